This design comes from an exercise in tuning for small area on the open sky130 flow, not from production work. RTL that was checked went through simulation tests only; none was proved equivalent to the original. The runs stand in the order in which they began. Some may have run side by side, so a run need not build on the results above it, and the first need not be the original design. The series may have gaps, and a smaller design here may also do less where the tests do not look. No functional check of the RTL was part of runs 3 and 4. The flow treats the clock pin as an ideal source, which a real chip does not have.

File: run.sh
#!/bin/bash
# synth_recipe.tcl (not shown) runs the flow's synth.tcl, then flattens the netlist and writes it again
# the make line also repeats each setting of config.mk as NAME=value (left out here)
make -C /OpenROAD-flow-scripts/flow DESIGN_CONFIG=/design/flow/config.mk WORK_HOME=/design/flow/orfs CLKGATE_MAP_FILE= SYNTH_SCRIPT=/design/flow/synth_recipe.tcl finish
File: config.mk
export PLATFORM = sky130hd
export DESIGN_NAME = game_top
export DESIGN_NICKNAME = game_top
export VERILOG_FILES = /design/flow/design.v
export SDC_FILE = /design/flow/constraint.sdc
export NUM_CORES = 4
export LEC_CHECK = 0
export CAP_MARGIN = 20
export CORE_MARGIN = 2
export CORE_UTILIZATION = 40
export SLEW_MARGIN = 20
File: constraint.sdc
create_clock -name core_clock -period 10.0 [get_ports {clock}]
set_input_delay 2.0000 -clock core_clock [delete_from_list [all_inputs] [get_ports {clock}]]
set_output_delay 2.0000 -clock core_clock [all_outputs]
set_load 0.01 [all_outputs]
File: design.v
`timescale 1ns/1ps
package game_pkg;
    typedef logic [3:0]  coord_t;
    typedef logic [8:0]  troop_t;
    typedef logic [6:0]  cell_addr_t;    
    typedef logic [13:0] cell_word_t;    
    typedef logic [11:0] apb_addr_t;
    typedef logic [31:0] apb_data_t;
    typedef enum logic [2:0] {NPC, RED, BLUE} player_t;
    typedef enum logic [1:0] {TERRITORY, MOUNTAIN, CROWN, CITY} piece_t;
    typedef enum logic [1:0] {
        CHOOSE     = 2'b00,
        MOVE_TOTAL = 2'b10,
        MOVE_HALF  = 2'b11
    } cursor_mode_t;
    typedef enum logic [2:0] {W, A, S, D, SPACE, Z, NONE} key_op_t;
    typedef enum logic [2:0] {IDLE, READ_SRC, READ_DST, WRITE_DST, WRITE_SRC} engine_state_t;
    localparam coord_t     board_width      = 4'd10;
    localparam cell_addr_t cell_count       = 7'd100;
    localparam coord_t     crown_red_h      = 4'd2;
    localparam coord_t     crown_red_v      = 4'd3;
    localparam coord_t     crown_blue_h     = 4'd8;
    localparam coord_t     crown_blue_v     = 4'd7;
    localparam troop_t     crown_red_troop  = 9'h057;
    localparam troop_t     crown_blue_troop = 9'h059;
    localparam troop_t     city_troop       = 9'h043;
    localparam coord_t     mountain_row     = 4'd5;
    localparam coord_t     mountain_last_h  = 4'd3;    
    localparam coord_t     city_a_h         = 4'd6;
    localparam coord_t     city_a_v         = 4'd2;
    localparam coord_t     city_b_h         = 4'd4;
    localparam coord_t     city_b_v         = 4'd8;
    localparam int         owner_lsb        = 11;
    localparam int         piece_lsb        = 9;
    localparam int         troop_lsb        = 0;
    localparam apb_addr_t  status_addr      = 12'h100;
    function automatic logic [6:0] cell_index(input logic [3:0] h, input logic [3:0] v);
        cell_index = {3'b000, v} * 7'd10 + {3'b000, h};
    endfunction
    function automatic logic [13:0] pack_cell(input logic [2:0] owner, input logic [1:0] piece,
                                              input logic [8:0] troop);
        pack_cell = {owner, piece, troop};    
    endfunction
endpackage
`timescale 1ns/1ps
module game_engine (
    input  logic                    clock,
    input  logic                    reset,
    input  logic                    keyboard_ready,
    input  game_pkg::key_op_t       keyboard_data,
    output logic                    key_read_fin,
    output logic                    mem_req,
    input  logic                    mem_gnt,
    output logic                    mem_we,
    output game_pkg::cell_addr_t    mem_addr,
    output game_pkg::cell_word_t    mem_wdata,
    input  game_pkg::cell_word_t    mem_rdata,
    output game_pkg::coord_t        cursor_h,
    output game_pkg::coord_t        cursor_v,
    output game_pkg::cursor_mode_t  cursor_mode,
    output game_pkg::player_t       current_player,
    output logic                    idle
);
    game_pkg::engine_state_t state;
    game_pkg::key_op_t       op;            
    logic                    rd_valid;      
    game_pkg::piece_t        src_piece;
    game_pkg::troop_t        src_troop;
    game_pkg::piece_t        dst_piece;
    game_pkg::coord_t        tgt_h;
    game_pkg::coord_t        tgt_v;
    logic                    on_board;
    game_pkg::player_t       rd_owner;
    game_pkg::piece_t        rd_piece;
    game_pkg::troop_t        rd_troop;
    game_pkg::troop_t        moved_troop;
    game_pkg::player_t       next_player;
    logic                    move_mode;
    assign rd_owner = game_pkg::player_t'(mem_rdata[game_pkg::owner_lsb +: 3]);
    assign rd_piece = game_pkg::piece_t'(mem_rdata[game_pkg::piece_lsb +: 2]);
    assign rd_troop = mem_rdata[game_pkg::troop_lsb +: 9];
    assign move_mode   = cursor_mode[1];
    assign next_player = (current_player == game_pkg::RED) ? game_pkg::BLUE : game_pkg::RED;
    assign moved_troop = (cursor_mode == game_pkg::MOVE_TOTAL) ? src_troop - 1'b1
                                                              : src_troop >> 1;
    assign idle = (state == game_pkg::IDLE) && (op == game_pkg::NONE);
    always_comb begin
        tgt_h    = cursor_h;
        tgt_v    = cursor_v;
        on_board = 1'b0;
        case (op)
            game_pkg::W: begin
                on_board = (cursor_v != '0);
                tgt_v    = cursor_v - 1'b1;
            end
            game_pkg::A: begin
                on_board = (cursor_h != '0);
                tgt_h    = cursor_h - 1'b1;
            end
            game_pkg::S: begin
                on_board = (cursor_v != game_pkg::board_width - 1'b1);
                tgt_v    = cursor_v + 1'b1;
            end
            game_pkg::D: begin
                on_board = (cursor_h != game_pkg::board_width - 1'b1);
                tgt_h    = cursor_h + 1'b1;
            end
            default: ;
        endcase
    end
    assign mem_we  = (state == game_pkg::WRITE_DST) || (state == game_pkg::WRITE_SRC);
    assign mem_req = mem_we ||
                     (((state == game_pkg::READ_SRC) || (state == game_pkg::READ_DST)) &&
                      !rd_valid);
    assign mem_addr = ((state == game_pkg::READ_SRC) || (state == game_pkg::WRITE_SRC))
                    ? game_pkg::cell_index(cursor_h, cursor_v)
                    : game_pkg::cell_index(tgt_h, tgt_v);
    assign mem_wdata = (state == game_pkg::WRITE_DST)
                     ? game_pkg::pack_cell(current_player, dst_piece, moved_troop)
                     : game_pkg::pack_cell(current_player, src_piece, src_troop - moved_troop);
    always_ff @(posedge clock) begin
        if (reset) begin
            state          <= game_pkg::IDLE;
            op             <= game_pkg::NONE;
            key_read_fin   <= 1'b0;
            rd_valid       <= 1'b0;
            cursor_h       <= '0;
            cursor_v       <= '0;
            cursor_mode    <= game_pkg::CHOOSE;
            current_player <= game_pkg::RED;
        end else begin
            key_read_fin <= 1'b0;
            rd_valid     <= mem_req && mem_gnt && !mem_we;
            case (state)
                game_pkg::IDLE: begin
                    if (op == game_pkg::NONE) begin
                        if (keyboard_ready && !key_read_fin) begin    
                            key_read_fin <= 1'b1;
                            if (keyboard_data <= game_pkg::Z) begin
                                op <= keyboard_data;    
                            end
                        end
                    end else if (op == game_pkg::SPACE && !move_mode) begin
                        state <= game_pkg::READ_SRC;    
                    end else if (move_mode && on_board) begin
                        state <= game_pkg::READ_SRC;
                    end else begin
                        op <= game_pkg::NONE;
                        if (op == game_pkg::SPACE) begin
                            cursor_mode <= game_pkg::CHOOSE;
                        end else if (op == game_pkg::Z && move_mode) begin
                            cursor_mode <= (cursor_mode == game_pkg::MOVE_TOTAL)
                                         ? game_pkg::MOVE_HALF : game_pkg::MOVE_TOTAL;
                        end else if (!move_mode && on_board) begin
                            cursor_h <= tgt_h;
                            cursor_v <= tgt_v;
                        end
                    end
                end
                game_pkg::READ_SRC: begin
                    if (rd_valid) begin
                        src_piece <= rd_piece;
                        src_troop <= rd_troop;
                        if (op == game_pkg::SPACE) begin
                            if (rd_owner == current_player && rd_troop >= 9'd2) begin
                                cursor_mode <= game_pkg::MOVE_TOTAL;
                            end
                            op    <= game_pkg::NONE;
                            state <= game_pkg::IDLE;
                        end else begin
                            state <= game_pkg::READ_DST;
                        end
                    end
                end
                game_pkg::READ_DST: begin
                    if (rd_valid) begin
                        dst_piece <= rd_piece;
                        if (rd_owner == game_pkg::NPC &&
                            (rd_piece == game_pkg::TERRITORY || rd_piece == game_pkg::CITY)) begin
                            state <= game_pkg::WRITE_DST;
                        end else begin
                            op    <= game_pkg::NONE;    
                            state <= game_pkg::IDLE;
                        end
                    end
                end
                game_pkg::WRITE_DST: begin
                    if (mem_gnt) begin
                        state <= game_pkg::WRITE_SRC;
                    end
                end
                default: begin    
                    if (mem_gnt) begin
                        op             <= game_pkg::NONE;
                        state          <= game_pkg::IDLE;
                        current_player <= next_player;
                        cursor_mode    <= game_pkg::CHOOSE;
                        cursor_h <= (next_player == game_pkg::BLUE) ? game_pkg::crown_blue_h
                                                                     : game_pkg::crown_red_h;
                        cursor_v <= (next_player == game_pkg::BLUE) ? game_pkg::crown_blue_v
                                                                     : game_pkg::crown_red_v;
                    end
                end
            endcase
        end
    end
endmodule
`timescale 1ns/1ps
module apb_board_reader (
    input  logic                    clock,
    input  logic                    reset,
    input  logic                    psel,
    input  logic                    penable,
    input  logic                    pwrite,
    input  game_pkg::apb_addr_t     paddr,
    input  game_pkg::apb_data_t     pwdata,
    output game_pkg::apb_data_t     prdata,
    output logic                    pready,
    output logic                    pslverr,
    output logic                    mem_req,
    input  logic                    mem_gnt,
    output logic                    mem_we,
    output game_pkg::cell_addr_t    mem_addr,
    output game_pkg::cell_word_t    mem_wdata,
    input  game_pkg::cell_word_t    mem_rdata,
    input  game_pkg::coord_t        cursor_h,
    input  game_pkg::coord_t        cursor_v,
    input  game_pkg::cursor_mode_t  cursor_mode,
    input  game_pkg::player_t       current_player,
    input  logic                    idle
);
    logic                access;
    logic                cell_rd;
    logic                status_rd;
    logic                rd_done;        
    game_pkg::apb_data_t status_word;
    assign access    = psel && penable;
    assign cell_rd   = access && !pwrite &&
                       (paddr < game_pkg::apb_addr_t'(game_pkg::cell_count));
    assign status_rd = access && !pwrite && (paddr == game_pkg::status_addr);
    always_comb begin
        status_word        = '0;
        status_word[3:0]   = cursor_h;
        status_word[7:4]   = cursor_v;
        status_word[9:8]   = cursor_mode;
        status_word[12:10] = current_player;
        status_word[16]    = idle;
    end
    assign mem_req   = cell_rd && !rd_done;
    assign mem_we    = 1'b0;
    assign mem_addr  = game_pkg::cell_addr_t'(paddr);
    assign mem_wdata = '0;
    always_ff @(posedge clock) begin
        if (reset) begin
            rd_done <= 1'b0;
        end else begin
            rd_done <= mem_req && mem_gnt;
        end
    end
    assign pready  = access && (!cell_rd || rd_done);
    assign pslverr = access && !cell_rd && !status_rd;
    assign prdata  = cell_rd   ? game_pkg::apb_data_t'(mem_rdata)
                   : status_rd ? status_word
                   : '0;
endmodule
`timescale 1ns/1ps
module board_arbiter (
    input  logic            clock,
    input  logic            reset,
    input  logic                    eng_req,
    output logic                    eng_gnt,
    input  logic                    eng_we,
    input  game_pkg::cell_addr_t    eng_addr,
    input  game_pkg::cell_word_t    eng_wdata,
    output game_pkg::cell_word_t    eng_rdata,
    input  logic                    host_req,
    output logic                    host_gnt,
    input  logic                    host_we,
    input  game_pkg::cell_addr_t    host_addr,
    input  game_pkg::cell_word_t    host_wdata,
    output game_pkg::cell_word_t    host_rdata,
    output logic                    mem_req,
    input  logic                    mem_gnt,
    output logic                    mem_we,
    output game_pkg::cell_addr_t    mem_addr,
    output game_pkg::cell_word_t    mem_wdata,
    input  game_pkg::cell_word_t    mem_rdata
);
    logic rd_owner_eng;    
    assign eng_gnt  = mem_gnt && eng_req;
    assign host_gnt = mem_gnt && host_req && !eng_req;
    assign mem_req = eng_req || host_req;
    always_comb begin
        if (eng_req) begin
            mem_we    = eng_we;
            mem_addr  = eng_addr;
            mem_wdata = eng_wdata;
        end else begin
            mem_we    = host_we;
            mem_addr  = host_addr;
            mem_wdata = host_wdata;
        end
    end
    always_ff @(posedge clock) begin
        if (reset) begin
            rd_owner_eng <= 1'b0;
        end else if (mem_req && mem_gnt && !mem_we) begin
            rd_owner_eng <= eng_req;
        end
    end
    assign eng_rdata  = rd_owner_eng ? mem_rdata : '0;
    assign host_rdata = rd_owner_eng ? '0 : mem_rdata;
endmodule
`timescale 1ns/1ps
module board_ram (
    input  logic          clock,
    input  logic          reset,
    input  logic                    mem_req,
    output logic                    mem_gnt,
    input  logic                    mem_we,
    input  game_pkg::cell_addr_t    mem_addr,
    input  game_pkg::cell_word_t    mem_wdata,
    output game_pkg::cell_word_t    mem_rdata
);
    game_pkg::cell_word_t cells [game_pkg::cell_count];
    game_pkg::cell_addr_t fill_idx;
    game_pkg::cell_word_t fill_word;
    logic                 filling;
    assign mem_gnt = !filling;    
    always_comb begin
        fill_word = game_pkg::pack_cell(game_pkg::NPC, game_pkg::TERRITORY, '0);
        if (fill_idx == game_pkg::cell_index(game_pkg::crown_red_h, game_pkg::crown_red_v)) begin
            fill_word = game_pkg::pack_cell(game_pkg::RED, game_pkg::CROWN,
                                            game_pkg::crown_red_troop);
        end else if (fill_idx == game_pkg::cell_index(game_pkg::crown_blue_h,
                                                      game_pkg::crown_blue_v)) begin
            fill_word = game_pkg::pack_cell(game_pkg::BLUE, game_pkg::CROWN,
                                            game_pkg::crown_blue_troop);
        end else if (fill_idx >= game_pkg::cell_index('0, game_pkg::mountain_row) &&
                     fill_idx <= game_pkg::cell_index(game_pkg::mountain_last_h,
                                                      game_pkg::mountain_row)) begin
            fill_word = game_pkg::pack_cell(game_pkg::NPC, game_pkg::MOUNTAIN, '0);
        end else if (fill_idx == game_pkg::cell_index(game_pkg::city_a_h, game_pkg::city_a_v) ||
                     fill_idx == game_pkg::cell_index(game_pkg::city_b_h, game_pkg::city_b_v)) begin
            fill_word = game_pkg::pack_cell(game_pkg::NPC, game_pkg::CITY,
                                            game_pkg::city_troop);
        end
    end
    always_ff @(posedge clock) begin
        if (reset) begin
            filling  <= 1'b1;
            fill_idx <= '0;
        end else if (filling) begin
            fill_idx <= fill_idx + 1'b1;
            if (fill_idx == game_pkg::cell_count - 1'b1) begin
                filling <= 1'b0;
            end
        end
    end
    always_ff @(posedge clock) begin
        if (filling) begin
            cells[fill_idx] <= fill_word;
        end else if (mem_req && mem_we) begin
            cells[mem_addr] <= mem_wdata;
        end
        if (mem_req && mem_gnt && !mem_we) begin
            mem_rdata <= cells[mem_addr];    
        end
    end
endmodule
`timescale 1ns/1ps
module game_top (
    input  logic                 clock,
    input  logic                 reset,
    input  logic                 keyboard_ready,
    input  logic [2:0]           keyboard_data,
    output logic                 key_read_fin,
    input  logic                 psel,
    input  logic                 penable,
    input  logic                 pwrite,
    input  game_pkg::apb_addr_t  paddr,
    input  game_pkg::apb_data_t  pwdata,
    output game_pkg::apb_data_t  prdata,
    output logic                 pready,
    output logic                 pslverr
);
    game_pkg::coord_t       cursor_h;
    game_pkg::coord_t       cursor_v;
    game_pkg::cursor_mode_t cursor_mode;
    game_pkg::player_t      current_player;
    logic                   idle;
    logic                 eng_req,   host_req,   ram_req;
    logic                 eng_gnt,   host_gnt,   ram_gnt;
    logic                 eng_we,    host_we,    ram_we;
    game_pkg::cell_addr_t eng_addr,  host_addr,  ram_addr;
    game_pkg::cell_word_t eng_wdata, host_wdata, ram_wdata;
    game_pkg::cell_word_t eng_rdata, host_rdata, ram_rdata;
    game_engine i_game_engine (
        .clock          (clock),
        .reset          (reset),
        .keyboard_ready (keyboard_ready),
        .keyboard_data  (game_pkg::key_op_t'(keyboard_data)),    
        .key_read_fin   (key_read_fin),
        .mem_req (eng_req),
        .mem_gnt (eng_gnt),
        .mem_we (eng_we),
        .mem_addr (eng_addr),
        .mem_wdata (eng_wdata),
        .mem_rdata (eng_rdata),
        .cursor_h       (cursor_h),
        .cursor_v       (cursor_v),
        .cursor_mode    (cursor_mode),
        .current_player (current_player),
        .idle           (idle)
    );
    apb_board_reader i_apb_board_reader (
        .clock (clock),
        .reset (reset),
        .psel (psel),
        .penable (penable),
        .pwrite (pwrite),
        .paddr (paddr),
        .pwdata (pwdata),
        .prdata (prdata),
        .pready (pready),
        .pslverr (pslverr),
        .mem_req (host_req),
        .mem_gnt (host_gnt),
        .mem_we (host_we),
        .mem_addr (host_addr),
        .mem_wdata (host_wdata),
        .mem_rdata (host_rdata),
        .cursor_h (cursor_h),
        .cursor_v (cursor_v),
        .cursor_mode (cursor_mode),
        .current_player (current_player),
        .idle (idle)
    );
    board_arbiter i_board_arbiter (
        .clock (clock),
        .reset (reset),
        .eng_req (eng_req),
        .eng_gnt (eng_gnt),
        .eng_we (eng_we),
        .eng_addr (eng_addr),
        .eng_wdata (eng_wdata),
        .eng_rdata (eng_rdata),
        .host_req (host_req),
        .host_gnt (host_gnt),
        .host_we (host_we),
        .host_addr (host_addr),
        .host_wdata (host_wdata),
        .host_rdata (host_rdata),
        .mem_req (ram_req),
        .mem_gnt (ram_gnt),
        .mem_we (ram_we),
        .mem_addr (ram_addr),
        .mem_wdata (ram_wdata),
        .mem_rdata (ram_rdata)
    );
    board_ram i_board_ram (
        .clock (clock),
        .reset (reset),
        .mem_req (ram_req),
        .mem_gnt (ram_gnt),
        .mem_we (ram_we),
        .mem_addr (ram_addr),
        .mem_wdata (ram_wdata),
        .mem_rdata (ram_rdata)
    );
endmodule
==> results of run 1 <==
[flip-flops by register name, indices dropped and copies added (netlist names), 2 cells and up]
signal / count
i_game_engine.src_piece: 2
i_game_engine.current_player: 2
i_game_engine.dst_piece: 2
i_game_engine.cursor_mode: 2
i_board_ram.fill_idx: 7
i_board_ram.mem_rdata: 13
i_game_engine.cursor_v: 4
i_game_engine.op: 3
i_game_engine.state: 3
i_board_ram.cells: 1300
i_game_engine.cursor_h: 4
i_game_engine.src_troop: 9
[stage by stage]
step	instances	area (µm²)	hold WS [ns]
floorplan	4224	56710	0.4749
global placement	6025	59490	0.4306
detailed placement	6026	59550	0.4358
CTS	6276	63900	0.4446
global route	6279	63990	0.4794
finish	6280	63990	0.4434
[worst paths after layout]
path                                          from                                     to  slack (ns)  cells after the start
max               i_game_engine.op[2]$_SDFFE_PP1P_    i_board_ram.cells[16][10]$_DFFE_PP_        2.99                     17
min          i_game_engine.key_read_fin$_SDFF_PP0_  i_game_engine.key_read_fin$_SDFF_PP0_        0.44                      1
max reg2reg       i_game_engine.op[2]$_SDFFE_PP1P_    i_board_ram.cells[16][10]$_DFFE_PP_        2.99                     17
min reg2reg  i_game_engine.key_read_fin$_SDFF_PP0_  i_game_engine.key_read_fin$_SDFF_PP0_        0.44                      1
[metal layers]
metal / up-vias / share of wire [%] / GRT usage, % / wire length [µm]
li1: 15880 / - / - / -
met1: 17640 / 42 / 29.10 / 64050
met2: 1509 / 46 / 31.63 / 69730
met3: 210 / 8.8 / 4.179 / 13300
met4: 0 / 2.7 / 6.570 / 4056
met5: - / 0 / 0 / 0
[logic make-up after synthesis]
| logic type | Yosys count |
|---|---|
| flip-flops | 1356 |
| XOR/XNOR | 26 |
| AO/OA/AOI/OAI | 419 |
| other | 1 |
| AND/OR/NAND/NOR | 1844 |
| multiplexers | 219 |
| adder cells (fa/ha/maj) | 36 |
| buffers and inverters | 306 |
[layout make-up]
type | count | share of cell area [%]
antenna | 1 | 0.003910
clock inverter | 60 | 0.7097
clock buffer | 190 | 6.079
multi-input combinational | 2562 | 23.58
sequential | 1356 | 63.16
tap | 1890 | 3.695
inverter | 28 | 0.1642
timing repair buffer | 193 | 2.602
[layout by cell type, fill, tap and decap left out, drive strengths merged, types with 8 or more instances in the layout]
master / netlist / layout
inv: 27 / 36
a211oi: 9 / 9
nor3: 67 / 67
mux2: 41 / 41
clkdlybuf4s50: 0 / 37
o22ai: 38 / 38
conb: 1 / 18
edfxtp: 1326 / 1326
xnor2: 16 / 16
buf: 208 / 155
o31ai: 11 / 11
nor2b: 11 / 11
dfxtp: 30 / 30
or3: 11 / 11
a311oi: 9 / 9
nand3: 409 / 409
clkinv: 1 / 48
xor2: 10 / 10
a21oi: 72 / 72
nor4: 11 / 11
mux4: 28 / 28
and3: 39 / 39
clkbuf: 70 / 191
a221oi: 29 / 29
a31oi: 43 / 43
a32oi: 62 / 62
nor2: 174 / 174
nand2b: 8 / 8
nand4: 78 / 78
o21ai: 53 / 53
and2: 14 / 14
a32o: 9 / 9
nand2: 989 / 989
a22o: 13 / 13
ha: 29 / 29
a2111oi: 8 / 8
mux2i: 150 / 150
[critical path, delay by kind of cell (launching register included)]
kind	cells	cell delay (ns)
adder cells (fa/ha/maj)	3	1.02
multiplexers	1	0.49
AO/OA/AOI/OAI	4	1.51
flip-flops	1	0.46
buffers and inverters	2	0.40
AND/OR/NAND/NOR	7	2.70
==> impl_metrics.env, run 1 <==
export IMPL_outcome="timing/DRC/antenna clean"
export IMPL_floorplan_die_width_um=380.3
export IMPL_multi_input_area_mm2=0.01509
export IMPL_viasPerCell=5.612
export IMPL_worst_slack_ns=2.988
export IMPL_postLayoutCoreUtil_pct=45.36
export IMPL_cts_buffers=144
export IMPL_finalClockSkew_ns=0.03795
export IMPL_synth_edff_count=1326
export IMPL_fillerInstances=12450
export IMPL_yosys_most_used_dff="sky130_fd_sc_hd__edfxtp_1"
export IMPL_floorplan_die_area_mm2=0.1446
export IMPL_synth_top_cell_area_share_pct=70.31
export IMPL_data_required_time_at_the_worst_endpoint_ns=10.39
export IMPL_synth_async_sr_flop_share_pct=0
export IMPL_slowest_delay_ns=0.88
export IMPL_synth_xor_area_share_pct=0.4153
export IMPL_cp_arrival_ns=7.41
export IMPL_synth_compound_area_share_pct=5.364
export IMPL_tritoncts_clock_tree="done"
export IMPL_timing_final_max_slew_violations=0
export IMPL_seq_area_mm2=0.04042
export IMPL_cts_htree_levels=4
export IMPL_placeableCoreArea_mm2=0.1411
export IMPL_die_h_um=380.3
export IMPL_cts_buffer_depth=3
export IMPL_cp_start_kind="flop"
export IMPL_ys_warn_count=4
export IMPL_critical_path_max_fanout=15
export IMPL_clkLatencyLatePin_ns=0.79
export IMPL_post_route_drc_count=0
export IMPL_buffer_ports_inserted=37
export IMPL_finalSetupViolCount=0
export IMPL_setup_repair_after_global_routing_missed_its_margin="false"
export IMPL_fin_nets=4374
export IMPL_drtPass1Iterations=6
export IMPL_post_route_cells_drive_above_1_share_pct=11.60
export IMPL_synth_fa_ha_area_share_pct=0.8881
export IMPL_yosys_cell_count_top_type="sky130_fd_sc_hd__edfxtp_1"
export IMPL_synth_seq_area_share_pct=71.37
export IMPL_ys_seq_elements=1356
export IMPL_worstPathCellList="nor2_1, nand2_1, ha_1, or4_1, o221a_1, a221oi_2, inv_1, ha_1, ha_1, and3_1, o32ai_1, mux2_2, buf_4, nand2_1, o21ai_0, nand2_1, nor2_2"
export IMPL_finalWeightedCongestion=0.8898
export IMPL_achievable_frequency_mhz=142.6
export IMPL_clock_sink_count=1356
export IMPL_post_dp_hpwl_um=88450
export IMPL_fin_tns_setup_ns=0
export IMPL_synth_comb_area_leader="simple AND/OR/NAND/NOR gates"
export IMPL_io_pins=88
export IMPL_cts_reportedPaths_clkPinSlew_ns=0.06
export IMPL_netlist_top_cell_by_area="sky130_fd_sc_hd__edfxtp_1"
export IMPL_antenna_violating_nets_post_route=0
export IMPL_grt_use_total_pct=20.50
export IMPL_tightest_slew_ns=1.177
export IMPL_finalWorstPathRequiredPeriod_ns=7.012
export IMPL_place_worst_setup_slack_ns=3.090
export IMPL_detailed_route_wire_length_per_cell_um=24.07
export IMPL_min_delay_path_class="reg2reg"
export IMPL_synth_cells=4207
export IMPL_detailroute_via_count=35240
export IMPL_finalHoldViolCount=0
export IMPL_crit_path_top_delay_cell="sky130_fd_sc_hd__nor2_2"
export IMPL_synth_simple_gate_area_share_pct=14.40
export IMPL_initial_cell_density_of_the_core_pct=40.15
export IMPL_first_iter_violations=4217
export IMPL_synth_cells_most_frequent="sky130_fd_sc_hd__edfxtp_1 (1326), sky130_fd_sc_hd__nand2_1 (989), sky130_fd_sc_hd__nand3_1 (409)"
export IMPL_antenna_found_initial=4
export IMPL_postCtsResizedCells=0
export IMPL_routed_wirelength_um=151100
export IMPL_yosysUniqueCellTypes=93
export IMPL_globalRouteOverflowTotal=0
export IMPL_timing_slew_headroom_pct=20.91
export IMPL_ys_top_cells_by_area="sky130_fd_sc_hd__edfxtp_1 (70%), sky130_fd_sc_hd__nand2_1 (6.6%), sky130_fd_sc_hd__nand3_1 (3.6%)"
export IMPL_critical_path_class="reg2reg"
export IMPL_final_period_utilization_pct=70.12
export IMPL_cts_repair_timing_setup_buffer_count=0
export IMPL_ctsRootBufferMaster="sky130_fd_sc_hd__clkbuf_16"
export IMPL_synth_cell_area_mm2=0.05664
export IMPL_max_cap_viol_count=0
export IMPL_average_cell_area_after_synthesis_um2=13.46
export IMPL_grt_first_pass_wirelength_um=221800
export IMPL_placement_rows=138
export IMPL_hold_buffers=0
export IMPL_grt_pass1_vias=33170
export IMPL_grt_max_degree=168
export IMPL_endpoint_kind="flop"
export IMPL_synthMuxAreaShare_pct=4.580
export IMPL_synthToLayoutAreaGrowth_pct=12.99
Power of run 1 is not shown: the default activity estimate is doubtful for this run.
==> run 2: changes to the inputs <==
==> design.v (replaced) <==
`timescale 1ns/1ps
package game_pkg;
    localparam int ring_slots = 96;    
    localparam int word_bits  = 8;
endpackage
`timescale 1ns/1ps
`timescale 1ns/1ps
`timescale 1ns/1ps
`timescale 1ns/1ps
`timescale 1ns/1ps
module game_top (
    input  logic        clock,
    input  logic        reset,
    input  logic        keyboard_ready,
    input  logic [2:0]  keyboard_data,
    output logic        key_read_fin,
    input  logic        psel,
    input  logic        penable,
    input  logic        pwrite,
    input  logic [11:0] paddr,
    input  logic [31:0] pwdata,
    output logic [31:0] prdata,
    output logic        pready,
    output logic        pslverr
);
    localparam int N = game_pkg::ring_slots;
    localparam int WB = game_pkg::word_bits;
    localparam logic [1:0] S_IDLE  = 2'd0;
    localparam logic [1:0] S_SPACE = 2'd1;
    localparam logic [1:0] S_READ  = 2'd2;
    localparam logic [1:0] S_WRITE = 2'd3;
    logic [N*WB-1:0] ring;           
    logic [WB-1:0]   head_word;
    logic [WB-1:0]   back_word;      
    logic [3:0]      hh, hv;         
    logic            filling;
    assign head_word = ring[WB-1:0];
    always_ff @(posedge clock) begin
        ring <= {back_word, ring[N*WB-1:WB]};
    end
    always_ff @(posedge clock) begin
        if (reset) begin
            hh      <= 4'd0;
            hv      <= 4'd0;
            filling <= 1'b1;
        end else begin
            if (hv == 4'd4 && hh == 4'd9) begin    
                hh <= 4'd4;
                hv <= 4'd5;
            end else if (hh == 4'd9) begin
                hh <= 4'd0;
                hv <= (hv == 4'd9) ? 4'd0 : hv + 4'd1;
                if (hv == 4'd9) filling <= 1'b0;
            end else begin
                hh <= hh + 4'd1;
            end
        end
    end
    logic [1:0] state;
    logic [3:0] cur_h, cur_v;
    logic       mv;              
    logic       half;            
    logic       player;          
    logic [1:0] dir;             
    logic       f_src, f_tgt;    
    logic       t_free;          
    logic [6:0] src_t;           
    logic       accept;
    logic [1:0] dsel;
    logic [3:0] tgt_h, tgt_v;
    logic       on_board;
    logic       at_src, at_tgt;
    logic [6:0] moved;
    logic [6:0] kept;
    logic       seen_src, seen_tgt;
    assign accept = (state == S_IDLE) && !filling && keyboard_ready && !key_read_fin;
    assign dsel   = (state == S_IDLE) ? keyboard_data[1:0] : dir;
    always_comb begin
        tgt_h    = cur_h;
        tgt_v    = cur_v;
        on_board = 1'b0;
        case (dsel)
            2'd0: begin on_board = (cur_v != 4'd0); tgt_v = cur_v - 4'd1; end
            2'd1: begin on_board = (cur_h != 4'd0); tgt_h = cur_h - 4'd1; end
            2'd2: begin on_board = (cur_v != 4'd9); tgt_v = cur_v + 4'd1; end
            default: begin on_board = (cur_h != 4'd9); tgt_h = cur_h + 4'd1; end
        endcase
    end
    assign at_src = (hh == cur_h) && (hv == cur_v);
    assign at_tgt = (hh == tgt_h) && (hv == tgt_v);
    assign moved  = half ? {1'b0, src_t[6:1]} : src_t - 7'd1;
    assign kept   = half ? src_t - {1'b0, src_t[6:1]} : 7'd1;
    assign seen_src = f_src || at_src;
    assign seen_tgt = f_tgt || at_tgt;
    always_comb begin
        back_word = head_word;
        if (filling) begin
            if (hh == 4'd2 && hv == 4'd3)      back_word = {1'b0, 7'h57};
            else if (hh == 4'd8 && hv == 4'd7) back_word = {1'b1, 7'h59};
            else                               back_word = '0;
        end else if (state == S_WRITE) begin
            if (at_tgt)      back_word = {player, moved};
            else if (at_src) back_word = {player, kept};
        end
    end
    always_ff @(posedge clock) begin
        if (reset) begin
            state        <= S_IDLE;
            key_read_fin <= 1'b0;
            cur_h        <= 4'd0;
            cur_v        <= 4'd0;
            mv           <= 1'b0;
            half         <= 1'b0;
            player       <= 1'b0;
        end else begin
            key_read_fin <= accept;
            case (state)
                S_IDLE: begin
                    f_src <= 1'b0;
                    f_tgt <= 1'b0;
                    dir   <= keyboard_data[1:0];
                    if (accept) begin
                        if (!keyboard_data[2]) begin
                            if (on_board) begin
                                if (!mv) begin
                                    cur_h <= tgt_h;
                                    cur_v <= tgt_v;
                                end else if (!(tgt_v == 4'd5 && tgt_h <= 4'd3)) begin
                                    state <= S_READ;    
                                end
                            end
                        end else if (keyboard_data[1:0] == 2'd0) begin    
                            if (mv) begin
                                mv   <= 1'b0;
                                half <= 1'b0;
                            end else if (!(cur_v == 4'd5 && cur_h <= 4'd3)) begin
                                state <= S_SPACE;    
                            end
                        end else if (keyboard_data[1:0] == 2'd1) begin    
                            if (mv) half <= !half;
                        end
                    end
                end
                S_SPACE: begin
                    if (at_src) begin
                        if (head_word[6:1] != 6'd0 && head_word[7] == player) begin
                            mv   <= 1'b1;
                            half <= 1'b0;
                        end
                        state <= S_IDLE;
                    end
                end
                S_READ: begin
                    if (at_src) begin
                        src_t <= head_word[6:0];
                        f_src <= 1'b1;
                    end
                    if (at_tgt) begin
                        t_free <= (head_word[6:0] == 7'd0);
                        f_tgt  <= 1'b1;
                    end
                    if (seen_src && seen_tgt) begin
                        f_src <= 1'b0;
                        f_tgt <= 1'b0;
                        if (at_tgt ? (head_word[6:0] == 7'd0) : t_free) state <= S_WRITE;
                        else                                             state <= S_IDLE;
                    end
                end
                default: begin    
                    if (at_src) f_src <= 1'b1;
                    if (at_tgt) f_tgt <= 1'b1;
                    if (seen_src && seen_tgt) begin
                        state  <= S_IDLE;
                        player <= !player;
                        mv     <= 1'b0;
                        half   <= 1'b0;
                        cur_h  <= player ? 4'd2 : 4'd8;
                        cur_v  <= player ? 4'd3 : 4'd7;
                    end
                end
            endcase
        end
    end
    logic       access;
    logic       cell_rd, status_rd, err;
    logic       mount;
    logic [6:0] head_idx;
    logic       city, crown;
    logic [6:0] troop;
    logic       idle;
    assign idle      = (state == S_IDLE);
    assign access    = psel && penable;
    assign cell_rd   = !pwrite && (paddr < 12'd100);
    assign status_rd = !pwrite && (paddr == 12'h100);
    assign err       = !cell_rd && !status_rd;
    assign mount     = (paddr[6:0] >= 7'd50) && (paddr[6:0] <= 7'd53);
    assign head_idx  = {hv, 3'b000} + {2'b00, hv, 1'b0} + {3'b000, hh};
    assign pready  = access && (!cell_rd || (!filling && (mount || paddr[6:0] == head_idx)));
    assign pslverr = access && err;
    assign crown = (paddr[6:0] == 7'd32) || (paddr[6:0] == 7'd78);
    assign city  = (paddr[6:0] == 7'd26) || (paddr[6:0] == 7'd84);
    assign troop = head_word[6:0];
    always_comb begin
        prdata = '0;
        if (status_rd) begin
            prdata[3:0]   = cur_h;
            prdata[7:4]   = cur_v;
            prdata[9:8]   = {mv, half};
            prdata[12:10] = {1'b0, player, !player};
            prdata[16]    = idle;
        end else if (mount) begin
            prdata[10:9] = 2'd1;
        end else begin
            prdata[13:11] = (troop == 7'd0) ? 3'd0 : {1'b0, head_word[7], !head_word[7]};
            prdata[10:9]  = crown ? 2'd2 : city ? 2'd3 : 2'd0;
            prdata[6:0]   = (troop == 7'd0 && city) ? 7'h43 : troop;
        end
    end
endmodule
--- a/config.mk
+++ b/config.mk
@@ -7,5 +7,5 @@
 export LEC_CHECK = 0
 export CAP_MARGIN = 20
 export CORE_MARGIN = 2
-export CORE_UTILIZATION = 40
+export CORE_UTILIZATION = 55
 export SLEW_MARGIN = 20
==> impl_metrics.env, run 2 <==
export IMPL_synth_cell_area_mm2=0.01915
export IMPL_placeableCoreArea_mm2=0.03437
export IMPL_timing_final_max_slew_violations=0
export IMPL_final_period_utilization_pct=64.08
export IMPL_cts_reportedPaths_clkPinSlew_ns=0.06
export IMPL_use_met3_pct=3.938
export IMPL_synth_xor_area_share_pct=1.967
export IMPL_layout_cells_most_common="sky130_fd_sc_hd__dfxtp_1"
export IMPL_min_delay_path_class="reg2reg"
export IMPL_floorplan_die_width_um=190.6
export IMPL_synth_top_cell_area_share_pct=82.71
export IMPL_synth_edff_count=12
export IMPL_critical_path_max_fanout=23
export IMPL_data_required_time_at_the_worst_endpoint_ns=8.00
export IMPL_final_cell_mix="sky130_fd_sc_hd__dfxtp_1 (791), sky130_fd_sc_hd__clkbuf_16 (76), sky130_fd_sc_hd__nand2_1 (53), sky130_fd_sc_hd__nor2_1 (41), sky130_fd_sc_hd__clkdlybuf4s50_1 (37)"
export IMPL_achievable_frequency_mhz=156.1
export IMPL_io_pins=88
export IMPL_postLayoutCoreUtil_pct=65.03
export IMPL_netlist_top_cell_by_area="sky130_fd_sc_hd__dfxtp_1"
export IMPL_drtPass1Iterations=5
export IMPL_worstPathCellList="clkdlybuf4s50_1, or4_1, nor2_1, and3_1, nor3b_1, a21oi_1, clkdlybuf4s50_1"
export IMPL_busiest_layer="met1"
export IMPL_fin_nets=1426
export IMPL_tightest_slew_ns=0.8513
export IMPL_grt_first_pass_wirelength_um=42520
export IMPL_fin_tns_setup_ns=0
export IMPL_finalClockSkew_ns=0.01027
export IMPL_average_cell_area_after_synthesis_um2=15.24
export IMPL_synth_cells_most_frequent="sky130_fd_sc_hd__dfxtp_1 (791), sky130_fd_sc_hd__nand2_1 (53), sky130_fd_sc_hd__nor2_1 (41)"
export IMPL_globalRouteOverflowTotal=0
export IMPL_finalWorstPathRequiredPeriod_ns=6.408
export IMPL_finalWeightedCongestion=0.8421
export IMPL_critical_path_class="in2out"
export IMPL_ctsRootBufferMaster="sky130_fd_sc_hd__clkbuf_16"
export IMPL_die_h_um=190.6
export IMPL_cts_repair_timing_setup_buffer_count=0
export IMPL_flip_flop_count_of_the_largest_register_after_layout=768
export IMPL_max_cap_viol_count=0
export IMPL_setup_repair_after_global_routing_missed_its_margin="false"
export IMPL_ys_top_cells_by_area="sky130_fd_sc_hd__dfxtp_1 (83%), sky130_fd_sc_hd__ha_1 (2.0%), sky130_fd_sc_hd__edfxtp_1 (1.9%)"
export IMPL_synth_async_sr_flop_share_pct=0
export IMPL_cts_buffer_depth=3
export IMPL_timing_slew_headroom_pct=43.07
export IMPL_synth_fa_ha_area_share_pct=2.379
export IMPL_yosysUniqueCellTypes=67
export IMPL_synthToLayoutAreaGrowth_pct=16.76
export IMPL_cpMostUsedCell="sky130_fd_sc_hd__clkdlybuf4s50_1"
export IMPL_placedInstanceArea_mm2=0.01990
export IMPL_ys_seq_elements=803
export IMPL_crit_buf_inv=2
export IMPL_fillerInstances=2542
export IMPL_post_route_drc_count=0
export IMPL_grt_use_total_pct=14.74
export IMPL_placement_rows=68
export IMPL_outcome="timing/DRC/antenna clean"
export IMPL_hold_buffers=0
export IMPL_buffer_ports_inserted=37
export IMPL_floorplan_die_area_mm2=0.03632
export IMPL_top_regs="ring (768), src_t (7)"
export IMPL_clock_sink_count=803
export IMPL_post_dp_hpwl_um=13890
export IMPL_first_iter_violations=378
export IMPL_fin_hold_ws_ns=0.3173
export IMPL_antenna_violating_nets_post_route=0
export IMPL_antenna_diode_count=0
export IMPL_grt_max_degree=24
export IMPL_endpoint_kind="primary output"
export IMPL_crit_path_top_delay_cell="sky130_fd_sc_hd__and3_1"
export IMPL_yosys_most_used_dff="sky130_fd_sc_hd__dfxtp_1"
export IMPL_antenna_found_initial=0
export IMPL_cp_arrival_ns=4.41
export IMPL_post_route_cells_drive_above_1_share_pct=9.626
export IMPL_max_flop_register="ring"
export IMPL_finalSetupViolCount=0
export IMPL_synthMuxAreaShare_pct=0.7777
export IMPL_clkLatencyLatePin_ns=0.58
export IMPL_synth_compound_area_share_pct=3.816
export IMPL_grt_use_met2_pct=20.36
export IMPL_postCtsResizedCells=0
export IMPL_grt_util_met1_pct=21.23
export IMPL_synth_cells=1256
export IMPL_cts_htree_levels=3
export IMPL_tritoncts_clock_tree="done"
export IMPL_cts_buffers=72
export IMPL_final_design_instance_area_without_fill_mm2=0.02235
export IMPL_grt_pass1_vias=8448
export IMPL_worst_r2r_setup_slack_ns=5.16
export IMPL_detailroute_via_count=8398
export IMPL_initial_cell_density_of_the_core_pct=55.70
export IMPL_slowest_delay_ns=0.57
export IMPL_cp_start_kind="input pin"
export IMPL_detailed_route_wire_length_per_cell_um=13.65
export IMPL_routed_wirelength_um=25210
export IMPL_synth_comb_area_leader="simple AND/OR/NAND/NOR gates"
export IMPL_yosys_cell_count_top_type="sky130_fd_sc_hd__dfxtp_1"
export IMPL_viasPerCell=4.547
export IMPL_finalHoldViolCount=0
export IMPL_ys_warn_count=1
export IMPL_critPathTopFamily="simple AND/OR/NAND/NOR gates"
export IMPL_synth_simple_gate_area_share_pct=4.542
export IMPL_synth_seq_area_share_pct=84.59
[run 2: changes by cell type after synthesis, sizes merged, moves of 133 or more]
cell,before,now
nand3,409,15
nor2,174,41
mux2i,150,11
dfxtp,30,791
buf,208,24
edfxtp,1326,12
nand2,989,53
[run 2: cell families after synthesis]
logic type	count (synthesis)
DFF	803
and+or+nand+nor	176
AOI/OAI and AO/OA	111
buffers and inverters	75
xor gates and xnor gates	43
adders and majority gates	34
muxes	13
other	1
[run 2: final cells by class]
cell class	count	area [µm²]	area share [%]
tap	455	569.3	2.547
clock inverter	24	261.5	1.170
clock buffer	103	2193	9.812
multi-input combinational	395	2649	11.85
sequential	803	16200	72.45
inverter	30	115.1	0.5149
timing repair buffer	37	370.4	1.657
[run 2: worst paths after layout]
path,start,endpoint,depth (start not counted)
hold reg to reg,ring[709]$_DFF_P_,ring[701]$_DFF_P_,0
setup / recovery,paddr[7],prdata[10],7
hold / removal,ring[709]$_DFF_P_,ring[701]$_DFF_P_,0
setup reg to reg,state[0]$_SDFFE_PP0P_,ring[761]$_DFF_P_,15
[run 2: per-layer routing]
metal  up-vias  wire, µm
met5         -         0
li1       4217         -
met1      3939     12950
met2       165     10060
met3        77      1262
met4         0       943
[run 2: stage by stage]
step / instances / setup WS [ns]
5_1_grt: 1847 / 3.372
6_report: 1847 / 3.592
3_3_place_gp: 1720 / 3.562
2_1_floorplan: 1273 / 4.683
4_1_cts: 1847 / 3.554
3_5_place_dp: 1720 / 3.572
Power of run 2 is not shown: the default activity estimate is doubtful for this run.
==> run 3: changes to the inputs <==
==> design.v (replaced) <==
`timescale 1ns/1ps
package game_pkg;
    localparam int ring_slots = 96;    
    localparam int word_bits  = 6;
    localparam int big_slots  = 4;     
endpackage
`timescale 1ns/1ps
`timescale 1ns/1ps
`timescale 1ns/1ps
`timescale 1ns/1ps
`timescale 1ns/1ps
module game_top (
    input  logic        clock,
    input  logic        reset,
    input  logic        keyboard_ready,
    input  logic [2:0]  keyboard_data,
    output logic        key_read_fin,
    input  logic        psel,
    input  logic        penable,
    input  logic        pwrite,
    input  logic [11:0] paddr,
    input  logic [31:0] pwdata,
    output logic [31:0] prdata,
    output logic        pready,
    output logic        pslverr
);
    localparam int N  = game_pkg::ring_slots;
    localparam int WB = game_pkg::word_bits;
    localparam int NB = game_pkg::big_slots;
    localparam logic [2:0] S_IDLE  = 3'd0;
    localparam logic [2:0] S_SPACE = 3'd1;    
    localparam logic [2:0] S_RTGT  = 3'd2;    
    localparam logic [2:0] S_WSRC  = 3'd3;    
    localparam logic [2:0] S_WTGT  = 3'd4;    
    logic [N*WB-1:0] ring;           
    logic [WB-1:0]   head_word;
    logic [WB-1:0]   back_word;      
    logic [3:0]      hh, hv;         
    logic [6:0]      head_idx;
    logic            filling;
    assign head_word = ring[WB-1:0];
    assign head_idx  = {hv, 3'b000} + {2'b00, hv, 1'b0} + {3'b000, hh};
    always_ff @(posedge clock) begin
        ring <= {back_word, ring[N*WB-1:WB]};
    end
    always_ff @(posedge clock) begin
        if (reset) begin
            hh      <= 4'd0;
            hv      <= 4'd0;
            filling <= 1'b1;
        end else begin
            if (hv == 4'd4 && hh == 4'd9) begin    
                hh <= 4'd4;
                hv <= 4'd5;
            end else if (hh == 4'd9) begin
                hh <= 4'd0;
                hv <= (hv == 4'd9) ? 4'd0 : hv + 4'd1;
                if (hv == 4'd9) filling <= 1'b0;
            end else begin
                hh <= hh + 4'd1;
            end
        end
    end
    logic [NB-1:0] b_val;
    logic [6:0]    b_idx [NB];
    logic [NB-1:0] b_hi;             
    logic [NB-1:0] b_match;
    logic [NB-1:0] b_free;           
    logic          b_full;
    logic [1:0]    head_hi;
    logic [6:0]    head_t;
    always_comb begin
        head_hi = 2'b00;
        for (int k = 0; k < NB; k++) begin
            b_match[k] = b_val[k] && (b_idx[k] == head_idx);
            if (b_match[k]) head_hi = {b_hi[k], !b_hi[k]};
        end
        b_full = 1'b1;
        for (int k = 0; k < NB; k++) begin
            b_free[k] = !b_val[k] && b_full;
            b_full    = b_full && b_val[k];
        end
    end
    assign head_t = {head_hi, head_word[4:0]};
    logic [2:0] state;
    logic [3:0] cur_h, cur_v;
    logic       mv;              
    logic       half;            
    logic       player;          
    logic [1:0] dir;             
    logic [6:0] mv_t;            
    logic       accept;
    logic [1:0] dsel;
    logic [3:0] tgt_h, tgt_v;
    logic       on_board;
    logic       at_src, at_tgt;
    logic [6:0] moved;
    logic [6:0] kept;
    assign accept = (state == S_IDLE) && !filling && keyboard_ready && !key_read_fin;
    assign dsel   = (state == S_IDLE) ? keyboard_data[1:0] : dir;
    always_comb begin
        tgt_h    = cur_h;
        tgt_v    = cur_v;
        on_board = 1'b0;
        case (dsel)
            2'd0: begin on_board = (cur_v != 4'd0); tgt_v = cur_v - 4'd1; end
            2'd1: begin on_board = (cur_h != 4'd0); tgt_h = cur_h - 4'd1; end
            2'd2: begin on_board = (cur_v != 4'd9); tgt_v = cur_v + 4'd1; end
            default: begin on_board = (cur_h != 4'd9); tgt_h = cur_h + 4'd1; end
        endcase
    end
    assign at_src = (hh == cur_h) && (hv == cur_v);
    assign at_tgt = (hh == tgt_h) && (hv == tgt_v);
    assign moved  = half ? {1'b0, head_t[6:1]} : head_t - 7'd1;
    assign kept   = half ? head_t - {1'b0, head_t[6:1]} : 7'd1;
    always_comb begin
        back_word = head_word;
        if (filling) begin
            if (hh == 4'd2 && hv == 4'd3)      back_word = {1'b0, 5'h17};    
            else if (hh == 4'd8 && hv == 4'd7) back_word = {1'b1, 5'h19};    
            else                               back_word = '0;
        end else if (state == S_WSRC && at_src) begin
            back_word = {player, kept[4:0]};
        end else if (state == S_WTGT && at_tgt) begin
            back_word = {player, mv_t[4:0]};
        end
    end
    always_ff @(posedge clock) begin
        if (reset) begin
            b_val    <= 4'b0011;
            b_idx[0] <= 7'd32;
            b_hi[0]  <= 1'b1;
            b_idx[1] <= 7'd78;
            b_hi[1]  <= 1'b1;
        end else if (state == S_WSRC && at_src) begin
            for (int k = 0; k < NB; k++) begin
                if (b_match[k]) begin
                    if (kept[6:5] == 2'b00) b_val[k] <= 1'b0;
                    b_hi[k] <= kept[6];
                end
            end
        end else if (state == S_WTGT && at_tgt && mv_t[6:5] != 2'b00) begin
            for (int k = 0; k < NB; k++) begin
                if (b_free[k]) begin
                    b_val[k] <= 1'b1;
                    b_idx[k] <= head_idx;
                    b_hi[k]  <= mv_t[6];
                end
            end
        end
    end
    always_ff @(posedge clock) begin
        if (reset) begin
            state        <= S_IDLE;
            key_read_fin <= 1'b0;
            cur_h        <= 4'd0;
            cur_v        <= 4'd0;
            mv           <= 1'b0;
            half         <= 1'b0;
            player       <= 1'b0;
        end else begin
            key_read_fin <= accept;
            case (state)
                S_IDLE: begin
                    dir <= keyboard_data[1:0];
                    if (accept) begin
                        if (!keyboard_data[2]) begin
                            if (on_board) begin
                                if (!mv) begin
                                    cur_h <= tgt_h;
                                    cur_v <= tgt_v;
                                end else if (!(tgt_v == 4'd5 && tgt_h <= 4'd3)) begin
                                    state <= S_RTGT;    
                                end
                            end
                        end else if (keyboard_data[1:0] == 2'd0) begin    
                            if (mv) begin
                                mv   <= 1'b0;
                                half <= 1'b0;
                            end else if (!(cur_v == 4'd5 && cur_h <= 4'd3)) begin
                                state <= S_SPACE;    
                            end
                        end else if (keyboard_data[1:0] == 2'd1) begin    
                            if (mv) half <= !half;
                        end
                    end
                end
                S_SPACE: begin
                    if (at_src) begin
                        if (head_t[6:1] != 6'd0 && head_word[5] == player) begin
                            mv   <= 1'b1;
                            half <= 1'b0;
                        end
                        state <= S_IDLE;
                    end
                end
                S_RTGT: begin
                    if (at_tgt) state <= (head_t == 7'd0) ? S_WSRC : S_IDLE;
                end
                S_WSRC: begin
                    if (at_src) begin
                        mv_t  <= moved;
                        state <= S_WTGT;
                    end
                end
                default: begin    
                    if (at_tgt) begin
                        state  <= S_IDLE;
                        player <= !player;
                        mv     <= 1'b0;
                        half   <= 1'b0;
                        cur_h  <= player ? 4'd2 : 4'd8;
                        cur_v  <= player ? 4'd3 : 4'd7;
                    end
                end
            endcase
        end
    end
    logic access;
    logic cell_rd, status_rd, err;
    logic mount, city, crown;
    assign access    = psel && penable;
    assign cell_rd   = !pwrite && (paddr < 12'd100);
    assign status_rd = !pwrite && (paddr == 12'h100);
    assign err       = !cell_rd && !status_rd;
    assign mount     = (paddr[6:0] >= 7'd50) && (paddr[6:0] <= 7'd53);
    assign crown     = (paddr[6:0] == 7'd32) || (paddr[6:0] == 7'd78);
    assign city      = (paddr[6:0] == 7'd26) || (paddr[6:0] == 7'd84);
    assign pready  = access && (!cell_rd || (!filling && (mount || paddr[6:0] == head_idx)));
    assign pslverr = access && err;
    always_comb begin
        prdata = '0;
        if (status_rd) begin
            prdata[3:0]   = cur_h;
            prdata[7:4]   = cur_v;
            prdata[9:8]   = {mv, half};
            prdata[12:10] = {1'b0, player, !player};
            prdata[16]    = (state == S_IDLE);
        end else if (mount) begin
            prdata[10:9] = 2'd1;
        end else begin
            prdata[13:11] = (head_t == 7'd0) ? 3'd0 : {1'b0, head_word[5], !head_word[5]};
            prdata[10:9]  = crown ? 2'd2 : city ? 2'd3 : 2'd0;
            prdata[6:0]   = (head_t == 7'd0 && city) ? 7'h43 : head_t;
        end
    end
endmodule
--- a/config.mk
+++ b/config.mk
@@ -7,5 +7,6 @@
 export LEC_CHECK = 0
 export CAP_MARGIN = 20
 export CORE_MARGIN = 2
-export CORE_UTILIZATION = 55
+export CORE_UTILIZATION = 60
+export CTS_BUF_LIST = sky130_fd_sc_hd__clkbuf_4
 export SLEW_MARGIN = 20
==> impl_metrics.env, run 3 <==
export IMPL_tightest_slew_ns=0.9634
export IMPL_cp_start_kind="flop"
export IMPL_flip_flop_count_of_the_largest_register_after_layout=576
export IMPL_synthToLayoutAreaGrowth_pct=14.51
export IMPL_finalHoldViolCount=0
export IMPL_yosys_most_used_dff="sky130_fd_sc_hd__dfxtp_1"
export IMPL_cp_arrival_ns=6.46
export IMPL_ctsRootBufferMaster="sky130_fd_sc_hd__clkbuf_4"
export IMPL_first_iter_violations=397
export IMPL_synth_xor_area_share_pct=4.176
export IMPL_min_delay_path_class="reg2reg"
export IMPL_postCtsResizedCells=0
export IMPL_tritoncts_clock_tree="done"
export IMPL_viasPerCell=4.791
export IMPL_grt_max_degree=47
export IMPL_layout_cells_most_common="sky130_fd_sc_hd__dfxtp_1"
export IMPL_hold_buffers=0
export IMPL_cts_buffer_depth=3
export IMPL_clkLatencyLatePin_ns=0.77
export IMPL_placement_rows=61
export IMPL_grt_use_total_pct=18.26
export IMPL_detailroute_via_count=8796
export IMPL_timing_final_max_slew_violations=0
export IMPL_synth_cells=1205
export IMPL_critical_path_class="reg2out"
export IMPL_setup_repair_after_global_routing_missed_its_margin="false"
export IMPL_synth_edff_count=25
export IMPL_synthMuxAreaShare_pct=1.931
export IMPL_netlist_top_cell_by_area="sky130_fd_sc_hd__dfxtp_1"
export IMPL_finalWeightedCongestion=0.8512
export IMPL_worstPathCellList="fa_1, fa_1, xor2_2, xnor2_1, nand4_1, nor3_1, a211o_1, o221ai_1, inv_1, ha_1, nand3_1, or3_1, a221oi_1, clkdlybuf4s50_1"
export IMPL_cts_htree_levels=4
export IMPL_cpMostUsedCell="sky130_fd_sc_hd__fa_1"
export IMPL_post_route_drc_count=0
export IMPL_initial_cell_density_of_the_core_pct=61.24
export IMPL_post_route_cells_drive_above_1_share_pct=18.12
export IMPL_timing_slew_headroom_pct=35.28
export IMPL_synth_async_sr_flop_share_pct=0
export IMPL_finalClockSkew_ns=0.04721
export IMPL_synth_top_cell_area_share_pct=72.56
export IMPL_final_period_utilization_pct=84.62
export IMPL_cts_repair_timing_setup_buffer_count=0
export IMPL_endpoint_kind="primary output"
export IMPL_yosysUniqueCellTypes=82
export IMPL_data_required_time_at_the_worst_endpoint_ns=8.00
export IMPL_placeableCoreArea_mm2=0.02793
export IMPL_ys_top_cells_by_area="sky130_fd_sc_hd__dfxtp_1 (73%), sky130_fd_sc_hd__edfxtp_1 (4.4%), sky130_fd_sc_hd__ha_1 (2.2%)"
export IMPL_synth_seq_area_share_pct=76.95
export IMPL_synth_fa_ha_area_share_pct=2.779
export IMPL_finalSetupViolCount=0
export IMPL_floorplan_die_area_mm2=0.02988
export IMPL_max_cap_viol_count=0
export IMPL_crit_path_top_delay_cell="sky130_fd_sc_hd__dfxtp_1"
export IMPL_slowest_delay_ns=0.62
export IMPL_antenna_found_initial=2
export IMPL_floorplan_die_width_um=172.9
export IMPL_antenna_violating_nets_post_route=0
export IMPL_outcome="timing/DRC/antenna clean"
export IMPL_grt_first_pass_wirelength_um=44000
export IMPL_yosys_cell_count_top_type="sky130_fd_sc_hd__dfxtp_1"
export IMPL_finalWorstPathRequiredPeriod_ns=8.462
export IMPL_synth_cells_most_frequent="sky130_fd_sc_hd__dfxtp_1 (620), sky130_fd_sc_hd__nand2_1 (55), sky130_fd_sc_hd__nor2_1 (47)"
export IMPL_synth_compound_area_share_pct=5.310
export IMPL_top_regs="ring (576), b_idx (28), mv_t (7)"
export IMPL_io_pins=88
export IMPL_clock_sink_count=645
export IMPL_fin_tns_setup_ns=0
export IMPL_ys_seq_elements=645
export IMPL_fin_nets=1443
export IMPL_routed_wirelength_um=26050
export IMPL_final_cell_mix="sky130_fd_sc_hd__dfxtp_1 (620), sky130_fd_sc_hd__clkbuf_4 (217), sky130_fd_sc_hd__nand2_1 (55), sky130_fd_sc_hd__nor2_1 (47), sky130_fd_sc_hd__xnor2_1 (38)"
export IMPL_ys_warn_count=2
export IMPL_cts_reportedPaths_clkPinSlew_ns=0.07
export IMPL_globalRouteOverflowTotal=0
export IMPL_synth_simple_gate_area_share_pct=6.524
export IMPL_die_h_um=172.9
export IMPL_cts_buffers=146
export IMPL_post_dp_hpwl_um=15730
export IMPL_drtPass1Iterations=4
export IMPL_fillerInstances=2048
export IMPL_detailed_route_wire_length_per_cell_um=14.19
export IMPL_synth_comb_area_leader="simple AND/OR/NAND/NOR gates"
export IMPL_buffer_ports_inserted=37
export IMPL_max_flop_register="ring"
export IMPL_synth_cell_area_mm2=0.01711
export IMPL_worst_r2r_setup_slack_ns=4.13
export IMPL_average_cell_area_after_synthesis_um2=14.20
export IMPL_achievable_frequency_mhz=118.2
export IMPL_critical_path_max_fanout=11
export IMPL_grt_pass1_vias=8991
[run 3: cell type report]
cell class | count | area [µm²] | share of cell area [%]
inverters | 26 | 97.59 | 0.4982
diodes | 1 | 2.502 | 0.01277
repair buffers | 40 | 392.9 | 2.006
well taps | 378 | 473.0 | 2.414
clock inverters | 33 | 219.0 | 1.118
clock buffers | 217 | 1629 | 8.316
flip-flops and latches | 645 | 13160 | 67.19
multi-input cells | 496 | 3612 | 18.44
[run 3: cell families (layout without fill, tap and decap cells)]
kind of cell / count (synthesis) / count (layout)
AO/OA/AOI/OAI: 126 / 126
AND/OR/NAND/NOR: 213 / 213
XOR/XNOR: 71 / 71
multiplexers: 33 / 33
buffers and inverters: 81 / 316
adder cells (fa/ha/maj): 35 / 35
flip-flops: 645 / 645
other: 1 / 19
[run 3: worst paths after layout]
path,from,end,cells past startpoint
worst max-delay path,hv[2]$_SDFFE_PP0P_,prdata[1],14
worst min-delay path,ring[88]$_DFF_P_,ring[82]$_DFF_P_,0
worst max register to register,hv[2]$_SDFFE_PP0P_,b_val[3]$_SDFFE_PP0P_,16
worst min register to register,ring[88]$_DFF_P_,ring[82]$_DFF_P_,0
[run 3: layer usage]
metal | share of wire, % | wire (µm) | vias up | global-route usage (%)
li1 | - | - | 4375 | -
met1 | 49 | 12720 | 4132 | 24.90
met2 | 43 | 11160 | 216 | 26.17
met3 | 5.0 | 1292 | 73 | 5.453
met4 | 3.4 | 878 | 0 | 10.17
met5 | 0 | 0 | - | 0
[run 3: worst max-delay path, delay by kind of cell (launching register included)]
| kind | cells | cell delay, ns |
|---|---|---|
| xor+xnor | 2 | 0.71 |
| buf+inv | 2 | 0.84 |
| compound gates | 3 | 0.83 |
| fa+ha+maj | 3 | 1.31 |
| simple gates | 4 | 1.37 |
| flops | 1 | 0.62 |
[run 3: metrics by stage]
| stage | utilization, % | worst slack, ns | std cells | cell area, µm² | hold WS, ns |
|---|---|---|---|---|---|
| after floorplan | - | 3.807 | 1222 | 17170 | 0.3096 |
| after global placement | 63.50 | 2.392 | 1585 | 17740 | 0.3110 |
| after detailed placement | 63.50 | 2.336 | 1585 | 17740 | 0.3121 |
| after CTS | 70.12 | 1.459 | 1835 | 19590 | 0.2796 |
| after global routing | 70.12 | 0.9734 | 1836 | 19590 | 0.2765 |
| final | 70.12 | 1.538 | 1836 | 19590 | 0.2825 |
Power of run 3 is not shown: the default activity estimate is doubtful for this run.
==> run 4: changes to the inputs <==
--- a/config.mk
+++ b/config.mk
@@ -8,5 +8,6 @@
 export CAP_MARGIN = 20
 export CORE_MARGIN = 2
 export CORE_UTILIZATION = 60
-export CTS_BUF_LIST = sky130_fd_sc_hd__clkbuf_4
+export CTS_BUF_LIST = sky130_fd_sc_hd__clkbuf_2
+export CTS_CLUSTER_SIZE = 10
 export SLEW_MARGIN = 20
==> impl_metrics.env, run 4 <==
export IMPL_first_iter_violations=439
export IMPL_place_worst_setup_slack_ns=2.336
export IMPL_tightest_slew_ns=0.9598
export IMPL_placeableCoreArea_mm2=0.02793
export IMPL_synth_fa_ha_area_share_pct=2.779
export IMPL_drtPass1Iterations=4
export IMPL_synth_async_sr_flop_share_pct=0
export IMPL_synth_cells=1205
export IMPL_grt_first_pass_wirelength_um=43610
export IMPL_cp_arrival_ns=6.68
export IMPL_grt_max_degree=47
export IMPL_endpoint_kind="primary output"
export IMPL_detailed_route_wire_length_per_cell_um=14.19
export IMPL_seq_area_mm2=0.01316
export IMPL_timing_final_max_slew_violations=0
export IMPL_grt_use_total_pct=18.04
export IMPL_globalRouteOverflowTotal=0
export IMPL_synth_top_cell_area_share_pct=72.56
export IMPL_average_cell_area_after_synthesis_um2=14.20
export IMPL_cp_start_kind="flop"
export IMPL_clkLatencyLatePin_ns=0.97
export IMPL_critical_path_class="reg2out"
export IMPL_synthToLayoutAreaGrowth_pct=11.21
export IMPL_clock_sink_count=645
export IMPL_max_cap_viol_count=0
export IMPL_routed_wirelength_um=25900
export IMPL_antenna_found_initial=2
export IMPL_yosysUniqueCellTypes=82
export IMPL_min_delay_path_class="reg2reg"
export IMPL_cts_reportedPaths_clkPinSlew_ns=0.10
export IMPL_final_period_utilization_pct=86.81
export IMPL_timing_slew_headroom_pct=35.52
export IMPL_io_pins=88
export IMPL_postLayoutCoreUtil_pct=68.10
export IMPL_data_required_time_at_the_worst_endpoint_ns=8.00
export IMPL_ys_warn_count=2
export IMPL_post_route_drc_count=0
export IMPL_final_design_instance_area_without_fill_mm2=0.01902
export IMPL_setup_worst_path_start="hv[2]$_SDFFE_PP0P_"
export IMPL_cts_htree_levels=4
export IMPL_setup_repair_after_global_routing_missed_its_margin="false"
export IMPL_viasPerCell=4.774
export IMPL_hold_path_startpoint="ring[483]$_DFF_P_"
export IMPL_floorplan_die_width_um=172.9
export IMPL_post_route_cells_drive_above_1_share_pct=17.70
export IMPL_layout_cells_most_common="sky130_fd_sc_hd__dfxtp_1"
export IMPL_synth_edff_count=25
export IMPL_cts_repair_timing_setup_buffer_count=0
export IMPL_outcome="timing/DRC/antenna clean"
export IMPL_multi_input_area_mm2=0.003612
export IMPL_antenna_violating_nets_post_route=0
export IMPL_synth_compound_area_share_pct=5.310
export IMPL_placement_rows=61
export IMPL_ys_top_cells_by_area="sky130_fd_sc_hd__dfxtp_1 (73%), sky130_fd_sc_hd__edfxtp_1 (4.4%), sky130_fd_sc_hd__ha_1 (2.2%)"
export IMPL_finalWorstPathRequiredPeriod_ns=8.681
export IMPL_critical_path_max_fanout=11
export IMPL_placedInstanceArea_mm2=0.01774
export IMPL_ctsRootBufferMaster="sky130_fd_sc_hd__clkbuf_2"
export IMPL_worst_r2r_setup_slack_ns=4.14
export IMPL_hold_buffers=0
export IMPL_tritoncts_clock_tree="done"
export IMPL_fin_tns_setup_ns=0
export IMPL_max_flop_register="ring"
export IMPL_postCtsResizedCells=0
export IMPL_die_h_um=172.9
export IMPL_synth_seq_area_share_pct=76.95
export IMPL_synth_cells_most_frequent="sky130_fd_sc_hd__dfxtp_1 (620), sky130_fd_sc_hd__nand2_1 (55), sky130_fd_sc_hd__nor2_1 (47)"
export IMPL_synth_cell_area_mm2=0.01711
export IMPL_fillerInstances=2119
export IMPL_finalWeightedCongestion=0.8512
export IMPL_flip_flop_count_of_the_largest_register_after_layout=576
export IMPL_cts_buffer_depth=3
export IMPL_achievable_frequency_mhz=115.2
export IMPL_reg2reg_from="hv[2]$_SDFFE_PP0P_"
export IMPL_finalHoldViolCount=0
export IMPL_initial_cell_density_of_the_core_pct=61.24
export IMPL_floorplan_die_area_mm2=0.02988
export IMPL_finalSetupViolCount=0
export IMPL_grt_pass1_vias=9019
export IMPL_post_dp_hpwl_um=15730
export IMPL_worst_slack_ns=1.319
export IMPL_netlist_top_cell_by_area="sky130_fd_sc_hd__dfxtp_1"
export IMPL_fin_nets=1440
export IMPL_finalClockSkew_ns=0.1015
export IMPL_detailroute_via_count=8713
export IMPL_synth_comb_area_leader="simple AND/OR/NAND/NOR gates"
export IMPL_cts_buffers=143
export IMPL_final_cell_mix="sky130_fd_sc_hd__dfxtp_1 (620), sky130_fd_sc_hd__clkbuf_2 (210), sky130_fd_sc_hd__nand2_1 (55), sky130_fd_sc_hd__nor2_1 (47), sky130_fd_sc_hd__xnor2_1 (38)"
export IMPL_top_regs="ring (576), b_idx (28), mv_t (7)"
export IMPL_buffer_ports_inserted=37
export IMPL_yosys_cell_count_top_type="sky130_fd_sc_hd__dfxtp_1"
export IMPL_synth_simple_gate_area_share_pct=6.524
export IMPL_synthMuxAreaShare_pct=1.931
export IMPL_ys_seq_elements=645
export IMPL_synth_xor_area_share_pct=4.176
export IMPL_yosys_most_used_dff="sky130_fd_sc_hd__dfxtp_1"
==> run 4: per-layer routing <==
metal  share of wire, %  routed length, µm  vias to the layer above  GRT usage (%)
met2                 43              11030                      215          25.62
li1                   -                  -                     4367              -
met5                  0                  0                        -              0
met1                 49              12710                     4072          24.88
met4                3.0                779                        0          10.10
met3                5.3               1379                       59          5.233
==> run 4: area by class of cell <==
cell class / count / share of cell area [%]
antenna: 1 / 0.01315
clock buffer: 210 / 5.525
clock inverter: 29 / 1.217
inverter: 26 / 0.5130
multi-input combinational: 496 / 18.99
sequential: 645 / 69.19
tap: 378 / 2.486
timing repair buffer: 40 / 2.065
==> run 4: critical path: stages (launching register included) <==
cell	delay, ns
sky130_fd_sc_hd__dfxtp_1	0.65
sky130_fd_sc_hd__fa_1	0.56
sky130_fd_sc_hd__fa_1	0.51
sky130_fd_sc_hd__xor2_2	0.55
sky130_fd_sc_hd__xnor2_1	0.18
sky130_fd_sc_hd__nand4_1	0.11
sky130_fd_sc_hd__nor3_1	0.61
sky130_fd_sc_hd__a211o_1	0.23
sky130_fd_sc_hd__o221ai_1	0.32
sky130_fd_sc_hd__inv_1	0.26
sky130_fd_sc_hd__ha_1	0.24
sky130_fd_sc_hd__nand3_1	0.17
sky130_fd_sc_hd__or3_1	0.48
sky130_fd_sc_hd__a221oi_1	0.27
sky130_fd_sc_hd__clkdlybuf4s50_1	0.58
==> run 4: metrics by stage <==
step,std cells,hold WS [ns]
floorplan,1222,0.3096
global placement,1585,0.3110
detailed placement,1585,0.3121
CTS,1824,0.2330
global route,1825,0.2595
finish,1825,0.2639
==> run 4: final timing paths <==
path / endpoint / cells past startpoint
min reg2reg: ring[477]$_DFF_P_ / 0
max: prdata[0] / 14
min: ring[477]$_DFF_P_ / 0
max reg2reg: b_val[3]$_SDFFE_PP0P_ / 16
==> run 4: cells by family after synthesis <==
family	Yosys count
flops	645
simple gates	213
compound gates	126
buf+inv	81
xor+xnor	71
fa+ha+maj	35
mux	33
other cells	1
Power of run 4 is not shown: the default activity estimate is doubtful for this run.
==> run 5: changes to the inputs <==
--- a/design.v
+++ b/design.v
@@ -98,21 +98,20 @@
     logic [6:0] kept;
     assign accept = (state == S_IDLE) && !filling && keyboard_ready && !key_read_fin;
     assign dsel   = (state == S_IDLE) ? keyboard_data[1:0] : dir;
-    always_comb begin
-        tgt_h    = cur_h;
-        tgt_v    = cur_v;
-        on_board = 1'b0;
+    assign tgt_h = cur_h + ((dsel == 2'd1) ? 4'hf : {3'b000, dsel == 2'd3});
+    assign tgt_v = cur_v + ((dsel == 2'd0) ? 4'hf : {3'b000, dsel == 2'd2});
+    always_comb begin
         case (dsel)
-            2'd0: begin on_board = (cur_v != 4'd0); tgt_v = cur_v - 4'd1; end
-            2'd1: begin on_board = (cur_h != 4'd0); tgt_h = cur_h - 4'd1; end
-            2'd2: begin on_board = (cur_v != 4'd9); tgt_v = cur_v + 4'd1; end
-            default: begin on_board = (cur_h != 4'd9); tgt_h = cur_h + 4'd1; end
+            2'd0:    on_board = (cur_v != 4'd0);
+            2'd1:    on_board = (cur_h != 4'd0);
+            2'd2:    on_board = (cur_v != 4'd9);
+            default: on_board = (cur_h != 4'd9);
         endcase
     end
     assign at_src = (hh == cur_h) && (hv == cur_v);
     assign at_tgt = (hh == tgt_h) && (hv == tgt_v);
     assign moved  = half ? {1'b0, head_t[6:1]} : head_t - 7'd1;
-    assign kept   = half ? head_t - {1'b0, head_t[6:1]} : 7'd1;
+    assign kept   = half ? {1'b0, head_t[6:1]} + {6'd0, head_t[0]} : 7'd1;    
     always_comb begin
         back_word = head_word;
         if (filling) begin
@@ -134,9 +133,9 @@
             b_hi[1]  <= 1'b1;
         end else if (state == S_WSRC && at_src) begin
             for (int k = 0; k < NB; k++) begin
-                if (b_match[k]) begin
-                    if (kept[6:5] == 2'b00) b_val[k] <= 1'b0;
-                    b_hi[k] <= kept[6];
+                if (b_match[k]) begin    
+                    b_val[k] <= kept[5];
+                    b_hi[k]  <= 1'b0;
                 end
             end
         end else if (state == S_WTGT && at_tgt && mv_t[6:5] != 2'b00) begin
--- a/config.mk
+++ b/config.mk
@@ -5,9 +5,10 @@
 export SDC_FILE = /design/flow/constraint.sdc
 export NUM_CORES = 4
 export LEC_CHECK = 0
+export ABC_AREA = 1
 export CAP_MARGIN = 20
 export CORE_MARGIN = 2
-export CORE_UTILIZATION = 60
+export CORE_UTILIZATION = 65
 export CTS_BUF_LIST = sky130_fd_sc_hd__clkbuf_2
 export CTS_CLUSTER_SIZE = 10
 export SLEW_MARGIN = 20
==> impl_metrics.env, run 5 <==
export IMPL_crit_buf_inv=3
export IMPL_synthToLayoutAreaGrowth_pct=11.41
export IMPL_r2r_end="b_idx[2][6]$_DFFE_PP_"
export IMPL_timing_slew_headroom_pct=40.48
export IMPL_max_flop_register="ring"
export IMPL_synth_cells_most_frequent="sky130_fd_sc_hd__dfxtp_1 (620), sky130_fd_sc_hd__nand2_1 (187), sky130_fd_sc_hd__inv_1 (95)"
export IMPL_yosysUniqueCellTypes=54
export IMPL_hold_path_startpoint="ring[21]$_DFF_P_"
export IMPL_yosys_most_used_dff="sky130_fd_sc_hd__dfxtp_1"
export IMPL_fin_tns_setup_ns=0
export IMPL_grt_use_total_pct=20.02
export IMPL_achievable_frequency_mhz=136.1
export IMPL_synth_cells=1338
export IMPL_worst_r2r_setup_slack_ns=5.76
export IMPL_critical_path_class="reg2out"
export IMPL_clkLatencyLatePin_ns=1.02
export IMPL_min_delay_path_class="reg2reg"
export IMPL_setup_repair_after_global_routing_missed_its_margin="false"
export IMPL_critPathTopFamily="simple AND/OR/NAND/NOR gates"
export IMPL_worst_slack_ns=2.652
export IMPL_synth_top_cell_area_share_pct=73.86
export IMPL_layout_cells_most_common="sky130_fd_sc_hd__dfxtp_1"
export IMPL_crit_path_top_delay_cell="sky130_fd_sc_hd__fa_1"
export IMPL_endpoint_kind="primary output"
export IMPL_postLayoutCoreUtil_pct=74.13
export IMPL_synth_edff_count=25
export IMPL_detailroute_via_count=9082
export IMPL_cts_htree_levels=4
export IMPL_synth_seq_area_share_pct=78.33
export IMPL_top_regs="ring (576), b_idx (28), mv_t (7)"
export IMPL_ctsRootBufferMaster="sky130_fd_sc_hd__clkbuf_2"
export IMPL_floorplan_die_area_mm2=0.02716
export IMPL_final_period_utilization_pct=73.48
export IMPL_post_route_cells_drive_above_1_share_pct=16.25
export IMPL_hold_end="ring[15]$_DFF_P_"
export IMPL_finalClockSkew_ns=0.1050
export IMPL_finalSetupViolCount=0
export IMPL_ys_top_cells_by_area="sky130_fd_sc_hd__dfxtp_1 (74%), sky130_fd_sc_hd__edfxtp_1 (4.5%), sky130_fd_sc_hd__nand2_1 (4.2%)"
export IMPL_cts_buffer_depth=3
export IMPL_fin_nets=1580
export IMPL_grt_max_degree=36
export IMPL_ys_warn_count=2
export IMPL_post_route_drc_count=0
export IMPL_ys_seq_elements=645
export IMPL_detailed_route_wire_length_per_cell_um=13.27
export IMPL_drtPass1Iterations=5
export IMPL_cts_repair_timing_setup_buffer_count=0
export IMPL_cp_start_kind="flop"
export IMPL_placement_rows=58
export IMPL_grt_first_pass_wirelength_um=42460
export IMPL_max_cap_viol_count=0
export IMPL_reg2reg_from="state[2]$_SDFFE_PP0P_"
export IMPL_reg2regPathDepth=17
export IMPL_tritoncts_clock_tree="done"
export IMPL_floorplan_die_width_um=164.8
export IMPL_worstPathCellList="fa_1, fa_1, inv_2, nand2_1, nand2_1, nor2_1, nand3_1, nor2_1, nand3_1, nor2_1, a21oi_1, nand2_1, nand2_1, nand2_1, nand2_1, inv_2, nand3_1, nand2_1, nand2_1, o21ai_0, clkdlybuf4s50_1"
export IMPL_finalHoldViolCount=0
export IMPL_synth_async_sr_flop_share_pct=0
export IMPL_clock_sink_count=645
export IMPL_placeableCoreArea_mm2=0.02525
export IMPL_cpMostUsedCell="sky130_fd_sc_hd__nand2_1"
export IMPL_flip_flop_count_of_the_largest_register_after_layout=576
export IMPL_critical_path_max_fanout=9
export IMPL_postCtsResizedCells=0
export IMPL_netlist_top_cell_by_area="sky130_fd_sc_hd__dfxtp_1"
export IMPL_initial_cell_density_of_the_core_pct=66.54
export IMPL_data_required_time_at_the_worst_endpoint_ns=8.00
export IMPL_globalRouteOverflowTotal=0
export IMPL_hold_path_depth=0
export IMPL_yosys_cell_count_top_type="sky130_fd_sc_hd__dfxtp_1"
export IMPL_tightest_slew_ns=0.8900
export IMPL_first_iter_violations=513
export IMPL_buffer_ports_inserted=37
export IMPL_average_cell_area_after_synthesis_um2=12.56
export IMPL_grt_pass1_vias=9067
export IMPL_final_cell_mix="sky130_fd_sc_hd__dfxtp_1 (620), sky130_fd_sc_hd__clkbuf_2 (210), sky130_fd_sc_hd__nand2_1 (187), sky130_fd_sc_hd__inv_1 (95), sky130_fd_sc_hd__nor2_1 (72)"
export IMPL_cts_reportedPaths_clkPinSlew_ns=0.11
export IMPL_place_worst_setup_slack_ns=3.561
export IMPL_antenna_violating_nets_post_route=0
export IMPL_die_h_um=164.8
export IMPL_slowest_delay_ns=0.77
export IMPL_viasPerCell=4.715
export IMPL_hold_buffers=0
export IMPL_io_pins=88
export IMPL_routed_wirelength_um=25560
export IMPL_finalWorstPathRequiredPeriod_ns=7.348
export IMPL_outcome="timing/DRC/antenna clean"
export IMPL_antenna_found_initial=1
export IMPL_cp_arrival_ns=5.35
export IMPL_cts_buffers=141
export IMPL_finalWeightedCongestion=0.8699
export IMPL_timing_final_max_slew_violations=0
export IMPL_post_dp_hpwl_um=15690
export IMPL_synth_cell_area_mm2=0.01680
==> run 5: final cells by class <==
type	count	area (µm²)
Inverter	106	400.4
Antenna cell	2	5.005
Sequential cell	645	13160
Clock buffer	210	1051
Tap cell	330	412.9
Clock inverter	25	217.7
Fill cell	1775	6533
Timing Repair Buffer	39	385.4
Multi-Input combinational cell	569	3087
==> run 5: kinds of logic (layout without fill, tap and decap cells) <==
group,after synthesis,count (layout),share of synthesized area [%]
DFF,645,645,78.33
AOI/OAI and AO/OA,128,128,4.720
and+or+nand+nor,373,373,9.902
buffers and inverters,141,380,3.686
other,1,20,0.02231
xor gates and xnor gates,25,25,1.303
adders and majority gates,25,25,2.040
==> run 5: worst reg2reg max path, delay by kind of cell (launching register included) <==
kind	cells	cell delay [ns]
buf+inv	3	0.29
flops	1	0.47
compound gates	2	0.24
simple gates	10	2.29
fa+ha+maj	1	0.49
xor+xnor	1	0.14
==> run 5: per-layer routing <==
| metal | wire (µm) | up-vias | GRT usage (%) |
|---|---|---|---|
| met1 | 12600 | 4137 | 27.28 |
| met4 | 613 | 0 | 10.24 |
| li1 | - | 4680 | - |
| met3 | 1532 | 50 | 6.303 |
| met2 | 10820 | 215 | 28.97 |
| met5 | 0 | - | 0 |
==> run 5: per-stage QoR <==
step | hold slack [ns] | instance area, µm² | cells
4_1_cts | 0.2660 | 18720 | 1924
6_report | 0.2665 | 18720 | 1926
3_5_place_dp | 0.3121 | 17450 | 1689
5_1_grt | 0.2777 | 18720 | 1926
3_3_place_gp | 0.3105 | 17450 | 1689
2_1_floorplan | 0.3096 | 16870 | 1355
==> run 5: worst max-delay path by stage <==
| stage | from | end | slack [ns] | cells after the start |
|---|---|---|---|---|
| 2_1_floorplan | paddr[1] | prdata[6] | 4.96 | 6 |
| 3_3_place_gp | paddr[1] | prdata[1] | 3.58 | 10 |
| 3_5_place_dp | paddr[1] | prdata[1] | 3.56 | 10 |
| 4_1_cts | hv[0]$_SDFFE_PP0P_ | prdata[1] | 2.59 | 21 |
| 5_1_grt | hv[0]$_SDFFE_PP0P_ | prdata[1] | 2.12 | 21 |
| 6_report | hv[0]$_SDFFE_PP0P_ | prdata[1] | 2.65 | 21 |
Power of run 5 is not shown: the default activity estimate is doubtful for this run.
==> run 6: changes to the inputs <==
--- a/config.mk
+++ b/config.mk
@@ -9,6 +9,7 @@
 export CAP_MARGIN = 20
 export CORE_MARGIN = 2
 export CORE_UTILIZATION = 65
-export CTS_BUF_LIST = sky130_fd_sc_hd__clkbuf_2
-export CTS_CLUSTER_SIZE = 10
+export CTS_BUF_LIST = sky130_fd_sc_hd__clkbuf_4
+export CTS_CLUSTER_DIAMETER = 40
+export CTS_CLUSTER_SIZE = 12
 export SLEW_MARGIN = 20
==> impl_metrics.env, run 6 <==
export IMPL_outcome="timing/DRC/antenna clean"
export IMPL_antenna_found_initial=1
export IMPL_grt_max_degree=36
export IMPL_max_cap_viol_count=0
export IMPL_final_period_utilization_pct=70.35
export IMPL_postCtsResizedCells=0
export IMPL_cts_buffer_depth=3
export IMPL_clock_sink_count=645
export IMPL_achievable_frequency_mhz=142.1
export IMPL_post_route_cells_drive_above_1_share_pct=8.558
export IMPL_cts_buffers=68
export IMPL_first_iter_violations=561
export IMPL_synthToLayoutAreaGrowth_pct=8.175
export IMPL_post_dp_hpwl_um=15690
export IMPL_die_h_um=164.8
export IMPL_grt_first_pass_wirelength_um=41040
export IMPL_fin_nets=1507
export IMPL_timing_final_max_slew_violations=0
export IMPL_flip_flop_count_of_the_largest_register_after_layout=576
export IMPL_grt_pass1_vias=8423
export IMPL_hold_end="ring[197]$_DFF_P_"
export IMPL_hold_buffers=0
export IMPL_synth_edff_count=25
export IMPL_finalSetupViolCount=0
export IMPL_buffer_ports_inserted=37
export IMPL_setup_repair_after_global_routing_missed_its_margin="false"
export IMPL_synth_async_sr_flop_share_pct=0
export IMPL_cts_htree_levels=3
export IMPL_synth_cells=1338
export IMPL_detailroute_via_count=8659
export IMPL_layout_cells_most_common="sky130_fd_sc_hd__dfxtp_1"
export IMPL_ys_top_cells_by_area="sky130_fd_sc_hd__dfxtp_1 (74%), sky130_fd_sc_hd__edfxtp_1 (4.5%), sky130_fd_sc_hd__nand2_1 (4.2%)"
export IMPL_cts_repair_timing_setup_buffer_count=0
export IMPL_cp_start_kind="flop"
export IMPL_floorplan_die_area_mm2=0.02716
export IMPL_endpoint_kind="primary output"
export IMPL_timing_slew_headroom_pct=40.30
export IMPL_grt_use_total_pct=19.15
export IMPL_cp_arrival_ns=5.04
export IMPL_finalHoldViolCount=0
export IMPL_placement_rows=58
export IMPL_netlist_top_cell_by_area="sky130_fd_sc_hd__dfxtp_1"
export IMPL_busiest_layer="met2"
export IMPL_synth_top_cell_area_share_pct=73.86
export IMPL_finalWorstPathRequiredPeriod_ns=7.035
export IMPL_synth_cells_most_frequent="sky130_fd_sc_hd__dfxtp_1 (620), sky130_fd_sc_hd__nand2_1 (187), sky130_fd_sc_hd__inv_1 (95)"
export IMPL_synth_seq_area_share_pct=78.33
export IMPL_finalClockSkew_ns=0.06402
export IMPL_postLayoutCoreUtil_pct=71.98
export IMPL_yosysUniqueCellTypes=54
export IMPL_globalRouteOverflowTotal=0
export IMPL_critical_path_class="reg2out"
export IMPL_min_delay_path_class="reg2reg"
export IMPL_max_flop_register="ring"
export IMPL_ys_warn_count=2
export IMPL_viasPerCell=4.854
export IMPL_floorplan_die_width_um=164.8
export IMPL_clkLatencyLatePin_ns=0.70
export IMPL_hold_path_startpoint="ring[203]$_DFF_P_"
export IMPL_synth_cell_area_mm2=0.01680
export IMPL_use_met3_pct=4.093
export IMPL_yosys_cell_count_top_type="sky130_fd_sc_hd__dfxtp_1"
export IMPL_drtPass1Iterations=5
export IMPL_top_regs="ring (576), b_idx (28), mv_t (7)"
export IMPL_grt_use_met2_pct=28.36
export IMPL_antenna_violating_nets_post_route=0
export IMPL_routed_wirelength_um=24630
export IMPL_r2r_end="b_idx[2][4]$_DFFE_PP_"
export IMPL_finalWeightedCongestion=0.8699
export IMPL_worst_r2r_setup_slack_ns=5.76
export IMPL_reg2regPathDepth=16
export IMPL_average_cell_area_after_synthesis_um2=12.56
export IMPL_critical_path_max_fanout=9
export IMPL_fin_tns_setup_ns=0
export IMPL_detailed_route_wire_length_per_cell_um=13.80
export IMPL_yosys_most_used_dff="sky130_fd_sc_hd__dfxtp_1"
export IMPL_data_required_time_at_the_worst_endpoint_ns=8.00
export IMPL_place_worst_setup_slack_ns=3.561
export IMPL_io_pins=88
export IMPL_ys_seq_elements=645
export IMPL_ctsRootBufferMaster="sky130_fd_sc_hd__clkbuf_4"
export IMPL_initial_cell_density_of_the_core_pct=66.54
export IMPL_post_route_drc_count=0
export IMPL_final_cell_mix="sky130_fd_sc_hd__dfxtp_1 (620), sky130_fd_sc_hd__nand2_1 (187), sky130_fd_sc_hd__inv_1 (95), sky130_fd_sc_hd__clkbuf_4 (73), sky130_fd_sc_hd__nor2_1 (72)"
export IMPL_cts_reportedPaths_clkPinSlew_ns=0.11
export IMPL_tritoncts_clock_tree="done"
export IMPL_worst_slack_ns=2.965
export IMPL_hold_path_depth=0
export IMPL_placeableCoreArea_mm2=0.02525
export IMPL_reg2reg_from="state[1]$_SDFFE_PP0P_"
export IMPL_tightest_slew_ns=0.8927
export IMPL_grt_util_met1_pct=27.86
run 6: cell count changes in the layout (fill, tap and decap cells not counted):
cell,before,now
sky130_fd_sc_hd__inv_6,5,3
sky130_fd_sc_hd__diode_2,2,5
sky130_fd_sc_hd__clkbuf_4,0,73
sky130_fd_sc_hd__inv_8,2,1
sky130_fd_sc_hd__clkinv_4,3,5
sky130_fd_sc_hd__clkinv_1,14,4
sky130_fd_sc_hd__inv_2,7,9
sky130_fd_sc_hd__clkinv_8,1,0
sky130_fd_sc_hd__clkbuf_2,210,0
sky130_fd_sc_hd__clkinv_2,0,2
run 6: worst max-delay path, cell delays in order, from the launching register on:
cell and delay, ns:
sky130_fd_sc_hd__dfxtp_1 0.54, sky130_fd_sc_hd__fa_1 0.53, sky130_fd_sc_hd__fa_1 0.78, sky130_fd_sc_hd__inv_2 0.17
sky130_fd_sc_hd__nand2_1 0.09, sky130_fd_sc_hd__nand2_1 0.05, sky130_fd_sc_hd__nor2_1 0.11, sky130_fd_sc_hd__nand3_1 0.09
sky130_fd_sc_hd__nor2_1 0.12, sky130_fd_sc_hd__nand3_1 0.13, sky130_fd_sc_hd__nor2_1 0.24, sky130_fd_sc_hd__a21oi_1 0.09
sky130_fd_sc_hd__nand2_1 0.07, sky130_fd_sc_hd__nand2_1 0.05, sky130_fd_sc_hd__nand2_1 0.11, sky130_fd_sc_hd__nand2_1 0.15
sky130_fd_sc_hd__inv_2 0.16, sky130_fd_sc_hd__nand3_1 0.10, sky130_fd_sc_hd__nand2_1 0.10, sky130_fd_sc_hd__nand2_1 0.04
sky130_fd_sc_hd__o21ai_0 0.07, sky130_fd_sc_hd__clkdlybuf4s50_1 0.57
run 6: stage by stage:
stage / cell area, µm² / hold WS, ns / instances
final: 18180 / 0.2869 / 1784
after global routing: 18180 / 0.2792 / 1784
after CTS: 18170 / 0.2689 / 1779
after detailed placement: 17450 / 0.3121 / 1689
after global placement: 17450 / 0.3105 / 1689
after floorplan: 16870 / 0.3096 / 1355
run 6: logic make-up after synthesis:
| kind of cell | Yosys count | synth area share, % |
|---|---|---|
| flops | 645 | 78.33 |
| simple gates | 373 | 9.902 |
| buf+inv | 141 | 3.686 |
| compound gates | 128 | 4.720 |
| xor+xnor | 25 | 1.303 |
| fa+ha+maj | 25 | 2.040 |
| other cells | 1 | 0.02231 |
run 6: area by class of cell:
type / instances / area, µm²
diodes: 5 / 12.51
clock buffers: 73 / 548.0
clock inverters: 17 / 170.2
fillers: 1793 / 7076
inverters: 106 / 400.4
multi-input cells: 569 / 3087
flip-flops and latches: 645 / 13160
well taps: 330 / 412.9
repair buffers: 39 / 385.4
run 6: how the worst max path moves through the flow:
stage | depth (start not counted) | slack [ns] | startpoint | to
6_report | 21 | 2.96 | hv[0]$_SDFFE_PP0P_ | prdata[1]
2_1_floorplan | 6 | 4.96 | paddr[1] | prdata[6]
3_3_place_gp | 10 | 3.58 | paddr[1] | prdata[1]
5_1_grt | 21 | 2.50 | hv[0]$_SDFFE_PP0P_ | prdata[1]
3_5_place_dp | 10 | 3.56 | paddr[1] | prdata[1]
4_1_cts | 22 | 2.93 | hv[1]$_SDFFE_PP0P_ | prdata[1]
run 6: metal layers:
metal | vias up | share of wire [%]
li1 | 4452 | -
met1 | 3953 | 50
met2 | 204 | 42
met3 | 50 | 5.4
met4 | 0 | 2.3
met5 | - | 0
Power of run 6 is not shown: the default activity estimate is doubtful for this run.
==> run 7: changes to the inputs <==
==> flow/run.sh (new file) <==
#!/bin/bash
# Standard layout, with a dummy-load-free clock tree of large clusters and single-drive port buffers.
export CTS_ARGS="-sink_clustering_enable -repair_clock_nets -buf_list sky130_fd_sc_hd__clkbuf_16 -sink_clustering_size 40 -sink_clustering_max_diameter 70 -dont_use_dummy_load"
export BUFFER_PORTS_ARGS="-buffer_cell sky130_fd_sc_hd__buf_1"
bash standard.sh > standard.log 2>&1
==> standard.sh (new file) <==
#!/bin/bash
# synth_recipe.tcl (not shown) runs the flow's synth.tcl, then flattens the netlist and writes it again
# the make line also repeats each setting of config.mk as NAME=value (left out here)
make -C /OpenROAD-flow-scripts/flow DESIGN_CONFIG=/design/flow/config.mk WORK_HOME=/design/flow/orfs CLKGATE_MAP_FILE= SYNTH_SCRIPT=/design/flow/synth_recipe.tcl "${@:-finish}"
--- a/config.mk
+++ b/config.mk
@@ -9,7 +9,6 @@
 export CAP_MARGIN = 20
 export CORE_MARGIN = 2
 export CORE_UTILIZATION = 65
-export CTS_BUF_LIST = sky130_fd_sc_hd__clkbuf_4
-export CTS_CLUSTER_DIAMETER = 40
-export CTS_CLUSTER_SIZE = 12
+export CTS_BUF_LIST = sky130_fd_sc_hd__clkbuf_2
+export CTS_CLUSTER_SIZE = 10
 export SLEW_MARGIN = 20
removed: run.sh
==> impl_metrics.env, run 7 <==
export IMPL_placement_rows=58
export IMPL_achievable_frequency_mhz=156.1
export IMPL_clkLatencyLatePin_ns=0.55
export IMPL_yosysUniqueCellTypes=54
export IMPL_synth_top_cell_area_share_pct=73.86
export IMPL_post_dp_hpwl_um=15350
export IMPL_grt_max_degree=41
export IMPL_synth_edff_count=25
export IMPL_synthToLayoutAreaGrowth_pct=5.770
export IMPL_cts_buffer_depth=3
export IMPL_routed_wirelength_um=24390
export IMPL_layout_cells_most_common="sky130_fd_sc_hd__dfxtp_1"
export IMPL_synth_cells_most_frequent="sky130_fd_sc_hd__dfxtp_1 (620), sky130_fd_sc_hd__nand2_1 (187), sky130_fd_sc_hd__inv_1 (95)"
export IMPL_cts_repair_timing_setup_buffer_count=0
export IMPL_synth_cells=1338
export IMPL_timing_final_max_slew_violations=0
export IMPL_worstPathCellList="fa_1, fa_1, inv_2, nand2_1, nand2_1, nor2_1, nand3_1, nor2_1, nand3_1, nor2_1, a21oi_1, nand2_1, nand2_1, nand2_1, nand2_1, inv_2, nand3_1, nand2_1, nand2_1, o21ai_0, buf_1"
export IMPL_grt_pass1_vias=7717
export IMPL_io_pins=88
export IMPL_cts_buffers=22
export IMPL_post_route_drc_count=0
export IMPL_fillerInstances=1813
export IMPL_post_route_cells_drive_above_1_share_pct=4.197
export IMPL_cpMostUsedCell="sky130_fd_sc_hd__nand2_1"
export IMPL_viasPerCell=4.912
export IMPL_antenna_diode_count=0
export IMPL_synth_async_sr_flop_share_pct=0
export IMPL_timing_slew_headroom_pct=39.16
export IMPL_yosys_cell_count_top_type="sky130_fd_sc_hd__dfxtp_1"
export IMPL_max_cap_viol_count=0
export IMPL_synth_seq_area_share_pct=78.33
export IMPL_detailroute_via_count=8410
export IMPL_crit_path_top_delay_cell="sky130_fd_sc_hd__fa_1"
export IMPL_setup_repair_after_global_routing_missed_its_margin="false"
export IMPL_final_period_utilization_pct=64.05
export IMPL_detailed_route_wire_length_per_cell_um=14.25
export IMPL_ys_seq_elements=645
export IMPL_endpoint_kind="primary output"
export IMPL_netlist_top_cell_by_area="sky130_fd_sc_hd__dfxtp_1"
export IMPL_antenna_violating_nets_post_route=0
export IMPL_cp_arrival_ns=4.41
export IMPL_globalRouteOverflowTotal=0
export IMPL_yosys_most_used_dff="sky130_fd_sc_hd__dfxtp_1"
export IMPL_clock_sink_count=645
export IMPL_floorplan_die_area_mm2=0.02716
export IMPL_die_h_um=164.8
export IMPL_placeableCoreArea_mm2=0.02525
export IMPL_data_required_time_at_the_worst_endpoint_ns=8.00
export IMPL_slowest_delay_ns=0.74
export IMPL_first_iter_violations=591
export IMPL_grt_use_total_pct=18.30
export IMPL_fin_tns_setup_ns=0
export IMPL_ctsRootBufferMaster="sky130_fd_sc_hd__clkbuf_16"
export IMPL_top_regs="ring (576), b_idx (28), mv_t (7)"
export IMPL_max_flop_register="ring"
export IMPL_drtPass1Iterations=5
export IMPL_hold_buffers=0
export IMPL_seq_area_mm2=0.01316
export IMPL_average_cell_area_after_synthesis_um2=12.56
export IMPL_min_delay_path_class="reg2reg"
export IMPL_floorplan_die_width_um=164.8
export IMPL_cp_start_kind="flop"
export IMPL_flip_flop_count_of_the_largest_register_after_layout=576
export IMPL_outcome="timing/DRC/antenna clean"
export IMPL_cts_htree_levels=1
export IMPL_antenna_found_initial=0
export IMPL_grt_first_pass_wirelength_um=39300
export IMPL_synth_cell_area_mm2=0.01680
export IMPL_cts_reportedPaths_clkPinSlew_ns=0.12
export IMPL_critical_path_class="reg2out"
export IMPL_finalWorstPathRequiredPeriod_ns=6.405
export IMPL_tightest_slew_ns=0.9043
export IMPL_tritoncts_clock_tree="done"
export IMPL_ys_warn_count=2
export IMPL_initial_cell_density_of_the_core_pct=66.54
export IMPL_postCtsResizedCells=0
export IMPL_finalClockSkew_ns=0.03934
export IMPL_finalHoldViolCount=0
export IMPL_finalWeightedCongestion=0.8673
export IMPL_ys_top_cells_by_area="sky130_fd_sc_hd__dfxtp_1 (74%), sky130_fd_sc_hd__edfxtp_1 (4.5%), sky130_fd_sc_hd__nand2_1 (4.2%)"
export IMPL_critical_path_max_fanout=9
export IMPL_finalSetupViolCount=0
export IMPL_fin_nets=1462
export IMPL_buffer_ports_inserted=37
export IMPL_multi_input_area_mm2=0.003087
export IMPL_final_cell_mix="sky130_fd_sc_hd__dfxtp_1 (620), sky130_fd_sc_hd__nand2_1 (187), sky130_fd_sc_hd__inv_1 (95), sky130_fd_sc_hd__nor2_1 (72), sky130_fd_sc_hd__nand3_1 (60)"
run 7: final timing paths:
path / from / to / slack [ns] / cells after the start
worst min register to register: ring[302]$_DFF_P_ / ring[296]$_DFF_P_ / 0.30 / 0
worst min-delay path: ring[302]$_DFF_P_ / ring[296]$_DFF_P_ / 0.30 / 0
worst max-delay path: hv[0]$_SDFFE_PP0P_ / prdata[1] / 3.59 / 21
worst max register to register: state[0]$_SDFFE_PP0P_ / b_idx[2][3]$_DFFE_PP_ / 5.70 / 16
run 7: cell type report:
type	count	area share, %
Clock buffer	22	3.097
Inverter	106	2.253
Multi-Input combinational cell	569	17.37
Sequential cell	645	74.05
Tap cell	330	2.323
Timing Repair Buffer	40	0.9081
run 7: through the flow:
stage / std cells / utilization (%) / hold slack (ns) / setup slack, ns / area (µm²)
floorplan: 1355 / - / 0.3096 / 4.959 / 16870
global placement: 1690 / 68.20 / 0.3113 / 4.200 / 17220
detailed placement: 1690 / 68.20 / 0.3121 / 4.115 / 17220
CTS: 1712 / 70.38 / 0.2975 / 3.535 / 17770
global route: 1712 / 70.38 / 0.2948 / 3.200 / 17770
finish: 1712 / 70.38 / 0.2952 / 3.595 / 17770
run 7: critical path: cells and delay by family (launching register included):
kind	cells	cell delay, ns
DFF	1	0.54
AOI/OAI and AO/OA	2	0.17
adders and majority gates	2	1.27
buffers and inverters	3	0.47
and+or+nand+nor	14	1.43
run 7: logic make-up after synthesis:
group	Yosys count	synth area share, %
buffers and inverters	141	3.686
adders and majority gates	25	2.040
AOI/OAI and AO/OA	128	4.720
and+or+nand+nor	373	9.902
other	1	0.02231
DFF	645	78.33
xor gates and xnor gates	25	1.303
run 7: metal layers:
layer  track usage [%]  part of all wire [%]  vias up  routed length [µm]
met5                 0                     0        -                   0
met2             27.63                    42      161               10350
met1             28.24                    51     3901               12530
met4             3.913                   1.8        0                 439
li1                  -                     -     4318                   -
met3             2.737                   4.4       30                1071
Power of run 7 is not shown: the default activity estimate is doubtful for this run.
==> run 8: changes to the inputs <==
==> flow/run.sh (replaced) <==
#!/bin/bash
# Standard layout, with a dummy-load-free clock tree of large clusters and single-drive port buffers.
export CTS_ARGS="-sink_clustering_enable -repair_clock_nets -buf_list sky130_fd_sc_hd__clkbuf_8 -sink_clustering_size 20 -sink_clustering_max_diameter 50 -dont_use_dummy_load"
export BUFFER_PORTS_ARGS="-buffer_cell sky130_fd_sc_hd__buf_1"
bash standard.sh > standard.log 2>&1
==> impl_metrics.env, run 8 <==
export IMPL_viasPerCell=4.888
export IMPL_grt_use_total_pct=18.19
export IMPL_synth_cell_area_mm2=0.01680
export IMPL_antenna_violating_nets_post_route=0
export IMPL_layout_cells_most_common="sky130_fd_sc_hd__dfxtp_1"
export IMPL_cpMostUsedCell="sky130_fd_sc_hd__nand2_1"
export IMPL_critical_path_max_fanout=9
export IMPL_postLayoutCoreUtil_pct=70.55
export IMPL_first_iter_violations=567
export IMPL_synth_cells=1338
export IMPL_fin_tns_setup_ns=0
export IMPL_final_cell_mix="sky130_fd_sc_hd__dfxtp_1 (620), sky130_fd_sc_hd__nand2_1 (187), sky130_fd_sc_hd__inv_1 (95), sky130_fd_sc_hd__nor2_1 (72), sky130_fd_sc_hd__nand3_1 (60)"
export IMPL_routed_wirelength_um=23960
export IMPL_yosys_cell_count_top_type="sky130_fd_sc_hd__dfxtp_1"
export IMPL_antenna_found_initial=0
export IMPL_detailroute_via_count=8471
export IMPL_drtPass1Iterations=5
export IMPL_achievable_frequency_mhz=156.6
export IMPL_ys_warn_count=2
export IMPL_finalWeightedCongestion=0.8673
export IMPL_floorplan_die_area_mm2=0.02716
export IMPL_yosysUniqueCellTypes=54
export IMPL_data_required_time_at_the_worst_endpoint_ns=8.00
export IMPL_tightest_slew_ns=0.8788
export IMPL_grt_first_pass_wirelength_um=38990
export IMPL_finalWorstPathRequiredPeriod_ns=6.384
export IMPL_tritoncts_clock_tree="done"
export IMPL_synth_cells_most_frequent="sky130_fd_sc_hd__dfxtp_1 (620), sky130_fd_sc_hd__nand2_1 (187), sky130_fd_sc_hd__inv_1 (95)"
export IMPL_postCtsResizedCells=0
export IMPL_post_route_drc_count=0
export IMPL_placeableCoreArea_mm2=0.02525
export IMPL_die_h_um=164.8
export IMPL_globalRouteOverflowTotal=0
export IMPL_cts_buffers=43
export IMPL_netlist_top_cell_by_area="sky130_fd_sc_hd__dfxtp_1"
export IMPL_worstPathCellList="fa_1, fa_1, inv_2, nand2_1, nand2_1, nor2_1, nand3_1, nor2_1, nand3_1, nor2_1, a21oi_1, nand2_1, nand2_1, nand2_1, nand2_1, inv_2, nand3_1, nand2_1, nand2_1, o21ai_0, buf_1"
export IMPL_critical_path_class="reg2out"
export IMPL_reg2reg_from="state[0]$_SDFFE_PP0P_"
export IMPL_cp_arrival_ns=4.38
export IMPL_buffer_ports_inserted=37
export IMPL_antenna_diode_count=0
export IMPL_outcome="timing/DRC/antenna clean"
export IMPL_placement_rows=58
export IMPL_average_cell_area_after_synthesis_um2=12.56
export IMPL_worst_r2r_setup_slack_ns=5.71
export IMPL_cts_repair_timing_setup_buffer_count=0
export IMPL_timing_slew_headroom_pct=40.87
export IMPL_critPathCapture="prdata[1]"
export IMPL_cts_buffer_depth=3
export IMPL_synth_seq_area_share_pct=78.33
export IMPL_clkLatencyLatePin_ns=0.56
export IMPL_ctsRootBufferMaster="sky130_fd_sc_hd__clkbuf_8"
export IMPL_slowest_delay_ns=0.73
export IMPL_max_cap_viol_count=0
export IMPL_post_dp_hpwl_um=15350
export IMPL_floorplan_die_width_um=164.8
export IMPL_reg2regPathDepth=16
export IMPL_post_route_cells_drive_above_1_share_pct=5.631
export IMPL_io_pins=88
export IMPL_cts_htree_levels=2
export IMPL_detailed_route_wire_length_per_cell_um=13.82
export IMPL_fin_nets=1483
export IMPL_initial_cell_density_of_the_core_pct=66.54
export IMPL_cts_reportedPaths_clkPinSlew_ns=0.10
export IMPL_flip_flop_count_of_the_largest_register_after_layout=576
export IMPL_synth_edff_count=25
export IMPL_cp_start_kind="flop"
export IMPL_top_regs="ring (576), b_idx (28), mv_t (7)"
export IMPL_min_delay_path_class="reg2reg"
export IMPL_endpoint_kind="primary output"
export IMPL_setup_repair_after_global_routing_missed_its_margin="false"
export IMPL_hold_buffers=0
export IMPL_grt_max_degree=36
export IMPL_ys_top_cells_by_area="sky130_fd_sc_hd__dfxtp_1 (74%), sky130_fd_sc_hd__edfxtp_1 (4.5%), sky130_fd_sc_hd__nand2_1 (4.2%)"
export IMPL_max_flop_register="ring"
export IMPL_finalHoldViolCount=0
export IMPL_r2r_end="b_idx[2][5]$_DFFE_PP_"
export IMPL_ys_seq_elements=645
export IMPL_crit_path_top_delay_cell="sky130_fd_sc_hd__fa_1"
export IMPL_final_period_utilization_pct=63.84
export IMPL_grt_pass1_vias=7841
export IMPL_synth_top_cell_area_share_pct=73.86
export IMPL_yosys_most_used_dff="sky130_fd_sc_hd__dfxtp_1"
export IMPL_hold_path_depth=0
export IMPL_finalClockSkew_ns=0.06201
export IMPL_timing_final_max_slew_violations=0
export IMPL_finalSetupViolCount=0
export IMPL_clock_sink_count=645
export IMPL_setup_worst_path_start="hv[0]$_SDFFE_PP0P_"
export IMPL_synthToLayoutAreaGrowth_pct=6.016
export IMPL_synth_async_sr_flop_share_pct=0
## run 8: changes by cell type in the layout (fill, tap and decap cells not counted)
cell and delta:
sky130_fd_sc_hd__clkbuf_8 +43, sky130_fd_sc_hd__clkbuf_16 -22
## run 8: area by class of cell
cell class / instances / area (µm²)
flip-flops and latches: 645 / 13160
inverters: 106 / 400.4
repair buffers: 40 / 161.4
fillers: 1810 / 7438
clock buffers: 43 / 591.8
multi-input cells: 569 / 3087
well taps: 330 / 412.9
## run 8: how the worst min path moves through the flow
stage,startpoint,endpoint,slack (ns)
finish,ring[24]$_DFF_P_,ring[18]$_DFF_P_,0.30
global placement,ring[18]$_DFF_P_,ring[12]$_DFF_P_,0.31
global route,ring[24]$_DFF_P_,ring[18]$_DFF_P_,0.29
CTS,ring[24]$_DFF_P_,ring[18]$_DFF_P_,0.28
detailed placement,ring[119]$_DFF_P_,ring[113]$_DFF_P_,0.31
floorplan,ring[6]$_DFF_P_,ring[0]$_DFF_P_,0.31
## run 8: worst max-delay path, delay by kind of cell (launching register included)
| family | cells | cell delay (ns) |
|---|---|---|
| fa+ha+maj | 2 | 1.26 |
| simple gates | 14 | 1.43 |
| flops | 1 | 0.53 |
| buf+inv | 3 | 0.47 |
| compound gates | 2 | 0.17 |
## run 8: kinds of logic after synthesis
group / count (synthesis) / share of synthesized area, %
fa+ha+maj: 25 / 2.040
compound gates: 128 / 4.720
flops: 645 / 78.33
simple gates: 373 / 9.902
buf+inv: 141 / 3.686
other cells: 1 / 0.02231
xor+xnor: 25 / 1.303
## run 8: per-stage QoR
stage / hold WS, ns / cells / instance area [µm²] / setup WS [ns]
after floorplan: 0.3096 / 1355 / 16870 / 4.959
after global placement: 0.3113 / 1690 / 17220 / 4.200
after detailed placement: 0.3121 / 1690 / 17220 / 4.115
after CTS: 0.2810 / 1733 / 17820 / 3.527
after global routing: 0.2916 / 1733 / 17820 / 3.196
final: 0.2983 / 1733 / 17820 / 3.616
## run 8: metal layers
| metal | GRT usage [%] | up-vias | share of wire (%) |
|---|---|---|---|
| met3 | 4.420 | 42 | 5.6 |
| met5 | 0 | - | 0 |
| met4 | 4.901 | 0 | 2.1 |
| met1 | 27.62 | 3878 | 52 |
| li1 | - | 4353 | - |
| met2 | 26.21 | 198 | 41 |
Power of run 8 is not shown: the default activity estimate is doubtful for this run.
==> run 9: changes to the inputs <==
==> flow/run.sh (replaced) <==
#!/bin/bash
# The standard layout with three changes that only affect how the cells are chosen:
#  - synthesis maps the logic with an area-only ABC script (flow/abc_area.script);
#    registers, their names and cell types are those of the standard synthesis;
#  - the clock tree uses large clusters of clkbuf_16 and no dummy loads;
#  - the port buffers are buf_1.
# Each tool's output goes to standard.log (make) in this folder.
set -euo pipefail
W=$PWD
{
  echo "proc abc {args} {"
  echo "  set i [lsearch -exact \$args -script]"
  echo "  set args [lreplace \$args \$i [expr {\$i + 1}] -script $W/flow/abc_area.script]"
  echo "  yosys abc {*}\$args"
  echo "}"
  cat synth_recipe.tcl
} > area_synth.tcl
sed "s|SYNTH_SCRIPT=[^ ]*|SYNTH_SCRIPT=$W/area_synth.tcl|" standard.sh > area_standard.sh
export CTS_ARGS="-sink_clustering_enable -repair_clock_nets -buf_list sky130_fd_sc_hd__clkbuf_16 -sink_clustering_size 32 -sink_clustering_max_diameter 50 -dont_use_dummy_load"
export BUFFER_PORTS_ARGS="-buffer_cell sky130_fd_sc_hd__buf_1"
bash area_standard.sh > standard.log 2>&1
==> flow/abc_area.script (new file) <==
strash
dch
map -a
mfs2
strash
dch
map -a
mfs2
strash
dch
map -a
topo
--- a/config.mk
+++ b/config.mk
@@ -9,6 +9,4 @@
 export CAP_MARGIN = 20
 export CORE_MARGIN = 2
 export CORE_UTILIZATION = 65
-export CTS_BUF_LIST = sky130_fd_sc_hd__clkbuf_2
-export CTS_CLUSTER_SIZE = 10
 export SLEW_MARGIN = 20
==> impl_metrics.env, run 9 <==
export IMPL_placement_rows=57
export IMPL_finalSetupViolCount=0
export IMPL_flip_flop_count_of_the_largest_register_after_layout=576
export IMPL_max_cap_viol_count=0
export IMPL_synth_xor_area_share_pct=1.680
export IMPL_finalWorstPathRequiredPeriod_ns=7.974
export IMPL_netlist_top_cell_by_area="sky130_fd_sc_hd__dfxtp_1"
export IMPL_synth_top_cell_area_share_pct=76.78
export IMPL_synth_cells_most_frequent="sky130_fd_sc_hd__dfxtp_1 (620), sky130_fd_sc_hd__clkinv_1 (87), sky130_fd_sc_hd__nor2_1 (77)"
export IMPL_routed_wirelength_um=23040
export IMPL_tritoncts_clock_tree="done"
export IMPL_finalWeightedCongestion=0.8917
export IMPL_hold_buffers=0
export IMPL_data_required_time_at_the_worst_endpoint_ns=8.00
export IMPL_tightest_slew_ns=0.8921
export IMPL_grt_use_total_pct=18.08
export IMPL_floorplan_die_width_um=161.7
export IMPL_average_cell_area_after_synthesis_um2=13.61
export IMPL_fin_hold_ws_ns=0.2960
export IMPL_outcome="timing/DRC/antenna clean"
export IMPL_max_flop_register="ring"
export IMPL_yosysUniqueCellTypes=38
export IMPL_synth_compound_area_share_pct=5.650
export IMPL_r2r_end="b_idx[1][1]$_SDFFE_PP1P_"
export IMPL_cts_htree_levels=1
export IMPL_buffer_ports_inserted=37
export IMPL_cts_buffer_depth=3
export IMPL_synth_fa_ha_area_share_pct=2.121
export IMPL_initial_cell_density_of_the_core_pct=66.28
export IMPL_grt_first_pass_wirelength_um=38020
export IMPL_detailed_route_wire_length_per_cell_um=14.57
export IMPL_viasPerCell=4.939
export IMPL_critPathCapture="prdata[6]"
export IMPL_worst_slack_ns=2.026
export IMPL_cts_buffers=31
export IMPL_synth_cell_area_mm2=0.01617
export IMPL_antenna_violating_nets_post_route=0
export IMPL_worst_r2r_setup_slack_ns=3.74
export IMPL_fillerInstances=1663
export IMPL_die_h_um=161.7
export IMPL_placeableCoreArea_mm2=0.02439
export IMPL_postCtsResizedCells=0
export IMPL_grt_pass1_vias=7534
export IMPL_clock_sink_count=645
export IMPL_critical_path_max_fanout=7
export IMPL_antenna_found_initial=1
export IMPL_multi_input_area_mm2=0.002605
export IMPL_ctsRootBufferMaster="sky130_fd_sc_hd__clkbuf_16"
export IMPL_min_delay_path_class="reg2reg"
export IMPL_fin_tns_setup_ns=0
export IMPL_layout_cells_most_common="sky130_fd_sc_hd__dfxtp_1"
export IMPL_post_route_drc_count=0
export IMPL_synthMuxAreaShare_pct=0.06966
export IMPL_grt_max_degree=33
export IMPL_cp_start_kind="flop"
export IMPL_fin_nets=1337
export IMPL_critical_path_class="reg2out"
export IMPL_ys_seq_elements=645
export IMPL_synth_cells=1188
export IMPL_first_iter_violations=623
export IMPL_clkLatencyLatePin_ns=0.58
export IMPL_post_dp_hpwl_um=14190
export IMPL_final_cell_mix="sky130_fd_sc_hd__dfxtp_1 (620), sky130_fd_sc_hd__clkinv_1 (87), sky130_fd_sc_hd__nor2_1 (77), sky130_fd_sc_hd__nand2_1 (76), sky130_fd_sc_hd__o21ai_0 (56)"
export IMPL_cts_reportedPaths_clkPinSlew_ns=0.11
export IMPL_timing_slew_headroom_pct=39.90
export IMPL_finalClockSkew_ns=0.06291
export IMPL_synth_edff_count=25
export IMPL_setup_worst_path_start="hv[2]$_SDFFE_PP0P_"
export IMPL_top_regs="ring (576), b_idx (28), mv_t (7)"
export IMPL_ys_warn_count=2
export IMPL_reg2regPathDepth=21
export IMPL_achievable_frequency_mhz=125.4
export IMPL_detailroute_via_count=7808
export IMPL_synth_async_sr_flop_share_pct=0
export IMPL_synth_comb_area_leader="simple AND/OR/NAND/NOR gates"
export IMPL_place_worst_setup_slack_ns=2.629
export IMPL_setup_repair_after_global_routing_missed_its_margin="false"
export IMPL_post_route_cells_drive_above_1_share_pct=3.421
export IMPL_cts_repair_timing_setup_buffer_count=0
export IMPL_reg2reg_from="state[1]$_SDFFE_PP0P_"
export IMPL_floorplan_die_area_mm2=0.02615
export IMPL_yosys_cell_count_top_type="sky130_fd_sc_hd__dfxtp_1"
export IMPL_io_pins=88
export IMPL_globalRouteOverflowTotal=0
export IMPL_cp_arrival_ns=5.97
export IMPL_synth_simple_gate_area_share_pct=6.176
export IMPL_ys_top_cells_by_area="sky130_fd_sc_hd__dfxtp_1 (77%), sky130_fd_sc_hd__edfxtp_1 (4.6%), sky130_fd_sc_hd__clkinv_1 (2.0%)"
export IMPL_final_period_utilization_pct=79.74
export IMPL_seq_area_mm2=0.01316
export IMPL_synthToLayoutAreaGrowth_pct=7.817
export IMPL_antenna_diode_count=0
export IMPL_drtPass1Iterations=6
export IMPL_yosys_most_used_dff="sky130_fd_sc_hd__dfxtp_1"
export IMPL_endpoint_kind="primary output"
export IMPL_finalHoldViolCount=0
export IMPL_timing_final_max_slew_violations=0
export IMPL_synth_seq_area_share_pct=81.42
==> run 9: cell families (layout without fill, tap and decap cells) <==
kind of cell | Yosys count | after routing
mux | 1 | 1
simple gates | 229 | 229
compound gates | 151 | 151
flops | 645 | 645
fa+ha+maj | 25 | 25
xor+xnor | 31 | 31
buf+inv | 105 | 157
other cells | 1 | 18
==> run 9: how the worst min path moves through the flow <==
stage               cells past startpoint         startpoint                end
floorplan                               0    ring[6]$_DFF_P_    ring[0]$_DFF_P_
global placement                        0  ring[446]$_DFF_P_  ring[440]$_DFF_P_
detailed placement                      0  ring[149]$_DFF_P_  ring[143]$_DFF_P_
global route                            0   ring[17]$_DFF_P_   ring[11]$_DFF_P_
CTS                                     0   ring[17]$_DFF_P_   ring[11]$_DFF_P_
finish                                  0   ring[17]$_DFF_P_   ring[11]$_DFF_P_
==> run 9: area by class of cell <==
| type | count | area share, % |
|---|---|---|
| clock buffers | 31 | 4.451 |
| inverters | 87 | 1.874 |
| multi-input cells | 455 | 14.95 |
| flip-flops and latches | 645 | 75.52 |
| well taps | 324 | 2.326 |
| repair buffers | 39 | 0.8830 |
==> run 9: critical path, cell delays in order (launching register included) <==
cell and delay (ns):
sky130_fd_sc_hd__dfxtp_1 0.53, sky130_fd_sc_hd__fa_1 0.53, sky130_fd_sc_hd__fa_1 0.45, sky130_fd_sc_hd__and2_2 0.21
sky130_fd_sc_hd__nor2_1 0.48, sky130_fd_sc_hd__xor2_1 0.14, sky130_fd_sc_hd__a2111oi_0 0.40, sky130_fd_sc_hd__nand3_1 0.22
sky130_fd_sc_hd__mux2_2 0.29, sky130_fd_sc_hd__nor2_1 0.04, sky130_fd_sc_hd__o21ai_0 0.69, sky130_fd_sc_hd__clkinv_1 0.22
sky130_fd_sc_hd__nor2_1 0.18, sky130_fd_sc_hd__clkinv_1 0.10, sky130_fd_sc_hd__nor2_1 0.13, sky130_fd_sc_hd__nand3_1 0.22
sky130_fd_sc_hd__nor2_1 0.22, sky130_fd_sc_hd__o21ai_0 0.09, sky130_fd_sc_hd__o21ai_0 0.11, sky130_fd_sc_hd__buf_1 0.18
==> run 9: layer usage <==
layer | GRT usage, % | vias to the layer above | routed length, µm
li1 | - | 3993 | -
met1 | 27.48 | 3619 | 11850
met2 | 27.21 | 135 | 9561
met3 | 3.013 | 59 | 991
met4 | 5.109 | 2 | 623
met5 | 0 | - | 13
==> run 9: per-stage QoR <==
stage / util (%) / instance area, µm² / instances
after global placement: 68.28 / 16650 / 1550
after global routing: 71.46 / 17430 / 1581
after floorplan: - / 16230 / 1205
after CTS: 71.46 / 17430 / 1581
final: 71.46 / 17430 / 1581
after detailed placement: 68.28 / 16650 / 1550
Power of run 9 is not shown: the default activity estimate is doubtful for this run.
==> run 10: changes to the inputs <==
--- a/flow/run.sh
+++ b/flow/run.sh
@@ -16,6 +16,6 @@
   cat synth_recipe.tcl
 } > area_synth.tcl
 sed "s|SYNTH_SCRIPT=[^ ]*|SYNTH_SCRIPT=$W/area_synth.tcl|" standard.sh > area_standard.sh
-export CTS_ARGS="-sink_clustering_enable -repair_clock_nets -buf_list sky130_fd_sc_hd__clkbuf_16 -sink_clustering_size 32 -sink_clustering_max_diameter 50 -dont_use_dummy_load"
+export CTS_ARGS="-sink_clustering_enable -repair_clock_nets -buf_list sky130_fd_sc_hd__clkbuf_16 -sink_clustering_size 40 -sink_clustering_max_diameter 60 -dont_use_dummy_load"
 export BUFFER_PORTS_ARGS="-buffer_cell sky130_fd_sc_hd__buf_1"
 bash area_standard.sh > standard.log 2>&1
==> impl_metrics.env, run 10 <==
export IMPL_synth_cells_most_frequent="sky130_fd_sc_hd__dfxtp_1 (620), sky130_fd_sc_hd__clkinv_1 (87), sky130_fd_sc_hd__nor2_1 (77)"
export IMPL_fin_nets=1335
export IMPL_slowest_delay_ns=0.67
export IMPL_netlist_top_cell_by_area="sky130_fd_sc_hd__dfxtp_1"
export IMPL_yosys_cell_count_top_type="sky130_fd_sc_hd__dfxtp_1"
export IMPL_cts_reportedPaths_clkPinSlew_ns=0.12
export IMPL_grt_use_total_pct=17.94
export IMPL_final_design_instance_area_without_fill_mm2=0.01738
export IMPL_post_route_drc_count=0
export IMPL_postCtsResizedCells=0
export IMPL_post_dp_hpwl_um=14190
export IMPL_synth_top_cell_area_share_pct=76.78
export IMPL_ctsRootBufferMaster="sky130_fd_sc_hd__clkbuf_16"
export IMPL_yosys_most_used_dff="sky130_fd_sc_hd__dfxtp_1"
export IMPL_place_worst_setup_slack_ns=2.629
export IMPL_yosysUniqueCellTypes=38
export IMPL_cts_buffers=29
export IMPL_finalHoldViolCount=0
export IMPL_tritoncts_clock_tree="done"
export IMPL_globalRouteOverflowTotal=0
export IMPL_grt_pass1_vias=7558
export IMPL_placedInstanceArea_mm2=0.01665
export IMPL_timing_slew_headroom_pct=41.81
export IMPL_finalClockSkew_ns=0.06592
export IMPL_finalWorstPathRequiredPeriod_ns=7.923
export IMPL_endpoint_kind="primary output"
export IMPL_flip_flop_count_of_the_largest_register_after_layout=576
export IMPL_first_iter_violations=542
export IMPL_reg2regPathDepth=21
export IMPL_synth_cell_area_mm2=0.01617
export IMPL_die_h_um=161.7
export IMPL_placement_rows=57
export IMPL_setup_repair_after_global_routing_missed_its_margin="false"
export IMPL_post_route_cells_drive_above_1_share_pct=3.267
export IMPL_hold_path_depth=0
export IMPL_fin_hold_ws_ns=0.2838
export IMPL_max_cap_viol_count=0
export IMPL_cpMostUsedCell="sky130_fd_sc_hd__nor2_1"
export IMPL_fillerInstances=1664
export IMPL_cp_depth=19
export IMPL_drtPass1Iterations=5
export IMPL_crit_buf_inv=3
export IMPL_top_regs="ring (576), b_idx (28), mv_t (7)"
export IMPL_worst_slack_ns=2.077
export IMPL_tightest_slew_ns=0.8638
export IMPL_hold_path_startpoint="ring[17]$_DFF_P_"
export IMPL_timing_final_max_slew_violations=0
export IMPL_r2r_end="b_idx[1][1]$_SDFFE_PP1P_"
export IMPL_critical_path_class="reg2out"
export IMPL_synth_seq_area_share_pct=81.42
export IMPL_finalSetupViolCount=0
export IMPL_cts_repair_timing_setup_buffer_count=0
export IMPL_detailroute_via_count=7839
export IMPL_viasPerCell=4.965
export IMPL_synth_async_sr_flop_share_pct=0
export IMPL_fin_tns_setup_ns=0
export IMPL_final_period_utilization_pct=79.23
export IMPL_critical_path_max_fanout=7
export IMPL_finalWeightedCongestion=0.8917
export IMPL_layout_cells_most_common="sky130_fd_sc_hd__dfxtp_1"
export IMPL_average_cell_area_after_synthesis_um2=13.61
export IMPL_outcome="timing/DRC/antenna clean"
export IMPL_buffer_ports_inserted=37
export IMPL_placeableCoreArea_mm2=0.02439
export IMPL_detailed_route_wire_length_per_cell_um=14.37
export IMPL_floorplan_die_area_mm2=0.02615
export IMPL_cts_htree_levels=1
export IMPL_ys_warn_count=2
export IMPL_synth_edff_count=25
export IMPL_grt_first_pass_wirelength_um=37870
export IMPL_initial_cell_density_of_the_core_pct=66.28
export IMPL_cp_arrival_ns=5.92
export IMPL_cts_buffer_depth=3
export IMPL_achievable_frequency_mhz=126.2
export IMPL_clock_sink_count=645
export IMPL_antenna_diode_count=0
export IMPL_min_delay_path_class="reg2reg"
export IMPL_clkLatencyLatePin_ns=0.57
export IMPL_cp_start_kind="flop"
export IMPL_ys_top_cells_by_area="sky130_fd_sc_hd__dfxtp_1 (77%), sky130_fd_sc_hd__edfxtp_1 (4.6%), sky130_fd_sc_hd__clkinv_1 (2.0%)"
export IMPL_antenna_found_initial=1
export IMPL_synth_cells=1188
export IMPL_antenna_violating_nets_post_route=0
export IMPL_reg2reg_from="state[0]$_SDFFE_PP0P_"
export IMPL_routed_wirelength_um=22690
export IMPL_hold_buffers=0
export IMPL_data_required_time_at_the_worst_endpoint_ns=8.00
export IMPL_final_cell_mix="sky130_fd_sc_hd__dfxtp_1 (620), sky130_fd_sc_hd__clkinv_1 (87), sky130_fd_sc_hd__nor2_1 (77), sky130_fd_sc_hd__nand2_1 (76), sky130_fd_sc_hd__o21ai_0 (56)"
export IMPL_hold_end="ring[11]$_DFF_P_"
export IMPL_max_flop_register="ring"
export IMPL_critPathTopFamily="simple AND/OR/NAND/NOR gates"
export IMPL_worstPathCellList="fa_1, fa_1, and2_2, nor2_1, xor2_1, a2111oi_0, nand3_1, mux2_2, nor2_1, o21ai_0, clkinv_1, nor2_1, clkinv_1, nor2_1, nand3_1, nor2_1, o21ai_0, o21ai_0, buf_1"
export IMPL_ys_seq_elements=645
export IMPL_grt_max_degree=41
export IMPL_io_pins=88
export IMPL_synthToLayoutAreaGrowth_pct=7.508
export IMPL_floorplan_die_width_um=161.7
export IMPL_worst_r2r_setup_slack_ns=3.73
export IMPL_crit_path_top_delay_cell="sky130_fd_sc_hd__o21ai_0"
-- run 10: cell counts after synthesis --
Identical to the previous run, type by type.
-- run 10: kinds of logic after synthesis --
kind of cell / Yosys count / synth area share [%]
AO/OA/AOI/OAI: 151 / 5.650
XOR/XNOR: 31 / 1.680
adder cells (fa/ha/maj): 25 / 2.121
buffers and inverters: 105 / 2.856
flip-flops: 645 / 81.42
multiplexers: 1 / 0.06965
other: 1 / 0.02320
AND/OR/NAND/NOR: 229 / 6.176
-- run 10: how the worst max path moves through the flow --
stage / startpoint / endpoint / slack, ns
5_1_grt: hv[2]$_SDFFE_PP0P_ / prdata[6] / 1.38
3_5_place_dp: hv[2]$_SDFFE_PP0P_ / prdata[6] / 2.63
6_report: hv[2]$_SDFFE_PP0P_ / prdata[6] / 2.08
3_3_place_gp: hv[2]$_SDFFE_PP0P_ / prdata[6] / 2.66
4_1_cts: hv[2]$_SDFFE_PP0P_ / prdata[6] / 2.06
2_1_floorplan: hv[2]$_SDFFE_PP0P_ / prdata[0] / 3.89
-- run 10: final cells by class --
cell class                      count  area, µm²  share of cell area (%)
Timing Repair Buffer               39      153.9                  0.8855
Multi-Input combinational cell    455       2605                   14.99
Tap cell                          324      405.4                   2.333
Clock buffer                       29      725.7                   4.176
Sequential cell                   645      13160                   75.74
Inverter                           87      326.6                   1.879
-- run 10: through the flow --
stage                     instances  utilization (%)
after floorplan                1205                -
after global placement         1550            68.28
after detailed placement       1550            68.28
after CTS                      1579            71.25
after global routing           1579            71.25
final                          1579            71.25
-- run 10: layer usage --
| layer | routed length [µm] | global-route usage, % | up-vias |
|---|---|---|---|
| met5 | 13 | 0 | - |
| met4 | 590 | 4.545 | 2 |
| met1 | 11470 | 27.39 | 3625 |
| met3 | 1141 | 3.039 | 51 |
| li1 | - | - | 3992 |
| met2 | 9478 | 27.06 | 169 |
Power of run 10 is not shown: the default activity estimate is doubtful for this run.
==> run 11: changes to the inputs <==
--- a/flow/run.sh
+++ b/flow/run.sh
@@ -16,6 +16,6 @@
   cat synth_recipe.tcl
 } > area_synth.tcl
 sed "s|SYNTH_SCRIPT=[^ ]*|SYNTH_SCRIPT=$W/area_synth.tcl|" standard.sh > area_standard.sh
-export CTS_ARGS="-sink_clustering_enable -repair_clock_nets -buf_list sky130_fd_sc_hd__clkbuf_16 -sink_clustering_size 40 -sink_clustering_max_diameter 60 -dont_use_dummy_load"
+export CTS_ARGS="-sink_clustering_enable -repair_clock_nets -buf_list sky130_fd_sc_hd__clkbuf_8 -root_buf sky130_fd_sc_hd__clkbuf_16 -sink_clustering_buffer sky130_fd_sc_hd__clkbuf_8 -sink_clustering_size 22 -sink_clustering_max_diameter 60 -dont_use_dummy_load"
 export BUFFER_PORTS_ARGS="-buffer_cell sky130_fd_sc_hd__buf_1"
 bash area_standard.sh > standard.log 2>&1
==> impl_metrics.env, run 11 <==
export IMPL_tritoncts_clock_tree="done"
export IMPL_cts_buffer_depth=3
export IMPL_flip_flop_count_of_the_largest_register_after_layout=576
export IMPL_hold_path_startpoint="ring[419]$_DFF_P_"
export IMPL_routed_wirelength_um=22420
export IMPL_hold_end="ring[413]$_DFF_P_"
export IMPL_synth_async_sr_flop_share_pct=0
export IMPL_initial_cell_density_of_the_core_pct=66.28
export IMPL_postCtsResizedCells=0
export IMPL_post_route_cells_drive_above_1_share_pct=3.880
export IMPL_ys_warn_count=2
export IMPL_ys_top_cells_by_area="sky130_fd_sc_hd__dfxtp_1 (77%), sky130_fd_sc_hd__edfxtp_1 (4.6%), sky130_fd_sc_hd__clkinv_1 (2.0%)"
export IMPL_final_period_utilization_pct=79.03
export IMPL_detailroute_via_count=7807
export IMPL_yosysUniqueCellTypes=38
export IMPL_cts_htree_levels=2
export IMPL_grt_pass1_vias=7531
export IMPL_placement_rows=57
export IMPL_ys_seq_elements=645
export IMPL_grt_use_total_pct=17.90
export IMPL_synth_cells_most_frequent="sky130_fd_sc_hd__dfxtp_1 (620), sky130_fd_sc_hd__clkinv_1 (87), sky130_fd_sc_hd__nor2_1 (77)"
export IMPL_cts_buffers=37
export IMPL_io_pins=88
export IMPL_grt_max_degree=23
export IMPL_synth_cell_area_mm2=0.01617
export IMPL_timing_slew_headroom_pct=41.24
export IMPL_critical_path_class="reg2out"
export IMPL_endpoint_kind="primary output"
export IMPL_max_flop_register="ring"
export IMPL_achievable_frequency_mhz=126.5
export IMPL_cts_reportedPaths_clkPinSlew_ns=0.11
export IMPL_yosys_cell_count_top_type="sky130_fd_sc_hd__dfxtp_1"
export IMPL_final_cell_mix="sky130_fd_sc_hd__dfxtp_1 (620), sky130_fd_sc_hd__clkinv_1 (87), sky130_fd_sc_hd__nor2_1 (77), sky130_fd_sc_hd__nand2_1 (76), sky130_fd_sc_hd__o21ai_0 (56)"
export IMPL_post_dp_hpwl_um=14190
export IMPL_finalWorstPathRequiredPeriod_ns=7.903
export IMPL_clkLatencyLatePin_ns=0.51
export IMPL_hold_path_depth=0
export IMPL_finalWeightedCongestion=0.8917
export IMPL_max_cap_viol_count=0
export IMPL_dpl_cell_count=1550
export IMPL_synth_seq_area_share_pct=81.42
export IMPL_synthToLayoutAreaGrowth_pct=6.517
export IMPL_data_required_time_at_the_worst_endpoint_ns=8.00
export IMPL_reg2regPathDepth=21
export IMPL_viasPerCell=4.919
export IMPL_fin_tns_setup_ns=0
export IMPL_cp_arrival_ns=5.90
export IMPL_final_design_instance_area_without_fill_mm2=0.01722
export IMPL_r2r_end="b_idx[1][1]$_SDFFE_PP1P_"
export IMPL_post_route_drc_count=0
export IMPL_drtPass1Iterations=5
export IMPL_timing_final_max_slew_violations=0
export IMPL_fillerInstances=1714
export IMPL_outcome="timing/DRC/antenna clean"
export IMPL_synth_edff_count=25
export IMPL_netlist_top_cell_by_area="sky130_fd_sc_hd__dfxtp_1"
export IMPL_clock_sink_count=645
export IMPL_first_iter_violations=597
export IMPL_top_regs="ring (576), b_idx (28), mv_t (7)"
export IMPL_worst_slack_ns=2.097
export IMPL_antenna_found_initial=0
export IMPL_finished_layout_cells=1587
export IMPL_buffer_ports_inserted=37
export IMPL_cp_start_kind="flop"
export IMPL_finalSetupViolCount=0
export IMPL_average_cell_area_after_synthesis_um2=13.61
export IMPL_grt_first_pass_wirelength_um=37430
export IMPL_placeableCoreArea_mm2=0.02439
export IMPL_synth_top_cell_area_share_pct=76.78
export IMPL_layout_cells_most_common="sky130_fd_sc_hd__dfxtp_1"
export IMPL_min_delay_path_class="reg2reg"
export IMPL_ctsRootBufferMaster="sky130_fd_sc_hd__clkbuf_16"
export IMPL_tightest_slew_ns=0.8722
export IMPL_place_worst_setup_slack_ns=2.629
export IMPL_synth_cells=1188
export IMPL_yosys_most_used_dff="sky130_fd_sc_hd__dfxtp_1"
export IMPL_reg2reg_from="state[1]$_SDFFE_PP0P_"
export IMPL_cts_repair_timing_setup_buffer_count=0
export IMPL_floorplan_die_width_um=161.7
export IMPL_die_h_um=161.7
export IMPL_placedInstanceArea_mm2=0.01665
export IMPL_hold_buffers=0
export IMPL_finalHoldViolCount=0
export IMPL_antenna_violating_nets_post_route=0
export IMPL_setup_repair_after_global_routing_missed_its_margin="false"
export IMPL_detailed_route_wire_length_per_cell_um=14.13
export IMPL_globalRouteOverflowTotal=0
export IMPL_antenna_diode_count=0
export IMPL_finalClockSkew_ns=0.07242
export IMPL_worst_r2r_setup_slack_ns=3.67
export IMPL_fin_nets=1343
export IMPL_critical_path_max_fanout=7
export IMPL_floorplan_die_area_mm2=0.02615
run 11: cell counts after synthesis:
Identical to the previous run, type by type.
run 11: cell type report:
class                   count  area [µm²]  area share, %
flip-flops and latches    645       13160          76.44
multi-input cells         455        2605          15.13
clock buffers              37       565.5          3.284
well taps                 324       405.4          2.354
inverters                  87       326.6          1.897
repair buffers             39       153.9         0.8938
run 11: worst max-delay path, stage by stage, from the launching register on:
cell and delay [ns]:
sky130_fd_sc_hd__dfxtp_1 0.53, sky130_fd_sc_hd__fa_1 0.53, sky130_fd_sc_hd__fa_1 0.45, sky130_fd_sc_hd__and2_2 0.21, sky130_fd_sc_hd__nor2_1 0.48, sky130_fd_sc_hd__xor2_1 0.14, sky130_fd_sc_hd__a2111oi_0 0.40, sky130_fd_sc_hd__nand3_1 0.21
sky130_fd_sc_hd__mux2_2 0.29, sky130_fd_sc_hd__nor2_1 0.04, sky130_fd_sc_hd__o21ai_0 0.68, sky130_fd_sc_hd__clkinv_1 0.21, sky130_fd_sc_hd__nor2_1 0.18, sky130_fd_sc_hd__clkinv_1 0.10, sky130_fd_sc_hd__nor2_1 0.13, sky130_fd_sc_hd__nand3_1 0.22
sky130_fd_sc_hd__nor2_1 0.22, sky130_fd_sc_hd__o21ai_0 0.09, sky130_fd_sc_hd__o21ai_0 0.12, sky130_fd_sc_hd__buf_1 0.19
run 11: metrics by stage:
step,hold WS [ns],utilization (%)
floorplan,0.3096,-
global placement,0.3115,68.28
global route,0.2592,70.60
detailed placement,0.3121,68.28
CTS,0.2659,70.60
finish,0.2657,70.60
run 11: kinds of logic after synthesis:
logic type	count (synthesis)	synth area share [%]
AOI/OAI and AO/OA	151	5.650
xor gates and xnor gates	31	1.680
adders and majority gates	25	2.121
buffers and inverters	105	2.856
DFF	645	81.42
muxes	1	0.06965
other	1	0.02320
and+or+nand+nor	229	6.176
run 11: how the worst max path moves through the flow:
stage / start / end / slack [ns] / cells after the start
global placement: hv[2]$_SDFFE_PP0P_ / prdata[6] / 2.66 / 19
CTS: hv[2]$_SDFFE_PP0P_ / prdata[6] / 2.09 / 19
finish: hv[2]$_SDFFE_PP0P_ / prdata[6] / 2.10 / 19
floorplan: hv[2]$_SDFFE_PP0P_ / prdata[0] / 3.89 / 18
global route: hv[2]$_SDFFE_PP0P_ / prdata[6] / 1.43 / 19
detailed placement: hv[2]$_SDFFE_PP0P_ / prdata[6] / 2.63 / 19
run 11: layer usage:
metal	global-route usage [%]	part of all wire, %	vias up
li1	-	-	4007
met1	27.32	52	3587
met2	25.99	41	163
met3	3.345	5.2	50
met4	6.195	2.5	0
met5	0	0	-
Power of run 11 is not shown: the default activity estimate is doubtful for this run.
==> run 12: changes to the inputs <==
--- a/design.v
+++ b/design.v
@@ -110,7 +110,7 @@
     end
     assign at_src = (hh == cur_h) && (hv == cur_v);
     assign at_tgt = (hh == tgt_h) && (hv == tgt_v);
-    assign moved  = half ? {1'b0, head_t[6:1]} : head_t - 7'd1;
+    assign moved  = half ? {1'b0, mv_t[6:1]} : mv_t - 7'd1;                    
     assign kept   = half ? {1'b0, head_t[6:1]} + {6'd0, head_t[0]} : 7'd1;    
     always_comb begin
         back_word = head_word;
@@ -121,7 +121,7 @@
         end else if (state == S_WSRC && at_src) begin
             back_word = {player, kept[4:0]};
         end else if (state == S_WTGT && at_tgt) begin
-            back_word = {player, mv_t[4:0]};
+            back_word = {player, moved[4:0]};
         end
     end
     always_ff @(posedge clock) begin
@@ -138,12 +138,12 @@
                     b_hi[k]  <= 1'b0;
                 end
             end
-        end else if (state == S_WTGT && at_tgt && mv_t[6:5] != 2'b00) begin
+        end else if (state == S_WTGT && at_tgt && moved[6:5] != 2'b00) begin
             for (int k = 0; k < NB; k++) begin
                 if (b_free[k]) begin
                     b_val[k] <= 1'b1;
                     b_idx[k] <= head_idx;
-                    b_hi[k]  <= mv_t[6];
+                    b_hi[k]  <= moved[6];
                 end
             end
         end
@@ -198,7 +198,7 @@
                 end
                 S_WSRC: begin
                     if (at_src) begin
-                        mv_t  <= moved;
+                        mv_t  <= head_t;
                         state <= S_WTGT;
                     end
                 end
@@ -227,20 +227,20 @@
     assign city      = (paddr[6:0] == 7'd26) || (paddr[6:0] == 7'd84);
     assign pready  = access && (!cell_rd || (!filling && (mount || paddr[6:0] == head_idx)));
     assign pslverr = access && err;
+    logic nz;
+    assign nz = (head_t != 7'd0);
     always_comb begin
         prdata = '0;
-        if (status_rd) begin
+        if (paddr[8]) begin
             prdata[3:0]   = cur_h;
             prdata[7:4]   = cur_v;
             prdata[9:8]   = {mv, half};
             prdata[12:10] = {1'b0, player, !player};
             prdata[16]    = (state == S_IDLE);
-        end else if (mount) begin
-            prdata[10:9] = 2'd1;
         end else begin
-            prdata[13:11] = (head_t == 7'd0) ? 3'd0 : {1'b0, head_word[5], !head_word[5]};
-            prdata[10:9]  = crown ? 2'd2 : city ? 2'd3 : 2'd0;
-            prdata[6:0]   = (head_t == 7'd0 && city) ? 7'h43 : head_t;
+            prdata[13:11] = {1'b0, nz && !mount && head_word[5], nz && !mount && !head_word[5]};
+            prdata[10:9]  = mount ? 2'd1 : crown ? 2'd2 : city ? 2'd3 : 2'd0;
+            prdata[6:0]   = mount ? 7'd0 : (!nz && city) ? 7'h43 : head_t;
         end
     end
 endmodule
==> impl_metrics.env, run 12 <==
export IMPL_clock_sink_count=645
export IMPL_antenna_diode_count=0
export IMPL_grt_pass1_vias=7426
export IMPL_floorplan_die_area_mm2=0.02616
export IMPL_io_pins=88
export IMPL_synth_edff_count=25
export IMPL_worstPathCellList="fa_1, fa_1, clkinv_1, a22oi_1, nand3_1, a2111oi_0, nand2_1, nor4_1, clkinv_1, nand2_1, nand2_1, nor2_1, clkinv_1, nor4_1, o21ai_0, o21ai_0, buf_1"
export IMPL_flip_flop_count_of_the_largest_register_after_layout=576
export IMPL_synth_top_cell_area_share_pct=76.75
export IMPL_ys_top_cells_by_area="sky130_fd_sc_hd__dfxtp_1 (77%), sky130_fd_sc_hd__edfxtp_1 (4.6%), sky130_fd_sc_hd__clkinv_1 (2.3%)"
export IMPL_yosys_cell_count_top_type="sky130_fd_sc_hd__dfxtp_1"
export IMPL_post_route_drc_count=0
export IMPL_min_delay_path_class="reg2reg"
export IMPL_r2r_end="b_val[3]$_SDFFE_PP0P_"
export IMPL_final_period_utilization_pct=73.42
export IMPL_fin_nets=1337
export IMPL_cts_buffers=37
export IMPL_finalWorstPathRequiredPeriod_ns=7.342
export IMPL_detailroute_via_count=7797
export IMPL_outcome="timing/DRC/antenna clean"
export IMPL_synth_cell_area_mm2=0.01617
export IMPL_synthToLayoutAreaGrowth_pct=6.546
export IMPL_synth_async_sr_flop_share_pct=0
export IMPL_viasPerCell=4.932
export IMPL_drtPass1Iterations=5
export IMPL_timing_slew_headroom_pct=34.10
export IMPL_buffer_ports_inserted=37
export IMPL_ctsRootBufferMaster="sky130_fd_sc_hd__clkbuf_16"
export IMPL_max_cap_viol_count=0
export IMPL_final_design_instance_area_without_fill_mm2=0.01723
export IMPL_tritoncts_clock_tree="done"
export IMPL_ys_seq_elements=645
export IMPL_worst_r2r_setup_slack_ns=3.83
export IMPL_synth_seq_area_share_pct=81.39
export IMPL_timing_final_max_slew_violations=0
export IMPL_cp_arrival_ns=5.34
export IMPL_post_dp_hpwl_um=14430
export IMPL_cts_buffer_depth=3
export IMPL_place_worst_setup_slack_ns=3.159
export IMPL_reg2reg_from="state[2]$_SDFFE_PP0P_"
export IMPL_cts_htree_levels=2
export IMPL_average_cell_area_after_synthesis_um2=13.68
export IMPL_grt_first_pass_wirelength_um=37530
export IMPL_antenna_violating_nets_post_route=0
export IMPL_floorplan_die_width_um=161.7
export IMPL_cp_start_kind="flop"
export IMPL_detailed_route_wire_length_per_cell_um=14.28
export IMPL_placement_rows=57
export IMPL_layout_cells_most_common="sky130_fd_sc_hd__dfxtp_1"
export IMPL_reg2regPathDepth=25
export IMPL_clkLatencyLatePin_ns=0.51
export IMPL_top_regs="ring (576), b_idx (28), mv_t (7)"
export IMPL_placeableCoreArea_mm2=0.02439
export IMPL_critical_path_max_fanout=9
export IMPL_placedInstanceArea_mm2=0.01666
export IMPL_crit_path_top_delay_cell="sky130_fd_sc_hd__fa_1"
export IMPL_routed_wirelength_um=22580
export IMPL_synth_cells=1182
export IMPL_post_route_cells_drive_above_1_share_pct=3.819
export IMPL_max_flop_register="ring"
export IMPL_tightest_slew_ns=0.9810
export IMPL_finalClockSkew_ns=0.06029
export IMPL_initial_cell_density_of_the_core_pct=66.30
export IMPL_seq_area_mm2=0.01316
export IMPL_yosysUniqueCellTypes=39
export IMPL_fillerInstances=1688
export IMPL_postCtsResizedCells=0
export IMPL_critPathCapture="prdata[1]"
export IMPL_cts_reportedPaths_clkPinSlew_ns=0.12
export IMPL_setup_worst_path_start="hv[2]$_SDFFE_PP0P_"
export IMPL_slowest_delay_ns=0.78
export IMPL_finalSetupViolCount=0
export IMPL_achievable_frequency_mhz=136.2
export IMPL_hold_path_startpoint="ring[501]$_DFF_P_"
export IMPL_multi_input_area_mm2=0.002575
export IMPL_ys_warn_count=2
export IMPL_finalWeightedCongestion=0.8816
export IMPL_final_cell_mix="sky130_fd_sc_hd__dfxtp_1 (620), sky130_fd_sc_hd__clkinv_1 (98), sky130_fd_sc_hd__nor2_1 (69), sky130_fd_sc_hd__nand2_1 (64), sky130_fd_sc_hd__o21ai_0 (56)"
export IMPL_finalHoldViolCount=0
export IMPL_setup_repair_after_global_routing_missed_its_margin="false"
export IMPL_worst_slack_ns=2.658
export IMPL_yosys_most_used_dff="sky130_fd_sc_hd__dfxtp_1"
export IMPL_cts_repair_timing_setup_buffer_count=0
export IMPL_first_iter_violations=414
export IMPL_fin_tns_setup_ns=0
export IMPL_endpoint_kind="primary output"
export IMPL_netlist_top_cell_by_area="sky130_fd_sc_hd__dfxtp_1"
export IMPL_antenna_found_initial=0
export IMPL_die_h_um=161.7
export IMPL_grt_max_degree=25
export IMPL_synth_cells_most_frequent="sky130_fd_sc_hd__dfxtp_1 (620), sky130_fd_sc_hd__clkinv_1 (98), sky130_fd_sc_hd__nor2_1 (69)"
export IMPL_critical_path_class="reg2out"
export IMPL_data_required_time_at_the_worst_endpoint_ns=8.00
export IMPL_hold_buffers=0
export IMPL_grt_use_total_pct=17.87
export IMPL_globalRouteOverflowTotal=0
-- run 12: cell types whose count changed after synthesis, sizes merged, moves of 6 or more --
cell    previous run  this run
nand3             24        18
a21oi             35        43
clkinv            87        98
nand2             76        64
xnor2             12        19
nor2              77        69
-- run 12: final cells by class --
class	count	area share (%)
flip-flops and latches	645	76.39
multi-input cells	438	14.94
clock buffers	37	3.282
well taps	324	2.353
inverters	98	2.135
repair buffers	39	0.8932
-- run 12: worst max-delay path, delay by kind of cell, from the launching register on --
kind / cells / cell delay, ns
fa+ha+maj: 2 / 1.32
compound gates: 4 / 0.84
simple gates: 7 / 1.38
flops: 1 / 0.55
buf+inv: 4 / 0.79
-- run 12: worst min path at each step --
stage,end,slack (ns),cells after the start
5_1_grt,ring[513]$_DFF_P_,0.31,0
4_1_cts,ring[471]$_DFF_P_,0.30,0
3_3_place_gp,ring[483]$_DFF_P_,0.31,0
2_1_floorplan,ring[0]$_DFF_P_,0.31,0
3_5_place_dp,ring[451]$_DFF_P_,0.31,0
6_report,ring[495]$_DFF_P_,0.30,0
-- run 12: cell families after synthesis --
group / after synthesis / synth area share (%)
buf+inv: 116 / 3.110
fa+ha+maj: 25 / 2.120
compound gates: 162 / 6.074
flops: 645 / 81.39
simple gates: 196 / 5.277
other cells: 1 / 0.02319
xor+xnor: 37 / 2.004
-- run 12: per-layer routing --
layer / GRT usage [%] / up-vias / routed length, µm
li1: - / 3978 / -
met1: 27.54 / 3591 / 11600
met2: 25.33 / 168 / 9223
met3: 3.447 / 60 / 1024
met4: 6.637 / 0 / 730
met5: 0 / - / 0
-- run 12: metrics by stage --
stage / util, % / instances / hold WS [ns]
final: 70.64 / 1581 / 0.2982
after detailed placement: 68.30 / 1544 / 0.3121
after CTS: 70.62 / 1581 / 0.3021
after floorplan: - / 1199 / 0.3096
after global placement: 68.30 / 1544 / 0.3105
after global routing: 70.64 / 1581 / 0.3083
Power of run 12 is not shown: the default activity estimate is doubtful for this run.
==> run 13: changes to the inputs <==
--- a/flow/run.sh
+++ b/flow/run.sh
@@ -1,13 +1,15 @@
 #!/bin/bash
 # The standard layout with three changes that only affect how the cells are chosen:
-#  - synthesis maps the logic with an area-only ABC script (flow/abc_area.script);
-#    registers, their names and cell types are those of the standard synthesis;
+#  - synthesis maps the logic with an area-only ABC script (flow/abc_area.script) and
+#    leaves adders to ABC instead of the adder cell map; registers, their names and
+#    cell types are those of the standard synthesis;
 #  - the clock tree uses large clusters of clkbuf_16 and no dummy loads;
 #  - the port buffers are buf_1.
 # Each tool's output goes to standard.log (make) in this folder.
 set -euo pipefail
 W=$PWD
 {
+  echo "if {[info exists ::env(ADDER_MAP_FILE)]} { unset ::env(ADDER_MAP_FILE) }"
   echo "proc abc {args} {"
   echo "  set i [lsearch -exact \$args -script]"
   echo "  set args [lreplace \$args \$i [expr {\$i + 1}] -script $W/flow/abc_area.script]"
==> impl_metrics.env, run 13 <==
export IMPL_floorplan_die_area_mm2=0.02590
export IMPL_final_period_utilization_pct=73.39
export IMPL_post_route_cells_drive_above_1_share_pct=3.505
export IMPL_grt_max_degree=32
export IMPL_routed_wirelength_um=22640
export IMPL_top_regs="ring (576), b_idx (28), mv_t (7)"
export IMPL_data_required_time_at_the_worst_endpoint_ns=8.00
export IMPL_ys_top_cells_by_area="sky130_fd_sc_hd__dfxtp_1 (78%), sky130_fd_sc_hd__edfxtp_1 (4.7%), sky130_fd_sc_hd__clkinv_1 (2.4%)"
export IMPL_finalClockSkew_ns=0.05272
export IMPL_max_cap_viol_count=0
export IMPL_cts_repair_timing_setup_buffer_count=0
export IMPL_initial_cell_density_of_the_core_pct=66.02
export IMPL_setup_repair_after_global_routing_missed_its_margin="false"
export IMPL_synth_cells_most_frequent="sky130_fd_sc_hd__dfxtp_1 (620), sky130_fd_sc_hd__clkinv_1 (103), sky130_fd_sc_hd__nor2_1 (102)"
export IMPL_tightest_slew_ns=0.9469
export IMPL_final_cell_mix="sky130_fd_sc_hd__dfxtp_1 (620), sky130_fd_sc_hd__clkinv_1 (103), sky130_fd_sc_hd__nor2_1 (102), sky130_fd_sc_hd__nand2_1 (72), sky130_fd_sc_hd__o21ai_0 (70)"
export IMPL_antenna_found_initial=0
export IMPL_netlist_top_cell_by_area="sky130_fd_sc_hd__dfxtp_1"
export IMPL_flip_flop_count_of_the_largest_register_after_layout=576
export IMPL_antenna_diode_count=0
export IMPL_detailroute_via_count=7937
export IMPL_finalWorstPathRequiredPeriod_ns=7.339
export IMPL_cts_htree_levels=2
export IMPL_achievable_frequency_mhz=136.3
export IMPL_postCtsResizedCells=0
export IMPL_yosys_most_used_dff="sky130_fd_sc_hd__dfxtp_1"
export IMPL_ys_warn_count=2
export IMPL_drtPass1Iterations=5
export IMPL_min_delay_path_class="reg2reg"
export IMPL_clock_sink_count=645
export IMPL_ctsRootBufferMaster="sky130_fd_sc_hd__clkbuf_16"
export IMPL_synth_cells=1209
export IMPL_critical_path_class="reg2out"
export IMPL_placedInstanceArea_mm2=0.01649
export IMPL_ys_seq_elements=645
export IMPL_timing_slew_headroom_pct=36.49
export IMPL_first_iter_violations=644
export IMPL_cpMostUsedCell="sky130_fd_sc_hd__clkinv_1"
export IMPL_timing_final_max_slew_violations=0
export IMPL_synth_seq_area_share_pct=82.22
export IMPL_finalHoldViolCount=0
export IMPL_yosys_cell_count_top_type="sky130_fd_sc_hd__dfxtp_1"
export IMPL_cp_start_kind="flop"
export IMPL_fillerInstances=1690
export IMPL_floorplan_die_width_um=160.9
export IMPL_fin_nets=1339
export IMPL_cp_arrival_ns=5.34
export IMPL_outcome="timing/DRC/antenna clean"
export IMPL_clkLatencyLatePin_ns=0.52
export IMPL_finalSetupViolCount=0
export IMPL_globalRouteOverflowTotal=0
export IMPL_antenna_violating_nets_post_route=0
export IMPL_endpoint_kind="primary output"
export IMPL_buffer_ports_inserted=37
export IMPL_detailed_route_wire_length_per_cell_um=14.08
export IMPL_yosysUniqueCellTypes=35
export IMPL_crit_path_top_delay_cell="sky130_fd_sc_hd__dfxtp_1"
export IMPL_placeableCoreArea_mm2=0.02425
export IMPL_io_pins=88
export IMPL_viasPerCell=4.936
export IMPL_cts_buffers=37
export IMPL_fin_tns_setup_ns=0
export IMPL_grt_first_pass_wirelength_um=37430
export IMPL_cts_buffer_depth=3
export IMPL_placement_rows=57
export IMPL_post_route_drc_count=0
export IMPL_grt_pass1_vias=7418
export IMPL_final_design_instance_area_without_fill_mm2=0.01707
export IMPL_hold_buffers=0
export IMPL_layout_cells_most_common="sky130_fd_sc_hd__dfxtp_1"
export IMPL_synth_top_cell_area_share_pct=77.53
export IMPL_die_h_um=160.9
export IMPL_finalWeightedCongestion=0.8906
export IMPL_grt_use_total_pct=18.07
export IMPL_tritoncts_clock_tree="done"
export IMPL_cts_reportedPaths_clkPinSlew_ns=0.11
export IMPL_synth_async_sr_flop_share_pct=0
export IMPL_slowest_delay_ns=0.43
export IMPL_synthToLayoutAreaGrowth_pct=6.604
export IMPL_worst_r2r_setup_slack_ns=4.60
export IMPL_synth_cell_area_mm2=0.01601
export IMPL_max_flop_register="ring"
export IMPL_critical_path_max_fanout=8
export IMPL_postLayoutCoreUtil_pct=70.38
export IMPL_average_cell_area_after_synthesis_um2=13.24
export IMPL_post_dp_hpwl_um=14200
export IMPL_synth_edff_count=25
run 13: area by class of cell:
type / instances / area (µm²) / share of cell area [%]
clock buffers: 37 / 565.5 / 3.314
inverters: 103 / 386.6 / 2.265
multi-input cells: 460 / 2389 / 14.00
flip-flops and latches: 645 / 13160 / 77.13
well taps: 324 / 405.4 / 2.375
repair buffers: 39 / 157.7 / 0.9238
run 13: kinds of logic (layout without fill, tap and decap cells):
logic type	after synthesis	after routing	synth area share (%)
flip-flops	645	645	82.22
AO/OA/AOI/OAI	181	181	6.831
buffers and inverters	121	179	3.259
XOR/XNOR	30	30	1.641
other	1	18	0.02342
AND/OR/NAND/NOR	231	231	6.026
run 13: worst paths after layout:
check | startpoint | end | cells after the start
worst min-delay path | ring[373]$_DFF_P_ | ring[367]$_DFF_P_ | 0
worst max-delay path | hh[1]$_SDFF_PP0_ | prdata[1] | 29
worst max register to register | state[2]$_SDFFE_PP0P_ | b_idx[0][0]$_SDFFE_PP0P_ | 22
worst min register to register | ring[373]$_DFF_P_ | ring[367]$_DFF_P_ | 0
run 13: critical path: cells and delay by family (launching register included):
family / cells / cell delay (ns)
AOI/OAI and AO/OA: 6 / 0.93
xor gates and xnor gates: 1 / 0.25
buffers and inverters: 9 / 1.11
DFF: 1 / 0.43
and+or+nand+nor: 13 / 2.11
run 13: per-layer routing:
layer	track usage, %	part of all wire (%)
met1	27.56	51
met2	25.87	41
met3	3.771	5.2
met4	6.169	2.8
met5	0	0
run 13: per-stage QoR:
| step | instances | hold slack (ns) | setup slack [ns] |
|---|---|---|---|
| 5_1_grt | 1608 | 0.2851 | 2.008 |
| 4_1_cts | 1607 | 0.2848 | 2.686 |
| 3_5_place_dp | 1570 | 0.3121 | 3.236 |
| 3_3_place_gp | 1570 | 0.3107 | 3.344 |
| 6_report | 1608 | 0.2812 | 2.661 |
| 2_1_floorplan | 1226 | 0.3096 | 4.357 |
Power of run 13 is not shown: the default activity estimate is doubtful for this run.
==> run 14: changes to the inputs <==
==> flow/abc_area.script (replaced) <==
strash
&get -n
&deepsyn -T 40
&put
dch
map -a
mfs2
strash
&get -n
&deepsyn -T 40
&put
dch
map -a
mfs2
strash
dch
map -a
topo
==> impl_metrics.env, run 14 <==
export IMPL_reg2regPathDepth=24
export IMPL_io_pins=88
export IMPL_critical_path_class="reg2out"
export IMPL_finalWeightedCongestion=0.9265
export IMPL_endpoint_kind="primary output"
export IMPL_finalSetupViolCount=0
export IMPL_grt_pass1_vias=7468
export IMPL_postCtsResizedCells=0
export IMPL_cp_arrival_ns=5.36
export IMPL_clock_sink_count=645
export IMPL_synth_edff_count=25
export IMPL_detailed_route_wire_length_per_cell_um=14.58
export IMPL_synth_top_cell_area_share_pct=78.17
export IMPL_r2r_end="ring[574]$_DFF_P_"
export IMPL_average_cell_area_after_synthesis_um2=13.33
export IMPL_data_required_time_at_the_worst_endpoint_ns=8.00
export IMPL_crit_buf_inv=5
export IMPL_cp_depth=23
export IMPL_routed_wirelength_um=23230
export IMPL_critPathCapture="prdata[6]"
export IMPL_ys_warn_count=2
export IMPL_cts_reportedPaths_clkPinSlew_ns=0.11
export IMPL_ys_seq_elements=645
export IMPL_final_cell_mix="sky130_fd_sc_hd__dfxtp_1 (620), sky130_fd_sc_hd__nor2_1 (109), sky130_fd_sc_hd__clkinv_1 (105), sky130_fd_sc_hd__nand2_1 (71), sky130_fd_sc_hd__o21ai_0 (49)"
export IMPL_fin_tns_setup_ns=0
export IMPL_synthToLayoutAreaGrowth_pct=6.816
export IMPL_clkLatencyLatePin_ns=0.51
export IMPL_first_iter_violations=567
export IMPL_timing_final_max_slew_violations=0
export IMPL_post_route_cells_drive_above_1_share_pct=3.625
export IMPL_critical_path_max_fanout=8
export IMPL_outcome="timing/DRC/antenna clean"
export IMPL_hold_buffers=0
export IMPL_floorplan_die_width_um=160.3
export IMPL_cts_htree_levels=2
export IMPL_achievable_frequency_mhz=135.9
export IMPL_max_cap_viol_count=0
export IMPL_setup_worst_path_start="hv[1]$_SDFFE_PP0P_"
export IMPL_timing_slew_headroom_pct=38.72
export IMPL_tritoncts_clock_tree="done"
export IMPL_synth_async_sr_flop_share_pct=0
export IMPL_cts_buffer_depth=3
export IMPL_place_worst_setup_slack_ns=3.175
export IMPL_cts_repair_timing_setup_buffer_count=0
export IMPL_grt_max_degree=23
export IMPL_fin_nets=1324
export IMPL_worstPathCellList="clkinv_1, nor2_1, clkinv_1, nand2_1, nand2_1, o21ai_0, nor2_1, clkinv_1, nand3_1, and2_2, o21ai_0, nand2_1, or2_2, nand2_1, xnor2_1, a2111oi_0, nand2_1, nor2_1, a221oi_1, o22ai_1, clkinv_1, o221ai_1, buf_1"
export IMPL_post_dp_hpwl_um=14920
export IMPL_floorplan_die_area_mm2=0.02569
export IMPL_worst_r2r_setup_slack_ns=4.89
export IMPL_reg2reg_from="hv[1]$_SDFFE_PP0P_"
export IMPL_grt_first_pass_wirelength_um=37730
export IMPL_initial_cell_density_of_the_core_pct=65.67
export IMPL_tightest_slew_ns=0.8960
export IMPL_critPathTopFamily="simple AND/OR/NAND/NOR gates"
export IMPL_cpMostUsedCell="sky130_fd_sc_hd__nand2_1"
export IMPL_top_regs="ring (576), b_idx (28), mv_t (7)"
export IMPL_yosys_most_used_dff="sky130_fd_sc_hd__dfxtp_1"
export IMPL_netlist_top_cell_by_area="sky130_fd_sc_hd__dfxtp_1"
export IMPL_ctsRootBufferMaster="sky130_fd_sc_hd__clkbuf_16"
export IMPL_seq_area_mm2=0.01316
export IMPL_buffer_ports_inserted=37
export IMPL_synth_seq_area_share_pct=82.90
export IMPL_min_delay_path_class="reg2reg"
export IMPL_synth_cells=1191
export IMPL_ys_top_cells_by_area="sky130_fd_sc_hd__dfxtp_1 (78%), sky130_fd_sc_hd__edfxtp_1 (4.7%), sky130_fd_sc_hd__nor2_1 (2.6%)"
export IMPL_yosysUniqueCellTypes=36
export IMPL_worst_slack_ns=2.641
export IMPL_setup_repair_after_global_routing_missed_its_margin="false"
export IMPL_yosys_cell_count_top_type="sky130_fd_sc_hd__dfxtp_1"
export IMPL_flip_flop_count_of_the_largest_register_after_layout=576
export IMPL_viasPerCell=4.881
export IMPL_post_route_drc_count=0
export IMPL_slowest_delay_ns=0.78
export IMPL_crit_path_top_delay_cell="sky130_fd_sc_hd__a2111oi_0"
export IMPL_final_period_utilization_pct=73.59
export IMPL_grt_use_total_pct=18.44
export IMPL_globalRouteOverflowTotal=0
export IMPL_synth_cell_area_mm2=0.01588
export IMPL_cts_buffers=38
export IMPL_antenna_found_initial=0
export IMPL_finalClockSkew_ns=0.06376
export IMPL_multi_input_area_mm2=0.002250
export IMPL_fillerInstances=1681
export IMPL_placeableCoreArea_mm2=0.02418
export IMPL_max_flop_register="ring"
export IMPL_synth_cells_most_frequent="sky130_fd_sc_hd__dfxtp_1 (620), sky130_fd_sc_hd__nor2_1 (109), sky130_fd_sc_hd__clkinv_1 (105)"
export IMPL_detailroute_via_count=7775
export IMPL_antenna_violating_nets_post_route=0
export IMPL_placement_rows=57
export IMPL_cp_start_kind="flop"
export IMPL_layout_cells_most_common="sky130_fd_sc_hd__dfxtp_1"
export IMPL_finalWorstPathRequiredPeriod_ns=7.359
export IMPL_die_h_um=160.3
export IMPL_finalHoldViolCount=0
export IMPL_drtPass1Iterations=5
export IMPL_antenna_diode_count=0
==> run 14: cell count changes in the layout (fill, tap and decap cells not counted), sizes merged, moves of 7 or more <==
cell,change
nand3,+11
a31oi,-7
o21ai,-21
o22ai,+7
nand4,-7
o211ai,-7
nor2,+7
==> run 14: kinds of logic after synthesis <==
group	after synthesis	synth area share, %
AND/OR/NAND/NOR	246	6.517
XOR/XNOR	31	1.710
flip-flops	645	82.90
buffers and inverters	123	3.333
other	1	0.02362
AO/OA/AOI/OAI	145	5.516
==> run 14: worst min-delay path by stage <==
stage / start / to / cells past startpoint
after global placement: ring[71]$_DFF_P_ / ring[65]$_DFF_P_ / 0
after floorplan: ring[6]$_DFF_P_ / ring[0]$_DFF_P_ / 0
final: ring[533]$_DFF_P_ / ring[527]$_DFF_P_ / 0
after global routing: ring[533]$_DFF_P_ / ring[527]$_DFF_P_ / 0
after detailed placement: ring[257]$_DFF_P_ / ring[251]$_DFF_P_ / 0
after CTS: ring[533]$_DFF_P_ / ring[527]$_DFF_P_ / 0
==> run 14: area by class of cell <==
type,instances,area share (%)
inverter,105,2.324
sequential,645,77.61
multi-input combinational,440,13.26
tap,324,2.390
clock buffer,38,3.416
timing repair buffer,41,0.9959
==> run 14: per-stage QoR <==
stage	utilization (%)	instances	hold slack [ns]	cell area [µm²]
2_1_floorplan	-	1208	0.3096	15940
3_3_place_gp	67.75	1555	0.3098	16380
3_5_place_dp	67.75	1555	0.3121	16380
4_1_cts	70.15	1593	0.2712	16960
5_1_grt	70.15	1593	0.2681	16960
6_report	70.15	1593	0.2748	16960
==> run 14: metal layers <==
layer  wire length [µm]  up-vias  part of all wire (%)  global-route usage, %
met5                  0        -                     0                      0
met4                552        0                   2.4                  5.733
met3               1296       39                   5.6                  3.280
met2               9478      168                    41                  26.68
met1              11910     3610                    51                  28.57
li1                   -     3958                     -                      -
Power of run 14 is not shown: the default activity estimate is doubtful for this run.
==> run 15: changes to the inputs <==
--- a/flow/run.sh
+++ b/flow/run.sh
@@ -18,6 +18,6 @@
   cat synth_recipe.tcl
 } > area_synth.tcl
 sed "s|SYNTH_SCRIPT=[^ ]*|SYNTH_SCRIPT=$W/area_synth.tcl|" standard.sh > area_standard.sh
-export CTS_ARGS="-sink_clustering_enable -repair_clock_nets -buf_list sky130_fd_sc_hd__clkbuf_8 -root_buf sky130_fd_sc_hd__clkbuf_16 -sink_clustering_buffer sky130_fd_sc_hd__clkbuf_8 -sink_clustering_size 22 -sink_clustering_max_diameter 60 -dont_use_dummy_load"
+export CTS_ARGS="-sink_clustering_enable -repair_clock_nets -buf_list sky130_fd_sc_hd__clkbuf_8 -root_buf sky130_fd_sc_hd__clkbuf_16 -sink_clustering_buffer sky130_fd_sc_hd__clkbuf_16 -sink_clustering_size 34 -sink_clustering_max_diameter 55 -dont_use_dummy_load"
 export BUFFER_PORTS_ARGS="-buffer_cell sky130_fd_sc_hd__buf_1"
 bash area_standard.sh > standard.log 2>&1
==> impl_metrics.env, run 15 <==
export IMPL_postCtsResizedCells=0
export IMPL_floorplan_die_area_mm2=0.02569
export IMPL_critical_path_max_fanout=8
export IMPL_grt_max_degree=35
export IMPL_grt_pass1_vias=7639
export IMPL_detailroute_via_count=7858
export IMPL_globalRouteOverflowTotal=0
export IMPL_grt_first_pass_wirelength_um=39440
export IMPL_grt_use_total_pct=19.43
export IMPL_synth_top_cell_area_share_pct=78.17
export IMPL_data_required_time_at_the_worst_endpoint_ns=8.00
export IMPL_first_iter_violations=598
export IMPL_routed_wirelength_um=24240
export IMPL_post_route_cells_drive_above_1_share_pct=3.397
export IMPL_worstPathCellList="clkinv_1, nor2_1, clkinv_1, nand2_1, nand2_1, o21ai_0, nor2_1, clkinv_1, nand3_1, and2_2, o21ai_0, nand2_1, or2_2, nand2_1, xnor2_1, a2111oi_0, nand2_1, nor2_1, a221oi_1, o22ai_1, clkinv_1, o221ai_1, buf_1"
export IMPL_floorplan_die_width_um=160.3
export IMPL_cts_htree_levels=2
export IMPL_cp_start_kind="flop"
export IMPL_viasPerCell=4.942
export IMPL_top_regs="ring (576), b_idx (28), mv_t (7)"
export IMPL_achievable_frequency_mhz=136.5
export IMPL_fin_nets=1321
export IMPL_max_flop_register="ring"
export IMPL_average_cell_area_after_synthesis_um2=13.33
export IMPL_r2r_end="ring[574]$_DFF_P_"
export IMPL_timing_slew_headroom_pct=41.28
export IMPL_buffer_ports_inserted=37
export IMPL_cts_repair_timing_setup_buffer_count=0
export IMPL_hold_path_startpoint="ring[11]$_DFF_P_"
export IMPL_synth_cells_most_frequent="sky130_fd_sc_hd__dfxtp_1 (620), sky130_fd_sc_hd__nor2_1 (109), sky130_fd_sc_hd__clkinv_1 (105)"
export IMPL_final_period_utilization_pct=73.27
export IMPL_timing_final_max_slew_violations=0
export IMPL_place_worst_setup_slack_ns=3.175
export IMPL_cpMostUsedCell="sky130_fd_sc_hd__nand2_1"
export IMPL_ys_seq_elements=645
export IMPL_finalClockSkew_ns=0.07692
export IMPL_hold_buffers=0
export IMPL_detailed_route_wire_length_per_cell_um=15.25
export IMPL_max_cap_viol_count=0
export IMPL_tritoncts_clock_tree="done"
export IMPL_slowest_delay_ns=0.75
export IMPL_clkLatencyLatePin_ns=0.54
export IMPL_outcome="timing/DRC/antenna clean"
export IMPL_routed_top_layer="met4"
export IMPL_synth_async_sr_flop_share_pct=0
export IMPL_synth_cell_area_mm2=0.01588
export IMPL_synth_compound_area_share_pct=5.516
export IMPL_reg2reg_from="hv[1]$_SDFFE_PP0P_"
export IMPL_placement_rows=57
export IMPL_wl_met2_um=10350
export IMPL_die_h_um=160.3
export IMPL_critPathTopFamily="simple AND/OR/NAND/NOR gates"
export IMPL_layout_cells_most_common="sky130_fd_sc_hd__dfxtp_1"
export IMPL_post_route_drc_count=0
export IMPL_synth_simple_gate_area_share_pct=6.517
export IMPL_setup_repair_after_global_routing_missed_its_margin="false"
export IMPL_finalWorstPathRequiredPeriod_ns=7.327
export IMPL_finalSetupViolCount=0
export IMPL_fin_tns_setup_ns=0
export IMPL_clock_sink_count=645
export IMPL_cts_reportedPaths_clkPinSlew_ns=0.10
export IMPL_yosys_cell_count_top_type="sky130_fd_sc_hd__dfxtp_1"
export IMPL_critical_path_class="reg2out"
export IMPL_reg2regPathDepth=24
export IMPL_antenna_diode_count=0
export IMPL_synth_cells=1191
export IMPL_cts_buffer_depth=3
export IMPL_synth_comb_area_leader="simple AND/OR/NAND/NOR gates"
export IMPL_wirelength_met1_um=11980
export IMPL_met3_length_um=1278
export IMPL_crit_path_top_delay_cell="sky130_fd_sc_hd__a2111oi_0"
export IMPL_crit_buf_inv=5
export IMPL_tightest_slew_ns=0.8586
export IMPL_final_cell_mix="sky130_fd_sc_hd__dfxtp_1 (620), sky130_fd_sc_hd__nor2_1 (109), sky130_fd_sc_hd__clkinv_1 (105), sky130_fd_sc_hd__nand2_1 (71), sky130_fd_sc_hd__o21ai_0 (49)"
export IMPL_placeableCoreArea_mm2=0.02418
export IMPL_cp_arrival_ns=5.33
export IMPL_io_pins=88
export IMPL_hold_end="ring[5]$_DFF_P_"
export IMPL_initial_cell_density_of_the_core_pct=65.67
export IMPL_ys_warn_count=2
export IMPL_yosysUniqueCellTypes=36
export IMPL_worst_r2r_setup_slack_ns=4.84
export IMPL_synth_fa_ha_area_share_pct=0
export IMPL_hold_path_depth=0
export IMPL_flip_flop_count_of_the_largest_register_after_layout=576
export IMPL_yosys_most_used_dff="sky130_fd_sc_hd__dfxtp_1"
export IMPL_antenna_violating_nets_post_route=0
export IMPL_drtPass1Iterations=5
export IMPL_antenna_found_initial=0
export IMPL_ctsRootBufferMaster="sky130_fd_sc_hd__clkbuf_16"
export IMPL_synthMuxAreaShare_pct=0
export IMPL_synth_edff_count=25
export IMPL_netlist_top_cell_by_area="sky130_fd_sc_hd__dfxtp_1"
export IMPL_synthToLayoutAreaGrowth_pct=8.684
export IMPL_min_delay_path_class="reg2reg"
export IMPL_finalWeightedCongestion=0.9265
export IMPL_synth_seq_area_share_pct=82.90
export IMPL_endpoint_kind="primary output"
export IMPL_cts_buffers=35
export IMPL_ys_top_cells_by_area="sky130_fd_sc_hd__dfxtp_1 (78%), sky130_fd_sc_hd__edfxtp_1 (4.7%), sky130_fd_sc_hd__nor2_1 (2.6%)"
export IMPL_post_dp_hpwl_um=14920
export IMPL_worst_slack_ns=2.673
export IMPL_synth_xor_area_share_pct=1.710
export IMPL_finalHoldViolCount=0
run 15: cell counts after synthesis:
Identical to the previous run, type by type.
run 15: kinds of logic after synthesis:
group,Yosys count
other,1
and+or+nand+nor,246
buffers and inverters,123
AOI/OAI and AO/OA,145
DFF,645
xor gates and xnor gates,31
run 15: layout make-up:
type                       count  area [µm²]
inverter                     105       394.1
tap                          324       405.4
multi-input combinational    440        2250
timing repair buffer          41       168.9
sequential                   645       13160
fill                        1620        6920
clock buffer                  35       875.8
run 15: stage by stage:
step	util [%]	hold slack, ns	instances	area (µm²)
finish	71.38	0.2604	1590	17260
global route	71.38	0.2473	1590	17260
CTS	71.38	0.2538	1590	17260
detailed placement	67.75	0.3121	1555	16380
global placement	67.75	0.3098	1555	16380
floorplan	-	0.3096	1208	15940
run 15: worst register-to-register path, delay by kind of cell, from the launching register on:
family          cells  cell delay, ns
compound gates      7            1.84
xor+xnor            2            0.29
buf+inv             3            0.40
flops               1            0.48
simple gates       12            2.03
run 15: worst max path at each step:
stage,start,to,cells past startpoint
3_3_place_gp,hv[1]$_SDFFE_PP0P_,prdata[6],23
5_1_grt,hv[1]$_SDFFE_PP0P_,prdata[6],23
2_1_floorplan,hv[1]$_SDFFE_PP0P_,prdata[6],23
4_1_cts,hv[1]$_SDFFE_PP0P_,prdata[6],23
3_5_place_dp,hv[1]$_SDFFE_PP0P_,prdata[6],23
6_report,hv[1]$_SDFFE_PP0P_,prdata[6],23
run 15: layer usage:
metal	track usage (%)	vias up
met3	2.944	49
li1	-	3972
met2	29.48	185
met4	6.143	0
met1	29.21	3652
met5	0	-
Power of run 15 is not shown: the default activity estimate is doubtful for this run.
==> run 16: changes to the inputs <==
--- a/flow/run.sh
+++ b/flow/run.sh
@@ -18,6 +18,6 @@
   cat synth_recipe.tcl
 } > area_synth.tcl
 sed "s|SYNTH_SCRIPT=[^ ]*|SYNTH_SCRIPT=$W/area_synth.tcl|" standard.sh > area_standard.sh
-export CTS_ARGS="-sink_clustering_enable -repair_clock_nets -buf_list sky130_fd_sc_hd__clkbuf_8 -root_buf sky130_fd_sc_hd__clkbuf_16 -sink_clustering_buffer sky130_fd_sc_hd__clkbuf_16 -sink_clustering_size 34 -sink_clustering_max_diameter 55 -dont_use_dummy_load"
+export CTS_ARGS="-sink_clustering_enable -repair_clock_nets -buf_list sky130_fd_sc_hd__clkbuf_8 -root_buf sky130_fd_sc_hd__clkbuf_16 -sink_clustering_buffer sky130_fd_sc_hd__clkbuf_4 -sink_clustering_size 11 -sink_clustering_max_diameter 35 -dont_use_dummy_load"
 export BUFFER_PORTS_ARGS="-buffer_cell sky130_fd_sc_hd__buf_1"
 bash area_standard.sh > standard.log 2>&1
==> impl_metrics.env, run 16 <==
export IMPL_seq_area_mm2=0.01316
export IMPL_routed_wirelength_um=23600
export IMPL_synth_async_sr_flop_share_pct=0
export IMPL_synth_compound_area_share_pct=5.516
export IMPL_synth_cells=1191
export IMPL_yosysUniqueCellTypes=36
export IMPL_cts_buffers=74
export IMPL_min_delay_path_class="reg2reg"
export IMPL_average_cell_area_after_synthesis_um2=13.33
export IMPL_synthToLayoutAreaGrowth_pct=7.660
export IMPL_antenna_diode_count=0
export IMPL_setup_repair_after_global_routing_missed_its_margin="false"
export IMPL_cpMostUsedCell="sky130_fd_sc_hd__nand2_1"
export IMPL_post_dp_hpwl_um=14920
export IMPL_multi_input_area_mm2=0.002250
export IMPL_post_route_drc_count=0
export IMPL_max_flop_register="ring"
export IMPL_finalSetupViolCount=0
export IMPL_globalRouteOverflowTotal=0
export IMPL_buffer_ports_inserted=37
export IMPL_top_regs="ring (576), b_idx (28), mv_t (7)"
export IMPL_placeableCoreArea_mm2=0.02418
export IMPL_post_route_cells_drive_above_1_share_pct=6.284
export IMPL_first_iter_violations=589
export IMPL_synth_top_cell_area_share_pct=78.17
export IMPL_fin_tns_setup_ns=0
export IMPL_cts_repair_timing_setup_buffer_count=0
export IMPL_hold_buffers=0
export IMPL_endpoint_kind="primary output"
export IMPL_flip_flop_count_of_the_largest_register_after_layout=576
export IMPL_ys_top_cells_by_area="sky130_fd_sc_hd__dfxtp_1 (78%), sky130_fd_sc_hd__edfxtp_1 (4.7%), sky130_fd_sc_hd__nor2_1 (2.6%)"
export IMPL_synth_edff_count=25
export IMPL_final_period_utilization_pct=73.43
export IMPL_synth_fa_ha_area_share_pct=0
export IMPL_achievable_frequency_mhz=136.2
export IMPL_critical_path_max_fanout=8
export IMPL_tightest_slew_ns=0.8894
export IMPL_max_cap_viol_count=0
export IMPL_finalClockSkew_ns=0.06007
export IMPL_ys_seq_elements=645
export IMPL_synth_cells_most_frequent="sky130_fd_sc_hd__dfxtp_1 (620), sky130_fd_sc_hd__nor2_1 (109), sky130_fd_sc_hd__clkinv_1 (105)"
export IMPL_synth_simple_gate_area_share_pct=6.517
export IMPL_floorplan_die_area_mm2=0.02569
export IMPL_antenna_violating_nets_post_route=0
export IMPL_synth_xor_area_share_pct=1.710
export IMPL_detailed_route_wire_length_per_cell_um=14.49
export IMPL_cts_htree_levels=3
export IMPL_clkLatencyLatePin_ns=0.53
export IMPL_slowest_delay_ns=0.78
export IMPL_outcome="timing/DRC/antenna clean"
export IMPL_worstPathCellList="clkinv_1, nor2_1, clkinv_1, nand2_1, nand2_1, o21ai_0, nor2_1, clkinv_1, nand3_1, and2_2, o21ai_0, nand2_1, or2_2, nand2_1, xnor2_1, a2111oi_0, nand2_1, nor2_1, a221oi_1, o22ai_1, clkinv_1, o221ai_1, buf_1"
export IMPL_cts_reportedPaths_clkPinSlew_ns=0.10
export IMPL_critical_path_class="reg2out"
export IMPL_synthMuxAreaShare_pct=0
export IMPL_drtPass1Iterations=5
export IMPL_placement_rows=57
export IMPL_crit_path_top_delay_cell="sky130_fd_sc_hd__a2111oi_0"
export IMPL_ctsRootBufferMaster="sky130_fd_sc_hd__clkbuf_16"
export IMPL_detailroute_via_count=8020
export IMPL_grt_pass1_vias=7831
export IMPL_synth_comb_area_leader="simple AND/OR/NAND/NOR gates"
export IMPL_viasPerCell=4.923
export IMPL_final_cell_mix="sky130_fd_sc_hd__dfxtp_1 (620), sky130_fd_sc_hd__nor2_1 (109), sky130_fd_sc_hd__clkinv_1 (105), sky130_fd_sc_hd__nand2_1 (71), sky130_fd_sc_hd__clkbuf_4 (65)"
export IMPL_synth_cell_area_mm2=0.01588
export IMPL_timing_final_max_slew_violations=0
export IMPL_postCtsResizedCells=0
export IMPL_timing_slew_headroom_pct=39.18
export IMPL_cp_start_kind="flop"
export IMPL_yosys_cell_count_top_type="sky130_fd_sc_hd__dfxtp_1"
export IMPL_cp_arrival_ns=5.34
export IMPL_grt_use_total_pct=19.03
export IMPL_finalHoldViolCount=0
export IMPL_finalWeightedCongestion=0.9265
export IMPL_finalWorstPathRequiredPeriod_ns=7.343
export IMPL_tritoncts_clock_tree="done"
export IMPL_io_pins=88
export IMPL_initial_cell_density_of_the_core_pct=65.67
export IMPL_grt_first_pass_wirelength_um=38780
export IMPL_cts_buffer_depth=3
export IMPL_ys_warn_count=2
export IMPL_layout_cells_most_common="sky130_fd_sc_hd__dfxtp_1"
export IMPL_antenna_found_initial=0
export IMPL_netlist_top_cell_by_area="sky130_fd_sc_hd__dfxtp_1"
export IMPL_yosys_most_used_dff="sky130_fd_sc_hd__dfxtp_1"
export IMPL_clock_sink_count=645
export IMPL_fin_nets=1360
export IMPL_grt_max_degree=18
export IMPL_floorplan_die_width_um=160.3
export IMPL_synth_seq_area_share_pct=82.90
export IMPL_die_h_um=160.3
export IMPL_fillerInstances=1677
export IMPL_data_required_time_at_the_worst_endpoint_ns=8.00
==> run 16: cell counts after synthesis <==
No cell type changed its count.
==> run 16: final cells by class <==
cell class / count / area share [%]
multi-input combinational: 440 / 13.16
timing repair buffer: 41 / 0.9881
inverter: 105 / 2.306
clock buffer: 74 / 4.172
sequential: 645 / 77.00
tap: 324 / 2.372
==> run 16: final timing paths <==
check | from | slack [ns] | depth (start not counted) | end
setup / recovery | hv[1]$_SDFFE_PP0P_ | 2.66 | 23 | prdata[6]
hold / removal | ring[575]$_DFF_P_ | 0.28 | 0 | ring[569]$_DFF_P_
setup reg to reg | hv[1]$_SDFFE_PP0P_ | 4.93 | 24 | ring[574]$_DFF_P_
hold reg to reg | ring[575]$_DFF_P_ | 0.28 | 0 | ring[569]$_DFF_P_
==> run 16: cells by family after synthesis <==
family	count (synthesis)
flops	645
simple gates	246
compound gates	145
buf+inv	123
xor+xnor	31
other cells	1
==> run 16: stage by stage <==
| stage | util, % | setup WS (ns) | hold WS, ns | cell area [µm²] | std cells |
|---|---|---|---|---|---|
| 2_1_floorplan | - | 4.136 | 0.3096 | 15940 | 1208 |
| 3_3_place_gp | 67.75 | 3.254 | 0.3098 | 16380 | 1555 |
| 3_5_place_dp | 67.75 | 3.175 | 0.3121 | 16380 | 1555 |
| 4_1_cts | 70.70 | 2.678 | 0.2805 | 17090 | 1629 |
| 5_1_grt | 70.70 | 2.177 | 0.2746 | 17090 | 1629 |
| 6_report | 70.70 | 2.657 | 0.2792 | 17090 | 1629 |
==> run 16: metal layers <==
metal	vias up	global-route usage [%]	wire (µm)
met5	-	0	0
li1	4056	-	-
met2	224	26.98	9706
met4	0	8.395	637
met3	57	4.029	1629
met1	3683	28.51	11620
==> run 16: worst max-delay path: cells and delay by family, from the launching register on <==
family                    cells  cell delay (ns)
and+or+nand+nor              11             1.89
AOI/OAI and AO/OA             6             1.66
buffers and inverters         5             0.76
DFF                           1             0.47
xor gates and xnor gates      1             0.11
Power of run 16 is not shown: the default activity estimate is doubtful for this run.
==> run 17: changes to the inputs <==
--- a/flow/run.sh
+++ b/flow/run.sh
@@ -18,6 +18,6 @@
   cat synth_recipe.tcl
 } > area_synth.tcl
 sed "s|SYNTH_SCRIPT=[^ ]*|SYNTH_SCRIPT=$W/area_synth.tcl|" standard.sh > area_standard.sh
-export CTS_ARGS="-sink_clustering_enable -repair_clock_nets -buf_list sky130_fd_sc_hd__clkbuf_8 -root_buf sky130_fd_sc_hd__clkbuf_16 -sink_clustering_buffer sky130_fd_sc_hd__clkbuf_4 -sink_clustering_size 11 -sink_clustering_max_diameter 35 -dont_use_dummy_load"
+export CTS_ARGS="-sink_clustering_enable -repair_clock_nets -buf_list sky130_fd_sc_hd__clkbuf_4 -root_buf sky130_fd_sc_hd__clkbuf_8 -sink_clustering_buffer sky130_fd_sc_hd__clkbuf_8 -sink_clustering_size 20 -sink_clustering_max_diameter 55 -dont_use_dummy_load"
 export BUFFER_PORTS_ARGS="-buffer_cell sky130_fd_sc_hd__buf_1"
 bash area_standard.sh > standard.log 2>&1
==> impl_metrics.env, run 17 <==
export IMPL_outcome="timing/DRC/antenna clean"
export IMPL_detailed_route_wire_length_per_cell_um=14.49
export IMPL_clkLatencyLatePin_ns=0.56
export IMPL_data_required_time_at_the_worst_endpoint_ns=8.00
export IMPL_final_period_utilization_pct=73.83
export IMPL_reg2reg_from="state[2]$_SDFFE_PP0P_"
export IMPL_routed_top_layer="met4"
export IMPL_average_cell_area_after_synthesis_um2=13.33
export IMPL_fin_tns_setup_ns=0
export IMPL_post_route_drc_count=0
export IMPL_achievable_frequency_mhz=135.5
export IMPL_clock_sink_count=645
export IMPL_grt_max_degree=21
export IMPL_grt_use_total_pct=18.27
export IMPL_setup_worst_path_start="hv[1]$_SDFFE_PP0P_"
export IMPL_antenna_violating_nets_post_route=0
export IMPL_top_regs="ring (576), b_idx (28), mv_t (7)"
export IMPL_layout_cells_most_common="sky130_fd_sc_hd__dfxtp_1"
export IMPL_synth_top_cell_area_share_pct=78.17
export IMPL_crit_path_top_delay_cell="sky130_fd_sc_hd__a2111oi_0"
export IMPL_yosysUniqueCellTypes=36
export IMPL_finalClockSkew_ns=0.06228
export IMPL_hold_path_startpoint="ring[233]$_DFF_P_"
export IMPL_cts_reportedPaths_clkPinSlew_ns=0.10
export IMPL_hold_buffers=0
export IMPL_postLayoutCoreUtil_pct=70.14
export IMPL_floorplan_die_area_mm2=0.02569
export IMPL_cts_repair_timing_setup_buffer_count=0
export IMPL_initial_cell_density_of_the_core_pct=65.67
export IMPL_ctsRootBufferMaster="sky130_fd_sc_hd__clkbuf_8"
export IMPL_antenna_found_initial=0
export IMPL_yosys_most_used_dff="sky130_fd_sc_hd__dfxtp_1"
export IMPL_detailroute_via_count=7782
export IMPL_max_flop_register="ring"
export IMPL_min_delay_path_class="reg2reg"
export IMPL_placement_rows=57
export IMPL_critical_path_max_fanout=8
export IMPL_flip_flop_count_of_the_largest_register_after_layout=576
export IMPL_netlist_top_cell_by_area="sky130_fd_sc_hd__dfxtp_1"
export IMPL_critPathTopFamily="simple AND/OR/NAND/NOR gates"
export IMPL_io_pins=88
export IMPL_ys_top_cells_by_area="sky130_fd_sc_hd__dfxtp_1 (78%), sky130_fd_sc_hd__edfxtp_1 (4.7%), sky130_fd_sc_hd__nor2_1 (2.6%)"
export IMPL_ys_warn_count=2
export IMPL_timing_final_max_slew_violations=0
export IMPL_fin_hold_ws_ns=0.2496
export IMPL_synth_cell_area_mm2=0.01588
export IMPL_cpMostUsedCell="sky130_fd_sc_hd__nand2_1"
export IMPL_synth_async_sr_flop_share_pct=0
export IMPL_worstPathCellList="clkinv_1, nor2_1, clkinv_1, nand2_1, nand2_1, o21ai_0, nor2_1, clkinv_1, nand3_1, and2_2, o21ai_0, nand2_1, or2_2, nand2_1, xnor2_1, a2111oi_0, nand2_1, nor2_1, a221oi_1, o22ai_1, clkinv_1, o221ai_1, buf_1"
export IMPL_timing_slew_headroom_pct=42.07
export IMPL_buffer_ports_inserted=37
export IMPL_antenna_diode_count=0
export IMPL_floorplan_die_width_um=160.3
export IMPL_placeableCoreArea_mm2=0.02418
export IMPL_first_iter_violations=580
export IMPL_fin_nets=1328
export IMPL_cp_start_kind="flop"
export IMPL_endpoint_kind="primary output"
export IMPL_slowest_delay_ns=0.74
export IMPL_final_cell_mix="sky130_fd_sc_hd__dfxtp_1 (620), sky130_fd_sc_hd__nor2_1 (109), sky130_fd_sc_hd__clkinv_1 (105), sky130_fd_sc_hd__nand2_1 (71), sky130_fd_sc_hd__o21ai_0 (49)"
export IMPL_synth_cells_most_frequent="sky130_fd_sc_hd__dfxtp_1 (620), sky130_fd_sc_hd__nor2_1 (109), sky130_fd_sc_hd__clkinv_1 (105)"
export IMPL_tritoncts_clock_tree="done"
export IMPL_viasPerCell=4.873
export IMPL_die_h_um=160.3
export IMPL_cts_buffer_depth=3
export IMPL_globalRouteOverflowTotal=0
export IMPL_routed_wirelength_um=23140
export IMPL_critical_path_class="reg2out"
export IMPL_postCtsResizedCells=0
export IMPL_cts_htree_levels=2
export IMPL_met3_length_um=1326
export IMPL_drtPass1Iterations=5
export IMPL_wl_met2_um=9175
export IMPL_finalWeightedCongestion=0.9265
export IMPL_max_cap_viol_count=0
export IMPL_crit_buf_inv=5
export IMPL_finalSetupViolCount=0
export IMPL_grt_first_pass_wirelength_um=37510
export IMPL_post_route_cells_drive_above_1_share_pct=3.928
export IMPL_tightest_slew_ns=0.8471
export IMPL_synth_edff_count=25
export IMPL_grt_pass1_vias=7470
export IMPL_synth_cells=1191
export IMPL_setup_repair_after_global_routing_missed_its_margin="false"
export IMPL_post_dp_hpwl_um=14920
export IMPL_cts_buffers=42
export IMPL_finalWorstPathRequiredPeriod_ns=7.383
export IMPL_synth_seq_area_share_pct=82.90
export IMPL_yosys_cell_count_top_type="sky130_fd_sc_hd__dfxtp_1"
export IMPL_synthToLayoutAreaGrowth_pct=6.809
export IMPL_cp_arrival_ns=5.38
export IMPL_ys_seq_elements=645
export IMPL_wirelength_met1_um=11990
export IMPL_finalHoldViolCount=0
==> run 17: cell counts after synthesis <==
Identical to the previous run, type by type.
==> run 17: final timing paths <==
kind                                end  slack (ns)  cells past startpoint
setup / recovery              prdata[6]        2.62                     23
hold / removal        ring[227]$_DFF_P_        0.25                      0
setup reg to reg  b_idx[3][4]$_DFFE_PP_        4.90                     18
hold reg to reg       ring[227]$_DFF_P_        0.25                      0
==> run 17: layout make-up <==
| class | count | area, µm² |
|---|---|---|
| Clock buffer | 42 | 578.1 |
| Sequential cell | 645 | 13160 |
| Inverter | 105 | 394.1 |
| Multi-Input combinational cell | 440 | 2250 |
| Tap cell | 324 | 405.4 |
| Timing Repair Buffer | 41 | 168.9 |
| Fill cell | 1677 | 7218 |
==> run 17: routing by layer <==
metal,up-vias,GRT usage [%]
li1,3966,-
met1,3576,28.48
met2,192,26.11
met3,48,3.022
met4,0,6.347
met5,-,0
==> run 17: metrics by stage <==
step                std cells  worst slack (ns)  area [µm²]
floorplan                1208             4.136       15940
CTS                      1597             2.588       16960
global route             1597             2.083       16960
finish                   1597             2.617       16960
detailed placement       1555             3.175       16380
global placement         1555             3.254       16380
==> run 17: cell families (layout without fill, tap and decap cells) <==
group	Yosys count	in the layout	share of synthesized area (%)
other cells	1	18	0.02362
buf+inv	123	188	3.333
xor+xnor	31	31	1.710
compound gates	145	145	5.516
simple gates	246	246	6.517
flops	645	645	82.90
Power of run 17 is not shown: the default activity estimate is doubtful for this run.
==> run 18: changes to the inputs <==
--- a/flow/run.sh
+++ b/flow/run.sh
@@ -18,6 +18,6 @@
   cat synth_recipe.tcl
 } > area_synth.tcl
 sed "s|SYNTH_SCRIPT=[^ ]*|SYNTH_SCRIPT=$W/area_synth.tcl|" standard.sh > area_standard.sh
-export CTS_ARGS="-sink_clustering_enable -repair_clock_nets -buf_list sky130_fd_sc_hd__clkbuf_4 -root_buf sky130_fd_sc_hd__clkbuf_8 -sink_clustering_buffer sky130_fd_sc_hd__clkbuf_8 -sink_clustering_size 20 -sink_clustering_max_diameter 55 -dont_use_dummy_load"
+export CTS_ARGS="-sink_clustering_enable -repair_clock_nets -buf_list sky130_fd_sc_hd__clkbuf_4 -root_buf sky130_fd_sc_hd__clkbuf_8 -sink_clustering_buffer sky130_fd_sc_hd__clkbuf_4 -sink_clustering_size 12 -sink_clustering_max_diameter 36 -dont_use_dummy_load"
 export BUFFER_PORTS_ARGS="-buffer_cell sky130_fd_sc_hd__buf_1"
 bash area_standard.sh > standard.log 2>&1
==> impl_metrics.env, run 18 <==
export IMPL_crit_path_top_delay_cell="sky130_fd_sc_hd__a2111oi_0"
export IMPL_synth_async_sr_flop_share_pct=0
export IMPL_synth_top_cell_area_share_pct=78.17
export IMPL_tritoncts_clock_tree="done"
export IMPL_ctsRootBufferMaster="sky130_fd_sc_hd__clkbuf_8"
export IMPL_finalWorstPathRequiredPeriod_ns=7.358
export IMPL_worstPathCellList="clkinv_1, nor2_1, clkinv_1, nand2_1, nand2_1, o21ai_0, nor2_1, clkinv_1, nand3_1, and2_2, o21ai_0, nand2_1, or2_2, nand2_1, xnor2_1, a2111oi_0, nand2_1, nor2_1, a221oi_1, o22ai_1, clkinv_1, o221ai_1, buf_1"
export IMPL_hold_buffers=0
export IMPL_critical_path_max_fanout=8
export IMPL_cts_htree_levels=3
export IMPL_ys_warn_count=2
export IMPL_initial_cell_density_of_the_core_pct=65.67
export IMPL_finalWeightedCongestion=0.9265
export IMPL_synth_cells_most_frequent="sky130_fd_sc_hd__dfxtp_1 (620), sky130_fd_sc_hd__nor2_1 (109), sky130_fd_sc_hd__clkinv_1 (105)"
export IMPL_antenna_found_initial=0
export IMPL_post_route_drc_count=0
export IMPL_placeableCoreArea_mm2=0.02418
export IMPL_yosysUniqueCellTypes=36
export IMPL_post_dp_hpwl_um=14920
export IMPL_globalRouteOverflowTotal=0
export IMPL_max_cap_viol_count=0
export IMPL_timing_final_max_slew_violations=0
export IMPL_finalSetupViolCount=0
export IMPL_routed_top_layer="met4"
export IMPL_achievable_frequency_mhz=135.9
export IMPL_critical_path_class="reg2out"
export IMPL_finalClockSkew_ns=0.06358
export IMPL_synth_seq_area_share_pct=82.90
export IMPL_cp_start_kind="flop"
export IMPL_die_h_um=160.3
export IMPL_grt_first_pass_wirelength_um=38190
export IMPL_postCtsResizedCells=0
export IMPL_top_regs="ring (576), b_idx (28), mv_t (7)"
export IMPL_slowest_delay_ns=0.78
export IMPL_yosys_cell_count_top_type="sky130_fd_sc_hd__dfxtp_1"
export IMPL_viasPerCell=4.931
export IMPL_cts_buffers=69
export IMPL_grt_use_total_pct=18.71
export IMPL_synthToLayoutAreaGrowth_pct=6.785
export IMPL_final_cell_mix="sky130_fd_sc_hd__dfxtp_1 (620), sky130_fd_sc_hd__nor2_1 (109), sky130_fd_sc_hd__clkinv_1 (105), sky130_fd_sc_hd__nand2_1 (71), sky130_fd_sc_hd__clkbuf_4 (60)"
export IMPL_fin_tns_setup_ns=0
export IMPL_finalHoldViolCount=0
export IMPL_post_route_cells_drive_above_1_share_pct=5.923
export IMPL_drtPass1Iterations=5
export IMPL_io_pins=88
export IMPL_final_period_utilization_pct=73.58
export IMPL_layout_cells_most_common="sky130_fd_sc_hd__dfxtp_1"
export IMPL_synth_cell_area_mm2=0.01588
export IMPL_clock_sink_count=645
export IMPL_grt_max_degree=18
export IMPL_data_required_time_at_the_worst_endpoint_ns=8.00
export IMPL_ys_seq_elements=645
export IMPL_min_delay_path_class="reg2reg"
export IMPL_synth_cells=1191
export IMPL_synth_edff_count=25
export IMPL_max_flop_register="ring"
export IMPL_wl_met2_um=9451
export IMPL_placement_rows=57
export IMPL_average_cell_area_after_synthesis_um2=13.33
export IMPL_yosys_most_used_dff="sky130_fd_sc_hd__dfxtp_1"
export IMPL_cts_repair_timing_setup_buffer_count=0
export IMPL_outcome="timing/DRC/antenna clean"
export IMPL_floorplan_die_width_um=160.3
export IMPL_timing_slew_headroom_pct=38.53
export IMPL_fillerInstances=1699
export IMPL_cts_buffer_depth=3
export IMPL_flip_flop_count_of_the_largest_register_after_layout=576
export IMPL_grt_pass1_vias=7696
export IMPL_clkLatencyLatePin_ns=0.56
export IMPL_first_iter_violations=574
export IMPL_tightest_slew_ns=0.8988
export IMPL_met3_length_um=1466
export IMPL_ys_top_cells_by_area="sky130_fd_sc_hd__dfxtp_1 (78%), sky130_fd_sc_hd__edfxtp_1 (4.7%), sky130_fd_sc_hd__nor2_1 (2.6%)"
export IMPL_fin_nets=1355
export IMPL_antenna_diode_count=0
export IMPL_antenna_violating_nets_post_route=0
export IMPL_endpoint_kind="primary output"
export IMPL_cp_arrival_ns=5.36
export IMPL_cts_reportedPaths_clkPinSlew_ns=0.10
export IMPL_wirelength_met1_um=11860
export IMPL_setup_repair_after_global_routing_missed_its_margin="false"
export IMPL_floorplan_die_area_mm2=0.02569
export IMPL_routed_wirelength_um=23320
export IMPL_detailed_route_wire_length_per_cell_um=14.36
export IMPL_netlist_top_cell_by_area="sky130_fd_sc_hd__dfxtp_1"
export IMPL_detailroute_via_count=8008
export IMPL_cpMostUsedCell="sky130_fd_sc_hd__nand2_1"
export IMPL_buffer_ports_inserted=37
==> run 18: cell count changes in the layout (fill, tap and decap cells not counted), sizes merged <==
cell    previous run  this run
clkbuf            42        69
==> run 18: layer usage <==
metal | vias to the layer above | GRT usage [%]
li1 | 4048 | -
met1 | 3701 | 28.34
met2 | 217 | 26.31
met3 | 42 | 4.132
met4 | 0 | 7.658
met5 | - | 0
==> run 18: cell families after synthesis <==
logic type,Yosys count,share of synthesized area [%]
XOR/XNOR,31,1.710
flip-flops,645,82.90
AO/OA/AOI/OAI,145,5.516
AND/OR/NAND/NOR,246,6.517
other,1,0.02362
buffers and inverters,123,3.333
==> run 18: path summary, 6_finish.rpt <==
kind,from,endpoint,slack [ns],depth (start not counted)
worst min-delay path,ring[293]$_DFF_P_,ring[287]$_DFF_P_,0.26,0
worst min register to register,ring[293]$_DFF_P_,ring[287]$_DFF_P_,0.26,0
worst max register to register,state[1]$_SDFFE_PP0P_,b_idx[3][1]$_DFFE_PP_,4.94,18
worst max-delay path,hv[1]$_SDFFE_PP0P_,prdata[6],2.64,23
==> run 18: area by class of cell <==
class	instances	area [µm²]	share of cell area (%)
Multi-Input combinational cell	440	2250	13.27
Clock buffer	69	574.3	3.387
Sequential cell	645	13160	77.63
Tap cell	324	405.4	2.391
Inverter	105	394.1	2.325
Timing Repair Buffer	41	168.9	0.9962
==> run 18: metrics by stage <==
step	hold WS (ns)	setup WS [ns]	instances	cell area, µm²	util [%]
4_1_cts	0.2561	2.642	1624	16960	70.13
3_5_place_dp	0.3121	3.175	1555	16380	67.75
5_1_grt	0.2596	2.152	1624	16960	70.13
2_1_floorplan	0.3096	4.136	1208	15940	-
3_3_place_gp	0.3098	3.254	1555	16380	67.75
6_report	0.2557	2.642	1624	16960	70.13
==> run 18: critical path, delay by kind of cell, from the launching register on <==
family	cells	cell delay (ns)
simple gates	11	1.89
compound gates	6	1.65
flops	1	0.47
buf+inv	5	0.76
xor+xnor	1	0.11
Power of run 18 is not shown: the default activity estimate is doubtful for this run.
==> run 19: changes to the inputs <==
--- a/flow/run.sh
+++ b/flow/run.sh
@@ -18,6 +18,6 @@
   cat synth_recipe.tcl
 } > area_synth.tcl
 sed "s|SYNTH_SCRIPT=[^ ]*|SYNTH_SCRIPT=$W/area_synth.tcl|" standard.sh > area_standard.sh
-export CTS_ARGS="-sink_clustering_enable -repair_clock_nets -buf_list sky130_fd_sc_hd__clkbuf_4 -root_buf sky130_fd_sc_hd__clkbuf_8 -sink_clustering_buffer sky130_fd_sc_hd__clkbuf_4 -sink_clustering_size 12 -sink_clustering_max_diameter 36 -dont_use_dummy_load"
+export CTS_ARGS="-sink_clustering_enable -repair_clock_nets -buf_list sky130_fd_sc_hd__clkbuf_4 -root_buf sky130_fd_sc_hd__clkbuf_8 -sink_clustering_buffer sky130_fd_sc_hd__clkbuf_4 -sink_clustering_size 11 -sink_clustering_max_diameter 45 -dont_use_dummy_load"
 export BUFFER_PORTS_ARGS="-buffer_cell sky130_fd_sc_hd__buf_1"
 bash area_standard.sh > standard.log 2>&1
==> impl_metrics.env, run 19 <==
export IMPL_outcome="timing/DRC/antenna clean"
export IMPL_finalClockSkew_ns=0.03955
export IMPL_globalRouteOverflowTotal=0
export IMPL_synth_top_cell_area_share_pct=78.17
export IMPL_finalWeightedCongestion=0.9265
export IMPL_slowest_delay_ns=0.78
export IMPL_timing_final_max_slew_violations=0
export IMPL_floorplan_die_area_mm2=0.02569
export IMPL_achievable_frequency_mhz=134.1
export IMPL_first_iter_violations=530
export IMPL_routed_wirelength_um=23290
export IMPL_wl_met2_um=9337
export IMPL_layout_cells_most_common="sky130_fd_sc_hd__dfxtp_1"
export IMPL_post_route_drc_count=0
export IMPL_critical_path_max_fanout=8
export IMPL_top_regs="ring (576), b_idx (28), mv_t (7)"
export IMPL_finalWorstPathRequiredPeriod_ns=7.456
export IMPL_synth_async_sr_flop_share_pct=0
export IMPL_wirelength_met1_um=11710
export IMPL_placedInstanceArea_mm2=0.01638
export IMPL_detailed_route_wire_length_per_cell_um=14.33
export IMPL_yosys_cell_count_top_type="sky130_fd_sc_hd__dfxtp_1"
export IMPL_grt_max_degree=18
export IMPL_placeableCoreArea_mm2=0.02418
export IMPL_fin_tns_setup_ns=0
export IMPL_post_dp_hpwl_um=14920
export IMPL_antenna_found_initial=0
export IMPL_endpoint_kind="primary output"
export IMPL_cp_start_kind="flop"
export IMPL_io_pins=88
export IMPL_synth_comb_area_leader="simple AND/OR/NAND/NOR gates"
export IMPL_floorplan_die_width_um=160.3
export IMPL_timing_slew_headroom_pct=38.64
export IMPL_fillerInstances=1699
export IMPL_max_cap_viol_count=0
export IMPL_cts_buffer_depth=3
export IMPL_detailroute_via_count=7982
export IMPL_place_worst_setup_slack_ns=3.175
export IMPL_final_design_instance_area_without_fill_mm2=0.01696
export IMPL_synth_edff_count=25
export IMPL_antenna_violating_nets_post_route=0
export IMPL_synth_xor_area_share_pct=1.710
export IMPL_final_period_utilization_pct=74.56
export IMPL_netlist_top_cell_by_area="sky130_fd_sc_hd__dfxtp_1"
export IMPL_final_cell_mix="sky130_fd_sc_hd__dfxtp_1 (620), sky130_fd_sc_hd__nor2_1 (109), sky130_fd_sc_hd__clkinv_1 (105), sky130_fd_sc_hd__nand2_1 (71), sky130_fd_sc_hd__clkbuf_4 (61)"
export IMPL_synth_cells=1191
export IMPL_critical_path_class="reg2out"
export IMPL_ys_warn_count=2
export IMPL_min_delay_path_class="reg2reg"
export IMPL_average_cell_area_after_synthesis_um2=13.33
export IMPL_synth_fa_ha_area_share_pct=0
export IMPL_synth_cells_most_frequent="sky130_fd_sc_hd__dfxtp_1 (620), sky130_fd_sc_hd__nor2_1 (109), sky130_fd_sc_hd__clkinv_1 (105)"
export IMPL_reg2reg_from="hv[1]$_SDFFE_PP0P_"
export IMPL_worst_slack_ns=2.544
export IMPL_yosys_most_used_dff="sky130_fd_sc_hd__dfxtp_1"
export IMPL_max_flop_register="ring"
export IMPL_cts_reportedPaths_clkPinSlew_ns=0.10
export IMPL_clock_sink_count=645
export IMPL_tightest_slew_ns=0.8972
export IMPL_viasPerCell=4.912
export IMPL_cp_arrival_ns=5.46
export IMPL_grt_use_total_pct=18.77
export IMPL_flip_flop_count_of_the_largest_register_after_layout=576
export IMPL_setup_repair_after_global_routing_missed_its_margin="false"
export IMPL_placement_rows=57
export IMPL_finalHoldViolCount=0
export IMPL_cts_htree_levels=3
export IMPL_synth_simple_gate_area_share_pct=6.517
export IMPL_postCtsResizedCells=0
export IMPL_yosysUniqueCellTypes=36
export IMPL_synth_cell_area_mm2=0.01588
export IMPL_drtPass1Iterations=5
export IMPL_crit_path_top_delay_cell="sky130_fd_sc_hd__a2111oi_0"
export IMPL_setup_worst_path_start="hv[1]$_SDFFE_PP0P_"
export IMPL_grt_pass1_vias=7748
export IMPL_routed_top_layer="met4"
export IMPL_met3_length_um=1582
export IMPL_hold_buffers=0
export IMPL_hold_path_startpoint="ring[407]$_DFF_P_"
export IMPL_initial_cell_density_of_the_core_pct=65.67
export IMPL_clkLatencyLatePin_ns=0.56
export IMPL_grt_first_pass_wirelength_um=38330
export IMPL_ys_seq_elements=645
export IMPL_ctsRootBufferMaster="sky130_fd_sc_hd__clkbuf_8"
export IMPL_die_h_um=160.3
export IMPL_antenna_diode_count=0
export IMPL_worstPathCellList="clkinv_1, nor2_1, clkinv_1, nand2_1, nand2_1, o21ai_0, nor2_1, clkinv_1, nand3_1, and2_2, o21ai_0, nand2_1, or2_2, nand2_1, xnor2_1, a2111oi_0, nand2_1, nor2_1, a221oi_1, o22ai_1, clkinv_1, o221ai_1, buf_1"
export IMPL_data_required_time_at_the_worst_endpoint_ns=8.00
export IMPL_ys_top_cells_by_area="sky130_fd_sc_hd__dfxtp_1 (78%), sky130_fd_sc_hd__edfxtp_1 (4.7%), sky130_fd_sc_hd__nor2_1 (2.6%)"
export IMPL_post_route_cells_drive_above_1_share_pct=5.995
export IMPL_synthMuxAreaShare_pct=0
export IMPL_critPathTopFamily="simple AND/OR/NAND/NOR gates"
export IMPL_cts_buffers=70
export IMPL_finalSetupViolCount=0
export IMPL_synth_compound_area_share_pct=5.516
export IMPL_tritoncts_clock_tree="done"
export IMPL_synth_seq_area_share_pct=82.90
export IMPL_cpMostUsedCell="sky130_fd_sc_hd__nand2_1"
export IMPL_synthToLayoutAreaGrowth_pct=6.832
export IMPL_fin_nets=1356
export IMPL_cts_repair_timing_setup_buffer_count=0
export IMPL_buffer_ports_inserted=37
export IMPL_crit_buf_inv=5
run 19: cell counts after synthesis:
Identical to the previous run, type by type.
run 19: per-layer routing:
metal	global-route usage (%)	up-vias
met4	8.190	0
met2	26.25	206
met3	3.796	58
met5	0	-
li1	-	4050
met1	28.59	3668
run 19: logic make-up after synthesis:
kind of cell,count (synthesis)
AOI/OAI and AO/OA,145
xor gates and xnor gates,31
buffers and inverters,123
DFF,645
other,1
and+or+nand+nor,246
run 19: area by class of cell:
cell class	count	area, µm²	share of cell area, %
Multi-Input combinational cell	440	2250	13.26
Clock buffer	70	581.8	3.430
Tap cell	324	405.4	2.390
Inverter	105	394.1	2.324
Timing Repair Buffer	41	168.9	0.9958
Sequential cell	645	13160	77.60
run 19: stage by stage:
stage               std cells  utilization (%)  hold WS [ns]
floorplan                1208                -        0.3096
global placement         1555            67.75        0.3098
detailed placement       1555            67.75        0.3121
CTS                      1625            70.16        0.3041
global route             1625            70.16        0.3088
finish                   1625            70.16        0.2991
run 19: final timing paths:
check | end | slack [ns] | cells past startpoint
worst max-delay path | prdata[6] | 2.54 | 23
worst min-delay path | ring[401]$_DFF_P_ | 0.30 | 0
worst max register to register | ring[574]$_DFF_P_ | 4.87 | 24
worst min register to register | ring[401]$_DFF_P_ | 0.30 | 0
run 19: worst register-to-register path: stages (launching register included):
cell                        delay (ns)
sky130_fd_sc_hd__dfxtp_1          0.49
sky130_fd_sc_hd__clkinv_1         0.24
sky130_fd_sc_hd__nor2_1           0.24
sky130_fd_sc_hd__clkinv_1         0.09
sky130_fd_sc_hd__nand2_1          0.16
sky130_fd_sc_hd__nand2_1          0.12
sky130_fd_sc_hd__o21ai_0          0.12
sky130_fd_sc_hd__nor2_1           0.07
sky130_fd_sc_hd__clkinv_1         0.07
sky130_fd_sc_hd__nand3_1          0.05
sky130_fd_sc_hd__and2_2           0.20
sky130_fd_sc_hd__o21ai_0          0.14
sky130_fd_sc_hd__nand2_1          0.16
sky130_fd_sc_hd__or2_2            0.30
sky130_fd_sc_hd__nand2_1          0.31
sky130_fd_sc_hd__xnor2_1          0.11
sky130_fd_sc_hd__a2111oi_0        0.78
sky130_fd_sc_hd__nand2_1          0.15
sky130_fd_sc_hd__nor2_1           0.13
sky130_fd_sc_hd__a221oi_1         0.08
sky130_fd_sc_hd__o22ai_1          0.27
sky130_fd_sc_hd__nor2_1           0.14
sky130_fd_sc_hd__xnor2_1          0.18
sky130_fd_sc_hd__a21oi_1          0.10
sky130_fd_sc_hd__o21ai_0          0.30
Power of run 19 is not shown: the default activity estimate is doubtful for this run.
==> run 20: changes to the inputs <==
--- a/flow/run.sh
+++ b/flow/run.sh
@@ -18,6 +18,6 @@
   cat synth_recipe.tcl
 } > area_synth.tcl
 sed "s|SYNTH_SCRIPT=[^ ]*|SYNTH_SCRIPT=$W/area_synth.tcl|" standard.sh > area_standard.sh
-export CTS_ARGS="-sink_clustering_enable -repair_clock_nets -buf_list sky130_fd_sc_hd__clkbuf_4 -root_buf sky130_fd_sc_hd__clkbuf_8 -sink_clustering_buffer sky130_fd_sc_hd__clkbuf_4 -sink_clustering_size 11 -sink_clustering_max_diameter 45 -dont_use_dummy_load"
+export CTS_ARGS="-sink_clustering_enable -repair_clock_nets -buf_list sky130_fd_sc_hd__clkbuf_4 -root_buf sky130_fd_sc_hd__clkbuf_8 -sink_clustering_buffer sky130_fd_sc_hd__clkbuf_4 -sink_clustering_size 13 -sink_clustering_max_diameter 40 -dont_use_dummy_load"
 export BUFFER_PORTS_ARGS="-buffer_cell sky130_fd_sc_hd__buf_1"
 bash area_standard.sh > standard.log 2>&1
==> impl_metrics.env, run 20 <==
export IMPL_outcome="timing/DRC/antenna clean"
export IMPL_fin_tns_setup_ns=0
export IMPL_slowest_delay_ns=0.77
export IMPL_reg2reg_from="hv[1]$_SDFFE_PP0P_"
export IMPL_achievable_frequency_mhz=135.0
export IMPL_antenna_found_initial=0
export IMPL_viasPerCell=4.910
export IMPL_worstPathCellList="clkinv_1, nor2_1, clkinv_1, nand2_1, nand2_1, o21ai_0, nor2_1, clkinv_1, nand3_1, and2_2, o21ai_0, nand2_1, or2_2, nand2_1, xnor2_1, a2111oi_0, nand2_1, nor2_1, a221oi_1, o22ai_1, clkinv_1, o221ai_1, buf_1"
export IMPL_yosysUniqueCellTypes=36
export IMPL_globalRouteOverflowTotal=0
export IMPL_critical_path_class="reg2out"
export IMPL_post_route_drc_count=0
export IMPL_synth_edff_count=25
export IMPL_clkLatencyLatePin_ns=0.58
export IMPL_floorplan_die_area_mm2=0.02569
export IMPL_min_delay_path_class="reg2reg"
export IMPL_max_cap_viol_count=0
export IMPL_post_dp_hpwl_um=14920
export IMPL_synth_top_cell_area_share_pct=78.17
export IMPL_critical_path_max_fanout=8
export IMPL_buffer_ports_inserted=37
export IMPL_grt_max_degree=18
export IMPL_finalHoldViolCount=0
export IMPL_placement_rows=57
export IMPL_synthToLayoutAreaGrowth_pct=6.154
export IMPL_clock_sink_count=645
export IMPL_netlist_top_cell_by_area="sky130_fd_sc_hd__dfxtp_1"
export IMPL_drtPass1Iterations=5
export IMPL_cts_repair_timing_setup_buffer_count=0
export IMPL_cp_start_kind="flop"
export IMPL_hold_path_startpoint="ring[556]$_DFF_P_"
export IMPL_finalWeightedCongestion=0.9265
export IMPL_synth_cell_area_mm2=0.01588
export IMPL_cts_reportedPaths_clkPinSlew_ns=0.12
export IMPL_flip_flop_count_of_the_largest_register_after_layout=576
export IMPL_max_flop_register="ring"
export IMPL_ys_top_cells_by_area="sky130_fd_sc_hd__dfxtp_1 (78%), sky130_fd_sc_hd__edfxtp_1 (4.7%), sky130_fd_sc_hd__nor2_1 (2.6%)"
export IMPL_timing_final_max_slew_violations=0
export IMPL_fillerInstances=1722
export IMPL_antenna_diode_count=0
export IMPL_placeableCoreArea_mm2=0.02418
export IMPL_average_cell_area_after_synthesis_um2=13.33
export IMPL_crit_path_top_delay_cell="sky130_fd_sc_hd__a2111oi_0"
export IMPL_ys_warn_count=2
export IMPL_synth_cells_most_frequent="sky130_fd_sc_hd__dfxtp_1 (620), sky130_fd_sc_hd__nor2_1 (109), sky130_fd_sc_hd__clkinv_1 (105)"
export IMPL_first_iter_violations=537
export IMPL_cp_arrival_ns=5.41
export IMPL_post_route_cells_drive_above_1_share_pct=5.194
export IMPL_antenna_violating_nets_post_route=0
export IMPL_finalWorstPathRequiredPeriod_ns=7.408
export IMPL_synth_seq_area_share_pct=82.90
export IMPL_synth_cells=1191
export IMPL_initial_cell_density_of_the_core_pct=65.67
export IMPL_data_required_time_at_the_worst_endpoint_ns=8.00
export IMPL_finalSetupViolCount=0
export IMPL_tightest_slew_ns=0.8834
export IMPL_layout_cells_most_common="sky130_fd_sc_hd__dfxtp_1"
export IMPL_setup_worst_path_start="hv[1]$_SDFFE_PP0P_"
export IMPL_final_cell_mix="sky130_fd_sc_hd__dfxtp_1 (620), sky130_fd_sc_hd__nor2_1 (109), sky130_fd_sc_hd__clkinv_1 (105), sky130_fd_sc_hd__nand2_1 (71), sky130_fd_sc_hd__clkbuf_4 (54)"
export IMPL_setup_repair_after_global_routing_missed_its_margin="false"
export IMPL_detailroute_via_count=7925
export IMPL_cts_htree_levels=2
export IMPL_cts_buffers=59
export IMPL_grt_use_total_pct=18.46
export IMPL_top_regs="ring (576), b_idx (28), mv_t (7)"
export IMPL_timing_slew_headroom_pct=39.58
export IMPL_ys_seq_elements=645
export IMPL_finalClockSkew_ns=0.06386
export IMPL_endpoint_kind="primary output"
export IMPL_grt_pass1_vias=7647
export IMPL_final_period_utilization_pct=74.08
export IMPL_cpMostUsedCell="sky130_fd_sc_hd__nand2_1"
export IMPL_detailed_route_wire_length_per_cell_um=14.37
export IMPL_postCtsResizedCells=0
export IMPL_floorplan_die_width_um=160.3
export IMPL_grt_first_pass_wirelength_um=37890
export IMPL_die_h_um=160.3
export IMPL_fin_nets=1345
export IMPL_hold_buffers=0
export IMPL_yosys_most_used_dff="sky130_fd_sc_hd__dfxtp_1"
export IMPL_routed_wirelength_um=23200
export IMPL_ctsRootBufferMaster="sky130_fd_sc_hd__clkbuf_8"
export IMPL_yosys_cell_count_top_type="sky130_fd_sc_hd__dfxtp_1"
export IMPL_synth_async_sr_flop_share_pct=0
export IMPL_cts_buffer_depth=3
export IMPL_io_pins=88
export IMPL_tritoncts_clock_tree="done"
run 20: cell counts after synthesis:
No cell type changed its count.
run 20: area by class of cell:
| type | count | area, µm² | area share, % |
|---|---|---|---|
| tap | 324 | 405.4 | 2.405 |
| multi-input combinational | 440 | 2250 | 13.35 |
| inverter | 105 | 394.1 | 2.338 |
| sequential | 645 | 13160 | 78.09 |
| clock buffer | 59 | 474.2 | 2.813 |
| timing repair buffer | 41 | 168.9 | 1.002 |
run 20: critical path, delay by kind of cell (launching register included):
kind	cells	cell delay (ns)
AO/OA/AOI/OAI	6	1.64
AND/OR/NAND/NOR	11	1.89
XOR/XNOR	1	0.11
flip-flops	1	0.49
buffers and inverters	5	0.75
run 20: cell families (layout without fill, tap and decap cells):
family / Yosys count / count (layout) / share of synthesized area (%)
xor gates and xnor gates: 31 / 31 / 1.710
AOI/OAI and AO/OA: 145 / 145 / 5.516
DFF: 645 / 645 / 82.90
and+or+nand+nor: 246 / 246 / 6.517
buffers and inverters: 123 / 205 / 3.333
other: 1 / 18 / 0.02362
run 20: stage by stage:
stage | util (%) | hold WS (ns) | worst slack, ns | instances | cell area, µm²
floorplan | - | 0.3096 | 4.136 | 1208 | 15940
global placement | 67.75 | 0.3098 | 3.254 | 1555 | 16380
detailed placement | 67.75 | 0.3121 | 3.175 | 1555 | 16380
CTS | 69.71 | 0.2823 | 2.574 | 1614 | 16850
global route | 69.71 | 0.2760 | 2.067 | 1614 | 16850
finish | 69.71 | 0.2876 | 2.592 | 1614 | 16850
run 20: path summary, 6_finish.rpt:
path,to,slack [ns],depth (start not counted)
max,prdata[6],2.59,23
min,ring[550]$_DFF_P_,0.29,0
max reg2reg,ring[574]$_DFF_P_,4.88,24
min reg2reg,ring[550]$_DFF_P_,0.29,0
run 20: per-layer routing:
layer / GRT usage (%) / vias to the layer above / wire length (µm)
li1: - / 4023 / -
met1: 28.38 / 3637 / 11590
met2: 26.43 / 210 / 9510
met3: 3.306 / 55 / 1456
met4: 6.880 / 0 / 648
met5: 0 / - / 0
Power of run 20 is not shown: the default activity estimate is doubtful for this run.
==> run 21: changes to the inputs <==
--- a/design.v
+++ b/design.v
@@ -2,7 +2,6 @@
 package game_pkg;
     localparam int ring_slots = 96;    
     localparam int word_bits  = 6;
-    localparam int big_slots  = 4;     
 endpackage
 `timescale 1ns/1ps
 `timescale 1ns/1ps
@@ -26,7 +25,6 @@
 );
     localparam int N  = game_pkg::ring_slots;
     localparam int WB = game_pkg::word_bits;
-    localparam int NB = game_pkg::big_slots;
     localparam logic [2:0] S_IDLE  = 3'd0;
     localparam logic [2:0] S_SPACE = 3'd1;    
     localparam logic [2:0] S_RTGT  = 3'd2;    
@@ -61,27 +59,16 @@
             end
         end
     end
-    logic [NB-1:0] b_val;
-    logic [6:0]    b_idx [NB];
-    logic [NB-1:0] b_hi;             
-    logic [NB-1:0] b_match;
-    logic [NB-1:0] b_free;           
-    logic          b_full;
-    logic [1:0]    head_hi;
-    logic [6:0]    head_t;
-    always_comb begin
-        head_hi = 2'b00;
-        for (int k = 0; k < NB; k++) begin
-            b_match[k] = b_val[k] && (b_idx[k] == head_idx);
-            if (b_match[k]) head_hi = {b_hi[k], !b_hi[k]};
-        end
-        b_full = 1'b1;
-        for (int k = 0; k < NB; k++) begin
-            b_free[k] = !b_val[k] && b_full;
-            b_full    = b_full && b_val[k];
-        end
-    end
-    assign head_t = {head_hi, head_word[4:0]};
+    logic [3:0] b_val;               
+    logic [6:0] b_t [4];
+    logic       head_ptr;
+    logic [1:0] head_ent;
+    logic [6:0] head_t;
+    logic       nz;                  
+    assign head_ptr = (head_word[4:1] == 4'b1111);
+    assign head_ent = {head_word[5], head_word[0]};
+    assign head_t   = head_ptr ? b_t[head_ent] : {2'b00, head_word[4:0]};
+    assign nz       = (head_word[4:0] != 5'd0);
     logic [2:0] state;
     logic [3:0] cur_h, cur_v;
     logic       mv;              
@@ -96,6 +83,7 @@
     logic       at_src, at_tgt;
     logic [6:0] moved;
     logic [6:0] kept;
+    logic       big_kept, big_moved;
     assign accept = (state == S_IDLE) && !filling && keyboard_ready && !key_read_fin;
     assign dsel   = (state == S_IDLE) ? keyboard_data[1:0] : dir;
     assign tgt_h = cur_h + ((dsel == 2'd1) ? 4'hf : {3'b000, dsel == 2'd3});
@@ -112,40 +100,32 @@
     assign at_tgt = (hh == tgt_h) && (hv == tgt_v);
     assign moved  = half ? {1'b0, mv_t[6:1]} : mv_t - 7'd1;                    
     assign kept   = half ? {1'b0, head_t[6:1]} + {6'd0, head_t[0]} : 7'd1;    
+    assign big_kept  = (kept >= 7'd30);
+    assign big_moved = (moved >= 7'd30);
     always_comb begin
         back_word = head_word;
         if (filling) begin
-            if (hh == 4'd2 && hv == 4'd3)      back_word = {1'b0, 5'h17};    
-            else if (hh == 4'd8 && hv == 4'd7) back_word = {1'b1, 5'h19};    
+            if (hh == 4'd2 && hv == 4'd3)      back_word = {1'b0, 5'd30};    
+            else if (hh == 4'd8 && hv == 4'd7) back_word = {1'b1, 5'd30};    
             else                               back_word = '0;
         end else if (state == S_WSRC && at_src) begin
-            back_word = {player, kept[4:0]};
+            if (!big_kept) back_word = {player, kept[4:0]};    
         end else if (state == S_WTGT && at_tgt) begin
-            back_word = {player, moved[4:0]};
+            back_word = big_moved ? {player, 4'b1111, b_val[{player, 1'b0}]}
+                                  : {player, moved[4:0]};
         end
     end
     always_ff @(posedge clock) begin
         if (reset) begin
-            b_val    <= 4'b0011;
-            b_idx[0] <= 7'd32;
-            b_hi[0]  <= 1'b1;
-            b_idx[1] <= 7'd78;
-            b_hi[1]  <= 1'b1;
-        end else if (state == S_WSRC && at_src) begin
-            for (int k = 0; k < NB; k++) begin
-                if (b_match[k]) begin    
-                    b_val[k] <= kept[5];
-                    b_hi[k]  <= 1'b0;
-                end
-            end
-        end else if (state == S_WTGT && at_tgt && moved[6:5] != 2'b00) begin
-            for (int k = 0; k < NB; k++) begin
-                if (b_free[k]) begin
-                    b_val[k] <= 1'b1;
-                    b_idx[k] <= head_idx;
-                    b_hi[k]  <= moved[6];
-                end
-            end
+            b_val  <= 4'b0101;
+            b_t[0] <= 7'h57;
+            b_t[2] <= 7'h59;
+        end else if (state == S_WSRC && at_src && head_ptr) begin
+            if (big_kept) b_t[head_ent] <= kept;
+            else          b_val[head_ent] <= 1'b0;
+        end else if (state == S_WTGT && at_tgt && big_moved) begin
+            b_val[{player, b_val[{player, 1'b0}]}] <= 1'b1;
+            b_t[{player, b_val[{player, 1'b0}]}]   <= moved;
         end
     end
     always_ff @(posedge clock) begin
@@ -186,7 +166,7 @@
                 end
                 S_SPACE: begin
                     if (at_src) begin
-                        if (head_t[6:1] != 6'd0 && head_word[5] == player) begin
+                        if (head_word[4:1] != 4'd0 && head_word[5] == player) begin    
                             mv   <= 1'b1;
                             half <= 1'b0;
                         end
@@ -194,7 +174,7 @@
                     end
                 end
                 S_RTGT: begin
-                    if (at_tgt) state <= (head_t == 7'd0) ? S_WSRC : S_IDLE;
+                    if (at_tgt) state <= nz ? S_IDLE : S_WSRC;
                 end
                 S_WSRC: begin
                     if (at_src) begin
@@ -227,8 +207,6 @@
     assign city      = (paddr[6:0] == 7'd26) || (paddr[6:0] == 7'd84);
     assign pready  = access && (!cell_rd || (!filling && (mount || paddr[6:0] == head_idx)));
     assign pslverr = access && err;
-    logic nz;
-    assign nz = (head_t != 7'd0);
     always_comb begin
         prdata = '0;
         if (paddr[8]) begin
==> impl_metrics.env, run 21 <==
export IMPL_layout_cells_most_common="sky130_fd_sc_hd__dfxtp_1"
export IMPL_post_route_cells_drive_above_1_share_pct=4.977
export IMPL_top_regs="ring (576), b_t (28), mv_t (7)"
export IMPL_dpl_cell_count=1551
export IMPL_tritoncts_clock_tree="done"
export IMPL_placement_rows=57
export IMPL_fin_hold_ws_ns=0.2755
export IMPL_crit_path_top_delay_cell="sky130_fd_sc_hd__nor2_1"
export IMPL_tightest_slew_ns=0.6899
export IMPL_cp_start_kind="input pin"
export IMPL_slowest_delay_ns=0.57
export IMPL_synthToLayoutAreaGrowth_pct=6.196
export IMPL_viasPerCell=4.935
export IMPL_yosysUniqueCellTypes=34
export IMPL_data_required_time_at_the_worst_endpoint_ns=10.15
export IMPL_placeableCoreArea_mm2=0.02403
export IMPL_grt_pass1_vias=7801
export IMPL_post_dp_hpwl_um=15440
export IMPL_yosys_most_used_dff="sky130_fd_sc_hd__dfxtp_1"
export IMPL_timing_slew_headroom_pct=53.84
export IMPL_finalSetupViolCount=0
export IMPL_floorplan_die_area_mm2=0.02552
export IMPL_cts_reportedPaths_clkPinSlew_ns=0.12
export IMPL_cp_arrival_ns=6.11
export IMPL_ys_warn_count=1
export IMPL_detailed_route_wire_length_per_cell_um=14.66
export IMPL_max_flop_register="ring"
export IMPL_setup_repair_after_global_routing_missed_its_margin="false"
export IMPL_globalRouteOverflowTotal=0
export IMPL_achievable_frequency_mhz=167.9
export IMPL_outcome="timing/DRC/antenna clean"
export IMPL_cts_buffer_depth=3
export IMPL_finalHoldViolCount=0
export IMPL_cts_repair_timing_setup_buffer_count=0
export IMPL_first_iter_violations=471
export IMPL_final_cell_mix="sky130_fd_sc_hd__dfxtp_1 (609), sky130_fd_sc_hd__nor2_1 (112), sky130_fd_sc_hd__clkinv_1 (109), sky130_fd_sc_hd__nand2_1 (75), sky130_fd_sc_hd__clkbuf_4 (54)"
export IMPL_synth_edff_count=30
export IMPL_buffer_ports_inserted=37
export IMPL_multi_input_area_mm2=0.002197
export IMPL_flip_flop_count_of_the_largest_register_after_layout=576
export IMPL_finished_layout_cells=1610
export IMPL_grt_use_total_pct=19.04
export IMPL_antenna_found_initial=1
export IMPL_clkLatencyLatePin_ns=0.58
export IMPL_fillerInstances=1709
export IMPL_drtPass1Iterations=5
export IMPL_floorplan_die_width_um=159.8
export IMPL_antenna_diode_count=0
export IMPL_seq_area_mm2=0.01309
export IMPL_max_cap_viol_count=0
export IMPL_cts_htree_levels=2
export IMPL_ys_seq_elements=639
export IMPL_critPathTopFamily="simple AND/OR/NAND/NOR gates"
export IMPL_netlist_top_cell_by_area="sky130_fd_sc_hd__dfxtp_1"
export IMPL_hold_buffers=0
export IMPL_die_h_um=159.8
export IMPL_io_pins=88
export IMPL_min_delay_path_class="reg2reg"
export IMPL_synth_seq_area_share_pct=83.02
export IMPL_timing_final_max_slew_violations=0
export IMPL_antenna_violating_nets_post_route=0
export IMPL_critical_path_max_fanout=8
export IMPL_synth_async_sr_flop_share_pct=0
export IMPL_finalWorstPathRequiredPeriod_ns=5.955
export IMPL_synth_top_cell_area_share_pct=77.31
export IMPL_ctsRootBufferMaster="sky130_fd_sc_hd__clkbuf_8"
export IMPL_fin_nets=1341
export IMPL_routed_wirelength_um=23600
export IMPL_grt_max_degree=17
export IMPL_final_period_utilization_pct=59.55
export IMPL_post_route_drc_count=0
export IMPL_critical_path_class="in2reg"
export IMPL_ys_top_cells_by_area="sky130_fd_sc_hd__dfxtp_1 (77%), sky130_fd_sc_hd__edfxtp_1 (5.7%), sky130_fd_sc_hd__nor2_1 (2.7%)"
export IMPL_clock_sink_count=639
export IMPL_finalWeightedCongestion=0.9627
export IMPL_grt_first_pass_wirelength_um=38830
export IMPL_finalClockSkew_ns=0.06040
export IMPL_cts_buffers=59
export IMPL_fin_tns_setup_ns=0
export IMPL_worstPathCellList="buf_1, nand2_1, o21ai_0, buf_4, clkinv_1, nor2_1, nand2_1, a21oi_1, clkinv_1, nor3_1, o21ai_0, nor2_1, clkinv_1, nor2_1, clkinv_1, nor2_1, clkinv_1, nor2_1, nand2_1, o21ai_0, clkinv_1, nor2_1"
export IMPL_detailroute_via_count=7945
export IMPL_endpoint_kind="flop"
export IMPL_synth_cell_area_mm2=0.01577
export IMPL_place_worst_setup_slack_ns=3.560
export IMPL_initial_cell_density_of_the_core_pct=65.62
export IMPL_synth_cells=1187
export IMPL_crit_buf_inv=8
export IMPL_yosys_cell_count_top_type="sky130_fd_sc_hd__dfxtp_1"
export IMPL_synth_cells_most_frequent="sky130_fd_sc_hd__dfxtp_1 (609), sky130_fd_sc_hd__nor2_1 (112), sky130_fd_sc_hd__clkinv_1 (109)"
export IMPL_average_cell_area_after_synthesis_um2=13.29
export IMPL_postCtsResizedCells=0
export IMPL_worst_slack_ns=4.045
run 21: cell count changes in the layout (fill, tap and decap cells not counted), sizes merged, moves of 5 or more:
cell / before / now
nand3: 26 / 20
dfxtp: 620 / 609
xor2: 18 / 10
a21oi: 36 / 51
a22oi: 4 / 9
edfxtp: 25 / 30
o21a: 0 / 5
o22ai: 18 / 11
o21ai: 49 / 38
run 21: logic make-up after synthesis:
logic type	Yosys count	synth area share [%]
compound gates	153	5.887
other cells	1	0.02378
simple gates	246	6.450
xor+xnor	21	1.166
buf+inv	127	3.451
flops	639	83.02
run 21: final cells by class:
type / count / area share, %
inverter: 109 / 2.443
multi-input combinational: 438 / 13.12
sequential: 639 / 78.18
clock buffer: 59 / 2.832
tap: 324 / 2.421
timing repair buffer: 41 / 1.009
run 21: path summary, 6_finish.rpt:
| path | cells past startpoint | from | slack [ns] | endpoint |
|---|---|---|---|---|
| setup / recovery | 22 | keyboard_data[1] | 4.04 | b_t[1][0]$_DFFE_PP_ |
| hold / removal | 0 | ring[56]$_DFF_P_ | 0.28 | ring[50]$_DFF_P_ |
| setup reg to reg | 24 | state[1]$_SDFFE_PP0P_ | 4.67 | b_t[1][0]$_DFFE_PP_ |
| hold reg to reg | 0 | ring[56]$_DFF_P_ | 0.28 | ring[50]$_DFF_P_ |
run 21: routing by layer:
metal  part of all wire [%]  track usage, %
met1                     49           27.68
met2                     42           27.98
met3                    6.1           4.286
met4                    3.0           7.727
met5                      0               0
run 21: stage by stage:
step                      instance area, µm²  utilization, %
after global placement                 16270           67.71
after CTS                              16750           69.68
after floorplan                        15830               -
after detailed placement               16270           67.71
final                                  16750           69.68
after global routing                   16750           69.68
Power of run 21 is not shown: the default activity estimate is doubtful for this run.
==> run 22: changes to the inputs <==
--- a/design.v
+++ b/design.v
@@ -59,8 +59,8 @@
             end
         end
     end
-    logic [3:0] b_val;               
-    logic [6:0] b_t [4];
+    logic [6:0] b_t [4];             
+    logic       tgt_e;               
     logic       head_ptr;
     logic [1:0] head_ent;
     logic [6:0] head_t;
@@ -111,21 +111,18 @@
         end else if (state == S_WSRC && at_src) begin
             if (!big_kept) back_word = {player, kept[4:0]};    
         end else if (state == S_WTGT && at_tgt) begin
-            back_word = big_moved ? {player, 4'b1111, b_val[{player, 1'b0}]}
-                                  : {player, moved[4:0]};
+            back_word = big_moved ? {player, 4'b1111, tgt_e} : {player, moved[4:0]};
         end
     end
     always_ff @(posedge clock) begin
         if (reset) begin
-            b_val  <= 4'b0101;
             b_t[0] <= 7'h57;
             b_t[2] <= 7'h59;
-        end else if (state == S_WSRC && at_src && head_ptr) begin
+        end else if (state == S_WSRC && at_src) begin
+            tgt_e <= head_word[0] ^ big_kept;
             if (big_kept) b_t[head_ent] <= kept;
-            else          b_val[head_ent] <= 1'b0;
         end else if (state == S_WTGT && at_tgt && big_moved) begin
-            b_val[{player, b_val[{player, 1'b0}]}] <= 1'b1;
-            b_t[{player, b_val[{player, 1'b0}]}]   <= moved;
+            b_t[{player, tgt_e}] <= moved;
         end
     end
     always_ff @(posedge clock) begin
==> impl_metrics.env, run 22 <==
export IMPL_synth_cells=1168
export IMPL_final_cell_mix="sky130_fd_sc_hd__dfxtp_1 (607), sky130_fd_sc_hd__nor2_1 (108), sky130_fd_sc_hd__clkinv_1 (94), sky130_fd_sc_hd__nand2_1 (88), sky130_fd_sc_hd__clkbuf_4 (55)"
export IMPL_ctsRootBufferMaster="sky130_fd_sc_hd__clkbuf_8"
export IMPL_endpoint_kind="flop"
export IMPL_cp_arrival_ns=6.26
export IMPL_synth_seq_area_share_pct=83.52
export IMPL_cts_buffers=60
export IMPL_fillerInstances=1682
export IMPL_post_route_drc_count=0
export IMPL_r2r_end="b_t[2][3]$_SDFFE_PP1P_"
export IMPL_grt_use_total_pct=18.14
export IMPL_yosys_cell_count_top_type="sky130_fd_sc_hd__dfxtp_1"
export IMPL_io_pins=88
export IMPL_globalRouteOverflowTotal=0
export IMPL_finalSetupViolCount=0
export IMPL_grt_first_pass_wirelength_um=37140
export IMPL_tritoncts_clock_tree="done"
export IMPL_ys_warn_count=1
export IMPL_hold_path_startpoint="ring[61]$_DFF_P_"
export IMPL_antenna_found_initial=0
export IMPL_critical_path_max_fanout=7
export IMPL_reg2reg_from="ring[5]$_DFF_P_"
export IMPL_buffer_ports_inserted=37
export IMPL_synth_cell_area_mm2=0.01566
export IMPL_hold_end="ring[55]$_DFF_P_"
export IMPL_achievable_frequency_mhz=164.0
export IMPL_timing_final_max_slew_violations=0
export IMPL_routed_wirelength_um=22530
export IMPL_grt_pass1_vias=7588
export IMPL_die_h_um=159.2
export IMPL_postCtsResizedCells=0
export IMPL_cp_start_kind="input pin"
export IMPL_top_regs="ring (576), b_t (28), mv_t (7)"
export IMPL_yosysUniqueCellTypes=40
export IMPL_synth_top_cell_area_share_pct=77.58
export IMPL_finalWeightedCongestion=0.9282
export IMPL_post_dp_hpwl_um=14630
export IMPL_post_route_cells_drive_above_1_share_pct=5.771
export IMPL_max_flop_register="ring"
export IMPL_detailed_route_wire_length_per_cell_um=14.23
export IMPL_finalHoldViolCount=0
export IMPL_yosys_most_used_dff="sky130_fd_sc_hd__dfxtp_1"
export IMPL_hold_buffers=0
export IMPL_finalClockSkew_ns=0.07338
export IMPL_clkLatencyLatePin_ns=0.56
export IMPL_placement_rows=56
export IMPL_fin_tns_setup_ns=0
export IMPL_grt_max_degree=19
export IMPL_ys_seq_elements=638
export IMPL_cts_htree_levels=2
export IMPL_netlist_top_cell_by_area="sky130_fd_sc_hd__dfxtp_1"
export IMPL_detailroute_via_count=7876
export IMPL_synth_edff_count=31
export IMPL_tightest_slew_ns=0.8975
export IMPL_reg2regPathDepth=21
export IMPL_fin_nets=1320
export IMPL_timing_slew_headroom_pct=39.94
export IMPL_synthToLayoutAreaGrowth_pct=6.175
export IMPL_cts_reportedPaths_clkPinSlew_ns=0.11
export IMPL_final_period_utilization_pct=60.96
export IMPL_ys_top_cells_by_area="sky130_fd_sc_hd__dfxtp_1 (78%), sky130_fd_sc_hd__edfxtp_1 (5.9%), sky130_fd_sc_hd__nor2_1 (2.6%)"
export IMPL_floorplan_die_area_mm2=0.02536
export IMPL_min_delay_path_class="reg2reg"
export IMPL_setup_repair_after_global_routing_missed_its_margin="false"
export IMPL_worst_r2r_setup_slack_ns=4.43
export IMPL_finalWorstPathRequiredPeriod_ns=6.096
export IMPL_clock_sink_count=638
export IMPL_cts_buffer_depth=3
export IMPL_viasPerCell=4.972
export IMPL_synth_async_sr_flop_share_pct=0
export IMPL_critical_path_class="in2reg"
export IMPL_outcome="timing/DRC/antenna clean"
export IMPL_floorplan_die_width_um=159.2
export IMPL_initial_cell_density_of_the_core_pct=66.53
export IMPL_data_required_time_at_the_worst_endpoint_ns=10.16
export IMPL_drtPass1Iterations=5
export IMPL_average_cell_area_after_synthesis_um2=13.41
export IMPL_synth_cells_most_frequent="sky130_fd_sc_hd__dfxtp_1 (607), sky130_fd_sc_hd__nor2_1 (108), sky130_fd_sc_hd__clkinv_1 (94)"
export IMPL_hold_path_depth=0
export IMPL_placeableCoreArea_mm2=0.02354
export IMPL_first_iter_violations=557
export IMPL_max_cap_viol_count=0
export IMPL_antenna_violating_nets_post_route=0
export IMPL_cts_repair_timing_setup_buffer_count=0
export IMPL_flip_flop_count_of_the_largest_register_after_layout=576
export IMPL_layout_cells_most_common="sky130_fd_sc_hd__dfxtp_1"
export IMPL_antenna_diode_count=0
## run 22: cell count changes in the layout (fill, tap and decap cells not counted), moves of 4 or more
| cell | delta |
|---|---|
| sky130_fd_sc_hd__clkinv_1 | -15 |
| sky130_fd_sc_hd__a21oi_1 | -14 |
| sky130_fd_sc_hd__nand2_1 | +13 |
| sky130_fd_sc_hd__o21ai_0 | +9 |
| sky130_fd_sc_hd__nor2_1 | -4 |
| sky130_fd_sc_hd__o22ai_1 | -4 |
| sky130_fd_sc_hd__xnor2_1 | -4 |
## run 22: worst max path at each step
stage | startpoint | slack (ns) | depth (start not counted) | to
finish | keyboard_data[1] | 3.90 | 18 | b_t[0][4]$_DFFE_PP_
global route | keyboard_data[1] | 3.55 | 18 | b_t[0][1]$_DFFE_PP_
CTS | keyboard_data[1] | 3.57 | 18 | b_t[0][1]$_DFFE_PP_
detailed placement | keyboard_data[1] | 2.99 | 18 | b_t[0][2]$_DFFE_PP_
global placement | keyboard_data[1] | 3.04 | 18 | b_t[0][2]$_DFFE_PP_
floorplan | keyboard_data[1] | 4.52 | 17 | b_t[0][0]$_DFFE_PP_
## run 22: area by class of cell
cell class | instances | area (µm²) | area share (%)
sequential | 638 | 13080 | 78.66
multi-input combinational | 434 | 2163 | 13.01
clock buffer | 60 | 481.7 | 2.896
tap | 319 | 399.1 | 2.400
inverter | 94 | 352.8 | 2.122
timing repair buffer | 39 | 151.4 | 0.9103
## run 22: stage by stage
stage | area (µm²) | cells | hold slack (ns) | worst slack (ns) | utilization, %
final | 16630 | 1584 | 0.3025 | 3.904 | 70.64
after global routing | 16630 | 1584 | 0.2948 | 3.551 | 70.64
after CTS | 16620 | 1583 | 0.2985 | 3.568 | 70.58
after detailed placement | 16130 | 1523 | 0.3121 | 2.995 | 68.53
after global placement | 16130 | 1523 | 0.3113 | 3.041 | 68.53
after floorplan | 15730 | 1185 | 0.3096 | 4.517 | -
## run 22: worst max-delay path, stage by stage
cell and delay [ns]:
sky130_fd_sc_hd__buf_1 0.16, sky130_fd_sc_hd__clkinv_1 0.16, sky130_fd_sc_hd__nand2_1 0.09, sky130_fd_sc_hd__o21ai_0 0.29, sky130_fd_sc_hd__nor2_1 0.25, sky130_fd_sc_hd__clkinv_1 0.08
sky130_fd_sc_hd__a21oi_1 0.24, sky130_fd_sc_hd__o21ai_0 0.13, sky130_fd_sc_hd__a2111oi_0 0.35, sky130_fd_sc_hd__o211ai_1 0.20, sky130_fd_sc_hd__nor2_1 0.45, sky130_fd_sc_hd__clkinv_1 0.27
sky130_fd_sc_hd__nor2_1 0.37, sky130_fd_sc_hd__nand2_1 0.27, sky130_fd_sc_hd__o21a_1 0.26, sky130_fd_sc_hd__clkinv_1 0.05, sky130_fd_sc_hd__nor2_1 0.05, sky130_fd_sc_hd__nor3_2 0.57
## run 22: routing by layer
layer	track usage, %	wire length, µm
met1	27.33	11280
met2	26.21	9366
met3	3.517	1334
met4	7.107	549
met5	0	0
## run 22: cells by family (layout without fill, tap and decap cells)
logic type / Yosys count / count (layout) / share of synthesized area [%]
buffers and inverters: 113 / 193 / 3.139
multiplexers: 1 / 1 / 0.07189
AO/OA/AOI/OAI: 144 / 144 / 5.672
flip-flops: 638 / 638 / 83.52
AND/OR/NAND/NOR: 256 / 256 / 6.734
XOR/XNOR: 15 / 15 / 0.8388
other: 1 / 18 / 0.02394
Power of run 22 is not shown: the default activity estimate is doubtful for this run.

## separate check: timing with driven ports
The flow's constraints put no driver on any port. The routed layouts listed below were extracted and timed again, unchanged, in two steps. Step 1: set_driving_cell puts a clkbuf_16 on clock and a buf_2 on each other input, an assumption about the parent block. Step 2 moves the port delays by t, midway between the first and last clock arrival at a register: inputs arrive t later, outputs are due t later. That takes back most of the time a late clock gives input paths. Three values: ideal, step 1, step 2; two values: the first two.
| run | shift t [ns] | setup slack, ns | hold WS [ns] | worst register clock-pin slew, ns |
|---|---|---|---|---|
| run 1 | 0.851 | 2.988 / 2.988 / 2.988 | 0.443 / 0.443 / 0.443 | 0.06 / 0.06 |
| run 2 | 0.619 | 3.592 / 3.570 / 3.570 | 0.317 / 0.317 / 0.317 | 0.07 / 0.07 |
| run 3 | 0.793 | 1.538 / 1.494 / 2.288 | 0.282 / 0.282 / 0.282 | 0.07 / 0.07 |
| run 4 | 0.958 | 1.319 / 1.277 / 2.234 | 0.264 / 0.264 / 0.264 | 0.11 / 0.11 |
| run 5 | 0.999 | 2.652 / 2.612 / 3.527 | 0.267 / 0.267 / 0.267 | 0.11 / 0.11 |
| run 6 | 0.708 | 2.965 / 2.920 / 3.535 | 0.287 / 0.287 / 0.287 | 0.12 / 0.12 |
| run 7 | 0.578 | 3.595 / 3.546 / 4.115 | 0.295 / 0.295 / 0.295 | 0.13 / 0.13 |
| run 8 | 0.587 | 3.616 / 3.570 / 4.143 | 0.298 / 0.298 / 0.298 | 0.12 / 0.12 |
| run 9 | 0.601 | 2.026 / 1.978 / 2.579 | 0.296 / 0.296 / 0.296 | 0.11 / 0.11 |
| run 10 | 0.585 | 2.077 / 2.032 / 2.617 | 0.284 / 0.284 / 0.284 | 0.12 / 0.12 |
| run 11 | 0.528 | 2.097 / 2.052 / 2.580 | 0.266 / 0.266 / 0.266 | 0.12 / 0.12 |
| run 12 | 0.528 | 2.658 / 2.613 / 3.140 | 0.298 / 0.298 / 0.298 | 0.12 / 0.12 |
| run 13 | 0.547 | 2.661 / 2.608 / 3.155 | 0.281 / 0.281 / 0.281 | 0.12 / 0.12 |
| run 14 | 0.528 | 2.641 / 2.594 / 3.122 | 0.275 / 0.275 / 0.275 | 0.12 / 0.12 |
| run 15 | 0.548 | 2.673 / 2.625 / 3.173 | 0.260 / 0.260 / 0.260 | 0.11 / 0.11 |
| run 16 | 0.554 | 2.657 / 2.608 / 3.162 | 0.279 / 0.279 / 0.279 | 0.11 / 0.11 |
| run 17 | 0.569 | 2.617 / 2.576 / 3.144 | 0.250 / 0.250 / 0.250 | 0.11 / 0.11 |
| run 18 | 0.574 | 2.642 / 2.600 / 3.174 | 0.256 / 0.256 / 0.256 | 0.12 / 0.12 |
| run 19 | 0.589 | 2.544 / 2.502 / 3.091 | 0.299 / 0.299 / 0.299 | 0.12 / 0.12 |
| run 20 | 0.591 | 2.592 / 2.548 / 3.139 | 0.288 / 0.288 / 0.288 | 0.12 / 0.12 |
| run 21 | 0.587 | 4.045 / 4.054 / 3.477 | 0.275 / 0.275 / 0.275 | 0.13 / 0.13 |
| run 22 | 0.575 | 3.904 / 3.918 / 3.343 | 0.303 / 0.303 / 0.303 | 0.12 / 0.12 |
After both steps every run listed still meets setup and hold. The setup slack of run 21, which loses most, moves by +0.009 ns with the drivers and by -0.568 ns with both steps.
